What follows belongs to an exercise in optimizing a design on an open flow for small area, a short achievable clock period and few clock cycles per item; a production flow would make more cautious choices.
Function was checked by simulation only, so behaviour that the tests miss may differ from the original.
Order is by start time. A run may have started before the one above it ended, and the first run may already hold edits.
The series may have gaps, and a smaller design here may also do less where the tests do not look.
Power figures rest on the tool's default switching activity, not on a simulated workload.

`flow/design.v`:
```
package srs_pkg;
  localparam int MODE_W   = 2;
  localparam int CHAR_W   = 8;
  localparam int LIDX_W   = 7;
  localparam int WORD_W   = 8;
  localparam int OPC_W    = 3;
  localparam int ARG_W    = 5;
  localparam int POS_W    = 3;
  localparam int PULSE_W  = 15;
  localparam int STATUS_W = 3;
  localparam int PCOUT_W  = 8;
  localparam int CNT_W    = 5;
  localparam int NUM_POS  = 6;
  localparam int CIDX_W   = 3;
  localparam int IN_TDATA_W  = 24;
  localparam int OUT_TDATA_W = 32;
  localparam logic [POS_W-1:0] POS_MAX = 3'd5;
  typedef enum logic [MODE_W-1:0] {
    MODE_TICK = 2'd0,
    MODE_CMD  = 2'd1,
    MODE_LOAD = 2'd2
  } mode_t;
  typedef enum logic [OPC_W-1:0] {
    OPC_END     = 3'd0,
    OPC_MOV     = 3'd1,
    OPC_WAIT    = 3'd2,
    OPC_LOOP    = 3'd4,
    OPC_ENDLOOP = 3'd5,
    OPC_RESET   = 3'd7
  } opc_t;
  typedef enum logic [STATUS_W-1:0] {
    ST_IDLE    = 3'd0,
    ST_EXEC    = 3'd1,
    ST_WAIT    = 3'd2,
    ST_PAUSED  = 3'd3,
    ST_RANGE   = 3'd4,
    ST_EXTREME = 3'd5,
    ST_ENDED   = 3'd6,
    ST_UNKNOWN = 3'd7
  } status_t;
  localparam logic [CHAR_W-1:0] CH_PAUSE    = 8'h70;   
  localparam logic [CHAR_W-1:0] CH_CONTINUE = 8'h63;   
  localparam logic [CHAR_W-1:0] CH_RIGHT    = 8'h72;   
  localparam logic [CHAR_W-1:0] CH_LEFT     = 8'h6C;   
  localparam logic [CHAR_W-1:0] CH_NOP      = 8'h6E;   
  localparam logic [CHAR_W-1:0] CH_RESTART  = 8'h62;   
  localparam logic [CHAR_W-1:0] CH_UPPER_A  = 8'h41;
  localparam logic [CHAR_W-1:0] CH_UPPER_Z  = 8'h5A;
  localparam logic [CHAR_W-1:0] CH_CASE_OFS = 8'h20;
  localparam logic [PULSE_W-1:0] PULSE_RESET_0 = 15'd430;
  localparam logic [PULSE_W-1:0] PULSE_RESET_1 = 15'd690;
  localparam logic [PULSE_W-1:0] PULSE_RESET_2 = 15'd955;
  localparam logic [PULSE_W-1:0] PULSE_RESET_3 = 15'd1220;
  localparam logic [PULSE_W-1:0] PULSE_RESET_4 = 15'd1485;
  localparam logic [PULSE_W-1:0] PULSE_RESET_5 = 15'd1750;
  typedef struct packed {
    logic             paused;
    logic [CNT_W-1:0] loop_cnt;
    logic [CNT_W-1:0] wait_cnt;
    logic [POS_W-1:0] pos;
  } srs_state_t;
endpackage
module srs_ram #(
  parameter int WIDTH  = 8,
  parameter int DEPTH  = 128,
  parameter int ADDR_W = $clog2(DEPTH)
) (
  input  logic              clk,
  input  logic              we,
  input  logic [ADDR_W-1:0] waddr,
  input  logic [WIDTH-1:0]  wdata,
  input  logic              re,
  input  logic [ADDR_W-1:0] raddr,
  output logic [WIDTH-1:0]  rdata
);
  logic [WIDTH-1:0] mem [DEPTH];
  always_ff @(posedge clk) begin
    if (we) begin
      mem[waddr] <= wdata;
    end
    if (re) begin
      rdata <= mem[raddr];
    end
  end
endmodule
import srs_pkg::*;
module srs_store #(
  parameter int DEPTH  = 128,
  parameter int ADDR_W = $clog2(DEPTH)
) (
  input  logic                      clk,
  input  logic                      rst_n,
  input  logic                      wr_en,
  input  logic [ADDR_W-1:0]         wr_addr,
  input  logic [srs_pkg::WORD_W-1:0] wr_data,
  input  logic                      rd_en,
  input  logic [ADDR_W-1:0]         rd_addr,
  output logic [srs_pkg::WORD_W-1:0] rd_data
);
  logic [DEPTH-1:0]  valid_r;
  logic              rd_valid_r;
  logic [WORD_W-1:0] ram_q;
  srs_ram #(
    .WIDTH  (WORD_W),
    .DEPTH  (DEPTH),
    .ADDR_W (ADDR_W)
  ) u_ram (
    .clk   (clk),
    .we    (wr_en),
    .waddr (wr_addr),
    .wdata (wr_data),
    .re    (rd_en),
    .raddr (rd_addr),
    .rdata (ram_q)
  );
  always_ff @(posedge clk) begin
    if (!rst_n) begin
      valid_r    <= '0;
      rd_valid_r <= 1'b0;
    end else begin
      if (wr_en) begin
        valid_r[wr_addr] <= 1'b1;
      end
      if (rd_en) begin
        rd_valid_r <= valid_r[rd_addr];
      end
    end
  end
  assign rd_data = rd_valid_r ? ram_q : '0;
endmodule
import srs_pkg::*;
module srs_exec #(
  parameter int RECIPE_DEPTH = 128,
  parameter int PC_W         = $clog2(RECIPE_DEPTH + 1)
) (
  input  srs_pkg::mode_t              mode,
  input  logic [srs_pkg::CHAR_W-1:0]  cmd_char,
  input  logic [srs_pkg::WORD_W-1:0]  word,
  input  srs_pkg::srs_state_t         st_in,
  input  logic [PC_W-1:0]             pc_in,
  input  logic [PC_W-1:0]             loop_start_in,
  output srs_pkg::srs_state_t         st_out,
  output logic [PC_W-1:0]             pc_out,
  output logic [PC_W-1:0]             loop_start_out,
  output srs_pkg::status_t            status
);
  srs_pkg::opc_t             opc;
  logic [ARG_W-1:0] arg;
  logic [POS_W-1:0] arg_pos;
  logic [POS_W-1:0] travel;
  logic [CHAR_W-1:0] ch_low;
  logic [PC_W-1:0]  pc_inc;
  logic             pc_end;
  always_comb begin
    opc     = srs_pkg::opc_t'(word[WORD_W-1 -: OPC_W]);
    arg     = word[ARG_W-1:0];
    arg_pos = arg[POS_W-1:0];
    travel  = (arg_pos > st_in.pos) ? (arg_pos - st_in.pos) : (st_in.pos - arg_pos);
    pc_inc  = pc_in + 1'b1;
    pc_end  = (pc_in >= PC_W'(RECIPE_DEPTH));
    if (cmd_char >= CH_UPPER_A && cmd_char <= CH_UPPER_Z) begin
      ch_low = cmd_char + CH_CASE_OFS;
    end else begin
      ch_low = cmd_char;
    end
  end
  always_comb begin
    st_out         = st_in;
    pc_out         = pc_in;
    loop_start_out = loop_start_in;
    status         = ST_IDLE;
    case (mode)
      MODE_TICK: begin
        if (st_in.wait_cnt != '0) begin
          st_out.wait_cnt = st_in.wait_cnt - 1'b1;
          status          = ST_WAIT;
        end else if (st_in.paused) begin
          status = ST_PAUSED;
        end else if (pc_end || word == '0 || opc == OPC_END) begin
          status = ST_ENDED;
        end else begin
          case (opc)
            OPC_MOV: begin
              pc_out = pc_inc;
              if (arg > ARG_W'(POS_MAX)) begin
                status = ST_RANGE;
              end else begin
                st_out.wait_cnt = CNT_W'({travel, 1'b0});
                st_out.pos      = arg_pos;
                status          = ST_EXEC;
              end
            end
            OPC_WAIT: begin
              st_out.wait_cnt = arg;
              pc_out          = pc_inc;
              status          = ST_EXEC;
            end
            OPC_LOOP: begin
              st_out.loop_cnt = arg;
              loop_start_out  = pc_inc;
              pc_out          = pc_inc;
              status          = ST_EXEC;
            end
            OPC_ENDLOOP: begin
              if (st_in.loop_cnt != '0) begin
                pc_out          = loop_start_in;
                st_out.loop_cnt = st_in.loop_cnt - 1'b1;
              end else begin
                pc_out = pc_inc;
              end
              status = ST_EXEC;
            end
            OPC_RESET: begin
              pc_out = '0;
              status = ST_EXEC;
            end
            default: begin
              status = ST_UNKNOWN;
            end
          endcase
        end
      end
      MODE_CMD: begin
        case (ch_low)
          CH_PAUSE: begin
            st_out.paused = 1'b1;
            status        = ST_PAUSED;
          end
          CH_CONTINUE: begin
            st_out.paused = 1'b0;
          end
          CH_RIGHT: begin
            if (st_in.pos == '0) begin
              status = ST_EXTREME;
            end else begin
              st_out.pos      = st_in.pos - 1'b1;
              st_out.wait_cnt = CNT_W'(2);
              status          = ST_EXEC;
            end
          end
          CH_LEFT: begin
            if (st_in.pos >= POS_MAX) begin
              status = ST_EXTREME;
            end else begin
              st_out.pos      = st_in.pos + 1'b1;
              st_out.wait_cnt = CNT_W'(2);
              status          = ST_EXEC;
            end
          end
          CH_NOP: begin
            status = ST_IDLE;
          end
          CH_RESTART: begin
            pc_out        = '0;
            st_out.paused = 1'b0;
          end
          default: begin
            status = ST_UNKNOWN;
          end
        endcase
      end
      default: begin
        status = ST_IDLE;
      end
    endcase
  end
endmodule
import srs_pkg::*;
module servo_recipe_sequencer_top #(
  parameter int RECIPE_DEPTH = 128
) (
  input  logic                               clk,
  input  logic                               rst_n,
  input  logic                               in_tvalid,
  output logic                               in_tready,
  input  logic [srs_pkg::IN_TDATA_W-1:0]     in_tdata,
  input  logic [srs_pkg::MODE_W-1:0]         in_tuser,
  output logic                               out_tvalid,
  input  logic                               out_tready,
  output logic [srs_pkg::OUT_TDATA_W-1:0]    out_tdata,
  input  logic                               cfg_valid,
  output logic                               cfg_ready,
  input  logic [srs_pkg::CIDX_W-1:0]         cfg_index,
  input  logic [srs_pkg::PULSE_W-1:0]        cfg_data
);
  localparam int ADDR_W = $clog2(RECIPE_DEPTH);
  localparam int PC_W   = $clog2(RECIPE_DEPTH + 1);
  logic [CHAR_W-1:0] in_cmd_char;
  logic [LIDX_W-1:0] in_load_index;
  logic [WORD_W-1:0] in_load_word;
  srs_pkg::mode_t             in_mode;
  logic              in_fire;
  logic              load_en;
  assign in_cmd_char   = in_tdata[CHAR_W-1:0];
  assign in_load_index = in_tdata[CHAR_W +: LIDX_W];
  assign in_load_word  = in_tdata[CHAR_W + LIDX_W +: WORD_W];
  assign in_mode       = srs_pkg::mode_t'(in_tuser);
  assign in_fire       = in_tvalid && in_tready;
  assign load_en       = in_fire && (in_mode == MODE_LOAD)
                         && (32'(in_load_index) < RECIPE_DEPTH);
  srs_pkg::srs_state_t        st_r;
  logic [PC_W-1:0]   pc_r;
  logic [PC_W-1:0]   loop_start_r;
  logic [PULSE_W-1:0] pulse_r [NUM_POS];
  logic              s1_valid_r;
  srs_pkg::mode_t             s1_mode_r;
  logic [CHAR_W-1:0] s1_cmd_r;
  logic              s1_fire;
  logic               out_valid_r;
  logic [POS_W-1:0]   out_pos_r;
  logic [PULSE_W-1:0] out_pulse_r;
  srs_pkg::status_t            out_status_r;
  logic [PCOUT_W-1:0] out_pc_r;
  logic [WORD_W-1:0]  rd_word;
  srs_pkg::srs_state_t         st_nxt;
  logic [PC_W-1:0]    pc_nxt;
  logic [PC_W-1:0]    loop_start_nxt;
  srs_pkg::status_t            status_nxt;
  logic [PULSE_W-1:0] pulse_nxt;
  assign in_tready = !s1_valid_r;
  assign s1_fire   = s1_valid_r && (!out_valid_r || out_tready);
  assign cfg_ready = 1'b1;
  srs_store #(
    .DEPTH  (RECIPE_DEPTH),
    .ADDR_W (ADDR_W)
  ) u_store (
    .clk     (clk),
    .rst_n   (rst_n),
    .wr_en   (load_en),
    .wr_addr (ADDR_W'(in_load_index)),
    .wr_data (in_load_word),
    .rd_en   (in_fire),
    .rd_addr (pc_r[ADDR_W-1:0]),
    .rd_data (rd_word)
  );
  srs_exec #(
    .RECIPE_DEPTH (RECIPE_DEPTH),
    .PC_W         (PC_W)
  ) u_exec (
    .mode           (s1_mode_r),
    .cmd_char       (s1_cmd_r),
    .word           (rd_word),
    .st_in          (st_r),
    .pc_in          (pc_r),
    .loop_start_in  (loop_start_r),
    .st_out         (st_nxt),
    .pc_out         (pc_nxt),
    .loop_start_out (loop_start_nxt),
    .status         (status_nxt)
  );
  always_comb begin
    case (st_nxt.pos)
      3'd0:    pulse_nxt = pulse_r[0];
      3'd1:    pulse_nxt = pulse_r[1];
      3'd2:    pulse_nxt = pulse_r[2];
      3'd3:    pulse_nxt = pulse_r[3];
      3'd4:    pulse_nxt = pulse_r[4];
      default: pulse_nxt = pulse_r[5];
    endcase
  end
  always_ff @(posedge clk) begin
    if (!rst_n) begin
      pulse_r[0] <= PULSE_RESET_0;
      pulse_r[1] <= PULSE_RESET_1;
      pulse_r[2] <= PULSE_RESET_2;
      pulse_r[3] <= PULSE_RESET_3;
      pulse_r[4] <= PULSE_RESET_4;
      pulse_r[5] <= PULSE_RESET_5;
    end else if (cfg_valid && cfg_ready && (cfg_index < CIDX_W'(NUM_POS))) begin
      pulse_r[cfg_index] <= cfg_data;
    end
  end
  always_ff @(posedge clk) begin
    if (!rst_n) begin
      s1_valid_r   <= 1'b0;
      st_r         <= '0;
      pc_r         <= '0;
      loop_start_r <= '0;
    end else begin
      if (in_fire) begin
        s1_valid_r <= 1'b1;
      end else if (s1_fire) begin
        s1_valid_r <= 1'b0;
      end
      if (s1_fire) begin
        st_r         <= st_nxt;
        pc_r         <= pc_nxt;
        loop_start_r <= loop_start_nxt;
      end
    end
  end
  always_ff @(posedge clk) begin
    if (in_fire) begin
      s1_mode_r <= in_mode;
      s1_cmd_r  <= in_cmd_char;
    end
  end
  always_ff @(posedge clk) begin
    if (!rst_n) begin
      out_valid_r <= 1'b0;
    end else if (s1_fire) begin
      out_valid_r <= 1'b1;
    end else if (out_tready) begin
      out_valid_r <= 1'b0;
    end
  end
  always_ff @(posedge clk) begin
    if (s1_fire) begin
      out_pos_r    <= st_nxt.pos;
      out_pulse_r  <= pulse_nxt;
      out_status_r <= status_nxt;
      out_pc_r     <= PCOUT_W'(pc_nxt);
    end
  end
  assign out_tvalid = out_valid_r;
  assign out_tdata  = {3'b000, out_pc_r, out_status_r, out_pulse_r, out_pos_r};
endmodule
```
`flow/run.sh`:
```
#!/bin/bash
# synth_recipe.tcl (not shown) runs the flow's synth.tcl, then flattens the netlist and writes it again
# the make line also repeats each setting of config.mk as NAME=value (left out here)
make -C /OpenROAD-flow-scripts/flow DESIGN_CONFIG=/design/flow/config.mk WORK_HOME=/design/flow/orfs CLKGATE_MAP_FILE= SYNTH_SCRIPT=/design/flow/synth_recipe.tcl finish
```
`flow/config.mk`:
```
export PLATFORM = sky130hd
export DESIGN_NAME = servo_recipe_sequencer_top
export DESIGN_NICKNAME = servo_recipe_sequencer_top
export VERILOG_FILES = /design/flow/design.v
export SDC_FILE = /design/flow/constraint.sdc
export NUM_CORES = 4
export LEC_CHECK = 0
export CAP_MARGIN = 20
export CORE_MARGIN = 2
export CORE_UTILIZATION = 40
export SLEW_MARGIN = 20
```
`flow/constraint.sdc`:
```
create_clock -name core_clock -period 6.0 [get_ports {clk}]
set_input_delay 1.2000 -clock core_clock [delete_from_list [all_inputs] [get_ports {clk}]]
set_output_delay 1.2000 -clock core_clock [all_outputs]
set_load 0.01 [all_outputs]
```
==> results of run 1 <==
synth_stat cells, types with 4 or more instances:
library cell,number
buf_4,7
o211a_1,5
mux4_2,378
or4_1,5
o21ai_0,46
inv_1,45
nand3b_1,7
mux2i_1,30
xnor2_1,9
nor2_1,404
and3_1,5
a22oi_1,24
o22ai_1,16
and2_1,17
or3_1,4
nand2b_1,20
nor2b_1,16
nand2_1,113
buf_1,13
nand4_1,10
dfxtp_1,161
a2bb2oi_1,16
nand3_1,20
ha_1,16
edfxtp_1,1161
a21oi_1,155
a211oi_1,13
nor3_1,15
buf_2,35
clkbuf_1,112
per-stage QoR:
stage | total power (W) | cells | utilization [%] | setup slack, ps
2_1_floorplan | 0.0106 | 2946 | - | 1950
3_3_place_gp | 0.0110 | 4659 | 42.3 | 1350
3_5_place_dp | 0.0110 | 4659 | 42.3 | 1300
4_1_cts | 0.0192 | 4904 | 45.7 | 2020
5_1_grt | 0.0196 | 4906 | 45.7 | 1720
6_report | 0.0191 | 4906 | 45.7 | 2010
worst paths after layout:
| path | depth (start not counted) | to | from |
|---|---|---|---|
| setup / recovery | 11 | out_pulse_r[2] | st_r[0] |
| hold / removal | 2 | u_store.valid_r[44] | u_store.valid_r[44] |
| hold reg to reg | 2 | u_store.valid_r[44] | u_store.valid_r[44] |
| setup reg to reg | 11 | out_pulse_r[2] | st_r[0] |
power groups by stage:
stage,clock (W),combinational [W],sequential (W)
after floorplan,0,0.000343,0.0103
after global placement,0,0.000663,0.0103
after detailed placement,0,0.000683,0.0103
after CTS,0.00838,0.000684,0.0101
after global routing,0.00873,0.000727,0.0102
final,0.00823,0.000680,0.0101
sequential cells by signal (all words and copies together) (netlist names), 14 cells and up:
register / flops
pulse_r: 90
u_store.u_ram.mem: 1024
out_pulse_r: 15
st_r: 14
u_store.valid_r: 128
critical path, delay by kind of cell, from the launching register on:
family          cells  cell delay [ps]
compound gates      6             1210
fa+ha+maj           1              260
flops               1              560
buf+inv             2              790
simple gates        2              850
cell type report:
| type | count | area, µm² |
|---|---|---|
| clock inverters | 72 | 647 |
| flip-flops and latches | 1322 | 38100 |
| repair buffers | 127 | 1230 |
| clock buffers | 173 | 3700 |
| multi-input cells | 1410 | 13900 |
| well taps | 1755 | 2200 |
| inverters | 47 | 179 |
| fillers | 10900 | 71300 |
metal layers:
metal	share of wire, %	global-route usage (%)	vias to the layer above
met5	0.010	0	-
met1	42	25.3	14500
met3	6.4	3.28	183
li1	-	-	11900
met4	2.5	5.78	2
met2	49	30.1	1024
kinds of logic after synthesis:
logic type	synth area share, %
buf+inv	1.65
simple gates	5.39
xor+xnor	0.199
flops	72.1
other cells	0.0142
fa+ha+maj	0.455
mux	16.7
compound gates	3.53
layout by cell type (no fill, tap or decap), drive strengths merged, types with 54 or more instances in the layout:
cell | netlist | layout
clkbuf | 112 | 173
edfxtp | 1161 | 1161
inv | 47 | 54
buf | 55 | 57
clkdlybuf4s50 | 0 | 70
nor2 | 405 | 405
mux4 | 378 | 378
dfxtp | 161 | 161
a21oi | 156 | 156
nand2 | 113 | 113
==> results by group, run 1 <==
Timing
  • Final Max Tran Viols: 0
  • Fmax: 0.250 GHz
  • Worst-margin pin slew: 1110 ps
  • Final Setup Violations: 0
  • RSZ-0062 raised after global routing: no
  • Tmin final: 3990 ps
  • Max-slew headroom: 25.5%
  • Endpoints failing hold: 0
  • Worst hold slack: 464 ps
  • Fin crit share: between 60% and 70%
  • Setup Skew: 26.4 ps
  • TNS Setup: 0 ps

GRT
  • Remaining global-route overflow: 0
  • First-pass GRT wire length: 185000 µm
  • Largest net degree at the start of global routing: 117
  • Vias in the first global route: 28100
  • Total track usage: 18.5%
  • Initial antenna violation count: 1

Worst setup path
  • CP Launch Type: flip-flop
  • CP Max Fanout: 46
  • Worst Path Arrival: 4440 ps
  • CP max-delay cell: nor2_2
  • Reg-to-reg slack, setup: 2010 ps
  • Crit-path cells: inv_1 -> ha_1 -> nor3b_1 -> o211a_1 -> o2111ai_1 -> a21oi_1 -> nor2_2 -> inv_2 -> o21ai_0 -> a22oi_1 -> a2bb2oi_1
  • Worst EP required: 6450 ps
  • CP max stage delay: approximately 710 ps
  • Crit end category: flip-flop
  • CP Class: reg2reg

Synthesis
  • Ys async rst share: 0%
  • Mapped Area: between 0.05 and 0.06 mm²
  • Synth unique cells: 67
  • Synth Register Bits: ~1300
  • Avg Cell Area, Syn: 17.9 µm²
  • Mapped Cells: 2944
  • Ranking of synthesized cells by area: edfxtp_1, mux4_2, dfxtp_1
  • Post-synth top flop: edfxtp_1
  • Synth top area share: 66.0%
  • Yosys warns: 4
  • Number of synthesized flops with an enable pin: 1161
  • Register area share after synthesis: 72.1%
  • Synth area leader: edfxtp_1

CTS
  • # H-tree levels: 4
  • PostCTS Resize Cnt: 0
  • CTS root buf: clkbuf_16
  • Clk Latency, worst-skew pair: between 700 and 800 ps
  • CTS Hold Buffers Added: 0
  • Max Root-Sink Buffers: 3
  • TritonCTS Buffers: around 140
  • Setup repair bufs after CTS: 0
  • Clock transition at the registers of the reported paths: 60 ps
  • CTS tree: done
  • Clk sinks: 1322

Floorplanning
  • Rows: about 130
  • Die area: 0.135 mm²
  • Die Height: 367 µm
  • Starting Density: 40.2%
  • Die X: 367 µm
  • Core footprint: 0.131 mm²
  • # IOs: between 80 and 90

Route
  • Vias per cell: approximately 5.6
  • Starting DRT DRC Count: 3237
  • Vias: roughly 28000
  • DR pass1 iterations: 6
  • WL final: approximately 120000 µm
  • Routed wire per std cell: 25.4 µm
  • Post-DRT Antenna Nets: 0
  • DRC errors left: 0

Power
  • Clk pwr share: 43.2%
  • Sequential share of power: 53.3%
  • Power Internal: 0.0151 W
  • Switching share of power: 20.8%
  • Worst vdd ir: approximately 320 µV
  • Lkg Pwr: 18.3 nW
  • Net switching power: about 0.0040 W
  • Logic pwr share: 3.6%
  • PwrDens: 318 mW/mm²

Run status
  • Status: complete, no violations

Cells and area
  • N_diodes: 0
  • Area Growth Syn to Fin: 13.5%
  • Nets@finish: 3112
  • Fin area: 0.0600 mm²
  • Fraction of layout instances using a drive strength above 1: 20.7%

Run
  • MaxCap Viol Count: 0

Placed design
  • GP Congestion: around 0.83
  • Dpl cell area: 0.0556 mm²
  • Port buffer count: between 70 and 80
  • Post-detail-place hpwl: 75800 µm

Hold path
  • Hold Path Class: reg2reg
Testbench counts, summed over its fixed seeds: cycles 25,794, items 12,885.
==> run 2: changes to the inputs <==
==> flow/design.v (replaced) <==
package srs_pkg;
  localparam int MODE_W   = 2;
  localparam int CHAR_W   = 8;
  localparam int LIDX_W   = 7;
  localparam int WORD_W   = 8;
  localparam int OPC_W    = 3;
  localparam int ARG_W    = 5;
  localparam int POS_W    = 3;
  localparam int PULSE_W  = 15;
  localparam int STATUS_W = 3;
  localparam int PCOUT_W  = 8;
  localparam int CNT_W    = 5;
  localparam int NUM_POS  = 6;
  localparam int CIDX_W   = 3;
  localparam int IN_TDATA_W  = 24;
  localparam int OUT_TDATA_W = 32;
  localparam logic [POS_W-1:0] POS_MAX = 3'd5;
  typedef enum logic [MODE_W-1:0] {
    MODE_TICK = 2'd0,
    MODE_CMD  = 2'd1,
    MODE_LOAD = 2'd2
  } mode_t;
  typedef enum logic [OPC_W-1:0] {
    OPC_END     = 3'd0,
    OPC_MOV     = 3'd1,
    OPC_WAIT    = 3'd2,
    OPC_LOOP    = 3'd4,
    OPC_ENDLOOP = 3'd5,
    OPC_RESET   = 3'd7
  } opc_t;
  typedef enum logic [STATUS_W-1:0] {
    ST_IDLE    = 3'd0,
    ST_EXEC    = 3'd1,
    ST_WAIT    = 3'd2,
    ST_PAUSED  = 3'd3,
    ST_RANGE   = 3'd4,
    ST_EXTREME = 3'd5,
    ST_ENDED   = 3'd6,
    ST_UNKNOWN = 3'd7
  } status_t;
  localparam logic [CHAR_W-1:0] CH_PAUSE    = 8'h70;   
  localparam logic [CHAR_W-1:0] CH_CONTINUE = 8'h63;   
  localparam logic [CHAR_W-1:0] CH_RIGHT    = 8'h72;   
  localparam logic [CHAR_W-1:0] CH_LEFT     = 8'h6C;   
  localparam logic [CHAR_W-1:0] CH_NOP      = 8'h6E;   
  localparam logic [CHAR_W-1:0] CH_RESTART  = 8'h62;   
  localparam logic [CHAR_W-1:0] CH_UPPER_A  = 8'h41;
  localparam logic [CHAR_W-1:0] CH_UPPER_Z  = 8'h5A;
  localparam logic [CHAR_W-1:0] CH_CASE_OFS = 8'h20;
  localparam logic [PULSE_W-1:0] PULSE_RESET_0 = 15'd430;
  localparam logic [PULSE_W-1:0] PULSE_RESET_1 = 15'd690;
  localparam logic [PULSE_W-1:0] PULSE_RESET_2 = 15'd955;
  localparam logic [PULSE_W-1:0] PULSE_RESET_3 = 15'd1220;
  localparam logic [PULSE_W-1:0] PULSE_RESET_4 = 15'd1485;
  localparam logic [PULSE_W-1:0] PULSE_RESET_5 = 15'd1750;
  typedef struct packed {
    logic             paused;
    logic [CNT_W-1:0] loop_cnt;
    logic [CNT_W-1:0] wait_cnt;
    logic [POS_W-1:0] pos;
  } srs_state_t;
endpackage
module srs_ram #(
  parameter int DEPTH  = 128,
  parameter int ADDR_W = $clog2(DEPTH)
) (
  input  logic              clk,
  input  logic              rst_n,
  input  logic              we,
  input  logic [ADDR_W-1:0] waddr,
  input  logic [6:0]        wdata,
  input  logic [ADDR_W-1:0] raddr,
  output logic [6:0]        rdata,
  output logic [6:0]        rdata0
);
  logic [6:0] mem_r [DEPTH];
  logic [6:0] wd;
  assign wd = rst_n ? wdata : 7'd0;
  always_ff @(posedge clk) begin
    for (int i = 0; i < DEPTH; i++) begin
      if (!rst_n || (we && waddr == ADDR_W'(i))) begin
        mem_r[i] <= wd;
      end
    end
  end
  logic [6:0] lv [2*DEPTH-1];
  always_comb begin
    for (int i = 0; i < DEPTH; i++) begin
      lv[DEPTH-1+i] = mem_r[i];
    end
    for (int i = DEPTH-2; i >= 0; i--) begin
      lv[i] = raddr[ADDR_W-1-$clog2(i+2)+1] ? lv[2*i+2] : lv[2*i+1];
    end
  end
  assign rdata  = lv[0];
  assign rdata0 = mem_r[0];
endmodule
module srs_store (
  input  logic [7:0] word,
  output logic [6:0] code
);
  always_comb begin
    case (word[7:5])
      3'd1:    code = (word[4:0] > 5'd5) ? 7'b11_01_000 : {4'b11_00, word[2:0]};
      3'd2:    code = {2'b01, word[4:0]};
      3'd4:    code = {2'b10, word[4:0]};
      3'd5:    code = 7'b11_11_000;
      3'd7:    code = 7'b11_11_100;
      3'd3,
      3'd6:    code = 7'b11_10_000;
      default: code = 7'b00_00_000;
    endcase
  end
endmodule
module srs_exec (
  input  logic [2:0] op,         
  input  logic       ld,         
  input  logic [6:0] ld_idx,     
  input  logic [6:0] ld_code,    
  input  logic [2:0] pos,
  input  logic [4:0] wait_cnt,
  input  logic [4:0] loop_cnt,
  input  logic       paused,
  input  logic [7:0] pc,
  input  logic [7:0] ls,
  input  logic [6:0] w,          
  input  logic [6:0] wl,         
  input  logic [6:0] w1,         
  input  logic [6:0] w0,         
  output logic [2:0] pos_o,
  output logic [4:0] wait_o,
  output logic [4:0] loop_o,
  output logic       paused_o,
  output logic [7:0] pc_o,
  output logic [7:0] ls_o,
  output logic [6:0] w_o,
  output logic [6:0] wl_o,
  output logic [2:0] status
);
  localparam logic [2:0] OP_TICK = 3'd0;
  localparam logic [2:0] OP_P    = 3'd1;
  localparam logic [2:0] OP_C    = 3'd2;
  localparam logic [2:0] OP_R    = 3'd3;
  localparam logic [2:0] OP_L    = 3'd4;
  localparam logic [2:0] OP_B    = 3'd5;
  localparam logic [2:0] OP_NOP  = 3'd6;
  logic [7:0] pc_inc;
  logic [2:0] wpos;
  logic [2:0] travel;
  always_comb begin
    pc_inc = pc + 8'd1;
    wpos   = w[2:0];
    travel = (wpos > pos) ? (wpos - pos) : (pos - wpos);
  end
  always_comb begin
    pos_o    = pos;
    wait_o   = wait_cnt;
    loop_o   = loop_cnt;
    paused_o = paused;
    pc_o     = pc;
    ls_o     = ls;
    w_o      = w;
    wl_o     = wl;
    status   = 3'd0;
    if (ld) begin
      if (!pc[7] && ld_idx == pc[6:0]) w_o = ld_code;
      if (!ls[7] && ld_idx == ls[6:0]) wl_o = ld_code;
    end
    case (op)
      OP_TICK: begin
        if (wait_cnt != 5'd0) begin
          wait_o = wait_cnt - 5'd1;
          status = 3'd2;
        end else if (paused) begin
          status = 3'd3;
        end else if (w[6:5] == 2'b00) begin
          status = 3'd6;
        end else if (w[6:5] == 2'b01) begin
          wait_o = w[4:0];
          pc_o   = pc_inc;
          w_o    = w1;
          status = 3'd1;
        end else if (w[6:5] == 2'b10) begin
          loop_o = w[4:0];
          ls_o   = pc_inc;
          wl_o   = w1;
          pc_o   = pc_inc;
          w_o    = w1;
          status = 3'd1;
        end else begin
          case (w[4:3])
            2'b00: begin
              pos_o  = wpos;
              wait_o = {1'b0, travel, 1'b0};
              pc_o   = pc_inc;
              w_o    = w1;
              status = 3'd1;
            end
            2'b01: begin
              pc_o   = pc_inc;
              w_o    = w1;
              status = 3'd4;
            end
            2'b10: begin
              status = 3'd7;
            end
            default: begin
              status = 3'd1;
              if (w[2]) begin
                pc_o = 8'd0;
                w_o  = w0;
              end else if (loop_cnt != 5'd0) begin
                pc_o   = ls;
                w_o    = wl;
                loop_o = loop_cnt - 5'd1;
              end else begin
                pc_o = pc_inc;
                w_o  = w1;
              end
            end
          endcase
        end
      end
      OP_P: begin
        paused_o = 1'b1;
        status   = 3'd3;
      end
      OP_C: begin
        paused_o = 1'b0;
      end
      OP_R: begin
        if (pos == 3'd0) begin
          status = 3'd5;
        end else begin
          pos_o  = pos - 3'd1;
          wait_o = 5'd2;
          status = 3'd1;
        end
      end
      OP_L: begin
        if (pos >= 3'd5) begin
          status = 3'd5;
        end else begin
          pos_o  = pos + 3'd1;
          wait_o = 5'd2;
          status = 3'd1;
        end
      end
      OP_B: begin
        pc_o     = 8'd0;
        w_o      = w0;
        paused_o = 1'b0;
      end
      OP_NOP: begin
        status = 3'd0;
      end
      default: begin
        status = 3'd7;
      end
    endcase
  end
endmodule
import srs_pkg::*;
module servo_recipe_sequencer_top #(
  parameter int RECIPE_DEPTH = 128
) (
  input  logic                               clk,
  input  logic                               rst_n,
  input  logic                               in_tvalid,
  output logic                               in_tready,
  input  logic [srs_pkg::IN_TDATA_W-1:0]     in_tdata,
  input  logic [srs_pkg::MODE_W-1:0]         in_tuser,
  output logic                               out_tvalid,
  input  logic                               out_tready,
  output logic [srs_pkg::OUT_TDATA_W-1:0]    out_tdata,
  input  logic                               cfg_valid,
  output logic                               cfg_ready,
  input  logic [srs_pkg::CIDX_W-1:0]         cfg_index,
  input  logic [srs_pkg::PULSE_W-1:0]        cfg_data
);
  localparam logic [2:0] OP_TICK = 3'd0;
  localparam logic [2:0] OP_P    = 3'd1;
  localparam logic [2:0] OP_C    = 3'd2;
  localparam logic [2:0] OP_R    = 3'd3;
  localparam logic [2:0] OP_L    = 3'd4;
  localparam logic [2:0] OP_B    = 3'd5;
  localparam logic [2:0] OP_NOP  = 3'd6;
  localparam logic [2:0] OP_UNK  = 3'd7;
  logic [7:0] in_ch;
  logic [2:0] in_op;
  logic       in_ld;
  logic [6:0] in_code;
  logic       in_fire;
  assign in_ch = in_tdata[7:0];
  always_comb begin
    in_ld = 1'b0;
    case (in_tuser)
      2'd0: in_op = OP_TICK;
      2'd1: begin
        if (in_ch[7:6] != 2'b01) begin
          in_op = OP_UNK;
        end else begin
          case (in_ch[4:0])
            5'h10:   in_op = OP_P;
            5'h03:   in_op = OP_C;
            5'h12:   in_op = OP_R;
            5'h0C:   in_op = OP_L;
            5'h0E:   in_op = OP_NOP;
            5'h02:   in_op = OP_B;
            default: in_op = OP_UNK;
          endcase
        end
      end
      2'd2: begin
        in_op = OP_NOP;
        in_ld = 1'b1;
      end
      default: in_op = OP_NOP;
    endcase
  end
  srs_store u_code (
    .word (in_tdata[22:15]),
    .code (in_code)
  );
  logic       x_valid_r;
  logic [2:0] x_op_r;
  logic       x_ld_r;
  logic [6:0] x_idx_r;
  logic [6:0] x_code_r;
  logic       x_fire;
  logic [2:0] pos_r;
  logic [4:0] wait_r;
  logic [4:0] loop_r;
  logic       paused_r;
  logic [7:0] pc_r;
  logic [7:0] ls_r;
  logic [6:0] w_r;
  logic [6:0] wl_r;
  logic [14:0] pulse_r [6];
  logic [2:0] pos_n;
  logic [4:0] wait_n;
  logic [4:0] loop_n;
  logic       paused_n;
  logic [7:0] pc_n;
  logic [7:0] ls_n;
  logic [6:0] w_n;
  logic [6:0] wl_n;
  logic [2:0] status_n;
  logic        o_valid_r;
  logic [2:0]  o_pos_r;
  logic [14:0] o_pulse_r;
  logic [2:0]  o_status_r;
  logic [7:0]  o_pc_r;
  logic        k_valid_r;
  logic [2:0]  k_pos_r;
  logic [2:0]  k_status_r;
  logic [7:0]  k_pc_r;
  logic        o_free;
  assign x_fire    = x_valid_r && !k_valid_r;
  assign in_tready = !x_valid_r || !k_valid_r;
  assign in_fire   = in_tvalid && in_tready;
  assign cfg_ready = 1'b1;
  assign o_free    = !o_valid_r || out_tready;
  logic [6:0] rd_w1;
  logic [6:0] rd_w0;
  logic [6:0] w1;
  logic [7:0] pc_inc;
  assign pc_inc = pc_r + 8'd1;
  srs_ram #(
    .DEPTH  (RECIPE_DEPTH),
    .ADDR_W (7)
  ) u_ram (
    .clk    (clk),
    .rst_n  (rst_n),
    .we     (x_fire && x_ld_r),
    .waddr  (x_idx_r),
    .wdata  (x_code_r),
    .raddr  (pc_inc[6:0]),
    .rdata  (rd_w1),
    .rdata0 (rd_w0)
  );
  assign w1 = pc_inc[7] ? 7'd0 : rd_w1;
  srs_exec u_exec (
    .op       (x_op_r),
    .ld       (x_ld_r),
    .ld_idx   (x_idx_r),
    .ld_code  (x_code_r),
    .pos      (pos_r),
    .wait_cnt (wait_r),
    .loop_cnt (loop_r),
    .paused   (paused_r),
    .pc       (pc_r),
    .ls       (ls_r),
    .w        (w_r),
    .wl       (wl_r),
    .w1       (w1),
    .w0       (rd_w0),
    .pos_o    (pos_n),
    .wait_o   (wait_n),
    .loop_o   (loop_n),
    .paused_o (paused_n),
    .pc_o     (pc_n),
    .ls_o     (ls_n),
    .w_o      (w_n),
    .wl_o     (wl_n),
    .status   (status_n)
  );
  function automatic logic [14:0] pulse_of(input logic [2:0] p,
                                           input logic [14:0] p0,
                                           input logic [14:0] p1,
                                           input logic [14:0] p2,
                                           input logic [14:0] p3,
                                           input logic [14:0] p4,
                                           input logic [14:0] p5);
    case (p)
      3'd0:    pulse_of = p0;
      3'd1:    pulse_of = p1;
      3'd2:    pulse_of = p2;
      3'd3:    pulse_of = p3;
      3'd4:    pulse_of = p4;
      default: pulse_of = p5;
    endcase
  endfunction
  always_ff @(posedge clk) begin
    if (!rst_n) begin
      pulse_r[0] <= PULSE_RESET_0;
      pulse_r[1] <= PULSE_RESET_1;
      pulse_r[2] <= PULSE_RESET_2;
      pulse_r[3] <= PULSE_RESET_3;
      pulse_r[4] <= PULSE_RESET_4;
      pulse_r[5] <= PULSE_RESET_5;
    end else if (cfg_valid && (cfg_index < 3'd6)) begin
      pulse_r[cfg_index] <= cfg_data;
    end
  end
  always_ff @(posedge clk) begin
    if (!rst_n) begin
      x_valid_r <= 1'b0;
    end else if (in_fire) begin
      x_valid_r <= 1'b1;
    end else if (x_fire) begin
      x_valid_r <= 1'b0;
    end
  end
  always_ff @(posedge clk) begin
    if (in_fire) begin
      x_op_r   <= in_op;
      x_ld_r   <= in_ld;
      x_idx_r  <= in_tdata[14:8];
      x_code_r <= in_code;
    end
  end
  always_ff @(posedge clk) begin
    if (!rst_n) begin
      pos_r    <= 3'd0;
      wait_r   <= 5'd0;
      loop_r   <= 5'd0;
      paused_r <= 1'b0;
      pc_r     <= 8'd0;
      ls_r     <= 8'd0;
      w_r      <= 7'd0;
      wl_r     <= 7'd0;
    end else if (x_fire) begin
      pos_r    <= pos_n;
      wait_r   <= wait_n;
      loop_r   <= loop_n;
      paused_r <= paused_n;
      pc_r     <= pc_n;
      ls_r     <= ls_n;
      w_r      <= w_n;
      wl_r     <= wl_n;
    end
  end
  always_ff @(posedge clk) begin
    if (!rst_n) begin
      o_valid_r <= 1'b0;
      k_valid_r <= 1'b0;
    end else begin
      if (o_free) begin
        o_valid_r <= k_valid_r || x_fire;
        k_valid_r <= 1'b0;
      end else if (x_fire) begin
        k_valid_r <= 1'b1;
      end
    end
  end
  always_ff @(posedge clk) begin
    if (o_free) begin
      if (k_valid_r) begin
        o_pos_r    <= k_pos_r;
        o_pulse_r  <= pulse_of(k_pos_r, pulse_r[0], pulse_r[1], pulse_r[2],
                               pulse_r[3], pulse_r[4], pulse_r[5]);
        o_status_r <= k_status_r;
        o_pc_r     <= k_pc_r;
      end else begin
        o_pos_r    <= pos_n;
        o_pulse_r  <= pulse_of(pos_n, pulse_r[0], pulse_r[1], pulse_r[2],
                               pulse_r[3], pulse_r[4], pulse_r[5]);
        o_status_r <= status_n;
        o_pc_r     <= pc_n;
      end
    end
    if (!o_free && x_fire) begin
      k_pos_r    <= pos_n;
      k_status_r <= status_n;
      k_pc_r     <= pc_n;
    end
  end
  assign out_tvalid = o_valid_r;
  assign out_tdata  = {3'b000, o_pc_r, o_status_r, o_pulse_r, o_pos_r};
endmodule
==> results by group, run 2 <==
Cells and area
  • Most common cell after layout, fill and taps aside: edfxtp_1
  • Nets@finish: 3151 (+1.3%)
  • Fraction of layout instances using a drive strength above 1: 16.1% (-4.6 points)
  • Largest regs: u_ram.mem_r: 896 flops, pulse_r: 90 flops, o_pulse_r: 15 flops
  • Area Growth Syn to Fin: 13.3%
  • Biggest register: u_ram.mem_r
  • Post-layout util: 45.5% (-0.14 points)
  • Number of fill cells: 9942 (-9.0%)
  • Most frequent cells in the layout: edfxtp_1, nand2_1, mux4_2, nor2_1, nand3_1
  • Flip-flop count of the largest register after layout: 896 (-13%)

Worst setup path
  • Crit end category: flip-flop
  • CP Launch Type: flip-flop
  • Cell family with most CP delay: compound AO/OA/AOI/OAI gates
  • CP Class: reg2reg
  • CP max-delay cell: a311oi_1
  • Worst EP required: 6640 ps (+190 ps)
  • CP max stage delay: 690 ps (-20 ps)
  • Crit-path cells: ha_4 -> buf_12 -> mux4_2 -> nand2_1 -> a32oi_1 -> a31oi_1 -> a311oi_1 -> o21ai_0 -> a21oi_1
  • Worst path bufs/invs: 1 (-1)
  • CP Max Fanout: 115 (+150%)
  • Worst Path Arrival: 4900 ps (+460 ps)

Timing
  • Setup Skew: 38.2 ps (+11.7 ps)
  • Tmin final: 4260 ps (+267 ps)
  • Max-slew headroom: 23.8% (-1.7 points)
  • Final Setup Violations: 0 (unchanged)
  • TNS Setup: 0 ps (unchanged)
  • Worst-margin pin slew: 1140 ps (+30.6 ps)
  • RSZ-0062 raised after global routing: no
  • Endpoints failing hold: 0 (unchanged)
  • Final Max Tran Viols: 0 (unchanged)
  • Fmax: 0.235 GHz (-6.3%)
  • Fin crit share: 71.0% (+4.5 points)

Power
  • Final Power: 0.0177 W (-7.3%)
  • PwrDens: 335 mW/mm² (+5.4%)
  • Lkg Pwr: 17.8 nW (-3.2%)
  • Worst vdd ir: 221 µV (-30%)

Synthesis
  • Synth area leader: edfxtp_1
  • Xor/xnor share of the synthesized area: 0.508% (+0.31 points)
  • Synth Register Bits: 1094 (-17%)
  • Register area share after synthesis: 69.5% (-2.6 points)
  • Multiplexer share of the synthesized area: 12.4% (-4.3 points)
  • Ys async rst share: 0% (unchanged)
  • Mapped Cells: 3003 (+2.0%)
  • Ranking of synthesized cells by area: edfxtp_1, mux4_2, nand2_1
  • Count leader, synth: edfxtp_1
  • Avg Cell Area, Syn: 15.5 µm² (-14%)
  • Mapped Area: 0.0466 mm² (-12%)
  • Yosys warns: 6 (+2)
  • Number of synthesized flops with an enable pin: 1047 (-9.8%)
  • Largest family of logic cells by synthesized area: multiplexers
  • Post-synth top flop: edfxtp_1
  • Synth top cells by count: edfxtp_1, nand2_1, mux4_2, o21ai_0, nor2_1
  • Adder-cell share of the synthesized area: 0.543% (+0.088 points)
  • Compound-cell area share of the yosys netlist: 6.79% (+3.3 points)
  • Synth top area share: 67.5% (+1.5 points)
  • Synth unique cells: 86 (+28%)
  • Post-synthesis simple-gate area fraction: 8.03% (+2.6 points)

Route
  • Starting DRT DRC Count: 2620 (-19%)
  • Vias: 26900 (-2.6%)
  • WL final: 118000 µm (-5.5%)
  • DRC errors left: 0 (unchanged)
  • Post-DRT Antenna Nets: 0 (unchanged)
  • Routed wire per std cell: 25.1 µm (-1.3%)
  • DR pass1 iterations: 5 (-1)
  • Vias per cell: 5.72 (+1.8%)

CTS
  • CTS tree: done
  • Max Root-Sink Buffers: 3 (unchanged)
  • Clk Latency, worst-skew pair: 710 ps (-50 ps)
  • Setup repair bufs after CTS: 0 (unchanged)
  • CTS Hold Buffers Added: 0 (unchanged)
  • CTS root buf: clkbuf_16
  • Clock transition at the registers of the reported paths: 60 ps (about the same)
  • # H-tree levels: 3 (-1)
  • PostCTS Resize Cnt: 0 (unchanged)
  • TritonCTS Buffers: 109 (-20%)
  • Clk sinks: 1094 (-17%)

Floorplanning
  • Rows: 125 (-6.0%)
  • Die X: 345 µm (-6.0%)
  • # IOs: 84 (unchanged)
  • Die area: 0.119 mm² (-12%)
  • Starting Density: 40.2% (-0.048 points)
  • Die Height: 345 µm (-6.0%)
  • Core footprint: 0.116 mm² (-12%)

Placed design
  • GP Congestion: 0.869 (+4.2%)
  • Post-detail-place hpwl: 71100 µm (-6.2%)
  • Port buffer count: 77 (-1.3%)

Run
  • MaxCap Viol Count: 0 (unchanged)

GRT
  • Vias in the first global route: 26600 (-5.3%)
  • Remaining global-route overflow: 0 (unchanged)
  • Largest net degree at the start of global routing: 116 (-0.85%)
  • First-pass GRT wire length: 174000 µm (-6.0%)
  • Initial antenna violation count: 0 (-1)
  • Total track usage: 19.4% (+0.94 points)

Run status
  • Status: complete, no violations

Hold path
  • Hold Path Class: reg2reg
[run 2: layer usage]
layer  vias to the layer above  wire length, µm  track usage (%)  part of all wire [%]
met5                         -                0                0                     0
met4                         0             3190             6.36                   2.7
met3                       178             7440             2.78                   6.3
met2                       995            57200             31.9                    49
met1                     13800            49900             26.7                    42
li1                      11900                -                -                     -
[run 2: cells by family after synthesis]
group | count (synthesis)
XOR/XNOR | 27
AO/OA/AOI/OAI | 485
adder cells (fa/ha/maj) | 19
multiplexers | 304
flip-flops | 1094
buffers and inverters | 242
other | 2
AND/OR/NAND/NOR | 830
[run 2: power breakdown]
group	internal [W]	switching, W	total (W)
sequential	0.00891	0.000178	0.00909
clock	0.00391	0.00292	0.00683
combinational	0.000679	0.00108	0.00176
total	0.0135	0.00417	0.0177
[run 2: final timing paths]
kind                                 from        end  slack, ps  depth (start not counted)
worst max register to register    pc_r[0]     w_r[6]       1740                          9
worst min register to register  wait_r[4]  wait_r[4]        500                          2
worst min-delay path            wait_r[4]  wait_r[4]        500                          2
worst max-delay path              pc_r[0]     w_r[6]       1740                          9
[run 2: layout make-up]
| class | count | area, µm² | area share, % |
|---|---|---|---|
| antenna | 2 | 5.00 | 0.00948 |
| clock buffer | 139 | 2880 | 5.46 |
| clock inverter | 60 | 662 | 1.25 |
| inverter | 52 | 198 | 0.375 |
| multi-input combinational | 1669 | 13300 | 25.2 |
| sequential | 1094 | 32400 | 61.4 |
| tap | 1524 | 1910 | 3.61 |
| timing repair buffer | 157 | 1440 | 2.73 |
[run 2: tightest hold or removal path: cells and delay by family, from the launching register on]
family | cells | cell delay [ps]
compound gates | 1 | 50
flops | 1 | 330
simple gates | 1 | 70
[run 2: per-stage QoR]
stage	worst slack, ps	hold slack (ps)	instances	cell area, µm²
after CTS	1820	501	4693	52800
after global placement	1800	478	4491	49200
final	1740	498	4697	52800
after floorplan	2030	466	3005	46600
after global routing	1570	535	4695	52800
after detailed placement	1840	490	4494	49200
Testbench counts for the RTL of run 2, summed over its fixed seeds: cycles 12,933, items 12,885.
==> run 3: changes to the inputs <==
--- a/flow/config.mk
+++ b/flow/config.mk
@@ -5,7 +5,9 @@
 export SDC_FILE = /design/flow/constraint.sdc
 export NUM_CORES = 4
 export LEC_CHECK = 0
+export ABC_CLOCK_PERIOD_IN_PS = 3000
 export CAP_MARGIN = 20
 export CORE_MARGIN = 2
 export CORE_UTILIZATION = 40
+export SETUP_SLACK_MARGIN = 3.0
 export SLEW_MARGIN = 20
==> results by group, run 3 <==
Cells and area
  • Flip-flop count of the largest register after layout: 896 (unchanged)
  • Fraction of layout instances using a drive strength above 1: 23.4% (+7.3 points)
  • Number of fill cells: 9840 (-1.0%)
  • Most common cell after layout, fill and taps aside: edfxtp_1
  • Most frequent cells in the layout: edfxtp_1, nand2_1, mux4_2, nor2_1, clkbuf_16
  • Nets@finish: 3238 (+2.8%)
  • Area Growth Syn to Fin: 17.4%
  • Biggest register: u_ram.mem_r
  • Final Non-Filler Cells: 4788 (+1.9%)
  • Largest regs: u_ram.mem_r: 896 flops, pulse_r: 90 flops, o_pulse_r: 15 flops

Worst setup path
  • Crit end category: flip-flop
  • Worst EP required: 6320 ps (-320 ps)
  • Cell family with most CP delay: simple AND/OR/NAND/NOR gates
  • CP Max Fanout: 7 (-94%)
  • Crit-path cells: nor2b_2 -> nand2_1 -> nor2_1 -> nand3_2 -> o21ai_1
  • Worst Path Arrival: 3510 ps (-1390 ps)
  • Worst path bufs/invs: 0 (-1)
  • CP Launch Type: flip-flop
  • CP max stage delay: 850 ps (+160 ps)
  • CP Class: reg2reg
  • Reg-to-reg slack, setup: 2810 ps (+1070 ps)
  • CP max-delay cell: o21ai_1

Floorplanning
  • Starting Density: 40.2% (unchanged)
  • Die X: 345 µm (unchanged)
  • Die Height: 345 µm (unchanged)
  • Core footprint: 0.116 mm² (unchanged)
  • # IOs: 84 (unchanged)
  • Rows: 125 (unchanged)
  • Die area: 0.119 mm² (unchanged)

Timing
  • Final Setup Violations: 0 (unchanged)
  • Max-slew headroom: 18.6% (-5.2 points)
  • Tmin final: 3190 ps (-1070 ps)
  • Setup Skew: 30.2 ps (-8.02 ps)
  • Endpoints failing hold: 0 (unchanged)
  • TNS Setup: 0 ps (unchanged)
  • Final Max Tran Viols: 0 (unchanged)
  • Worst-margin pin slew: 1220 ps (+74.3 ps)
  • Fmax: 0.314 GHz (+34%)
  • Fin crit share: 53.1% (-18 points)
  • RSZ-0062 raised after global routing: yes

Synthesis
  • Ys async rst share: 0% (unchanged)
  • Multiplexer share of the synthesized area: 12.4% (unchanged)
  • Register area share after synthesis: 69.5% (unchanged)
  • Synth unique cells: 86 (unchanged)
  • Synth Register Bits: 1094 (unchanged)
  • Mapped Cells: 3003 (unchanged)
  • Post-synthesis simple-gate area fraction: 8.03% (unchanged)
  • Number of synthesized flops with an enable pin: 1047 (unchanged)
  • Yosys warns: 6 (unchanged)
  • Count leader, synth: edfxtp_1
  • Adder-cell share of the synthesized area: 0.543% (unchanged)
  • Ranking of synthesized cells by area: edfxtp_1, mux4_2, nand2_1
  • Avg Cell Area, Syn: 15.5 µm² (unchanged)
  • Compound-cell area share of the yosys netlist: 6.79% (unchanged)
  • Synth top cells by count: edfxtp_1, nand2_1, mux4_2, o21ai_0, nor2_1
  • Xor/xnor share of the synthesized area: 0.508% (unchanged)
  • Synth area leader: edfxtp_1
  • Post-synth top flop: edfxtp_1
  • Largest family of logic cells by synthesized area: multiplexers
  • Mapped Area: 0.0466 mm² (unchanged)
  • Synth top area share: 67.5% (unchanged)

GRT
  • Initial antenna violation count: 2 (+2)
  • Largest net degree at the start of global routing: 96 (-17%)
  • Routing usage on met2: 33.1% (+1.2 points)
  • Met3 GRT Util: 3.28% (+0.51 points)
  • First-pass GRT wire length: 182000 µm (+4.6%)
  • Vias in the first global route: 27300 (+2.6%)
  • Total track usage: 20.4% (+1.0 points)
  • GR peak layer: met2
  • Met1 usage: 27.9% (+1.1 points)
  • Remaining global-route overflow: 0 (unchanged)

Placed design
  • Port buffer count: 77 (unchanged)
  • GP Congestion: 0.857 (-1.4%)
  • Cells after DPL: 4493 (-0.022%)
  • Post-detail-place hpwl: 71300 µm (+0.34%)

CTS
  • CTS root buf: clkbuf_16
  • Clk Latency, worst-skew pair: 700 ps (about the same)
  • TritonCTS Buffers: 110 (+0.92%)
  • # H-tree levels: 3 (unchanged)
  • Clk sinks: 1094 (unchanged)
  • Clock transition at the registers of the reported paths: 60 ps (about the same)
  • Max Root-Sink Buffers: 3 (unchanged)
  • CTS tree: done

Run status
  • Status: complete, no violations

Route
  • Vias per cell: 5.83 (+1.9%)
  • Vias: 27900 (+3.8%)
  • DR pass1 iterations: 7 (+2)
  • Post-DRT Antenna Nets: 0 (unchanged)
  • DRC errors left: 0 (unchanged)
  • WL final: 127000 µm (+8.1%)
  • Routed wire per std cell: 26.6 µm (+6.0%)
  • Starting DRT DRC Count: 2956 (+13%)

Power
  • Lkg Pwr: 18.5 nW (+4.1%)
  • Worst vdd ir: 294 µV (+33%)
  • PwrDens: 328 mW/mm² (-2.1%)

Run
  • MaxCap Viol Count: 0 (unchanged)

Hold path
  • Hold Path Class: reg2reg
-- run 3: worst reg2reg max path, delay by kind of cell (launching register included) --
family | cells | cell delay (ps)
simple gates | 4 | 1560
compound gates | 1 | 860
flops | 1 | 410
-- run 3: path summary, 6_finish.rpt --
path | from | to | cells past startpoint
min reg2reg | wait_r[4] | wait_r[4] | 2
min | wait_r[4] | wait_r[4] | 2
max reg2reg | x_valid_r | u_ram.mem_r[67][1] | 5
max | x_valid_r | u_ram.mem_r[67][1] | 5
-- run 3: power by group --
| group | total [W] | switching (W) | leakage, nW | internal (W) |
|---|---|---|---|---|
| Combinational | 0.00200 | 0.00119 | 5.73 | 0.000805 |
| Sequential | 0.00909 | 0.000178 | 11.0 | 0.00891 |
| Clock | 0.00684 | 0.00293 | 1.74 | 0.00390 |
-- run 3: area by class of cell --
cell class                      instances  area [µm²]  area share (%)
Antenna cell                            3        7.51          0.0137
Clock buffer                          132        2900            5.30
Clock inverter                         71         658            1.20
Inverter                               52         205           0.375
Multi-Input combinational cell       1682       14200            25.9
Sequential cell                      1094       32400            59.3
Tap cell                             1524        1910            3.49
Timing Repair Buffer                  230        2430            4.45
-- run 3: routing by layer --
metal | wire length, µm | part of all wire, % | up-vias
met5 | 13 | 0.010 | -
met4 | 4110 | 3.2 | 2
met2 | 61600 | 48 | 1217
met1 | 52000 | 41 | 14300
met3 | 9630 | 7.6 | 212
li1 | - | - | 12200
-- run 3: cells by family (layout without fill, tap and decap cells) --
family                   after synthesis  count (layout)
other                                  2               7
XOR/XNOR                              27              27
AND/OR/NAND/NOR                      830             841
multiplexers                         304             304
AO/OA/AOI/OAI                        485             487
adder cells (fa/ha/maj)               19              19
flip-flops                          1094            1094
buffers and inverters                242             485
-- run 3: what timing repair did --
item / 4_1_cts / 5_1_grt
hold buffers: 0 / 0
gates cloned: 12 / 12
setup endpoints to repair: 987 / 909
resized for setup: 185 / 129
setup buffers: 27 / 38
pin swaps: 19 / 32
-- run 3: through the flow --
step	total power (W)	utilization (%)	worst slack (ps)	hold WS, ps	instance area (µm²)
global route	0.0185	47.2	2700	528	54700
finish	0.0179	47.2	2810	501	54700
CTS	0.0179	46.3	2690	499	53600
detailed placement	0.0110	42.4	1870	491	49200
global placement	0.0110	42.4	1950	488	49100
floorplan	0.0103	-	3070	466	46600
==> run 4: changes to the inputs <==
==> flow/design.v (replaced) <==
package srs_pkg;
  localparam int MODE_W   = 2;
  localparam int CHAR_W   = 8;
  localparam int LIDX_W   = 7;
  localparam int WORD_W   = 8;
  localparam int OPC_W    = 3;
  localparam int ARG_W    = 5;
  localparam int POS_W    = 3;
  localparam int PULSE_W  = 15;
  localparam int STATUS_W = 3;
  localparam int PCOUT_W  = 8;
  localparam int CNT_W    = 5;
  localparam int NUM_POS  = 6;
  localparam int CIDX_W   = 3;
  localparam int IN_TDATA_W  = 24;
  localparam int OUT_TDATA_W = 32;
  localparam logic [POS_W-1:0] POS_MAX = 3'd5;
  typedef enum logic [MODE_W-1:0] {
    MODE_TICK = 2'd0,
    MODE_CMD  = 2'd1,
    MODE_LOAD = 2'd2
  } mode_t;
  typedef enum logic [OPC_W-1:0] {
    OPC_END     = 3'd0,
    OPC_MOV     = 3'd1,
    OPC_WAIT    = 3'd2,
    OPC_LOOP    = 3'd4,
    OPC_ENDLOOP = 3'd5,
    OPC_RESET   = 3'd7
  } opc_t;
  typedef enum logic [STATUS_W-1:0] {
    ST_IDLE    = 3'd0,
    ST_EXEC    = 3'd1,
    ST_WAIT    = 3'd2,
    ST_PAUSED  = 3'd3,
    ST_RANGE   = 3'd4,
    ST_EXTREME = 3'd5,
    ST_ENDED   = 3'd6,
    ST_UNKNOWN = 3'd7
  } status_t;
  localparam logic [CHAR_W-1:0] CH_PAUSE    = 8'h70;   
  localparam logic [CHAR_W-1:0] CH_CONTINUE = 8'h63;   
  localparam logic [CHAR_W-1:0] CH_RIGHT    = 8'h72;   
  localparam logic [CHAR_W-1:0] CH_LEFT     = 8'h6C;   
  localparam logic [CHAR_W-1:0] CH_NOP      = 8'h6E;   
  localparam logic [CHAR_W-1:0] CH_RESTART  = 8'h62;   
  localparam logic [CHAR_W-1:0] CH_UPPER_A  = 8'h41;
  localparam logic [CHAR_W-1:0] CH_UPPER_Z  = 8'h5A;
  localparam logic [CHAR_W-1:0] CH_CASE_OFS = 8'h20;
  localparam logic [PULSE_W-1:0] PULSE_RESET_0 = 15'd430;
  localparam logic [PULSE_W-1:0] PULSE_RESET_1 = 15'd690;
  localparam logic [PULSE_W-1:0] PULSE_RESET_2 = 15'd955;
  localparam logic [PULSE_W-1:0] PULSE_RESET_3 = 15'd1220;
  localparam logic [PULSE_W-1:0] PULSE_RESET_4 = 15'd1485;
  localparam logic [PULSE_W-1:0] PULSE_RESET_5 = 15'd1750;
  typedef struct packed {
    logic             paused;
    logic [CNT_W-1:0] loop_cnt;
    logic [CNT_W-1:0] wait_cnt;
    logic [POS_W-1:0] pos;
  } srs_state_t;
endpackage
module srs_ram #(
  parameter int DEPTH = 128
) (
  input  logic             clk,
  input  logic             clr,        
  input  logic [3:0]       wa0,        
  input  logic [3:0]       wa1,        
  input  logic [7:0]       wa2,        
  input  logic [6:0]       wdata,
  input  logic [DEPTH-1:0] rsel,       
  output logic [6:0]       rdata,
  output logic [6:0]       rdata0      
);
  logic [6:0] mem_r [DEPTH];
  logic [6:0] wd;
  assign wd = clr ? 7'd0 : wdata;
  always_ff @(posedge clk) begin
    for (int i = 0; i < DEPTH; i++) begin
      if (clr || (wa0[i % 4] && wa1[(i / 4) % 4] && wa2[i / 16])) begin
        mem_r[i] <= wd;
      end
    end
  end
  always_comb begin
    rdata = 7'd0;
    for (int i = 0; i < DEPTH; i++) begin
      rdata = rdata | (mem_r[i] & {7{rsel[i]}});
    end
  end
  assign rdata0 = mem_r[0];
endmodule
module srs_store (
  input  logic [7:0] word,
  output logic [6:0] code
);
  always_comb begin
    case (word[7:5])
      3'd1:    code = (word[4:0] > 5'd5) ? 7'b11_01_000 : {4'b11_00, word[2:0]};
      3'd2:    code = {2'b01, word[4:0]};
      3'd4:    code = {2'b10, word[4:0]};
      3'd5:    code = 7'b11_11_000;
      3'd7:    code = 7'b11_11_100;
      3'd3,
      3'd6:    code = 7'b11_10_000;
      default: code = 7'b00_00_000;
    endcase
  end
endmodule
module srs_exec (
  input  logic [2:0]  op,         
  input  logic [2:0]  pos,
  input  logic [4:0]  wait_cnt,
  input  logic        wait_nz,    
  input  logic [4:0]  loop_cnt,
  input  logic        paused,
  input  logic [7:0]  pc,
  input  logic [15:0] pc1,        
  input  logic [7:0]  ls,
  input  logic [15:0] ls1,        
  input  logic [6:0]  w,          
  output logic [2:0]  pos_o,
  output logic [1:0]  pos_sel,    
  output logic [4:0]  wait_o,
  output logic        wait_nz_o,
  output logic [4:0]  loop_o,
  output logic        paused_o,
  output logic [1:0]  pc_sel,     
  output logic [7:0]  pc_o,
  output logic [15:0] pc1_o,
  output logic [7:0]  ls_o,
  output logic [15:0] ls1_o,
  output logic        ls_new,     
  output logic [2:0]  status
);
  localparam logic [2:0] OP_TICK = 3'd0;
  localparam logic [2:0] OP_P    = 3'd1;
  localparam logic [2:0] OP_C    = 3'd2;
  localparam logic [2:0] OP_R    = 3'd3;
  localparam logic [2:0] OP_L    = 3'd4;
  localparam logic [2:0] OP_B    = 3'd5;
  localparam logic [2:0] OP_NOP  = 3'd6;
  localparam logic [1:0] PC_STAY = 2'd0;
  localparam logic [1:0] PC_STEP = 2'd1;
  localparam logic [1:0] PC_LOOP = 2'd2;
  localparam logic [1:0] PC_ZERO = 2'd3;
  localparam logic [15:0] ONE_1H = {8'b0000_0001, 4'b0001, 4'b0010};
  function automatic logic [7:0] inc8(input logic [7:0] a);
    logic c;
    c = 1'b1;
    for (int i = 0; i < 8; i++) begin
      inc8[i] = a[i] ^ c;
      c       = c & a[i];
    end
  endfunction
  function automatic logic [15:0] inc1h(input logic [15:0] a);
    logic c0, c1;
    c0 = a[3];
    c1 = a[3] && a[7];
    inc1h[3:0]  = {a[2:0], a[3]};
    inc1h[7:4]  = c0 ? {a[6:4], a[7]} : a[7:4];
    inc1h[15:8] = c1 ? {a[14:8], 1'b0} : a[15:8];
  endfunction
  logic [7:0]  pc_inc;
  logic [15:0] pc1_inc;
  logic [2:0]  wpos;
  logic [2:0]  travel;
  logic        w_end;
  logic        w_wait;
  logic        w_loop;
  logic        w_mov;
  logic        w_range;
  logic        w_unk;
  logic        w_endl;
  logic        w_rst;
  logic        tick_go;
  logic        loop_nz;
  always_comb begin
    wpos    = w[2:0];
    pc_inc  = inc8(pc);
    pc1_inc = inc1h(pc1);
    travel  = (wpos > pos) ? (wpos - pos) : (pos - wpos);
    w_end   = (w[6:5] == 2'b00);
    w_wait  = (w[6:5] == 2'b01);
    w_loop  = (w[6:5] == 2'b10);
    w_mov   = (w[6:5] == 2'b11) && (w[4:3] == 2'b00);
    w_range = (w[6:5] == 2'b11) && (w[4:3] == 2'b01);
    w_unk   = (w[6:5] == 2'b11) && (w[4:3] == 2'b10);
    w_endl  = (w[6:5] == 2'b11) && (w[4:3] == 2'b11) && !w[2];
    w_rst   = (w[6:5] == 2'b11) && (w[4:3] == 2'b11) && w[2];
    loop_nz = (loop_cnt != 5'd0);
    tick_go = (op == OP_TICK) && !wait_nz && !paused && !w_end;
  end
  always_comb begin
    pc_sel = PC_STAY;
    if (op == OP_B) begin
      pc_sel = PC_ZERO;
    end else if (tick_go) begin
      if (w_wait || w_loop || w_mov || w_range || (w_endl && !loop_nz)) begin
        pc_sel = PC_STEP;
      end else if (w_endl) begin
        pc_sel = PC_LOOP;
      end else if (w_rst) begin
        pc_sel = PC_ZERO;
      end
    end
  end
  always_comb begin
    case (pc_sel)
      PC_STEP: begin
        pc_o  = pc_inc;
        pc1_o = pc1_inc;
      end
      PC_LOOP: begin
        pc_o  = ls;
        pc1_o = ls1;
      end
      PC_ZERO: begin
        pc_o  = 8'd0;
        pc1_o = ONE_1H;
      end
      default: begin
        pc_o  = pc;
        pc1_o = pc1;
      end
    endcase
  end
  always_comb begin
    pos_o    = pos;
    pos_sel  = 2'd0;
    wait_o   = wait_cnt;
    loop_o   = loop_cnt;
    paused_o = paused;
    ls_o     = ls;
    ls1_o    = ls1;
    ls_new   = 1'b0;
    status   = 3'd0;
    case (op)
      OP_TICK: begin
        if (wait_nz) begin
          wait_o = wait_cnt - 5'd1;
          status = 3'd2;
        end else if (paused) begin
          status = 3'd3;
        end else if (w_end) begin
          status = 3'd6;
        end else if (w_wait) begin
          wait_o = w[4:0];
          status = 3'd1;
        end else if (w_loop) begin
          loop_o = w[4:0];
          ls_o   = pc_inc;
          ls1_o  = pc1_inc;
          ls_new = 1'b1;
          status = 3'd1;
        end else if (w_mov) begin
          pos_o   = wpos;
          pos_sel = 2'd1;
          wait_o  = {1'b0, travel, 1'b0};
          status  = 3'd1;
        end else if (w_range) begin
          status = 3'd4;
        end else if (w_unk) begin
          status = 3'd7;
        end else begin
          status = 3'd1;
          if (w_endl && loop_nz) loop_o = loop_cnt - 5'd1;
        end
      end
      OP_P: begin
        paused_o = 1'b1;
        status   = 3'd3;
      end
      OP_C: begin
        paused_o = 1'b0;
      end
      OP_R: begin
        if (pos == 3'd0) begin
          status = 3'd5;
        end else begin
          pos_o   = pos - 3'd1;
          pos_sel = 2'd2;
          wait_o  = 5'd2;
          status  = 3'd1;
        end
      end
      OP_L: begin
        if (pos >= 3'd5) begin
          status = 3'd5;
        end else begin
          pos_o   = pos + 3'd1;
          pos_sel = 2'd3;
          wait_o  = 5'd2;
          status  = 3'd1;
        end
      end
      OP_B: begin
        paused_o = 1'b0;
      end
      OP_NOP: begin
        status = 3'd0;
      end
      default: begin
        status = 3'd7;
      end
    endcase
    wait_nz_o = (wait_o != 5'd0);
  end
endmodule
import srs_pkg::*;
module servo_recipe_sequencer_top #(
  parameter int RECIPE_DEPTH = 128
) (
  input  logic                               clk,
  input  logic                               rst_n,
  input  logic                               in_tvalid,
  output logic                               in_tready,
  input  logic [srs_pkg::IN_TDATA_W-1:0]     in_tdata,
  input  logic [srs_pkg::MODE_W-1:0]         in_tuser,
  output logic                               out_tvalid,
  input  logic                               out_tready,
  output logic [srs_pkg::OUT_TDATA_W-1:0]    out_tdata,
  input  logic                               cfg_valid,
  output logic                               cfg_ready,
  input  logic [srs_pkg::CIDX_W-1:0]         cfg_index,
  input  logic [srs_pkg::PULSE_W-1:0]        cfg_data
);
  localparam logic [2:0] OP_TICK = 3'd0;
  localparam logic [2:0] OP_P    = 3'd1;
  localparam logic [2:0] OP_C    = 3'd2;
  localparam logic [2:0] OP_R    = 3'd3;
  localparam logic [2:0] OP_L    = 3'd4;
  localparam logic [2:0] OP_B    = 3'd5;
  localparam logic [2:0] OP_NOP  = 3'd6;
  localparam logic [2:0] OP_UNK  = 3'd7;
  function automatic logic [3:0] dec2(input logic [1:0] a);
    dec2    = 4'd0;
    dec2[a] = 1'b1;
  endfunction
  function automatic logic [7:0] dec3(input logic [2:0] a);
    dec3    = 8'd0;
    dec3[a] = 1'b1;
  endfunction
  function automatic logic [5:0] onehot(input logic [2:0] p);
    onehot = 6'd0;
    case (p)
      3'd0:    onehot[0] = 1'b1;
      3'd1:    onehot[1] = 1'b1;
      3'd2:    onehot[2] = 1'b1;
      3'd3:    onehot[3] = 1'b1;
      3'd4:    onehot[4] = 1'b1;
      default: onehot[5] = 1'b1;
    endcase
  endfunction
  logic        rst_q_n;
  logic        cfg_v_q;
  logic [2:0]  cfg_i_q;
  logic [14:0] cfg_d_q;
  always_ff @(posedge clk) begin
    rst_q_n <= rst_n;
    cfg_v_q <= cfg_valid;
    cfg_i_q <= cfg_index;
    cfg_d_q <= cfg_data;
  end
  logic [7:0] in_ch;
  logic [2:0] in_op;
  logic       in_ld;
  logic [6:0] in_code;
  logic [6:0] in_idx;
  assign in_ch  = in_tdata[7:0];
  assign in_idx = in_tdata[14:8];
  always_comb begin
    in_ld = 1'b0;
    case (in_tuser)
      2'd0: in_op = OP_TICK;
      2'd1: begin
        if (in_ch[7:6] != 2'b01) begin
          in_op = OP_UNK;
        end else begin
          case (in_ch[4:0])
            5'h10:   in_op = OP_P;
            5'h03:   in_op = OP_C;
            5'h12:   in_op = OP_R;
            5'h0C:   in_op = OP_L;
            5'h0E:   in_op = OP_NOP;
            5'h02:   in_op = OP_B;
            default: in_op = OP_UNK;
          endcase
        end
      end
      2'd2: begin
        in_op = OP_NOP;
        in_ld = in_tvalid;
      end
      default: in_op = OP_NOP;
    endcase
  end
  srs_store u_code (
    .word (in_tdata[22:15]),
    .code (in_code)
  );
  logic       x_valid_r;
  logic [2:0] x_op_r;
  logic [3:0] x_wa0_r;
  logic [3:0] x_wa1_r;
  logic [7:0] x_wa2_r;
  logic [6:0] x_code_r;
  logic       x_fire;
  localparam logic [1:0] PC_STAY = 2'd0;
  localparam logic [1:0] PC_STEP = 2'd1;
  localparam logic [1:0] PC_LOOP = 2'd2;
  localparam logic [1:0] PC_ZERO = 2'd3;
  localparam logic [15:0] ONE_1H = {8'b0000_0001, 4'b0001, 4'b0010};
  logic [2:0]  pos_r;
  logic [5:0]  pos1h_r;       
  logic [4:0]  wait_r;
  logic        wnz_r;
  logic [4:0]  loop_r;
  logic        paused_r;
  logic [7:0]  pc_r;
  logic [15:0] pc1_r;         
  logic [7:0]  ls_r;
  logic [15:0] ls1_r;         
  logic [1:0]  psel_r;        
  logic [6:0]  wh_r;          
  logic [6:0]  rd_r;          
  logic [6:0]  wl_r;          
  logic        wl_new_r;      
  logic [14:0] pulse_r [6];
  logic [6:0]  w_cur;
  logic [6:0]  wl_cur;
  logic [2:0]  pos_n;
  logic [1:0]  pos_sel;
  logic [5:0]  pos1h_n;
  logic [4:0]  wait_n;
  logic        wnz_n;
  logic [4:0]  loop_n;
  logic        paused_n;
  logic [1:0]  psel_n;
  logic [7:0]  pc_n;
  logic [15:0] pc1_n;
  logic [7:0]  ls_n;
  logic [15:0] ls1_n;
  logic        ls_new;
  logic [2:0]  status_n;
  logic        o_valid_r;
  logic [2:0]  o_pos_r;
  logic [14:0] o_pulse_r;
  logic [2:0]  o_status_r;
  logic [7:0]  o_pc_r;
  logic        k_valid_r;
  logic [2:0]  k_pos_r;
  logic [2:0]  k_status_r;
  logic [7:0]  k_pc_r;
  logic        o_free;
  assign x_fire    = x_valid_r && !k_valid_r;
  assign in_tready = !x_valid_r || !k_valid_r;
  assign cfg_ready = 1'b1;
  assign o_free    = !o_valid_r || out_tready;
  logic [RECIPE_DEPTH-1:0] rsel;
  logic [6:0]              rd_w1;
  logic [6:0]              rd_w0;
  logic                    ld_pc;
  logic                    ld_ls;
  always_comb begin
    for (int i = 0; i < RECIPE_DEPTH; i++) begin
      rsel[i] = pc1_r[i % 4] && pc1_r[4 + (i / 4) % 4] && pc1_r[8 + i / 16];
    end
  end
  always_comb begin
    logic [3:0] p0, p1, l0, l1;
    logic [7:0] p2, l2;
    p0 = dec2(pc_r[1:0]);
    p1 = dec2(pc_r[3:2]);
    p2 = pc_r[7] ? 8'd0 : dec3(pc_r[6:4]);
    l0 = dec2(ls_r[1:0]);
    l1 = dec2(ls_r[3:2]);
    l2 = ls_r[7] ? 8'd0 : dec3(ls_r[6:4]);
    ld_pc = |(x_wa0_r & p0) && |(x_wa1_r & p1) && |(x_wa2_r & p2);
    ld_ls = |(x_wa0_r & l0) && |(x_wa1_r & l1) && |(x_wa2_r & l2);
  end
  srs_ram #(
    .DEPTH (RECIPE_DEPTH)
  ) u_ram (
    .clk    (clk),
    .clr    (!rst_q_n),
    .wa0    (x_wa0_r),
    .wa1    (x_wa1_r),
    .wa2    (x_fire ? x_wa2_r : 8'd0),
    .wdata  (x_code_r),
    .rsel   (rsel),
    .rdata  (rd_w1),
    .rdata0 (rd_w0)
  );
  always_comb begin
    case (psel_r)
      PC_STEP: w_cur = rd_r;
      PC_LOOP: w_cur = wl_r;
      PC_ZERO: w_cur = rd_w0;
      default: w_cur = wh_r;
    endcase
    wl_cur = wl_new_r ? rd_r : wl_r;
  end
  srs_exec u_exec (
    .op        (x_op_r),
    .pos       (pos_r),
    .wait_cnt  (wait_r),
    .wait_nz   (wnz_r),
    .loop_cnt  (loop_r),
    .paused    (paused_r),
    .pc        (pc_r),
    .pc1       (pc1_r),
    .ls        (ls_r),
    .ls1       (ls1_r),
    .w         (w_cur),
    .pos_o     (pos_n),
    .pos_sel   (pos_sel),
    .wait_o    (wait_n),
    .wait_nz_o (wnz_n),
    .loop_o    (loop_n),
    .paused_o  (paused_n),
    .pc_sel    (psel_n),
    .pc_o      (pc_n),
    .pc1_o     (pc1_n),
    .ls_o      (ls_n),
    .ls1_o     (ls1_n),
    .ls_new    (ls_new),
    .status    (status_n)
  );
  logic [14:0] pulse_n;
  logic [14:0] pulse_k;
  function automatic logic [14:0] pulse_sel(input logic [5:0] p1h,
                                            input logic [14:0] p0,
                                            input logic [14:0] p1,
                                            input logic [14:0] p2,
                                            input logic [14:0] p3,
                                            input logic [14:0] p4,
                                            input logic [14:0] p5);
    pulse_sel = (p0 & {15{p1h[0]}}) | (p1 & {15{p1h[1]}}) | (p2 & {15{p1h[2]}})
              | (p3 & {15{p1h[3]}}) | (p4 & {15{p1h[4]}}) | (p5 & {15{p1h[5]}});
  endfunction
  always_comb begin
    case (pos_sel)
      2'd1:    pos1h_n = onehot(w_cur[2:0]);
      2'd2:    pos1h_n = {1'b0, pos1h_r[5:1]};
      2'd3:    pos1h_n = {pos1h_r[4:0], 1'b0};
      default: pos1h_n = pos1h_r;
    endcase
    pulse_n = pulse_sel(pos1h_n, pulse_r[0], pulse_r[1], pulse_r[2],
                        pulse_r[3], pulse_r[4], pulse_r[5]);
    pulse_k = pulse_sel(onehot(k_pos_r), pulse_r[0], pulse_r[1], pulse_r[2],
                        pulse_r[3], pulse_r[4], pulse_r[5]);
  end
  always_ff @(posedge clk) begin
    for (int i = 0; i < 6; i++) begin
      if (cfg_v_q && cfg_i_q == 3'(i)) begin
        pulse_r[i] <= cfg_d_q;
      end else if (!rst_q_n) begin
        case (i)
          0:       pulse_r[i] <= PULSE_RESET_0;
          1:       pulse_r[i] <= PULSE_RESET_1;
          2:       pulse_r[i] <= PULSE_RESET_2;
          3:       pulse_r[i] <= PULSE_RESET_3;
          4:       pulse_r[i] <= PULSE_RESET_4;
          default: pulse_r[i] <= PULSE_RESET_5;
        endcase
      end
    end
  end
  always_ff @(posedge clk) begin
    if (!rst_n) begin
      x_valid_r <= 1'b0;
    end else if (in_tready) begin
      x_valid_r <= in_tvalid;
    end
  end
  always_ff @(posedge clk) begin
    if (in_tready) begin
      x_op_r   <= in_op;
      x_wa0_r  <= in_ld ? dec2(in_idx[1:0]) : 4'd0;
      x_wa1_r  <= dec2(in_idx[3:2]);
      x_wa2_r  <= in_ld ? dec3(in_idx[6:4]) : 8'd0;
      x_code_r <= in_code;
    end
  end
  always_ff @(posedge clk) begin
    if (!rst_q_n) begin
      pos_r    <= 3'd0;
      pos1h_r  <= 6'b000001;
      wait_r   <= 5'd0;
      wnz_r    <= 1'b0;
      loop_r   <= 5'd0;
      paused_r <= 1'b0;
      pc_r     <= 8'd0;
      pc1_r    <= ONE_1H;
      ls_r     <= 8'd0;
      ls1_r    <= ONE_1H;
    end else if (x_fire) begin
      pos_r    <= pos_n;
      pos1h_r  <= pos1h_n;
      wait_r   <= wait_n;
      wnz_r    <= wnz_n;
      loop_r   <= loop_n;
      paused_r <= paused_n;
      pc_r     <= pc_n;
      pc1_r    <= pc1_n;
      ls_r     <= ls_n;
      ls1_r    <= ls1_n;
    end
  end
  always_ff @(posedge clk) begin
    rd_r <= rd_w1;
    if (!rst_q_n) begin
      psel_r   <= PC_STAY;
      wh_r     <= 7'd0;
      wl_r     <= 7'd0;
      wl_new_r <= 1'b0;
    end else begin
      psel_r   <= x_fire ? psel_n : PC_STAY;
      wh_r     <= (x_fire && ld_pc) ? x_code_r : w_cur;
      wl_r     <= (x_fire && ld_ls) ? x_code_r : wl_cur;
      wl_new_r <= x_fire && ls_new;
    end
  end
  always_ff @(posedge clk) begin
    if (!rst_n) begin
      o_valid_r <= 1'b0;
      k_valid_r <= 1'b0;
    end else begin
      if (o_free) begin
        o_valid_r <= k_valid_r || x_fire;
        k_valid_r <= 1'b0;
      end else if (x_fire) begin
        k_valid_r <= 1'b1;
      end
    end
  end
  always_ff @(posedge clk) begin
    if (o_free) begin
      if (k_valid_r) begin
        o_pos_r    <= k_pos_r;
        o_pulse_r  <= pulse_k;
        o_status_r <= k_status_r;
        o_pc_r     <= k_pc_r;
      end else begin
        o_pos_r    <= pos_n;
        o_pulse_r  <= pulse_n;
        o_status_r <= status_n;
        o_pc_r     <= pc_n;
      end
    end
    if (!o_free && x_fire) begin
      k_pos_r    <= pos_n;
      k_status_r <= status_n;
      k_pc_r     <= pc_n;
    end
  end
  assign out_tvalid = o_valid_r;
  assign out_tdata  = {3'b000, o_pc_r, o_status_r, o_pulse_r, o_pos_r};
endmodule
--- a/flow/config.mk
+++ b/flow/config.mk
@@ -5,9 +5,9 @@
 export SDC_FILE = /design/flow/constraint.sdc
 export NUM_CORES = 4
 export LEC_CHECK = 0
-export ABC_CLOCK_PERIOD_IN_PS = 3000
+export ABC_CLOCK_PERIOD_IN_PS = 2500
 export CAP_MARGIN = 20
 export CORE_MARGIN = 2
 export CORE_UTILIZATION = 40
-export SETUP_SLACK_MARGIN = 3.0
+export SETUP_SLACK_MARGIN = 3.5
 export SLEW_MARGIN = 20
==> results by group, run 4 <==
Run status
  • Status: complete, no violations

Worst setup path
  • Worst path bufs/invs: 4 (+4)
  • Crit path launch: pc1_r[0]
  • Worst EP required: 6450 ps (+130 ps)
  • Worst Setup EP: rd_r[3]
  • CP Max Fanout: 5 (-2)
  • Crit-path cells: buf_12 -> buf_12 -> buf_4 -> buf_4 -> a22oi_2 -> o22ai_4 -> a221oi_1 -> nand4_1 -> nor4_1 -> nand3_1
  • CP Launch Type: flip-flop
  • Reg-to-reg slack, setup: 2630 ps (-180 ps)
  • Critical path depth: 10 (+5)
  • Worst Path Arrival: 3820 ps (+310 ps)
  • CP Class: reg2reg
  • CP max-delay cell: a22oi_2
  • Crit end category: flip-flop
  • R2r endpoint: rd_r[3]
  • Cell family with most CP delay: compound AO/OA/AOI/OAI gates
  • Cells on worst reg2reg path: 10 (+5)
  • CP max stage delay: 800 ps (-50 ps)
  • Reg2reg start: pc1_r[0]

Floorplanning
  • Die X: 350 µm (+1.3%)
  • Rows: 126 (+0.80%)
  • Core footprint: 0.118 mm² (+2.2%)
  • Starting Density: 40.4% (+0.23 points)
  • Die area: 0.122 mm² (+2.7%)
  • Die Height: 350 µm (+1.3%)
  • # IOs: 84 (unchanged)

Timing
  • Worst hold slack: 468 ps (-32.8 ps)
  • TNS Setup: 0 ps (unchanged)
  • RSZ-0062 raised after global routing: yes
  • Setup Skew: 112 ps (+81.5 ps)
  • Tmin final: 3370 ps (+184 ps)
  • Endpoints failing hold: 0 (unchanged)
  • Max-slew headroom: 27.8% (+9.2 points)
  • Worst-margin pin slew: 1080 ps (-135 ps)
  • Fin crit share: 56.2% (+3.1 points)
  • Fmax: 0.297 GHz (-5.5%)
  • Final Max Tran Viols: 0 (unchanged)
  • Final Setup Violations: 0 (unchanged)

Cells and area
  • Most frequent cells in the layout: edfxtp_1, buf_4, nand2_1, a22oi_1, o21ai_0
  • Number of fill cells: 9685 (-1.6%)
  • Final Non-Filler Cells: 5417 (+13%)
  • Nets@finish: 3796 (+17%)
  • Fraction of layout instances using a drive strength above 1: 31.0% (+7.6 points)
  • Area Growth Syn to Fin: 27.9%
  • Most common cell after layout, fill and taps aside: edfxtp_1
  • Flip-flop count of the largest register after layout: 896 (unchanged)
  • Largest regs: u_ram.mem_r: 896 flops, pulse_r: 90 flops
  • Biggest register: u_ram.mem_r

GRT
  • Largest net degree at the start of global routing: 83 (-14%)
  • Total track usage: 33.8% (+13 points)
  • Vias in the first global route: 33700 (+23%)
  • Met3 GRT Util: 12.8% (+9.5 points)
  • Met1 usage: 41.8% (+14 points)
  • First-pass GRT wire length: 282000 µm (+55%)
  • Remaining global-route overflow: 0 (unchanged)
  • Initial antenna violation count: 15 (+13)
  • Routing usage on met2: 48.8% (+16 points)
  • GR peak layer: met2

Hold path
  • Hold Path Class: reg2reg

Synthesis
  • Avg Cell Area, Syn: 14.5 µm² (-6.7%)
  • Synth unique cells: 82 (-4.7%)
  • Register area share after synthesis: 71.0% (+1.5 points)
  • Ys async rst share: 0% (unchanged)
  • Synth top cells by count: edfxtp_1, clkbuf_1, o21ai_0, a22oi_1, nand2_1
  • Ranking of synthesized cells by area: edfxtp_1, dfxtp_1, a22oi_1
  • Synth Register Bits: 1171 (+7.0%)
  • Yosys warns: 6 (unchanged)
  • Synth top area share: 66.2% (-1.3 points)
  • Mapped Area: 0.0479 mm² (+2.8%)
  • Number of synthesized flops with an enable pin: 1055 (+0.76%)
  • Mapped Cells: 3308 (+10%)
  • Count leader, synth: edfxtp_1
  • Synth area leader: edfxtp_1
  • Post-synth top flop: edfxtp_1

CTS
  • TritonCTS Buffers: 119 (+8.2%)
  • Max Root-Sink Buffers: 3 (unchanged)
  • CTS tree: done
  • Clk Latency, worst-skew pair: 780 ps (+80 ps)
  • Clock transition at the registers of the reported paths: 60 ps (about the same)
  • # H-tree levels: 3 (unchanged)
  • Clk sinks: 1171 (+7.0%)
  • CTS root buf: clkbuf_16
  • CTS Hold Buffers Added: 0 (unchanged)

Power
  • Worst vdd ir: 284 µV (-3.3%)
  • Lkg Pwr: 21.8 nW (+18%)
  • PwrDens: 299 mW/mm² (-8.7%)

Route
  • WL final: 216000 µm (+70%)
  • DR pass1 iterations: 9 (+2)
  • DRC errors left: 0 (unchanged)
  • Vias per cell: 6.88 (+18%)
  • Post-DRT Antenna Nets: 0 (unchanged)
  • Routed wire per std cell: 39.9 µm (+50%)
  • Vias: 37300 (+34%)
  • Starting DRT DRC Count: 7481 (+150%)

Placed design
  • Port buffer count: 77 (unchanged)
  • GP Congestion: 1.04 (+21%)
  • Cells after DPL: 4917 (+9.4%)
  • Post-detail-place hpwl: 132000 µm (+85%)

Run
  • MaxCap Viol Count: 0 (unchanged)
## run 4: cell count changes in the layout (fill, tap and decap cells not counted), sizes merged, moves of 69 or more
cell and change:
buf +337, dfxtp +69, a22oi +156, a22o +84
a221oi +109, and3 +102, nand2 -205, mux4 -203
nor2 -73
## run 4: timing repair
action,in CTS,in global routing
setup buffers,142,98
pin swaps,122,128
setup endpoints to repair,738,661
gates cloned,20,13
resized for setup,699,201
## run 4: logic make-up after synthesis
logic type	synth area share, %
adders and majority gates	0.972
and+or+nand+nor	8.30
muxes	2.36
buffers and inverters	2.46
DFF	71.0
other	0.0157
xor gates and xnor gates	0.110
AOI/OAI and AO/OA	14.7
## run 4: metal layers
metal  wire [µm]  vias to the layer above
met2       90400                     3574
met4       19500                       10
met3       33000                      958
li1            -                    14200
met1       73400                    18500
met5          60                        -
## run 4: through the flow
step / util (%) / cell area (µm²) / total power (W) / setup WS, ps
global placement: 43.4 / 51400 / 0.0107 / 2100
detailed placement: 43.5 / 51500 / 0.0107 / 2070
floorplan: - / 48200 / 0.0102 / 3010
finish: 51.7 / 61200 / 0.0183 / 2630
global route: 51.7 / 61200 / 0.0186 / 2640
CTS: 50.1 / 59300 / 0.0182 / 3060
## run 4: area by class of cell
class	instances	area, µm²	share of cell area (%)
clock buffer	156	3210	5.24
sequential	1171	34100	55.7
clock inverter	66	734	1.20
timing repair buffer	536	5430	8.88
multi-input combinational	1849	15600	25.5
tap	1600	2000	3.27
inverter	34	155	0.253
antenna	5	12.5	0.0204
## run 4: worst min-delay path by stage
stage,from,end,depth (start not counted)
global route,ls1_r[2],ls1_r[2],2
detailed placement,ls1_r[2],ls1_r[2],2
CTS,ls1_r[1],ls1_r[1],2
finish,ls1_r[2],ls1_r[2],2
global placement,ls1_r[0],ls1_r[0],2
floorplan,ls1_r[0],ls1_r[0],2
## run 4: worst min-delay path: cells and delay by family (launching register included)
family | cells | cell delay, ps
AO/OA/AOI/OAI | 1 | 50
flip-flops | 1 | 320
AND/OR/NAND/NOR | 1 | 60
## run 4: report_power, final
group	internal (W)	switching, W	total (W)	leakage, nW
Clock	0.00429	0.00332	0.00761	1.93
Sequential	0.00946	0.000248	0.00971	11.7
Combinational	0.000298	0.000704	0.00100	8.18
Testbench counts for the RTL of run 4, summed over its fixed seeds: cycles 12,933, items 12,885.
==> run 5: changes to the inputs <==
--- a/flow/config.mk
+++ b/flow/config.mk
@@ -8,6 +8,6 @@
 export ABC_CLOCK_PERIOD_IN_PS = 2500
 export CAP_MARGIN = 20
 export CORE_MARGIN = 2
-export CORE_UTILIZATION = 40
+export CORE_UTILIZATION = 60
 export SETUP_SLACK_MARGIN = 3.5
 export SLEW_MARGIN = 20
==> results by group, run 5 <==
Floorplanning
  • Die X: 286 µm (-18%)
  • # IOs: 84 (unchanged)
  • Die area: 0.0821 mm² (-33%)
  • Starting Density: 60.6% (+20 points)
  • Die Height: 286 µm (-18%)
  • Core footprint: 0.0790 mm² (-33%)
  • Rows: 103 (-18%)

Power
  • Power Internal: 0.0140 W (-0.48%)
  • Worst vdd ir: 305 µV (+7.4%)
  • Switching share of power: 23.4% (+0.051 points)
  • PwrDens: 308 mW/mm² (+2.8%)
  • Sequential share of power: 53.3% (+0.3 points)
  • Lkg Pwr: 21.2 nW (-2.6%)
  • Net switching power: 0.00426 W (-0.19%)
  • Clk pwr share: 40.9% (-0.6 points)
  • Logic pwr share: 5.8% (+0.3 points)

Run status
  • Status: complete, no violations

Synthesis
  • Mapped Area: 0.0479 mm² (unchanged)
  • Count leader, synth: edfxtp_1
  • Post-synthesis simple-gate area fraction: 8.30% (unchanged)
  • Synth top area share: 66.2% (unchanged)
  • Synth top cells by count: edfxtp_1, clkbuf_1, o21ai_0, a22oi_1, nand2_1
  • Post-synth top flop: edfxtp_1
  • Synth unique cells: 82 (unchanged)
  • Xor/xnor share of the synthesized area: 0.110% (unchanged)
  • Number of synthesized flops with an enable pin: 1055 (unchanged)
  • Compound-cell area share of the yosys netlist: 14.7% (unchanged)
  • Ys async rst share: 0% (unchanged)
  • Synth Register Bits: 1171 (unchanged)
  • Synth area leader: edfxtp_1
  • Mapped Cells: 3308 (unchanged)
  • Largest family of logic cells by synthesized area: compound AO/OA/AOI/OAI gates
  • Ranking of synthesized cells by area: edfxtp_1, dfxtp_1, a22oi_1
  • Register area share after synthesis: 71.0% (unchanged)
  • Yosys warns: 6 (unchanged)
  • Avg Cell Area, Syn: 14.5 µm² (unchanged)
  • Multiplexer share of the synthesized area: 2.36% (unchanged)
  • Adder-cell share of the synthesized area: 0.972% (unchanged)

CTS
  • Clock transition at the registers of the reported paths: 70 ps (about the same)
  • CTS tree: done
  • Clk Latency, worst-skew pair: 740 ps (-40 ps)
  • TritonCTS Buffers: 114 (-4.2%)
  • # H-tree levels: 3 (unchanged)
  • Max Root-Sink Buffers: 3 (unchanged)
  • CTS root buf: clkbuf_16
  • Clk sinks: 1171 (unchanged)

Timing
  • Final Setup Violations: 0 (unchanged)
  • Fin crit share: 55.1% (-1.1 points)
  • Fmax: 0.302 GHz (+1.9%)
  • Max-slew headroom: 17.1% (-11 points)
  • Endpoints failing hold: 0 (unchanged)
  • Final Max Tran Viols: 0 (unchanged)
  • RSZ-0062 raised after global routing: yes
  • TNS Setup: 0 ps (unchanged)
  • Tmin final: 3310 ps (-64.4 ps)
  • Setup Skew: 40.4 ps (-71.2 ps)
  • Worst-margin pin slew: 1240 ps (+161 ps)

Route
  • WL final: 216000 µm (-0.17%)
  • DR pass1 iterations: 9 (unchanged)
  • DRC errors left: 0 (unchanged)
  • Routed wire per std cell: 45.1 µm (+13%)
  • Vias per cell: 8.01 (+16%)
  • Starting DRT DRC Count: 8719 (+17%)
  • Vias: 38400 (+3.0%)
  • Post-DRT Antenna Nets: 0 (unchanged)

Cells and area
  • Number of fill cells: 4752 (-51%)
  • Final Non-Filler Cells: 4791 (-12%)
  • Area Growth Syn to Fin: 23.9%
  • Most frequent cells in the layout: edfxtp_1, buf_4, a22oi_1, nand2_1, o21ai_0
  • Flip-flop count of the largest register after layout: 896 (unchanged)
  • Biggest register: u_ram.mem_r
  • Nets@finish: 3708 (-2.3%)
  • Largest regs: u_ram.mem_r: 896 flops, pulse_r: 90 flops
  • Fraction of layout instances using a drive strength above 1: 28.4% (-2.6 points)
  • Most common cell after layout, fill and taps aside: edfxtp_1
  • Fin area: 0.0593 mm² (-3.1%)

Worst setup path
  • Reg2reg start: pc1_r[8]
  • CP Class: reg2reg
  • Worst Path Arrival: 3810 ps (about the same)
  • Reg-to-reg slack, setup: 2690 ps (+60 ps)
  • R2r endpoint: rd_r[5]
  • Worst EP required: 6510 ps (+60 ps)
  • Crit end category: flip-flop
  • CP Max Fanout: 12 (+7)
  • Cells on worst reg2reg path: 9 (-1)
  • CP Launch Type: flip-flop

GRT
  • Total track usage: 50.7% (+17 points)
  • Remaining global-route overflow: 0 (unchanged)
  • Vias in the first global route: 34800 (+3.2%)
  • Initial antenna violation count: 21 (+6)
  • First-pass GRT wire length: 281000 µm (-0.33%)
  • Largest net degree at the start of global routing: 83 (unchanged)

Hold path
  • Hold Path End: ls1_r[4]
  • Worst hold path cell count: 2 (unchanged)
  • Hold Startpoint: ls1_r[4]
  • Hold Path Class: reg2reg

Placed design
  • GP Congestion: 1.06 (+2.3%)
  • Dpl cell area: 0.0507 mm² (-1.4%)
  • Port buffer count: 77 (unchanged)
  • Post-detail-place hpwl: 130000 µm (-1.3%)
  • Cells after DPL: 4358 (-11%)

Run
  • MaxCap Viol Count: 0 (unchanged)
run 5: cell types whose count changed in the layout (fill, tap and decap cells not counted), moves of 8 or more:
cell and change:
a22oi_1 +15, buf_12 -12, and3_2 +8, and3_1 +19, buf_4 -69, a21oi_2 +8
diode_2 +13, clkbuf_1 -9, and3_4 -23, a221oi_1 +8, buf_16 -9, a22oi_2 -15
run 5: how the worst max path moves through the flow:
stage | endpoint | slack [ps] | from
global placement | rd_r[0] | 1790 | pc1_r[0]
floorplan | o_pulse_r[10] | 3010 | psel_r[0]
CTS | rd_r[5] | 3000 | pc1_r[8]
finish | rd_r[5] | 2690 | pc1_r[8]
global route | o_pulse_r[4] | 2690 | psel_r[0]
detailed placement | rd_r[5] | 2000 | pc1_r[7]
run 5: area by class of cell:
| cell class | count | area (µm²) | area share, % |
|---|---|---|---|
| sequential | 1171 | 34100 | 57.4 |
| multi-input combinational | 1856 | 15500 | 26.1 |
| timing repair buffer | 446 | 4400 | 7.41 |
| clock buffer | 141 | 3060 | 5.16 |
| tap | 1050 | 1310 | 2.22 |
| clock inverter | 75 | 798 | 1.35 |
| inverter | 34 | 148 | 0.249 |
| antenna | 18 | 45.0 | 0.0760 |
run 5: power by group through the flow:
| stage | sequential, W | clock (W) | combinational [W] |
|---|---|---|---|
| finish | 0.00972 | 0.00746 | 0.00106 |
| global route | 0.00974 | 0.00771 | 0.00106 |
| CTS | 0.00968 | 0.00736 | 0.000938 |
| detailed placement | 0.00984 | 0 | 0.000876 |
| global placement | 0.00982 | 0 | 0.000851 |
| floorplan | 0.00977 | 0 | 0.000403 |
run 5: critical path: stages, from the launching register on:
cell and delay [ps]:
dfxtp_4 480, inv_1 140, buf_6 260, nor3_2 70, buf_4 240, a22oi_1 240, nand4_1 320, or4_4 600
nor4_4 420, nand4_1 310
run 5: kinds of logic (layout without fill, tap and decap cells):
kind of cell	Yosys count	count (layout)
AO/OA/AOI/OAI	952	953
adder cells (fa/ha/maj)	36	36
multiplexers	92	92
AND/OR/NAND/NOR	751	765
other	2	22
XOR/XNOR	6	6
buffers and inverters	298	696
flip-flops	1171	1171
run 5: layer usage:
layer	routed length (µm)	GRT usage [%]	part of all wire, %	vias up
met1	64600	58.7	30	18500
met5	198	1.05	0.092	-
met4	23900	38.6	11	12
met3	37600	24.0	17	1269
met2	89700	73.0	42	4549
li1	-	-	-	14100
run 5: repair_timing:
action,CTS,global route
resized for setup,582,199
cloned,14,13
setup buffers,110,60
pin swaps,102,94
hold buffers,0,0
endpoints found under the setup margin,1366,579
run 5: stage by stage:
stage                     setup slack, ps  utilization [%]  total power [W]  hold WS (ps)
final                                2690             75.1           0.0182           503
after global routing                 2690             75.0           0.0185           520
after CTS                            3000             72.9           0.0180           470
after detailed placement             2000             64.2           0.0107           456
after global placement               1790             64.1           0.0107           450
after floorplan                      3010                -           0.0102           439
==> run 6: changes to the inputs <==
==> flow/design.v (replaced) <==
package srs_pkg;
  localparam int MODE_W   = 2;
  localparam int CHAR_W   = 8;
  localparam int LIDX_W   = 7;
  localparam int WORD_W   = 8;
  localparam int OPC_W    = 3;
  localparam int ARG_W    = 5;
  localparam int POS_W    = 3;
  localparam int PULSE_W  = 15;
  localparam int STATUS_W = 3;
  localparam int PCOUT_W  = 8;
  localparam int CNT_W    = 5;
  localparam int NUM_POS  = 6;
  localparam int CIDX_W   = 3;
  localparam int IN_TDATA_W  = 24;
  localparam int OUT_TDATA_W = 32;
  localparam logic [POS_W-1:0] POS_MAX = 3'd5;
  typedef enum logic [MODE_W-1:0] {
    MODE_TICK = 2'd0,
    MODE_CMD  = 2'd1,
    MODE_LOAD = 2'd2
  } mode_t;
  typedef enum logic [OPC_W-1:0] {
    OPC_END     = 3'd0,
    OPC_MOV     = 3'd1,
    OPC_WAIT    = 3'd2,
    OPC_LOOP    = 3'd4,
    OPC_ENDLOOP = 3'd5,
    OPC_RESET   = 3'd7
  } opc_t;
  typedef enum logic [STATUS_W-1:0] {
    ST_IDLE    = 3'd0,
    ST_EXEC    = 3'd1,
    ST_WAIT    = 3'd2,
    ST_PAUSED  = 3'd3,
    ST_RANGE   = 3'd4,
    ST_EXTREME = 3'd5,
    ST_ENDED   = 3'd6,
    ST_UNKNOWN = 3'd7
  } status_t;
  localparam logic [CHAR_W-1:0] CH_PAUSE    = 8'h70;   
  localparam logic [CHAR_W-1:0] CH_CONTINUE = 8'h63;   
  localparam logic [CHAR_W-1:0] CH_RIGHT    = 8'h72;   
  localparam logic [CHAR_W-1:0] CH_LEFT     = 8'h6C;   
  localparam logic [CHAR_W-1:0] CH_NOP      = 8'h6E;   
  localparam logic [CHAR_W-1:0] CH_RESTART  = 8'h62;   
  localparam logic [CHAR_W-1:0] CH_UPPER_A  = 8'h41;
  localparam logic [CHAR_W-1:0] CH_UPPER_Z  = 8'h5A;
  localparam logic [CHAR_W-1:0] CH_CASE_OFS = 8'h20;
  localparam logic [PULSE_W-1:0] PULSE_RESET_0 = 15'd430;
  localparam logic [PULSE_W-1:0] PULSE_RESET_1 = 15'd690;
  localparam logic [PULSE_W-1:0] PULSE_RESET_2 = 15'd955;
  localparam logic [PULSE_W-1:0] PULSE_RESET_3 = 15'd1220;
  localparam logic [PULSE_W-1:0] PULSE_RESET_4 = 15'd1485;
  localparam logic [PULSE_W-1:0] PULSE_RESET_5 = 15'd1750;
  typedef struct packed {
    logic             paused;
    logic [CNT_W-1:0] loop_cnt;
    logic [CNT_W-1:0] wait_cnt;
    logic [POS_W-1:0] pos;
  } srs_state_t;
endpackage
module srs_ram #(
  parameter int DEPTH  = 128,
  parameter int ADDR_W = $clog2(DEPTH)
) (
  input  logic              clk,
  input  logic              clr,        
  input  logic [3:0]        wa0,        
  input  logic [3:0]        wa1,        
  input  logic [7:0]        wa2,        
  input  logic [6:0]        wdata,
  input  logic [ADDR_W-1:0] raddr,
  output logic [6:0]        rdata,
  output logic [6:0]        rdata0
);
  logic [6:0] mem_r [DEPTH];
  logic [6:0] wd;
  assign wd = clr ? 7'd0 : wdata;
  always_ff @(posedge clk) begin
    for (int i = 0; i < DEPTH; i++) begin
      if (clr || (wa0[i % 4] && wa1[(i / 4) % 4] && wa2[i / 16])) begin
        mem_r[i] <= wd;
      end
    end
  end
  logic [6:0] lv [2*DEPTH-1];
  always_comb begin
    for (int i = 0; i < DEPTH; i++) begin
      lv[DEPTH-1+i] = mem_r[i];
    end
    for (int i = DEPTH-2; i >= 0; i--) begin
      lv[i] = raddr[ADDR_W-1-$clog2(i+2)+1] ? lv[2*i+2] : lv[2*i+1];
    end
  end
  assign rdata  = lv[0];
  assign rdata0 = mem_r[0];
endmodule
module srs_store (
  input  logic [7:0] word,
  output logic [6:0] code
);
  always_comb begin
    case (word[7:5])
      3'd1:    code = (word[4:0] > 5'd5) ? 7'b11_01_000 : {4'b11_00, word[2:0]};
      3'd2:    code = {2'b01, word[4:0]};
      3'd4:    code = {2'b10, word[4:0]};
      3'd5:    code = 7'b11_11_000;
      3'd7:    code = 7'b11_11_100;
      3'd3,
      3'd6:    code = 7'b11_10_000;
      default: code = 7'b00_00_000;
    endcase
  end
endmodule
module srs_exec (
  input  logic [2:0] op,         
  input  logic       ld_pc,      
  input  logic       ld_ls,      
  input  logic [6:0] ld_code,    
  input  logic [2:0] pos,
  input  logic [4:0] wait_cnt,
  input  logic [4:0] loop_cnt,
  input  logic       paused,
  input  logic [7:0] pc,
  input  logic [7:0] ls,
  input  logic [6:0] w,          
  input  logic [6:0] wl,         
  input  logic [6:0] w1,         
  input  logic [6:0] w0,         
  output logic [2:0] pos_o,
  output logic [4:0] wait_o,
  output logic [4:0] loop_o,
  output logic       paused_o,
  output logic [7:0] pc_o,
  output logic [7:0] ls_o,
  output logic [6:0] w_o,
  output logic [6:0] wl_o,
  output logic [2:0] status
);
  localparam logic [2:0] OP_TICK = 3'd0;
  localparam logic [2:0] OP_P    = 3'd1;
  localparam logic [2:0] OP_C    = 3'd2;
  localparam logic [2:0] OP_R    = 3'd3;
  localparam logic [2:0] OP_L    = 3'd4;
  localparam logic [2:0] OP_B    = 3'd5;
  localparam logic [2:0] OP_NOP  = 3'd6;
  logic [7:0] pc_inc;
  logic [2:0] wpos;
  logic [2:0] travel;
  always_comb begin
    pc_inc = pc + 8'd1;
    wpos   = w[2:0];
    travel = (wpos > pos) ? (wpos - pos) : (pos - wpos);
  end
  always_comb begin
    pos_o    = pos;
    wait_o   = wait_cnt;
    loop_o   = loop_cnt;
    paused_o = paused;
    pc_o     = pc;
    ls_o     = ls;
    w_o      = w;
    wl_o     = wl;
    status   = 3'd0;
    if (ld_pc) w_o = ld_code;
    if (ld_ls) wl_o = ld_code;
    case (op)
      OP_TICK: begin
        if (wait_cnt != 5'd0) begin
          wait_o = wait_cnt - 5'd1;
          status = 3'd2;
        end else if (paused) begin
          status = 3'd3;
        end else if (w[6:5] == 2'b00) begin
          status = 3'd6;
        end else if (w[6:5] == 2'b01) begin
          wait_o = w[4:0];
          pc_o   = pc_inc;
          w_o    = w1;
          status = 3'd1;
        end else if (w[6:5] == 2'b10) begin
          loop_o = w[4:0];
          ls_o   = pc_inc;
          wl_o   = w1;
          pc_o   = pc_inc;
          w_o    = w1;
          status = 3'd1;
        end else begin
          case (w[4:3])
            2'b00: begin
              pos_o  = wpos;
              wait_o = {1'b0, travel, 1'b0};
              pc_o   = pc_inc;
              w_o    = w1;
              status = 3'd1;
            end
            2'b01: begin
              pc_o   = pc_inc;
              w_o    = w1;
              status = 3'd4;
            end
            2'b10: begin
              status = 3'd7;
            end
            default: begin
              status = 3'd1;
              if (w[2]) begin
                pc_o = 8'd0;
                w_o  = w0;
              end else if (loop_cnt != 5'd0) begin
                pc_o   = ls;
                w_o    = wl;
                loop_o = loop_cnt - 5'd1;
              end else begin
                pc_o = pc_inc;
                w_o  = w1;
              end
            end
          endcase
        end
      end
      OP_P: begin
        paused_o = 1'b1;
        status   = 3'd3;
      end
      OP_C: begin
        paused_o = 1'b0;
      end
      OP_R: begin
        if (pos == 3'd0) begin
          status = 3'd5;
        end else begin
          pos_o  = pos - 3'd1;
          wait_o = 5'd2;
          status = 3'd1;
        end
      end
      OP_L: begin
        if (pos >= 3'd5) begin
          status = 3'd5;
        end else begin
          pos_o  = pos + 3'd1;
          wait_o = 5'd2;
          status = 3'd1;
        end
      end
      OP_B: begin
        pc_o     = 8'd0;
        w_o      = w0;
        paused_o = 1'b0;
      end
      OP_NOP: begin
        status = 3'd0;
      end
      default: begin
        status = 3'd7;
      end
    endcase
  end
endmodule
import srs_pkg::*;
module servo_recipe_sequencer_top #(
  parameter int RECIPE_DEPTH = 128
) (
  input  logic                               clk,
  input  logic                               rst_n,
  input  logic                               in_tvalid,
  output logic                               in_tready,
  input  logic [srs_pkg::IN_TDATA_W-1:0]     in_tdata,
  input  logic [srs_pkg::MODE_W-1:0]         in_tuser,
  output logic                               out_tvalid,
  input  logic                               out_tready,
  output logic [srs_pkg::OUT_TDATA_W-1:0]    out_tdata,
  input  logic                               cfg_valid,
  output logic                               cfg_ready,
  input  logic [srs_pkg::CIDX_W-1:0]         cfg_index,
  input  logic [srs_pkg::PULSE_W-1:0]        cfg_data
);
  localparam logic [2:0] OP_TICK = 3'd0;
  localparam logic [2:0] OP_P    = 3'd1;
  localparam logic [2:0] OP_C    = 3'd2;
  localparam logic [2:0] OP_R    = 3'd3;
  localparam logic [2:0] OP_L    = 3'd4;
  localparam logic [2:0] OP_B    = 3'd5;
  localparam logic [2:0] OP_NOP  = 3'd6;
  localparam logic [2:0] OP_UNK  = 3'd7;
  function automatic logic [3:0] dec2(input logic [1:0] a);
    dec2    = 4'd0;
    dec2[a] = 1'b1;
  endfunction
  function automatic logic [7:0] dec3(input logic [2:0] a);
    dec3    = 8'd0;
    dec3[a] = 1'b1;
  endfunction
  logic [7:0] in_ch;
  logic [2:0] in_op;
  logic       in_ld;
  logic [6:0] in_code;
  assign in_ch = in_tdata[7:0];
  always_comb begin
    in_ld = 1'b0;
    case (in_tuser)
      2'd0: in_op = OP_TICK;
      2'd1: begin
        if (in_ch[7:6] != 2'b01) begin
          in_op = OP_UNK;
        end else begin
          case (in_ch[4:0])
            5'h10:   in_op = OP_P;
            5'h03:   in_op = OP_C;
            5'h12:   in_op = OP_R;
            5'h0C:   in_op = OP_L;
            5'h0E:   in_op = OP_NOP;
            5'h02:   in_op = OP_B;
            default: in_op = OP_UNK;
          endcase
        end
      end
      2'd2: begin
        in_op = OP_NOP;
        in_ld = 1'b1;
      end
      default: in_op = OP_NOP;
    endcase
  end
  srs_store u_code (
    .word (in_tdata[22:15]),
    .code (in_code)
  );
  logic       x_valid_r;
  logic [2:0] x_op_r;
  logic [3:0] x_wa0_r;      
  logic [3:0] x_wa1_r;
  logic [7:0] x_wa2_r;
  logic       rst_q_n;
  logic       ld_pc;
  logic       ld_ls;
  logic [6:0] x_code_r;
  logic       x_fire;
  logic [2:0] pos_r;
  logic [4:0] wait_r;
  logic [4:0] loop_r;
  logic       paused_r;
  logic [7:0] pc_r;
  logic [7:0] ls_r;
  logic [6:0] w_r;
  logic [6:0] wl_r;
  logic [14:0] pulse_r [6];
  logic [2:0] pos_n;
  logic [4:0] wait_n;
  logic [4:0] loop_n;
  logic       paused_n;
  logic [7:0] pc_n;
  logic [7:0] ls_n;
  logic [6:0] w_n;
  logic [6:0] wl_n;
  logic [2:0] status_n;
  logic        o_valid_r;
  logic [2:0]  o_pos_r;
  logic [14:0] o_pulse_r;
  logic [2:0]  o_status_r;
  logic [7:0]  o_pc_r;
  logic        k_valid_r;
  logic [2:0]  k_pos_r;
  logic [2:0]  k_status_r;
  logic [7:0]  k_pc_r;
  logic        o_free;
  assign x_fire    = x_valid_r && !k_valid_r;
  assign in_tready = !x_valid_r || !k_valid_r;
  assign cfg_ready = 1'b1;
  assign o_free    = !o_valid_r || out_tready;
  logic [6:0] rd_w1;
  logic [6:0] rd_w0;
  logic [6:0] w1;
  logic [7:0] pc_inc;
  assign pc_inc = pc_r + 8'd1;
  srs_ram #(
    .DEPTH  (RECIPE_DEPTH),
    .ADDR_W (7)
  ) u_ram (
    .clk    (clk),
    .clr    (!rst_q_n),
    .wa0    (x_wa0_r),
    .wa1    (x_wa1_r),
    .wa2    (x_fire ? x_wa2_r : 8'd0),
    .wdata  (x_code_r),
    .raddr  (pc_inc[6:0]),
    .rdata  (rd_w1),
    .rdata0 (rd_w0)
  );
  assign w1 = pc_inc[7] ? 7'd0 : rd_w1;
  srs_exec u_exec (
    .op       (x_op_r),
    .ld_pc    (ld_pc),
    .ld_ls    (ld_ls),
    .ld_code  (x_code_r),
    .pos      (pos_r),
    .wait_cnt (wait_r),
    .loop_cnt (loop_r),
    .paused   (paused_r),
    .pc       (pc_r),
    .ls       (ls_r),
    .w        (w_r),
    .wl       (wl_r),
    .w1       (w1),
    .w0       (rd_w0),
    .pos_o    (pos_n),
    .wait_o   (wait_n),
    .loop_o   (loop_n),
    .paused_o (paused_n),
    .pc_o     (pc_n),
    .ls_o     (ls_n),
    .w_o      (w_n),
    .wl_o     (wl_n),
    .status   (status_n)
  );
  function automatic logic [14:0] pulse_of(input logic [2:0] p,
                                           input logic [14:0] p0,
                                           input logic [14:0] p1,
                                           input logic [14:0] p2,
                                           input logic [14:0] p3,
                                           input logic [14:0] p4,
                                           input logic [14:0] p5);
    case (p)
      3'd0:    pulse_of = p0;
      3'd1:    pulse_of = p1;
      3'd2:    pulse_of = p2;
      3'd3:    pulse_of = p3;
      3'd4:    pulse_of = p4;
      default: pulse_of = p5;
    endcase
  endfunction
  always_ff @(posedge clk) begin
    if (!rst_n) begin
      pulse_r[0] <= PULSE_RESET_0;
      pulse_r[1] <= PULSE_RESET_1;
      pulse_r[2] <= PULSE_RESET_2;
      pulse_r[3] <= PULSE_RESET_3;
      pulse_r[4] <= PULSE_RESET_4;
      pulse_r[5] <= PULSE_RESET_5;
    end else if (cfg_valid && (cfg_index < 3'd6)) begin
      pulse_r[cfg_index] <= cfg_data;
    end
  end
  always_ff @(posedge clk) begin
    if (!rst_n) begin
      x_valid_r <= 1'b0;
    end else if (in_tready) begin
      x_valid_r <= in_tvalid;
    end
  end
  always_ff @(posedge clk) begin
    if (in_tready) begin
      x_op_r   <= in_op;
      x_wa0_r  <= (in_ld && in_tvalid) ? dec2(in_tdata[9:8]) : 4'd0;
      x_wa1_r  <= dec2(in_tdata[11:10]);
      x_wa2_r  <= (in_ld && in_tvalid) ? dec3(in_tdata[14:12]) : 8'd0;
      x_code_r <= in_code;
    end
  end
  always_ff @(posedge clk) begin
    rst_q_n <= rst_n;
  end
  always_comb begin
    logic [3:0] p0, p1, l0, l1;
    logic [7:0] p2, l2;
    p0 = dec2(pc_r[1:0]);
    p1 = dec2(pc_r[3:2]);
    p2 = pc_r[7] ? 8'd0 : dec3(pc_r[6:4]);
    l0 = dec2(ls_r[1:0]);
    l1 = dec2(ls_r[3:2]);
    l2 = ls_r[7] ? 8'd0 : dec3(ls_r[6:4]);
    ld_pc = |(x_wa0_r & p0) && |(x_wa1_r & p1) && |(x_wa2_r & p2);
    ld_ls = |(x_wa0_r & l0) && |(x_wa1_r & l1) && |(x_wa2_r & l2);
  end
  always_ff @(posedge clk) begin
    if (!rst_n) begin
      pos_r    <= 3'd0;
      wait_r   <= 5'd0;
      loop_r   <= 5'd0;
      paused_r <= 1'b0;
      pc_r     <= 8'd0;
      ls_r     <= 8'd0;
      w_r      <= 7'd0;
      wl_r     <= 7'd0;
    end else if (x_fire) begin
      pos_r    <= pos_n;
      wait_r   <= wait_n;
      loop_r   <= loop_n;
      paused_r <= paused_n;
      pc_r     <= pc_n;
      ls_r     <= ls_n;
      w_r      <= w_n;
      wl_r     <= wl_n;
    end
  end
  always_ff @(posedge clk) begin
    if (!rst_n) begin
      o_valid_r <= 1'b0;
      k_valid_r <= 1'b0;
    end else begin
      if (o_free) begin
        o_valid_r <= k_valid_r || x_fire;
        k_valid_r <= 1'b0;
      end else if (x_fire) begin
        k_valid_r <= 1'b1;
      end
    end
  end
  always_ff @(posedge clk) begin
    if (o_free) begin
      if (k_valid_r) begin
        o_pos_r    <= k_pos_r;
        o_pulse_r  <= pulse_of(k_pos_r, pulse_r[0], pulse_r[1], pulse_r[2],
                               pulse_r[3], pulse_r[4], pulse_r[5]);
        o_status_r <= k_status_r;
        o_pc_r     <= k_pc_r;
      end else begin
        o_pos_r    <= pos_n;
        o_pulse_r  <= pulse_of(pos_n, pulse_r[0], pulse_r[1], pulse_r[2],
                               pulse_r[3], pulse_r[4], pulse_r[5]);
        o_status_r <= status_n;
        o_pc_r     <= pc_n;
      end
    end
    if (!o_free && x_fire) begin
      k_pos_r    <= pos_n;
      k_status_r <= status_n;
      k_pc_r     <= pc_n;
    end
  end
  assign out_tvalid = o_valid_r;
  assign out_tdata  = {3'b000, o_pc_r, o_status_r, o_pulse_r, o_pos_r};
endmodule
--- a/flow/config.mk
+++ b/flow/config.mk
@@ -5,9 +5,9 @@
 export SDC_FILE = /design/flow/constraint.sdc
 export NUM_CORES = 4
 export LEC_CHECK = 0
-export ABC_CLOCK_PERIOD_IN_PS = 2500
+export ABC_CLOCK_PERIOD_IN_PS = 3000
 export CAP_MARGIN = 20
 export CORE_MARGIN = 2
-export CORE_UTILIZATION = 60
-export SETUP_SLACK_MARGIN = 3.5
+export CORE_UTILIZATION = 40
+export SETUP_SLACK_MARGIN = 3.0
 export SLEW_MARGIN = 20
==> results by group, run 6 <==
Run status
  • Status: complete, no violations

Cells and area
  • Flip-flop count of the largest register after layout: 896 (unchanged)
  • Area Growth Syn to Fin: 23.3%
  • Number of fill cells: 9473 (+99%)
  • Fin area: 0.0580 mm² (-2.2%)
  • Most common cell after layout, fill and taps aside: edfxtp_1
  • Largest regs: u_ram.mem_r: 896 flops, pulse_r: 90 flops, o_pulse_r: 15 flops
  • Biggest register: u_ram.mem_r
  • Post-layout util: 49.8% (-25 points)
  • Fraction of layout instances using a drive strength above 1: 28.7% (+0.24 points)
  • Most frequent cells in the layout: edfxtp_1, nand2_1, mux4_2, buf_4, nor2_1
  • Nets@finish: 3330 (-10%)

CTS
  • Clk sinks: 1103 (-5.8%)
  • Clock transition at the registers of the reported paths: 60 ps (about the same)
  • CTS root buf: clkbuf_16
  • Max Root-Sink Buffers: 3 (unchanged)
  • Clk Latency, worst-skew pair: 730 ps (about the same)
  • TritonCTS Buffers: 115 (+0.88%)
  • # H-tree levels: 3 (unchanged)
  • CTS tree: done

Worst setup path
  • Worst path bufs/invs: 5 (+2)
  • Crit-path cells: inv_8 -> ha_4 -> buf_12 -> buf_8 -> buf_16 -> mux4_2 -> nand2_2 -> a21oi_2 -> o211ai_1 -> a22oi_2 -> buf_6 -> a221oi_2 -> o22ai_1
  • Cells on worst reg2reg path: 13 (+4)
  • CP Max Fanout: 9 (-3)
  • Crit path launch: pc_r[0]
  • CP max stage delay: 630 ps (+30 ps)
  • CP Launch Type: flip-flop
  • Reg2reg start: pc_r[0]
  • Cell family with most CP delay: compound AO/OA/AOI/OAI gates
  • Crit end category: flip-flop
  • CP max-delay cell: o211ai_1
  • Critical path depth: 13 (+4)
  • CP Class: reg2reg
  • Worst EP required: 6560 ps (+50 ps)
  • Worst Path Arrival: 3780 ps (-30 ps)

Floorplanning
  • Die X: 347 µm (+21%)
  • Die Height: 347 µm (+21%)
  • Rows: 125 (+21%)
  • Starting Density: 40.4% (-20 points)
  • Die area: 0.120 mm² (+47%)
  • # IOs: 84 (unchanged)
  • Core footprint: 0.116 mm² (+47%)

Route
  • WL final: 141000 µm (-35%)
  • Vias: 29300 (-24%)
  • Post-DRT Antenna Nets: 0 (unchanged)
  • DRC errors left: 0 (unchanged)
  • Starting DRT DRC Count: 3408 (-61%)
  • DR pass1 iterations: 6 (-3)
  • Routed wire per std cell: 28.8 µm (-36%)
  • Vias per cell: 6.02 (-25%)

Hold path
  • Worst hold path cell count: 2 (unchanged)
  • Hold Startpoint: loop_r[4]
  • Hold Path Class: reg2reg

Power
  • Logic pwr share: 13.8% (+8.0 points)
  • Worst vdd ir: 276 µV (-9.5%)
  • Clk pwr share: 38.0% (-2.9 points)
  • Sequential share of power: 48.2% (-5.1 points)
  • Power Internal: 0.0144 W (+3.3%)
  • Lkg Pwr: 20.0 nW (-5.7%)
  • Switching share of power: 24.5% (+1.1 points)
  • Net switching power: 0.00469 W (+9.9%)
  • PwrDens: 330 mW/mm² (+7.2%)

Timing
  • Fmax: 0.310 GHz (+2.7%)
  • Tmin final: 3220 ps (-86.5 ps)
  • Final Max Tran Viols: 0 (unchanged)
  • Max-slew headroom: 22.1% (+5.0 points)
  • Worst-margin pin slew: 1170 ps (-77.6 ps)
  • TNS Setup: 0 ps (unchanged)
  • RSZ-0062 raised after global routing: yes
  • Fin crit share: 53.7% (-1.4 points)
  • Setup Skew: 47.5 ps (+7.08 ps)
  • Final Setup Violations: 0 (unchanged)
  • Endpoints failing hold: 0 (unchanged)

Run
  • MaxCap Viol Count: 0 (unchanged)

Synthesis
  • Synth area leader: edfxtp_1
  • Mapped Cells: 2914 (-12%)
  • Yosys warns: 6 (unchanged)
  • Register area share after synthesis: 69.4% (-1.6 points)
  • Avg Cell Area, Syn: 16.1 µm² (+12%)
  • Ranking of synthesized cells by area: edfxtp_1, mux4_2, nand2_1
  • Count leader, synth: edfxtp_1
  • Number of synthesized flops with an enable pin: 1055 (unchanged)
  • Synth top area share: 67.4% (+1.2 points)
  • Mapped Area: 0.0470 mm² (-1.7%)
  • Synth Register Bits: 1103 (-5.8%)
  • Post-synth top flop: edfxtp_1
  • Ys async rst share: 0% (unchanged)
  • Synth unique cells: 81 (-1.2%)
  • Synth top cells by count: edfxtp_1, nand2_1, mux4_2, o21ai_0, nor2_1

GRT
  • Total track usage: 22.4% (-28 points)
  • First-pass GRT wire length: 198000 µm (-29%)
  • Initial antenna violation count: 5 (-76%)
  • Largest net degree at the start of global routing: 83 (unchanged)
  • Remaining global-route overflow: 0 (unchanged)
  • Vias in the first global route: 28800 (-17%)

Placed design
  • Port buffer count: 77 (unchanged)
  • Dpl cell area: 0.0498 mm² (-1.9%)
  • Post-detail-place hpwl: 77500 µm (-40%)
  • GP Congestion: 0.898 (-16%)
run 6: final cells by class:
cell class | count | area, µm² | share of cell area (%)
tap | 1524 | 1910 | 3.29
timing repair buffer | 384 | 4590 | 7.92
sequential | 1103 | 32700 | 56.4
antenna | 1 | 2.50 | 0.00432
inverter | 51 | 229 | 0.395
clock inverter | 78 | 817 | 1.41
clock buffer | 139 | 3030 | 5.23
multi-input combinational | 1595 | 14700 | 25.4
run 6: tightest hold or removal path, cell delays in order, from the launching register on:
cell	delay, ps
dfxtp_1	310
o21ai_0	60
a21boi_0	70
run 6: final timing paths:
kind / to / slack [ps]
worst min-delay path: loop_r[4] / 490
worst min register to register: loop_r[4] / 490
worst max register to register: w_r[4] / 2780
worst max-delay path: w_r[4] / 2780
run 6: power groups by stage:
stage / Combinational [W] / Sequential (W) / Clock (W)
2_1_floorplan: 0.00125 / 0.00929 / 0
5_1_grt: 0.00276 / 0.00925 / 0.00765
6_report: 0.00264 / 0.00921 / 0.00727
4_1_cts: 0.00244 / 0.00920 / 0.00736
3_3_place_gp: 0.00190 / 0.00933 / 0
3_5_place_dp: 0.00194 / 0.00937 / 0
run 6: routing by layer:
layer | vias to the layer above | global-route usage, % | share of wire (%)
met4 | 2 | 8.62 | 3.8
met3 | 268 | 3.96 | 8.4
met2 | 1479 | 36.3 | 48
met1 | 15200 | 30.3 | 39
met5 | - | 0 | 0.010
li1 | 12400 | - | -
run 6: cells by family after synthesis:
family | synth area share, %
adders and majority gates | 0.857
other | 0.0160
xor gates and xnor gates | 0.298
DFF | 69.4
and+or+nand+nor | 6.21
AOI/OAI and AO/OA | 8.07
muxes | 13.2
buffers and inverters | 1.97
run 6: through the flow:
step	setup slack [ps]	hold WS [ps]	total power, W	cells
3_3_place_gp	1550	468	0.0112	4405
4_1_cts	2790	482	0.0190	4793
6_report	2780	491	0.0191	4875
2_1_floorplan	2690	452	0.0105	2916
5_1_grt	2690	544	0.0197	4875
3_5_place_dp	1500	473	0.0113	4408
run 6: repair_timing:
action                     in CTS  in global routing
resized for setup             250                128
pin swaps                      53                 62
gates cloned                   30                 10
setup endpoints to repair     952                351
setup buffers                 138                 71
hold buffers                    0                  0
Testbench counts for the RTL of run 6, summed over its fixed seeds: cycles 12,933, items 12,885.
==> run 7: changes to the inputs <==
==> flow/design.v (replaced) <==
package srs_pkg;
  localparam int MODE_W   = 2;
  localparam int CHAR_W   = 8;
  localparam int LIDX_W   = 7;
  localparam int WORD_W   = 8;
  localparam int OPC_W    = 3;
  localparam int ARG_W    = 5;
  localparam int POS_W    = 3;
  localparam int PULSE_W  = 15;
  localparam int STATUS_W = 3;
  localparam int PCOUT_W  = 8;
  localparam int CNT_W    = 5;
  localparam int NUM_POS  = 6;
  localparam int CIDX_W   = 3;
  localparam int IN_TDATA_W  = 24;
  localparam int OUT_TDATA_W = 32;
  localparam logic [POS_W-1:0] POS_MAX = 3'd5;
  typedef enum logic [MODE_W-1:0] {
    MODE_TICK = 2'd0,
    MODE_CMD  = 2'd1,
    MODE_LOAD = 2'd2
  } mode_t;
  typedef enum logic [OPC_W-1:0] {
    OPC_END     = 3'd0,
    OPC_MOV     = 3'd1,
    OPC_WAIT    = 3'd2,
    OPC_LOOP    = 3'd4,
    OPC_ENDLOOP = 3'd5,
    OPC_RESET   = 3'd7
  } opc_t;
  typedef enum logic [STATUS_W-1:0] {
    ST_IDLE    = 3'd0,
    ST_EXEC    = 3'd1,
    ST_WAIT    = 3'd2,
    ST_PAUSED  = 3'd3,
    ST_RANGE   = 3'd4,
    ST_EXTREME = 3'd5,
    ST_ENDED   = 3'd6,
    ST_UNKNOWN = 3'd7
  } status_t;
  localparam logic [CHAR_W-1:0] CH_PAUSE    = 8'h70;   
  localparam logic [CHAR_W-1:0] CH_CONTINUE = 8'h63;   
  localparam logic [CHAR_W-1:0] CH_RIGHT    = 8'h72;   
  localparam logic [CHAR_W-1:0] CH_LEFT     = 8'h6C;   
  localparam logic [CHAR_W-1:0] CH_NOP      = 8'h6E;   
  localparam logic [CHAR_W-1:0] CH_RESTART  = 8'h62;   
  localparam logic [CHAR_W-1:0] CH_UPPER_A  = 8'h41;
  localparam logic [CHAR_W-1:0] CH_UPPER_Z  = 8'h5A;
  localparam logic [CHAR_W-1:0] CH_CASE_OFS = 8'h20;
  localparam logic [PULSE_W-1:0] PULSE_RESET_0 = 15'd430;
  localparam logic [PULSE_W-1:0] PULSE_RESET_1 = 15'd690;
  localparam logic [PULSE_W-1:0] PULSE_RESET_2 = 15'd955;
  localparam logic [PULSE_W-1:0] PULSE_RESET_3 = 15'd1220;
  localparam logic [PULSE_W-1:0] PULSE_RESET_4 = 15'd1485;
  localparam logic [PULSE_W-1:0] PULSE_RESET_5 = 15'd1750;
  typedef struct packed {
    logic             paused;
    logic [CNT_W-1:0] loop_cnt;
    logic [CNT_W-1:0] wait_cnt;
    logic [POS_W-1:0] pos;
  } srs_state_t;
endpackage
module srs_ram #(
  parameter int DEPTH = 128
) (
  input  logic             clk,
  input  logic             clr,        
  input  logic [3:0]       wa0,        
  input  logic [3:0]       wa1,        
  input  logic [7:0]       wa2,        
  input  logic [6:0]       wdata,
  input  logic [15:0]      rsel_lo,    
  input  logic [DEPTH/16-1:0] rsel_hi,  
  output logic [6:0]       rdata,
  output logic [6:0]       rdata0      
);
  logic [6:0] mem_r [DEPTH];
  logic [6:0] wd;
  assign wd = clr ? 7'd0 : wdata;
  always_ff @(posedge clk) begin
    for (int i = 0; i < DEPTH; i++) begin
      if (clr || (wa0[i % 4] && wa1[(i / 4) % 4] && wa2[i / 16])) begin
        mem_r[i] <= wd;
      end
    end
  end
  always_comb begin
    logic [6:0] g;
    rdata = 7'd0;
    for (int j = 0; j < DEPTH / 16; j++) begin
      g = 7'd0;
      for (int k = 0; k < 16; k++) begin
        g = g | (mem_r[16 * j + k] & {7{rsel_lo[k]}});
      end
      rdata = rdata | (g & {7{rsel_hi[j]}});
    end
  end
  assign rdata0 = mem_r[0];
endmodule
module srs_store (
  input  logic [7:0] word,
  output logic [6:0] code
);
  always_comb begin
    case (word[7:5])
      3'd1:    code = (word[4:0] > 5'd5) ? 7'b11_01_000 : {4'b11_00, word[2:0]};
      3'd2:    code = {2'b01, word[4:0]};
      3'd4:    code = {2'b10, word[4:0]};
      3'd5:    code = 7'b11_11_000;
      3'd7:    code = 7'b11_11_100;
      3'd3,
      3'd6:    code = 7'b11_10_000;
      default: code = 7'b00_00_000;
    endcase
  end
endmodule
module srs_exec (
  input  logic [2:0]  op,         
  input  logic [2:0]  pos,
  input  logic [4:0]  wait_cnt,
  input  logic        wait_nz,    
  input  logic [4:0]  loop_cnt,
  input  logic        paused,
  input  logic [7:0]  pc,
  input  logic [15:0] pc1,        
  input  logic [7:0]  ls,
  input  logic [15:0] ls1,        
  input  logic [6:0]  w,          
  output logic [2:0]  pos_o,
  output logic [1:0]  pos_sel,    
  output logic [4:0]  wait_o,
  output logic        wait_nz_o,
  output logic [4:0]  loop_o,
  output logic        paused_o,
  output logic [1:0]  pc_sel,     
  output logic [7:0]  pc_o,
  output logic [15:0] pc1_o,
  output logic [7:0]  ls_o,
  output logic [15:0] ls1_o,
  output logic        ls_new,     
  output logic [2:0]  status
);
  localparam logic [2:0] OP_TICK = 3'd0;
  localparam logic [2:0] OP_P    = 3'd1;
  localparam logic [2:0] OP_C    = 3'd2;
  localparam logic [2:0] OP_R    = 3'd3;
  localparam logic [2:0] OP_L    = 3'd4;
  localparam logic [2:0] OP_B    = 3'd5;
  localparam logic [2:0] OP_NOP  = 3'd6;
  localparam logic [1:0] PC_STAY = 2'd0;
  localparam logic [1:0] PC_STEP = 2'd1;
  localparam logic [1:0] PC_LOOP = 2'd2;
  localparam logic [1:0] PC_ZERO = 2'd3;
  localparam logic [15:0] ONE_1H = {8'b0000_0001, 4'b0001, 4'b0010};
  function automatic logic [7:0] inc8(input logic [7:0] a);
    logic c;
    c = 1'b1;
    for (int i = 0; i < 8; i++) begin
      inc8[i] = a[i] ^ c;
      c       = c & a[i];
    end
  endfunction
  function automatic logic [15:0] inc1h(input logic [15:0] a);
    logic c0, c1;
    c0 = a[3];
    c1 = a[3] && a[7];
    inc1h[3:0]  = {a[2:0], a[3]};
    inc1h[7:4]  = c0 ? {a[6:4], a[7]} : a[7:4];
    inc1h[15:8] = c1 ? {a[14:8], 1'b0} : a[15:8];
  endfunction
  logic [7:0]  pc_inc;
  logic [15:0] pc1_inc;
  logic [2:0]  wpos;
  logic [2:0]  travel;
  logic        w_end;
  logic        w_wait;
  logic        w_loop;
  logic        w_mov;
  logic        w_range;
  logic        w_unk;
  logic        w_endl;
  logic        w_rst;
  logic        tick_go;
  logic        loop_nz;
  always_comb begin
    wpos    = w[2:0];
    pc_inc  = inc8(pc);
    pc1_inc = inc1h(pc1);
    travel  = (wpos > pos) ? (wpos - pos) : (pos - wpos);
    w_end   = (w[6:5] == 2'b00);
    w_wait  = (w[6:5] == 2'b01);
    w_loop  = (w[6:5] == 2'b10);
    w_mov   = (w[6:5] == 2'b11) && (w[4:3] == 2'b00);
    w_range = (w[6:5] == 2'b11) && (w[4:3] == 2'b01);
    w_unk   = (w[6:5] == 2'b11) && (w[4:3] == 2'b10);
    w_endl  = (w[6:5] == 2'b11) && (w[4:3] == 2'b11) && !w[2];
    w_rst   = (w[6:5] == 2'b11) && (w[4:3] == 2'b11) && w[2];
    loop_nz = (loop_cnt != 5'd0);
    tick_go = (op == OP_TICK) && !wait_nz && !paused && !w_end;
  end
  always_comb begin
    pc_sel = PC_STAY;
    if (op == OP_B) begin
      pc_sel = PC_ZERO;
    end else if (tick_go) begin
      if (w_wait || w_loop || w_mov || w_range || (w_endl && !loop_nz)) begin
        pc_sel = PC_STEP;
      end else if (w_endl) begin
        pc_sel = PC_LOOP;
      end else if (w_rst) begin
        pc_sel = PC_ZERO;
      end
    end
  end
  always_comb begin
    case (pc_sel)
      PC_STEP: begin
        pc_o  = pc_inc;
        pc1_o = pc1_inc;
      end
      PC_LOOP: begin
        pc_o  = ls;
        pc1_o = ls1;
      end
      PC_ZERO: begin
        pc_o  = 8'd0;
        pc1_o = ONE_1H;
      end
      default: begin
        pc_o  = pc;
        pc1_o = pc1;
      end
    endcase
  end
  always_comb begin
    pos_o    = pos;
    pos_sel  = 2'd0;
    wait_o   = wait_cnt;
    loop_o   = loop_cnt;
    paused_o = paused;
    ls_o     = ls;
    ls1_o    = ls1;
    ls_new   = 1'b0;
    status   = 3'd0;
    case (op)
      OP_TICK: begin
        if (wait_nz) begin
          wait_o = wait_cnt - 5'd1;
          status = 3'd2;
        end else if (paused) begin
          status = 3'd3;
        end else if (w_end) begin
          status = 3'd6;
        end else if (w_wait) begin
          wait_o = w[4:0];
          status = 3'd1;
        end else if (w_loop) begin
          loop_o = w[4:0];
          ls_o   = pc_inc;
          ls1_o  = pc1_inc;
          ls_new = 1'b1;
          status = 3'd1;
        end else if (w_mov) begin
          pos_o   = wpos;
          pos_sel = 2'd1;
          wait_o  = {1'b0, travel, 1'b0};
          status  = 3'd1;
        end else if (w_range) begin
          status = 3'd4;
        end else if (w_unk) begin
          status = 3'd7;
        end else begin
          status = 3'd1;
          if (w_endl && loop_nz) loop_o = loop_cnt - 5'd1;
        end
      end
      OP_P: begin
        paused_o = 1'b1;
        status   = 3'd3;
      end
      OP_C: begin
        paused_o = 1'b0;
      end
      OP_R: begin
        if (pos == 3'd0) begin
          status = 3'd5;
        end else begin
          pos_o   = pos - 3'd1;
          pos_sel = 2'd2;
          wait_o  = 5'd2;
          status  = 3'd1;
        end
      end
      OP_L: begin
        if (pos >= 3'd5) begin
          status = 3'd5;
        end else begin
          pos_o   = pos + 3'd1;
          pos_sel = 2'd3;
          wait_o  = 5'd2;
          status  = 3'd1;
        end
      end
      OP_B: begin
        paused_o = 1'b0;
      end
      OP_NOP: begin
        status = 3'd0;
      end
      default: begin
        status = 3'd7;
      end
    endcase
    wait_nz_o = (wait_o != 5'd0);
  end
endmodule
import srs_pkg::*;
module servo_recipe_sequencer_top #(
  parameter int RECIPE_DEPTH = 128
) (
  input  logic                               clk,
  input  logic                               rst_n,
  input  logic                               in_tvalid,
  output logic                               in_tready,
  input  logic [srs_pkg::IN_TDATA_W-1:0]     in_tdata,
  input  logic [srs_pkg::MODE_W-1:0]         in_tuser,
  output logic                               out_tvalid,
  input  logic                               out_tready,
  output logic [srs_pkg::OUT_TDATA_W-1:0]    out_tdata,
  input  logic                               cfg_valid,
  output logic                               cfg_ready,
  input  logic [srs_pkg::CIDX_W-1:0]         cfg_index,
  input  logic [srs_pkg::PULSE_W-1:0]        cfg_data
);
  localparam logic [2:0] OP_TICK = 3'd0;
  localparam logic [2:0] OP_P    = 3'd1;
  localparam logic [2:0] OP_C    = 3'd2;
  localparam logic [2:0] OP_R    = 3'd3;
  localparam logic [2:0] OP_L    = 3'd4;
  localparam logic [2:0] OP_B    = 3'd5;
  localparam logic [2:0] OP_NOP  = 3'd6;
  localparam logic [2:0] OP_UNK  = 3'd7;
  function automatic logic [3:0] dec2(input logic [1:0] a);
    dec2    = 4'd0;
    dec2[a] = 1'b1;
  endfunction
  function automatic logic [7:0] dec3(input logic [2:0] a);
    dec3    = 8'd0;
    dec3[a] = 1'b1;
  endfunction
  function automatic logic [5:0] onehot(input logic [2:0] p);
    onehot = 6'd0;
    case (p)
      3'd0:    onehot[0] = 1'b1;
      3'd1:    onehot[1] = 1'b1;
      3'd2:    onehot[2] = 1'b1;
      3'd3:    onehot[3] = 1'b1;
      3'd4:    onehot[4] = 1'b1;
      default: onehot[5] = 1'b1;
    endcase
  endfunction
  logic        rst_q_n;
  logic        cfg_v_q;
  logic [2:0]  cfg_i_q;
  logic [14:0] cfg_d_q;
  always_ff @(posedge clk) begin
    rst_q_n <= rst_n;
    cfg_v_q <= cfg_valid;
    cfg_i_q <= cfg_index;
    cfg_d_q <= cfg_data;
  end
  logic [7:0] in_ch;
  logic [2:0] in_op;
  logic       in_ld;
  logic [6:0] in_code;
  logic [6:0] in_idx;
  assign in_ch  = in_tdata[7:0];
  assign in_idx = in_tdata[14:8];
  always_comb begin
    in_ld = 1'b0;
    case (in_tuser)
      2'd0: in_op = OP_TICK;
      2'd1: begin
        if (in_ch[7:6] != 2'b01) begin
          in_op = OP_UNK;
        end else begin
          case (in_ch[4:0])
            5'h10:   in_op = OP_P;
            5'h03:   in_op = OP_C;
            5'h12:   in_op = OP_R;
            5'h0C:   in_op = OP_L;
            5'h0E:   in_op = OP_NOP;
            5'h02:   in_op = OP_B;
            default: in_op = OP_UNK;
          endcase
        end
      end
      2'd2: begin
        in_op = OP_NOP;
        in_ld = in_tvalid;
      end
      default: in_op = OP_NOP;
    endcase
  end
  srs_store u_code (
    .word (in_tdata[22:15]),
    .code (in_code)
  );
  logic       x_valid_r;
  logic [2:0] x_op_r;
  logic [3:0] x_wa0_r;
  logic [3:0] x_wa1_r;
  logic [7:0] x_wa2_r;
  logic [6:0] x_code_r;
  logic       x_fire;
  localparam logic [1:0] PC_STAY = 2'd0;
  localparam logic [1:0] PC_STEP = 2'd1;
  localparam logic [1:0] PC_LOOP = 2'd2;
  localparam logic [1:0] PC_ZERO = 2'd3;
  localparam logic [15:0] ONE_1H = {8'b0000_0001, 4'b0001, 4'b0010};
  logic [2:0]  pos_r;
  logic [5:0]  pos1h_r;       
  logic [4:0]  wait_r;
  logic        wnz_r;
  logic [4:0]  loop_r;
  logic        paused_r;
  logic [7:0]  pc_r;
  logic [15:0] pc1_r;         
  logic [7:0]  ls_r;
  logic [15:0] ls1_r;         
  logic [3:0]  psel_r;        
  logic [6:0]  wh_r;          
  logic [6:0]  rd_r;          
  logic [6:0]  wl_r;          
  logic        wl_new_r;      
  logic [14:0] pulse_r [6];
  logic [6:0]  w_cur;
  logic [6:0]  wl_cur;
  logic [2:0]  pos_n;
  logic [1:0]  pos_sel;
  logic [5:0]  pos1h_n;
  logic [4:0]  wait_n;
  logic        wnz_n;
  logic [4:0]  loop_n;
  logic        paused_n;
  logic [1:0]  psel_n;
  logic [7:0]  pc_n;
  logic [15:0] pc1_n;
  logic [7:0]  ls_n;
  logic [15:0] ls1_n;
  logic        ls_new;
  logic [2:0]  status_n;
  logic        o_valid_r;
  logic [2:0]  o_pos_r;
  logic [14:0] o_pulse_r;
  logic [2:0]  o_status_r;
  logic [7:0]  o_pc_r;
  logic        k_valid_r;
  logic [2:0]  k_pos_r;
  logic [2:0]  k_status_r;
  logic [7:0]  k_pc_r;
  logic        o_free;
  assign x_fire    = x_valid_r && !k_valid_r;
  assign in_tready = !x_valid_r || !k_valid_r;
  assign cfg_ready = 1'b1;
  assign o_free    = !o_valid_r || out_tready;
  logic [15:0]             rsel_lo;
  logic [6:0]              rd_w1;
  logic [6:0]              rd_w0;
  logic                    ld_pc;
  logic                    ld_ls;
  always_comb begin
    for (int i = 0; i < 16; i++) begin
      rsel_lo[i] = pc1_r[i % 4] && pc1_r[4 + i / 4];
    end
  end
  always_comb begin
    logic [3:0] p0, p1, l0, l1;
    logic [7:0] p2, l2;
    p0 = dec2(pc_r[1:0]);
    p1 = dec2(pc_r[3:2]);
    p2 = pc_r[7] ? 8'd0 : dec3(pc_r[6:4]);
    l0 = dec2(ls_r[1:0]);
    l1 = dec2(ls_r[3:2]);
    l2 = ls_r[7] ? 8'd0 : dec3(ls_r[6:4]);
    ld_pc = |(x_wa0_r & p0) && |(x_wa1_r & p1) && |(x_wa2_r & p2);
    ld_ls = |(x_wa0_r & l0) && |(x_wa1_r & l1) && |(x_wa2_r & l2);
  end
  srs_ram #(
    .DEPTH (RECIPE_DEPTH)
  ) u_ram (
    .clk    (clk),
    .clr    (!rst_q_n),
    .wa0    (x_wa0_r),
    .wa1    (x_wa1_r),
    .wa2    (x_fire ? x_wa2_r : 8'd0),
    .wdata  (x_code_r),
    .rsel_lo (rsel_lo),
    .rsel_hi (pc1_r[15:8]),
    .rdata  (rd_w1),
    .rdata0 (rd_w0)
  );
  always_comb begin
    w_cur = (rd_r & {7{psel_r[PC_STEP]}}) | (wl_r & {7{psel_r[PC_LOOP]}})
          | (rd_w0 & {7{psel_r[PC_ZERO]}}) | (wh_r & {7{psel_r[PC_STAY]}});
    wl_cur = wl_new_r ? rd_r : wl_r;
  end
  srs_exec u_exec (
    .op        (x_op_r),
    .pos       (pos_r),
    .wait_cnt  (wait_r),
    .wait_nz   (wnz_r),
    .loop_cnt  (loop_r),
    .paused    (paused_r),
    .pc        (pc_r),
    .pc1       (pc1_r),
    .ls        (ls_r),
    .ls1       (ls1_r),
    .w         (w_cur),
    .pos_o     (pos_n),
    .pos_sel   (pos_sel),
    .wait_o    (wait_n),
    .wait_nz_o (wnz_n),
    .loop_o    (loop_n),
    .paused_o  (paused_n),
    .pc_sel    (psel_n),
    .pc_o      (pc_n),
    .pc1_o     (pc1_n),
    .ls_o      (ls_n),
    .ls1_o     (ls1_n),
    .ls_new    (ls_new),
    .status    (status_n)
  );
  logic [14:0] pulse_n;
  logic [14:0] pulse_k;
  function automatic logic [14:0] pulse_sel(input logic [5:0] p1h,
                                            input logic [14:0] p0,
                                            input logic [14:0] p1,
                                            input logic [14:0] p2,
                                            input logic [14:0] p3,
                                            input logic [14:0] p4,
                                            input logic [14:0] p5);
    pulse_sel = (p0 & {15{p1h[0]}}) | (p1 & {15{p1h[1]}}) | (p2 & {15{p1h[2]}})
              | (p3 & {15{p1h[3]}}) | (p4 & {15{p1h[4]}}) | (p5 & {15{p1h[5]}});
  endfunction
  logic [5:0]  pos1h_cmd;
  logic [14:0] pulse_mov;
  logic [14:0] pulse_cmd;
  always_comb begin
    case (pos_sel)
      2'd2:    pos1h_cmd = {1'b0, pos1h_r[5:1]};
      2'd3:    pos1h_cmd = {pos1h_r[4:0], 1'b0};
      default: pos1h_cmd = pos1h_r;
    endcase
    pos1h_n   = (pos_sel == 2'd1) ? onehot(w_cur[2:0]) : pos1h_cmd;
    pulse_mov = pulse_sel(onehot(w_cur[2:0]), pulse_r[0], pulse_r[1], pulse_r[2],
                          pulse_r[3], pulse_r[4], pulse_r[5]);
    pulse_cmd = pulse_sel(pos1h_cmd, pulse_r[0], pulse_r[1], pulse_r[2],
                          pulse_r[3], pulse_r[4], pulse_r[5]);
    pulse_n   = (pos_sel == 2'd1) ? pulse_mov : pulse_cmd;
    pulse_k   = pulse_sel(onehot(k_pos_r), pulse_r[0], pulse_r[1], pulse_r[2],
                          pulse_r[3], pulse_r[4], pulse_r[5]);
  end
  always_ff @(posedge clk) begin
    for (int i = 0; i < 6; i++) begin
      if (cfg_v_q && cfg_i_q == 3'(i)) begin
        pulse_r[i] <= cfg_d_q;
      end else if (!rst_q_n) begin
        case (i)
          0:       pulse_r[i] <= PULSE_RESET_0;
          1:       pulse_r[i] <= PULSE_RESET_1;
          2:       pulse_r[i] <= PULSE_RESET_2;
          3:       pulse_r[i] <= PULSE_RESET_3;
          4:       pulse_r[i] <= PULSE_RESET_4;
          default: pulse_r[i] <= PULSE_RESET_5;
        endcase
      end
    end
  end
  always_ff @(posedge clk) begin
    if (!rst_n) begin
      x_valid_r <= 1'b0;
    end else if (in_tready) begin
      x_valid_r <= in_tvalid;
    end
  end
  always_ff @(posedge clk) begin
    if (in_tready) begin
      x_op_r   <= in_op;
      x_wa0_r  <= in_ld ? dec2(in_idx[1:0]) : 4'd0;
      x_wa1_r  <= dec2(in_idx[3:2]);
      x_wa2_r  <= in_ld ? dec3(in_idx[6:4]) : 8'd0;
      x_code_r <= in_code;
    end
  end
  always_ff @(posedge clk) begin
    if (!rst_q_n) begin
      pos_r    <= 3'd0;
      pos1h_r  <= 6'b000001;
      wait_r   <= 5'd0;
      wnz_r    <= 1'b0;
      loop_r   <= 5'd0;
      paused_r <= 1'b0;
      pc_r     <= 8'd0;
      pc1_r    <= ONE_1H;
      ls_r     <= 8'd0;
      ls1_r    <= ONE_1H;
    end else if (x_fire) begin
      pos_r    <= pos_n;
      pos1h_r  <= pos1h_n;
      wait_r   <= wait_n;
      wnz_r    <= wnz_n;
      loop_r   <= loop_n;
      paused_r <= paused_n;
      pc_r     <= pc_n;
      pc1_r    <= pc1_n;
      ls_r     <= ls_n;
      ls1_r    <= ls1_n;
    end
  end
  always_ff @(posedge clk) begin
    rd_r <= rd_w1;
    if (!rst_q_n) begin
      psel_r   <= 4'b0001;
      wh_r     <= 7'd0;
      wl_r     <= 7'd0;
      wl_new_r <= 1'b0;
    end else begin
      psel_r   <= x_fire ? dec2(psel_n) : 4'b0001;
      wh_r     <= (x_fire && ld_pc) ? x_code_r : w_cur;
      wl_r     <= (x_fire && ld_ls) ? x_code_r : wl_cur;
      wl_new_r <= x_fire && ls_new;
    end
  end
  always_ff @(posedge clk) begin
    if (!rst_n) begin
      o_valid_r <= 1'b0;
      k_valid_r <= 1'b0;
    end else begin
      if (o_free) begin
        o_valid_r <= k_valid_r || x_fire;
        k_valid_r <= 1'b0;
      end else if (x_fire) begin
        k_valid_r <= 1'b1;
      end
    end
  end
  always_ff @(posedge clk) begin
    if (o_free) begin
      if (k_valid_r) begin
        o_pos_r    <= k_pos_r;
        o_pulse_r  <= pulse_k;
        o_status_r <= k_status_r;
        o_pc_r     <= k_pc_r;
      end else begin
        o_pos_r    <= pos_n;
        o_pulse_r  <= pulse_n;
        o_status_r <= status_n;
        o_pc_r     <= pc_n;
      end
    end
    if (x_fire) begin
      k_pos_r    <= pos_n;
      k_status_r <= status_n;
      k_pc_r     <= pc_n;
    end
  end
  assign out_tvalid = o_valid_r;
  assign out_tdata  = {3'b000, o_pc_r, o_status_r, o_pulse_r, o_pos_r};
endmodule
--- a/flow/config.mk
+++ b/flow/config.mk
@@ -5,9 +5,10 @@
 export SDC_FILE = /design/flow/constraint.sdc
 export NUM_CORES = 4
 export LEC_CHECK = 0
-export ABC_CLOCK_PERIOD_IN_PS = 3000
+export ABC_CLOCK_PERIOD_IN_PS = 2500
 export CAP_MARGIN = 20
 export CORE_MARGIN = 2
-export CORE_UTILIZATION = 40
-export SETUP_SLACK_MARGIN = 3.0
+export CORE_UTILIZATION = 45
+export SETUP_SLACK_MARGIN = 3.5
 export SLEW_MARGIN = 20
+export TNS_END_PERCENT = 10
==> results by group, run 7 <==
Timing
  • Fmax: 0.361 GHz (+16%)
  • Final Max Tran Viols: 0 (unchanged)
  • Endpoints failing hold: 0 (unchanged)
  • RSZ-0062 raised after global routing: yes
  • Max-slew headroom: 16.6% (-5.5 points)
  • Worst-margin pin slew: 1250 ps (+81.9 ps)
  • Setup Skew: 77.0 ps (+29.5 ps)
  • Fin crit share: 46.2% (-7.5 points)
  • Worst hold slack: 454 ps (-37.3 ps)
  • Final Setup Violations: 0 (unchanged)
  • TNS Setup: 0 ps (unchanged)
  • Tmin final: 2770 ps (-451 ps)

Worst setup path
  • CP Class: reg2reg
  • Crit end category: flip-flop
  • Worst Path Arrival: 3320 ps (-460 ps)
  • CP Max Fanout: 6 (-3)
  • Worst EP required: 6550 ps (about the same)
  • CP Launch Type: flip-flop

Cells and area
  • Reg area: 0.0341 mm² (+4.4%)
  • Fraction of layout instances using a drive strength above 1: 24.4% (-4.3 points)
  • Number of fill cells: 7963 (-16%)
  • Most common cell after layout, fill and taps aside: edfxtp_1
  • Post-layout util: 55.9% (+6.1 points)
  • Area of the multi-input gates: 0.0138 mm² (-6.1%)
  • Nets@finish: 3544 (+6.4%)
  • Largest regs: u_ram.mem_r: 896 flops, pulse_r: 90 flops
  • Flip-flop count of the largest register after layout: 896 (unchanged)
  • Final Non-Filler Cells: 4938 (+1.3%)
  • Biggest register: u_ram.mem_r
  • Most frequent cells in the layout: edfxtp_1, buf_4, a22o_1, a22oi_1, a221oi_1
  • Fin area: 0.0579 mm² (-0.18%)
  • Area Growth Syn to Fin: 23.1%

CTS
  • Max Root-Sink Buffers: 3 (unchanged)
  • Clk sinks: 1173 (+6.3%)
  • TritonCTS Buffers: 117 (+1.7%)
  • # H-tree levels: 3 (unchanged)
  • Clk Latency, worst-skew pair: 760 ps (+30 ps)
  • Clock transition at the registers of the reported paths: 60 ps (about the same)
  • CTS root buf: clkbuf_16
  • CTS tree: done
  • CTS Hold Buffers Added: 0 (unchanged)

Power
  • Lkg Pwr: 20.1 nW (+0.50%)
  • Switching share of power: 22.8% (-1.7 points)
  • PwrDens: 312 mW/mm² (-5.5%)
  • Clk pwr share: 40.3% (+2.3 points)
  • Net switching power: 0.00412 W (-12%)
  • Worst vdd ir: 248 µV (-10%)
  • Sequential share of power: 53.8% (+5.6 points)
  • Logic pwr share: 5.9% (-7.9 points)
  • Power Internal: 0.0139 W (-3.6%)

Route
  • DR pass1 iterations: 6 (unchanged)
  • Routed wire per std cell: 31.8 µm (+10%)
  • Vias: 32600 (+11%)
  • Vias per cell: 6.59 (+9.6%)
  • WL final: 157000 µm (+12%)
  • Post-DRT Antenna Nets: 0 (unchanged)
  • Starting DRT DRC Count: 4873 (+43%)
  • DRC errors left: 0 (unchanged)

Synthesis
  • Post-synthesis simple-gate area fraction: 6.12% (-0.091 points)
  • Number of synthesized flops with an enable pin: 1055 (unchanged)
  • Post-synth top flop: edfxtp_1
  • Multiplexer share of the synthesized area: 1.67% (-12 points)
  • Synth Register Bits: 1173 (+6.3%)
  • Count leader, synth: edfxtp_1
  • Mapped Cells: 3131 (+7.4%)
  • Ys async rst share: 0% (unchanged)
  • Largest family of logic cells by synthesized area: compound AO/OA/AOI/OAI gates
  • Synth area leader: edfxtp_1
  • Synth top area share: 67.4% (about the same)
  • Ranking of synthesized cells by area: edfxtp_1, dfxtp_1, a221oi_1
  • Compound-cell area share of the yosys netlist: 16.5% (+8.4 points)
  • Yosys warns: 6 (unchanged)
  • Avg Cell Area, Syn: 15.0 µm² (-7.0%)
  • Xor/xnor share of the synthesized area: 0.130% (-0.17 points)
  • Synth unique cells: 78 (-3.7%)
  • Register area share after synthesis: 72.4% (+3.0 points)
  • Synth top cells by count: edfxtp_1, a221oi_1, a22o_1, o21ai_0, a22oi_1
  • Adder-cell share of the synthesized area: 1.02% (+0.16 points)
  • Mapped Area: 0.0470 mm² (about the same)

Floorplanning
  • Core footprint: 0.103 mm² (-11%)
  • Die area: 0.107 mm² (-11%)
  • Rows: 118 (-5.6%)
  • Die Height: 327 µm (-5.7%)
  • # IOs: 84 (unchanged)
  • Starting Density: 45.4% (+5.0 points)
  • Die X: 327 µm (-5.7%)

Placed design
  • Post-detail-place hpwl: 85100 µm (+9.8%)
  • Port buffer count: 77 (unchanged)
  • Cells after DPL: 4499 (+2.1%)
  • Dpl cell area: 0.0498 mm² (about the same)
  • GP Congestion: 0.892 (-0.59%)

GRT
  • First-pass GRT wire length: 222000 µm (+12%)
  • Remaining global-route overflow: 0 (unchanged)
  • Total track usage: 28.5% (+6.1 points)
  • Largest net degree at the start of global routing: 98 (+18%)
  • Vias in the first global route: 31500 (+9.4%)
  • Initial antenna violation count: 8 (+3)

Hold path
  • Hold Path Class: reg2reg

Run status
  • Status: complete, no violations

Run
  • MaxCap Viol Count: 0 (unchanged)
## run 7: cell types whose count changed in the layout (fill, tap and decap cells not counted), moves of 47 or more
cell	previous run	this run
mux4_2	231	5
nand4_1	4	68
a221oi_1	9	163
o21ai_1	123	19
buf_4	185	261
o21ai_2	1	52
a22oi_1	9	171
a221oi_2	12	59
a22o_1	1	209
dfxtp_1	35	103
nand2_1	251	98
## run 7: per-layer routing
layer	global-route usage (%)	vias up	share of wire (%)
met5	0	-	0.034
met4	10.7	10	3.9
met3	6.36	395	11
met2	45.0	2158	46
met1	38.8	16500	39
li1	-	13500	-
## run 7: cell type report
cell class | count | area share [%]
Sequential cell | 1173 | 58.9
Multi-Input combinational cell | 1716 | 23.9
Timing Repair Buffer | 411 | 7.30
Clock buffer | 141 | 5.30
Tap cell | 1380 | 2.98
Clock inverter | 76 | 1.30
Inverter | 39 | 0.294
Antenna cell | 2 | 0.00865
## run 7: cells by family (layout without fill, tap and decap cells)
group | Yosys count | in the layout
xor+xnor | 7 | 7
fa+ha+maj | 37 | 37
other cells | 2 | 6
simple gates | 551 | 560
mux | 68 | 68
buf+inv | 255 | 667
flops | 1173 | 1173
compound gates | 1038 | 1040
## run 7: timing repair
| item | 4_1_cts | 5_1_grt |
|---|---|---|
| gates resized for setup | 434 | 79 |
| setup buffers | 151 | 42 |
| setup endpoints to repair | 1373 | 1312 |
| gates cloned | 24 | 3 |
| pin swaps | 90 | 21 |
## run 7: metrics by stage
step           power (W)  setup WS, ps
5_1_grt           0.0185          3180
4_1_cts           0.0180          3300
2_1_floorplan     0.0103          2970
6_report          0.0180          3230
3_5_place_dp      0.0108          2040
3_3_place_gp      0.0108          2140
## run 7: worst paths after layout
| path | startpoint | endpoint | slack [ps] | cells past startpoint |
|---|---|---|---|---|
| worst max-delay path | pc1_r[1] | rd_r[2] | 3230 | 8 |
| worst min-delay path | ls1_r[2] | ls1_r[2] | 450 | 2 |
| worst min register to register | ls1_r[2] | ls1_r[2] | 450 | 2 |
| worst max register to register | pc1_r[1] | rd_r[2] | 3230 | 8 |
## run 7: power by group through the flow
| stage | sequential, W | combinational [W] | clock, W |
|---|---|---|---|
| 6_report | 0.00970 | 0.00106 | 0.00728 |
| 5_1_grt | 0.00974 | 0.00112 | 0.00763 |
| 4_1_cts | 0.00969 | 0.00101 | 0.00733 |
| 3_5_place_dp | 0.00987 | 0.000943 | 0 |
| 3_3_place_gp | 0.00984 | 0.000916 | 0 |
| 2_1_floorplan | 0.00980 | 0.000494 | 0 |
## run 7: worst max-delay path: stages, from the launching register on
cell	delay [ps]
dfxtp_4	360
and2_4	220
buf_4	150
a22o_1	170
a221oi_1	440
nand4_1	260
a22o_1	330
a221oi_4	330
nand4_1	280
Testbench counts for the RTL of run 7, summed over its fixed seeds: cycles 12,933, items 12,885.
==> run 8: changes to the inputs <==
--- a/flow/config.mk
+++ b/flow/config.mk
@@ -5,10 +5,12 @@
 export SDC_FILE = /design/flow/constraint.sdc
 export NUM_CORES = 4
 export LEC_CHECK = 0
-export ABC_CLOCK_PERIOD_IN_PS = 2500
+export ABC_AREA = 1
 export CAP_MARGIN = 20
 export CORE_MARGIN = 2
 export CORE_UTILIZATION = 45
+export CTS_CLUSTER_DIAMETER = 100
+export CTS_CLUSTER_SIZE = 30
 export SETUP_SLACK_MARGIN = 3.5
 export SLEW_MARGIN = 20
 export TNS_END_PERCENT = 10
==> results by group, run 8 <==
GRT
  • Remaining global-route overflow: 0 (unchanged)
  • Vias in the first global route: 30900 (-1.8%)
  • Met3 GRT Util: 3.67% (-2.7 points)
  • Initial antenna violation count: 3 (-5)
  • Met1 usage: 36.8% (-2.0 points)
  • GR peak layer: met2
  • Largest net degree at the start of global routing: 86 (-12%)
  • First-pass GRT wire length: 209000 µm (-5.9%)
  • Total track usage: 26.1% (-2.4 points)
  • Routing usage on met2: 41.2% (-3.8 points)

Cells and area
  • Largest regs: u_ram.mem_r: 896 flops, pulse_r: 90 flops
  • Biggest register: u_ram.mem_r
  • Number of fill cells: 9192 (+15%)
  • Reg area: 0.0341 mm² (about the same)
  • Area Growth Syn to Fin: 12.6%
  • Most frequent cells in the layout: edfxtp_1, nand2_1, inv_1, o21ai_0, nor2_1
  • Flip-flop count of the largest register after layout: 896 (unchanged)
  • N_diodes: 0 (-2)
  • Most common cell after layout, fill and taps aside: edfxtp_1
  • Nets@finish: 4343 (+23%)
  • Area of the multi-input gates: 0.0126 mm² (-9.0%)
  • Fraction of layout instances using a drive strength above 1: 11.6% (-13 points)

Worst setup path
  • CP Max Fanout: 1 (-5)
  • Worst path bufs/invs: 1 (unchanged)
  • Reg2reg start: cfg_i_q[1]
  • Reg-to-reg slack, setup: 3270 ps (+40 ps)
  • Crit-path cells: clkdlybuf4s50_1
  • Cells on worst reg2reg path: 5 (-3)
  • Worst EP required: 4800 ps (-1750 ps)
  • Worst Path Arrival: 1560 ps (-1760 ps)
  • CP max stage delay: 530 ps (+90 ps)
  • CP max-delay cell: clkdlybuf4s50_1
  • Crit end category: output port
  • R2r endpoint: pulse_r[4][10]
  • Cell family with most CP delay: buffers and inverters
  • CP Launch Type: flip-flop
  • CP Class: reg2out

Power
  • Power Internal: 0.0114 W (-18%)
  • Clk pwr share: 27.5% (-13 points)
  • Net switching power: 0.00352 W (-15%)
  • Lkg Pwr: 20.2 nW (+0.35%)
  • Worst vdd ir: 231 µV (-6.9%)
  • PwrDens: 274 mW/mm² (-12%)
  • Sequential share of power: 65.0% (+11 points)
  • Switching share of power: 23.6% (+0.80 points)
  • Logic pwr share: 7.6% (+1.7 points)

Hold path
  • Hold Startpoint: ls1_r[2]
  • Hold Path Class: reg2reg
  • Hold Path End: ls1_r[2]
  • Worst hold path cell count: 2 (unchanged)

Synthesis
  • Mapped Cells: 4073 (+30%)
  • Number of synthesized flops with an enable pin: 1055 (unchanged)
  • Yosys warns: 6 (unchanged)
  • Synth Register Bits: 1173 (unchanged)
  • Synth top area share: 65.8% (-1.6 points)
  • Post-synth top flop: edfxtp_1
  • Register area share after synthesis: 70.7% (-1.7 points)
  • Avg Cell Area, Syn: 11.8 µm² (-21%)
  • Synth area leader: edfxtp_1
  • Synth unique cells: 62 (-21%)
  • Mapped Area: 0.0481 mm² (+2.4%)
  • Ys async rst share: 0% (unchanged)
  • Synth top cells by count: edfxtp_1, nand2_1, o21ai_0, inv_1, nor2_1
  • Count leader, synth: edfxtp_1
  • Ranking of synthesized cells by area: edfxtp_1, nand2_1, dfxtp_1

Floorplanning
  • Die area: 0.110 mm² (+2.4%)
  • Core footprint: 0.106 mm² (+2.1%)
  • Die X: 331 µm (+1.2%)
  • Rows: 119 (+0.85%)
  • Die Height: 331 µm (+1.2%)
  • Starting Density: 45.5% (+0.12 points)
  • # IOs: 84 (unchanged)

CTS
  • Clk sinks: 1173 (unchanged)
  • # H-tree levels: 2 (-1)
  • TritonCTS Buffers: 47 (-60%)
  • CTS tree: done
  • CTS root buf: clkbuf_16
  • Max Root-Sink Buffers: 3 (unchanged)
  • Clk Latency, worst-skew pair: 690 ps (-70 ps)
  • CTS Hold Buffers Added: 0 (unchanged)
  • Clock transition at the registers of the reported paths: 120 ps (+60 ps)

Route
  • Starting DRT DRC Count: 4653 (-4.5%)
  • Post-DRT Antenna Nets: 0 (unchanged)
  • Routed wire per std cell: 25.6 µm (-19%)
  • DRC errors left: 0 (unchanged)
  • DR pass1 iterations: 6 (unchanged)
  • Vias: 33100 (+1.6%)
  • Vias per cell: 5.84 (-11%)
  • WL final: 145000 µm (-7.3%)

Timing
  • Final Setup Violations: 0 (unchanged)
  • Worst-margin pin slew: 1120 ps (-127 ps)
  • RSZ-0062 raised after global routing: yes
  • Fmax: 0.362 GHz (+0.28%)
  • Final Max Tran Viols: 0 (unchanged)
  • Setup ws final: 3240 ps (+7.61 ps)
  • Max-slew headroom: 25.1% (+8.5 points)
  • Endpoints failing hold: 0 (unchanged)
  • Fin crit share: 46.0% (-0.13 points)
  • Tmin final: 2760 ps (-7.61 ps)
  • TNS Setup: 0 ps (unchanged)
  • Setup Skew: 46.7 ps (-30.3 ps)

Placed design
  • Pre-CTS setup slack: 2150 ps (+104 ps)
  • Port buffer count: 77 (unchanged)
  • Post-detail-place hpwl: 88900 µm (+4.4%)
  • GP Congestion: 0.888 (-0.44%)

Run
  • MaxCap Viol Count: 0 (unchanged)

Run status
  • Status: complete, no violations
==> run 8: layout make-up <==
cell class / instances / share of cell area [%]
tap: 1391 / 3.21
clock inverter: 11 / 0.335
clock buffer: 58 / 2.25
multi-input combinational: 2360 / 23.2
timing repair buffer: 301 / 5.25
timing repair inverter: 1 / 0.0115
inverter: 373 / 2.88
sequential: 1173 / 62.9
==> run 8: cell families after synthesis <==
kind of cell	after synthesis	synth area share (%)
flip-flops	1173	70.7
AND/OR/NAND/NOR	1472	12.9
XOR/XNOR	9	0.164
buffers and inverters	546	4.41
other	2	0.0156
adder cells (fa/ha/maj)	37	0.993
AO/OA/AOI/OAI	834	10.8
==> run 8: worst max path at each step <==
stage	from	slack, ps	end	cells past startpoint
2_1_floorplan	rst_q_n	3200	u_ram.mem_r[0][0]	4
3_3_place_gp	psel_r[3]	2230	o_pulse_r[13]	13
3_5_place_dp	psel_r[3]	2150	o_pulse_r[13]	13
4_1_cts	o_pc_r[0]	3200	out_tdata[21]	1
5_1_grt	psel_r[3]	3120	pc1_r[15]	16
6_report	o_pulse_r[1]	3240	out_tdata[4]	1
==> run 8: per-layer routing <==
metal	part of all wire, %	wire length, µm	vias up
met1	41	60200	16400
met3	8.7	12700	272
met5	0	0	-
met2	46	66800	1573
met4	4.0	5760	0
li1	-	-	14900
==> run 8: power groups by stage <==
stage          Clock (W)  Combinational, W  Sequential (W)
6_report         0.00409           0.00112         0.00966
5_1_grt          0.00436           0.00121         0.00971
4_1_cts          0.00412           0.00110         0.00966
3_5_place_dp           0           0.00107         0.00985
3_3_place_gp           0           0.00105         0.00984
2_1_floorplan          0          0.000556         0.00981
==> run 8: through the flow <==
| step | util [%] | instance area [µm²] | cells | hold WS, ps | power, W |
|---|---|---|---|---|---|
| 3_5_place_dp | 48.4 | 51200 | 5531 | 442 | 0.0109 |
| 3_3_place_gp | 48.4 | 51200 | 5529 | 438 | 0.0109 |
| 4_1_cts | 51.0 | 54000 | 5650 | 459 | 0.0149 |
| 5_1_grt | 51.3 | 54200 | 5668 | 487 | 0.0153 |
| 2_1_floorplan | - | 48200 | 4075 | 425 | 0.0104 |
| 6_report | 51.3 | 54200 | 5668 | 459 | 0.0149 |
==> run 8: repair_timing <==
action                     4_1_cts  5_1_grt
pin swaps                       35       14
resized for setup              295       30
cloned                           6        3
setup buffers                   44       15
setup endpoints to repair     1543     1129
==> run 9: changes to the inputs <==
--- a/flow/design.v
+++ b/flow/design.v
@@ -75,12 +75,10 @@
   output logic [6:0]       rdata0      
 );
   logic [6:0] mem_r [DEPTH];
-  logic [6:0] wd;
-  assign wd = clr ? 7'd0 : wdata;
   always_ff @(posedge clk) begin
     for (int i = 0; i < DEPTH; i++) begin
       if (clr || (wa0[i % 4] && wa1[(i / 4) % 4] && wa2[i / 16])) begin
-        mem_r[i] <= wd;
+        mem_r[i] <= wdata;
       end
     end
   end
@@ -585,12 +583,18 @@
     end
   end
   always_ff @(posedge clk) begin
+    if (!rst_n) begin
+      x_code_r <= 7'd0;
+    end else if (in_tready) begin
+      x_code_r <= in_code;
+    end
+  end
+  always_ff @(posedge clk) begin
     if (in_tready) begin
       x_op_r   <= in_op;
       x_wa0_r  <= in_ld ? dec2(in_idx[1:0]) : 4'd0;
       x_wa1_r  <= dec2(in_idx[3:2]);
       x_wa2_r  <= in_ld ? dec3(in_idx[6:4]) : 8'd0;
-      x_code_r <= in_code;
     end
   end
   always_ff @(posedge clk) begin
--- a/flow/config.mk
+++ b/flow/config.mk
@@ -5,7 +5,7 @@
 export SDC_FILE = /design/flow/constraint.sdc
 export NUM_CORES = 4
 export LEC_CHECK = 0
-export ABC_AREA = 1
+export ABC_CLOCK_PERIOD_IN_PS = 2500
 export CAP_MARGIN = 20
 export CORE_MARGIN = 2
 export CORE_UTILIZATION = 45
==> results by group, run 9 <==
Timing
  • RSZ-0062 raised after global routing: yes
  • Max-slew headroom: 22.3% (-2.8 points)
  • Tmin final: 2970 ps (+208 ps)
  • Fin crit share: 49.5% (+3.5 points)
  • TNS Setup: 0 ps (unchanged)
  • Final Max Tran Viols: 0 (unchanged)
  • Setup Skew: 37.3 ps (-9.43 ps)
  • Endpoints failing hold: 0 (unchanged)
  • Setup ws final: 3030 ps (-208 ps)
  • Final Setup Violations: 0 (unchanged)
  • Fmax: 0.337 GHz (-7.0%)
  • Worst-margin pin slew: 1160 ps (+41.1 ps)

Worst setup path
  • Crit-path cells: and2_4 -> buf_4 -> a22o_1 -> a221oi_1 -> nand4_1 -> a22oi_1 -> nand4_1
  • CP max stage delay: 530 ps (about the same)
  • Crit path top cell by count: nand4_1
  • CP Class: reg2reg
  • CP max-delay cell: a22oi_1
  • CP Max Fanout: 13 (+12)
  • Worst EP required: 6470 ps (+1670 ps)
  • Cell family with most CP delay: compound AO/OA/AOI/OAI gates
  • Crit end category: flip-flop
  • Worst Path Arrival: 3440 ps (+1880 ps)
  • Worst path bufs/invs: 1 (unchanged)
  • CP Launch Type: flip-flop

CTS
  • Clk sinks: 1173 (unchanged)
  • # H-tree levels: 2 (unchanged)
  • CTS Hold Buffers Added: 0 (unchanged)
  • Max Root-Sink Buffers: 3 (unchanged)
  • CTS root buf: clkbuf_16
  • TritonCTS Buffers: 45 (-4.3%)
  • CTS tree: done
  • Clk Latency, worst-skew pair: 670 ps (-20 ps)
  • Clock transition at the registers of the reported paths: 120 ps (about the same)

Floorplanning
  • Core footprint: 0.103 mm² (-2.2%)
  • Rows: 118 (-0.84%)
  • Die Height: 326 µm (-1.4%)
  • # IOs: 84 (unchanged)
  • Die area: 0.107 mm² (-2.7%)
  • Die X: 326 µm (-1.4%)
  • Starting Density: 45.3% (-0.25 points)

Run status
  • Status: complete, no violations

Hold path
  • Hold Path Class: reg2reg

Route
  • Vias per cell: 6.72 (+15%)
  • Routed wire per std cell: 32.4 µm (+26%)
  • WL final: 155000 µm (+6.3%)
  • DRT met1 WL: 58700 µm (-2.5%)
  • Vias: 32100 (-3.0%)
  • WL met3: 17800 µm (+41%)
  • Post-DRT Antenna Nets: 0 (unchanged)
  • Starting DRT DRC Count: 4805 (+3.3%)
  • DR top layer: met5
  • Metal2 WL: 71600 µm (+7.3%)
  • DRC errors left: 0 (unchanged)
  • DR pass1 iterations: 12 (+6)

Synthesis
  • Synth Register Bits: 1173 (unchanged)
  • Synth area leader: edfxtp_1
  • Ys async rst share: 0% (unchanged)
  • Post-synth top flop: edfxtp_1
  • Ranking of synthesized cells by area: edfxtp_1, dfxtp_1, a221oi_1
  • Register area share after synthesis: 72.6% (+1.9 points)
  • Synth unique cells: 76 (+23%)
  • Synth top cells by count: edfxtp_1, a221oi_1, a22o_1, o21ai_0, clkbuf_1
  • Mapped Cells: 3116 (-23%)
  • Avg Cell Area, Syn: 15.0 µm² (+27%)
  • Count leader, synth: edfxtp_1
  • Mapped Area: 0.0468 mm² (-2.8%)
  • Number of synthesized flops with an enable pin: 1048 (-0.66%)
  • Yosys warns: 6 (unchanged)
  • Synth top area share: 67.2% (+1.4 points)

Power
  • PwrDens: 271 mW/mm² (-1.4%)
  • Lkg Pwr: 18.6 nW (-8.1%)
  • Worst vdd ir: 265 µV (+15%)

Placed design
  • Cells after DPL: 4511 (-18%)
  • GP Congestion: 0.873 (-1.7%)
  • Post-detail-place hpwl: 86400 µm (-2.8%)
  • Port buffer count: 77 (unchanged)
  • Dpl cell area: 0.0499 mm² (-2.5%)
  • Pre-CTS setup slack: 2490 ps (+340 ps)

Cells and area
  • Nets@finish: 3461 (-20%)
  • Most common cell after layout, fill and taps aside: edfxtp_1
  • Flip-flop count of the largest register after layout: 896 (unchanged)
  • Fraction of layout instances using a drive strength above 1: 19.7% (+8.1 points)
  • Largest regs: u_ram.mem_r: 896 flops, pulse_r: 90 flops
  • Most frequent cells in the layout: edfxtp_1, buf_4, a22o_1, a221oi_1, a22oi_1
  • Area Growth Syn to Fin: 16.4%
  • Biggest register: u_ram.mem_r
  • Final Non-Filler Cells: 4775 (-16%)
  • Fin area: 0.0545 mm² (+0.50%)

GRT
  • Remaining global-route overflow: 0 (unchanged)
  • Initial antenna violation count: 4 (+1)
  • First-pass GRT wire length: 219000 µm (+4.9%)
  • Largest net degree at the start of global routing: 102 (+19%)
  • Total track usage: 28.2% (+2.1 points)
  • Vias in the first global route: 30900 (-0.22%)

Run
  • MaxCap Viol Count: 0 (unchanged)
==> run 9: cell count changes after synthesis, sizes merged, moves of 35 or more <==
cell,previous run,this run
nand2,958,119
inv,366,35
o21ai,371,194
a22oi,4,152
a221oi,79,216
a22o,95,215
nor2,244,130
and2,0,79
nand3,114,39
a21oi,128,55
o22ai,78,7
clkbuf,122,169
mux2i,0,44
nand4,106,71
==> run 9: cell type report <==
| cell class | instances | area (µm²) |
|---|---|---|
| clock buffer | 59 | 1200 |
| tap | 1380 | 1730 |
| antenna | 2 | 5.00 |
| clock inverter | 8 | 116 |
| multi-input combinational | 1706 | 13300 |
| timing repair buffer | 410 | 3940 |
| inverter | 36 | 149 |
| timing repair inverter | 1 | 5.00 |
| sequential | 1173 | 34100 |
| fill | 8358 | 48900 |
==> run 9: logic make-up after synthesis <==
| group | after synthesis | synth area share [%] |
|---|---|---|
| mux | 72 | 1.74 |
| fa+ha+maj | 39 | 1.07 |
| xor+xnor | 6 | 0.112 |
| simple gates | 574 | 6.30 |
| compound gates | 996 | 16.1 |
| buf+inv | 254 | 2.09 |
| flops | 1173 | 72.6 |
| other cells | 2 | 0.0160 |
==> run 9: metal layers <==
metal | global-route usage [%] | vias to the layer above
met3 | 5.76 | 389
met2 | 44.7 | 2274
met4 | 10.3 | 2
li1 | - | 13300
met1 | 38.5 | 16200
met5 | 0 | -
==> run 9: repair_timing <==
action | in CTS | in global routing
cloned | 23 | 2
endpoints found under the setup margin | 1075 | 1033
gates resized for setup | 265 | 65
pin swaps | 100 | 16
setup buffers | 153 | 17
==> run 9: tightest hold or removal path, delay by kind of cell (launching register included) <==
| kind | cells | cell delay, ps |
|---|---|---|
| flip-flops | 1 | 330 |
| AND/OR/NAND/NOR | 1 | 50 |
| AO/OA/AOI/OAI | 1 | 50 |
==> run 9: worst paths after layout <==
| check | startpoint | to | slack (ps) | depth (start not counted) |
|---|---|---|---|---|
| setup reg to reg | pc1_r[2] | rd_r[0] | 3030 | 7 |
| setup / recovery | pc1_r[2] | rd_r[0] | 3030 | 7 |
| hold / removal | ls1_r[2] | ls1_r[2] | 470 | 2 |
| hold reg to reg | ls1_r[2] | ls1_r[2] | 470 | 2 |
==> run 9: per-stage QoR <==
step / util [%] / hold WS (ps) / power [W]
global placement: 48.3 / 439 / 0.0108
finish: 52.7 / 466 / 0.0147
global route: 52.7 / 502 / 0.0151
floorplan: - / 432 / 0.0103
detailed placement: 48.3 / 450 / 0.0109
CTS: 52.3 / 467 / 0.0147
==> run 9: power by group <==
part / internal [W] / switching, W / leakage [nW] / total (W)
Combinational: 0.000371 / 0.000670 / 6.24 / 0.00104
Clock: 0.00151 / 0.00243 / 0.645 / 0.00394
Sequential: 0.00947 / 0.000289 / 11.7 / 0.00976
Testbench counts for the RTL of run 9, summed over its fixed seeds: cycles 12,933, items 12,885.
==> run 10: changes to the inputs <==
==> flow/config.mk (replaced) <==
export PLATFORM = sky130hd
export DESIGN_NAME = servo_recipe_sequencer_top
export DESIGN_NICKNAME = servo_recipe_sequencer_top
export VERILOG_FILES = /design/flow/design.v
export SDC_FILE = /design/flow/constraint.sdc
export NUM_CORES = 4
export LEC_CHECK = 0
export ABC_AREA = 1
export CAP_MARGIN = 20
export CORE_MARGIN = 2
export CORE_UTILIZATION = 45
export CTS_CLUSTER_DIAMETER = 80
export CTS_CLUSTER_SIZE = 24
export SETUP_SLACK_MARGIN = 3.5
export SLEW_MARGIN = 20
export TNS_END_PERCENT = 10
==> results by group, run 10 <==
Route
  • Vias: 33400 (+4.2%)
  • Vias per cell: 5.79 (-14%)
  • WL final: 144000 µm (-7.0%)
  • DRC errors left: 0 (unchanged)
  • Post-DRT Antenna Nets: 0 (unchanged)
  • DR pass1 iterations: 8 (-4)
  • Routed wire per std cell: 24.9 µm (-23%)
  • Starting DRT DRC Count: 4207 (-12%)

Worst setup path
  • CP Max Fanout: 5 (-8)
  • Worst path bufs/invs: 4 (+3)
  • Crit end category: flip-flop
  • CP Launch Type: flip-flop
  • Crit-path cells: nand2_4 -> o21ai_4 -> a21oi_2 -> nand2_4 -> buf_6 -> ha_4 -> nor2_4 -> nand2_2 -> nor2_4 -> nand2_4 -> buf_12 -> clkinvlp_4 -> buf_12 -> o21ai_2 -> nand2_1 -> o211ai_1 -> nand2_1 -> o21ai_1
  • Worst EP required: 6460 ps (about the same)
  • Cell family with most CP delay: simple AND/OR/NAND/NOR gates
  • CP max stage delay: 350 ps (-180 ps)
  • CP Class: reg2reg
  • CP max-delay cell: dfxtp_2
  • Worst Path Arrival: 3160 ps (-280 ps)
  • Crit path top cell by count: nand2_4

Cells and area
  • Post-layout util: 51.5% (-1.3 points)
  • Fraction of layout instances using a drive strength above 1: 12.6% (-7.1 points)
  • Largest regs: u_ram.mem_r: 896 flops, pulse_r: 90 flops
  • Most frequent cells in the layout: edfxtp_1, nand2_1, inv_1, nor2_1, o21ai_0
  • Most common cell after layout, fill and taps aside: edfxtp_1
  • Area of the multi-input gates: 0.0132 mm² (-1.0%)
  • Number of fill cells: 9329 (+12%)
  • Area Growth Syn to Fin: 13.6%
  • Reg area: 0.0340 mm² (about the same)
  • Biggest register: u_ram.mem_r
  • Flip-flop count of the largest register after layout: 896 (unchanged)
  • Nets@finish: 4406 (+27%)

CTS
  • # H-tree levels: 2 (unchanged)
  • Clk Latency, worst-skew pair: 720 ps (+50 ps)
  • Clk sinks: 1173 (unchanged)
  • CTS Hold Buffers Added: 0 (unchanged)
  • TritonCTS Buffers: 57 (+27%)
  • Max Root-Sink Buffers: 3 (unchanged)
  • CTS root buf: clkbuf_16
  • CTS tree: done
  • Clock transition at the registers of the reported paths: 100 ps (-20 ps)

GRT
  • Total track usage: 25.3% (-2.8 points)
  • Initial antenna violation count: 9 (+5)
  • Vias in the first global route: 30900 (-0.0065%)
  • Remaining global-route overflow: 0 (unchanged)
  • First-pass GRT wire length: 208000 µm (-5.2%)
  • Largest net degree at the start of global routing: 196 (+92%)

Floorplanning
  • Starting Density: 45.3% (about the same)
  • Die X: 332 µm (+1.7%)
  • Die area: 0.110 mm² (+3.4%)
  • Rows: 120 (+1.7%)
  • Core footprint: 0.107 mm² (+3.4%)
  • # IOs: 84 (unchanged)
  • Die Height: 332 µm (+1.7%)

Synthesis
  • Count leader, synth: edfxtp_1
  • Synth Register Bits: 1173 (unchanged)
  • Mapped Cells: 4113 (+32%)
  • Synth area leader: edfxtp_1
  • Post-synth top flop: edfxtp_1
  • Register area share after synthesis: 70.2% (-2.4 points)
  • Mapped Area: 0.0484 mm² (+3.4%)
  • Synth top area share: 65.0% (-2.2 points)
  • Ys async rst share: 0% (unchanged)
  • Synth unique cells: 61 (-20%)
  • Yosys warns: 6 (unchanged)
  • Synth top cells by count: edfxtp_1, nand2_1, inv_1, o21ai_0, nor2_1
  • Avg Cell Area, Syn: 11.8 µm² (-22%)
  • Ranking of synthesized cells by area: edfxtp_1, nand2_1, dfxtp_1
  • Number of synthesized flops with an enable pin: 1048 (unchanged)

Power
  • Final Power: 0.0154 W (+4.2%)
  • PwrDens: 279 mW/mm² (+3.2%)
  • Worst vdd ir: 247 µV (-7.1%)
  • Lkg Pwr: 20.8 nW (+12%)

Timing
  • Endpoints failing hold: 0 (unchanged)
  • Tmin final: 2700 ps (-269 ps)
  • Worst-margin pin slew: 1120 ps (-37.6 ps)
  • Fmax: 0.370 GHz (+10%)
  • Fin crit share: 45.0% (-4.5 points)
  • RSZ-0062 raised after global routing: yes
  • Final Max Tran Viols: 0 (unchanged)
  • Final Setup Violations: 0 (unchanged)
  • TNS Setup: 0 ps (unchanged)
  • Setup ws final: 3300 ps (+269 ps)
  • Worst hold slack: 457 ps (-9.53 ps)
  • Max-slew headroom: 25.0% (+2.8 points)
  • Setup Skew: 50.5 ps (+13.3 ps)

Hold path
  • Hold Path Class: reg2reg

Run
  • MaxCap Viol Count: 0 (unchanged)

Run status
  • Status: complete, no violations

Placed design
  • Pre-CTS setup slack: 1980 ps (-508 ps)
  • Post-detail-place hpwl: 87700 µm (+1.5%)
  • Port buffer count: 77 (unchanged)
  • GP Congestion: 0.883 (+1.1%)
## run 10: path summary, 6_finish.rpt
kind | startpoint | to | slack [ps] | cells past startpoint
setup / recovery | rd_r[6] | o_pos_r[1] | 3300 | 18
hold / removal | ls1_r[2] | ls1_r[2] | 460 | 2
setup reg to reg | rd_r[6] | o_pos_r[1] | 3300 | 18
hold reg to reg | ls1_r[2] | ls1_r[2] | 460 | 2
## run 10: area by class of cell
class / instances / area share [%]
Sequential cell: 1173 / 61.9
Clock buffer: 94 / 2.90
Tap cell: 1403 / 3.19
Clock inverter: 14 / 0.330
Inverter: 335 / 2.51
Antenna cell: 1 / 0.00455
Timing Repair inverter: 5 / 0.0682
Multi-Input combinational cell: 2437 / 23.9
Timing Repair Buffer: 309 / 5.19
## run 10: routing by layer
layer	GRT usage, %	vias up	routed length, µm	share of wire [%]
met4	7.11	8	4390	3.1
li1	-	15000	-	-
met1	36.3	16500	59900	42
met2	40.5	1615	67100	47
met5	0	-	49	0.034
met3	3.62	242	12300	8.6
## run 10: per-stage QoR
stage / cell area, µm² / instances
2_1_floorplan: 48400 / 4115
5_1_grt: 55000 / 5770
4_1_cts: 54200 / 5727
3_3_place_gp: 51300 / 5568
3_5_place_dp: 51400 / 5569
6_report: 55000 / 5771
## run 10: cell families (layout without fill, tap and decap cells)
group | Yosys count | in the layout | share of synthesized area [%]
AOI/OAI and AO/OA | 792 | 793 | 10.5
muxes | 3 | 3 | 0.0620
and+or+nand+nor | 1586 | 1588 | 13.8
xor gates and xnor gates | 10 | 10 | 0.181
adders and majority gates | 39 | 39 | 1.04
DFF | 1173 | 1173 | 70.2
buffers and inverters | 508 | 757 | 4.21
other | 2 | 5 | 0.0155
## run 10: power by group
group | switching (W) | internal, W
clock | 0.00262 | 0.00195
combinational | 0.000753 | 0.000331
sequential | 0.000226 | 0.00947
## run 10: worst reg2reg max path, cell delays in order, from the launching register on
cell,delay (ps)
dfxtp_2,350
nand2_4,70
o21ai_4,70
a21oi_2,180
nand2_4,120
buf_6,140
ha_4,160
nor2_4,130
nand2_2,80
nor2_4,150
nand2_4,100
buf_12,150
clkinvlp_4,130
buf_12,120
o21ai_2,70
nand2_1,70
o211ai_1,160
nand2_1,100
o21ai_1,90
## run 10: repair_timing
action,in CTS,in global routing
gates resized for setup,231,99
endpoints found under the setup margin,1015,508
pin swaps,44,48
setup buffers,41,39
gates cloned,9,4
==> run 11: changes to the inputs <==
--- a/flow/design.v
+++ b/flow/design.v
@@ -449,8 +449,7 @@
   logic        ls_new;
   logic [2:0]  status_n;
   logic        o_valid_r;
-  logic [2:0]  o_pos_r;
-  logic [14:0] o_pulse_r;
+  logic [5:0]  o_pos_r;       
   logic [2:0]  o_status_r;
   logic [7:0]  o_pc_r;
   logic        k_valid_r;
@@ -529,21 +528,7 @@
     .ls_new    (ls_new),
     .status    (status_n)
   );
-  logic [14:0] pulse_n;
-  logic [14:0] pulse_k;
-  function automatic logic [14:0] pulse_sel(input logic [5:0] p1h,
-                                            input logic [14:0] p0,
-                                            input logic [14:0] p1,
-                                            input logic [14:0] p2,
-                                            input logic [14:0] p3,
-                                            input logic [14:0] p4,
-                                            input logic [14:0] p5);
-    pulse_sel = (p0 & {15{p1h[0]}}) | (p1 & {15{p1h[1]}}) | (p2 & {15{p1h[2]}})
-              | (p3 & {15{p1h[3]}}) | (p4 & {15{p1h[4]}}) | (p5 & {15{p1h[5]}});
-  endfunction
   logic [5:0]  pos1h_cmd;
-  logic [14:0] pulse_mov;
-  logic [14:0] pulse_cmd;
   always_comb begin
     case (pos_sel)
       2'd2:    pos1h_cmd = {1'b0, pos1h_r[5:1]};
@@ -551,13 +536,6 @@
       default: pos1h_cmd = pos1h_r;
     endcase
     pos1h_n   = (pos_sel == 2'd1) ? onehot(w_cur[2:0]) : pos1h_cmd;
-    pulse_mov = pulse_sel(onehot(w_cur[2:0]), pulse_r[0], pulse_r[1], pulse_r[2],
-                          pulse_r[3], pulse_r[4], pulse_r[5]);
-    pulse_cmd = pulse_sel(pos1h_cmd, pulse_r[0], pulse_r[1], pulse_r[2],
-                          pulse_r[3], pulse_r[4], pulse_r[5]);
-    pulse_n   = (pos_sel == 2'd1) ? pulse_mov : pulse_cmd;
-    pulse_k   = pulse_sel(onehot(k_pos_r), pulse_r[0], pulse_r[1], pulse_r[2],
-                          pulse_r[3], pulse_r[4], pulse_r[5]);
   end
   always_ff @(posedge clk) begin
     for (int i = 0; i < 6; i++) begin
@@ -652,13 +630,11 @@
   always_ff @(posedge clk) begin
     if (o_free) begin
       if (k_valid_r) begin
-        o_pos_r    <= k_pos_r;
-        o_pulse_r  <= pulse_k;
+        o_pos_r    <= onehot(k_pos_r);
         o_status_r <= k_status_r;
         o_pc_r     <= k_pc_r;
       end else begin
-        o_pos_r    <= pos_n;
-        o_pulse_r  <= pulse_n;
+        o_pos_r    <= pos1h_n;
         o_status_r <= status_n;
         o_pc_r     <= pc_n;
       end
@@ -670,5 +646,16 @@
     end
   end
   assign out_tvalid = o_valid_r;
-  assign out_tdata  = {3'b000, o_pc_r, o_status_r, o_pulse_r, o_pos_r};
+  logic [2:0]  o_posb;
+  logic [14:0] o_pulse;
+  assign o_posb  = {o_pos_r[4] | o_pos_r[5],
+                    o_pos_r[2] | o_pos_r[3],
+                    o_pos_r[1] | o_pos_r[3] | o_pos_r[5]};
+  always_comb begin
+    o_pulse = 15'd0;
+    for (int i = 0; i < 6; i++) begin
+      o_pulse = o_pulse | (pulse_r[i] & {15{o_pos_r[i]}});
+    end
+  end
+  assign out_tdata  = {3'b000, o_pc_r, o_status_r, o_pulse, o_posb};
 endmodule
==> flow/flow/run.sh (new file) <==
#!/bin/bash
# Layout flow: the standard flow (standard.sh, unchanged synthesis and
# steps), with the port buffers made of plain sky130_fd_sc_hd__buf_2 cells
# instead of the delay cells buffer_ports picks by default. Every input and
# output port still gets its own buffer. The full output of the flow goes to
# flow.log here; each ORFS step also keeps its own log under orfs/logs.
set -euo pipefail
export BUFFER_PORTS_ARGS="-buffer_cell sky130_fd_sc_hd__buf_2"
bash standard.sh > flow.log 2>&1
==> flow/standard.sh (new file) <==
#!/bin/bash
# synth_recipe.tcl (not shown) runs the flow's synth.tcl, then flattens the netlist and writes it again
# the make line also repeats each setting of config.mk as NAME=value (left out here)
make -C /OpenROAD-flow-scripts/flow DESIGN_CONFIG=/design/flow/config.mk WORK_HOME=/design/flow/orfs CLKGATE_MAP_FILE= SYNTH_SCRIPT=/design/flow/synth_recipe.tcl "${@:-finish}"
removed: flow/run.sh
==> results by group, run 11 <==
Run status
  • Status: complete, no violations

Timing
  • RSZ-0062 raised after global routing: yes
  • Endpoints failing hold: 0 (unchanged)
  • Fin crit share: 51.0% (+6.0 points)
  • Worst-margin pin slew: 1150 ps (+23.7 ps)
  • TNS Setup: 0 ps (unchanged)
  • Tmin final: 3060 ps (+361 ps)
  • Worst hold slack: 451 ps (-6.35 ps)
  • Fmax: 0.327 GHz (-12%)
  • Setup Skew: 70.7 ps (+20.2 ps)
  • Max-slew headroom: 23.3% (-1.8 points)
  • Final Setup Violations: 0 (unchanged)
  • Final Max Tran Viols: 0 (unchanged)

Placed design
  • GP Congestion: 0.873 (-1.1%)
  • Post-detail-place hpwl: 79300 µm (-9.6%)
  • Dpl cell area: 0.0483 mm² (-6.0%)
  • Port buffer count: 77 (unchanged)

CTS
  • CTS tree: done
  • TritonCTS Buffers: 58 (+1.8%)
  • # H-tree levels: 2 (unchanged)
  • Clock transition at the registers of the reported paths: 90 ps (about the same)
  • CTS root buf: clkbuf_16
  • Clk sinks: 1161 (-1.0%)
  • Clk Latency, worst-skew pair: 700 ps (-20 ps)
  • Max Root-Sink Buffers: 3 (unchanged)

Synthesis
  • Synth unique cells: 54 (-11%)
  • Count leader, synth: edfxtp_1
  • Synth top area share: 67.2% (+2.2 points)
  • Mapped Cells: 3781 (-8.1%)
  • Synth area leader: edfxtp_1
  • Synth Register Bits: 1161 (-1.0%)
  • Ys async rst share: 0% (unchanged)
  • Ranking of synthesized cells by area: edfxtp_1, nand2_1, dfxtp_1
  • Number of synthesized flops with an enable pin: 1036 (-1.1%)
  • Synth top cells by count: edfxtp_1, nand2_1, o21ai_0, nor2_1, inv_1
  • Post-synth top flop: edfxtp_1
  • Register area share after synthesis: 72.6% (+2.4 points)
  • Mapped Area: 0.0463 mm² (-4.3%)
  • Avg Cell Area, Syn: 12.2 µm² (+4.1%)
  • Yosys warns: 6 (unchanged)

Worst setup path
  • CP Max Fanout: 15 (+10)
  • Worst EP required: 4800 ps (-1660 ps)
  • Reg-to-reg slack, setup: 3230 ps (-70 ps)
  • CP max stage delay: 390 ps (+40 ps)
  • Worst Path Arrival: 1860 ps (-1300 ps)
  • Crit path top cell by count: nand2_1
  • CP Class: reg2out
  • Crit-path cells: buf_6 -> nand2_1 -> nand2_1 -> a221oi_2 -> nand3_1 -> buf_2
  • CP max-delay cell: edfxtp_1
  • CP Launch Type: flip-flop
  • Crit end category: output port

Route
  • Starting DRT DRC Count: 3671 (-13%)
  • Post-DRT Antenna Nets: 0 (unchanged)
  • Vias per cell: 5.71 (-1.5%)
  • WL met3: 10900 µm (-11%)
  • DR top layer: met5
  • Metal2 WL: 60800 µm (-9.5%)
  • WL final: 130000 µm (-9.3%)
  • DR pass1 iterations: 5 (-3)
  • DRT met1 WL: 53900 µm (-10%)
  • DRC errors left: 0 (unchanged)
  • Vias: 30200 (-9.6%)
  • Routed wire per std cell: 24.6 µm (-1.2%)

Power
  • Lkg Pwr: 19.1 nW (-8.1%)
  • Worst vdd ir: 259 µV (+4.9%)
  • PwrDens: 286 mW/mm² (+2.4%)
  • Final Power: 0.0148 W (-3.4%)

Floorplanning
  • Die area: 0.105 mm² (-4.3%)
  • Core footprint: 0.102 mm² (-4.7%)
  • Rows: 117 (-2.5%)
  • Die X: 325 µm (-2.2%)
  • # IOs: 84 (unchanged)
  • Starting Density: 45.5% (+0.17 points)
  • Die Height: 325 µm (-2.2%)

Cells and area
  • Number of fill cells: 8898 (-4.6%)
  • Largest regs: u_ram.mem_r: 896 flops, pulse_r: 90 flops
  • Flip-flop count of the largest register after layout: 896 (unchanged)
  • Area of the multi-input gates: 0.0121 mm² (-8.3%)
  • Fin area: 0.0519 mm² (-5.6%)
  • Post-layout util: 50.9% (-0.51 points)
  • Nets@finish: 3978 (-9.7%)
  • Most frequent cells in the layout: edfxtp_1, nand2_1, nor2_1, inv_1, a21oi_1
  • Reg area: 0.0337 mm² (-1.1%)
  • Biggest register: u_ram.mem_r
  • Most common cell after layout, fill and taps aside: edfxtp_1
  • Fraction of layout instances using a drive strength above 1: 14.2% (+1.5 points)
  • Area Growth Syn to Fin: 12.1%

GRT
  • First-pass GRT wire length: 189000 µm (-9.1%)
  • Vias in the first global route: 28700 (-7.0%)
  • Initial antenna violation count: 5 (-4)
  • Largest net degree at the start of global routing: 92 (-53%)
  • Remaining global-route overflow: 0 (unchanged)
  • Total track usage: 24.0% (-1.4 points)

Hold path
  • Hold Path Class: reg2reg

Run
  • MaxCap Viol Count: 0 (unchanged)
run 11: per-layer routing:
metal | up-vias | track usage [%]
met2 | 1264 | 38.4
met1 | 15000 | 33.0
met4 | 4 | 8.44
met3 | 222 | 4.26
li1 | 13800 | -
met5 | - | 0
run 11: layout make-up:
| class | instances | area share, % |
|---|---|---|
| Tap cell | 1368 | 3.30 |
| Antenna cell | 4 | 0.0193 |
| Timing Repair inverter | 2 | 0.0241 |
| Clock buffer | 76 | 3.01 |
| Inverter | 233 | 1.88 |
| Sequential cell | 1161 | 64.9 |
| Multi-Input combinational cell | 2225 | 23.3 |
| Timing Repair Buffer | 211 | 3.18 |
| Clock inverter | 17 | 0.451 |
run 11: power by group:
| part | internal [W] | leakage, nW | switching, W |
|---|---|---|---|
| Combinational | 0.000207 | 6.72 | 0.000539 |
| Sequential | 0.00934 | 11.5 | 0.000218 |
| Clock | 0.00193 | 0.860 | 0.00261 |
| Total | 0.0115 | 19.1 | 0.00337 |
run 11: logic make-up after synthesis:
| logic type | count (synthesis) | synth area share (%) |
|---|---|---|
| buf+inv | 400 | 3.46 |
| simple gates | 1523 | 13.8 |
| xor+xnor | 7 | 0.132 |
| flops | 1161 | 72.6 |
| mux | 1 | 0.0216 |
| fa+ha+maj | 37 | 1.03 |
| other cells | 2 | 0.0162 |
| compound gates | 650 | 8.95 |
run 11: repair_timing:
| item | CTS | global route |
|---|---|---|
| endpoints found under the setup margin | 1121 | 1054 |
| setup buffers | 11 | 51 |
| hold buffers | 0 | 0 |
| resized for setup | 193 | 247 |
| pin swaps | 1 | 40 |
| cloned | 0 | 6 |
run 11: path summary, 6_finish.rpt:
kind / startpoint / to / depth (start not counted)
max: o_pos_r[0] / out_tdata[13] / 6
min: ls1_r[15] / ls1_r[15] / 2
max reg2reg: k_valid_r / u_ram.mem_r[4][3] / 8
min reg2reg: ls1_r[15] / ls1_r[15] / 2
run 11: per-stage QoR:
stage / worst slack [ps] / cells
6_report: 2940 / 5297
2_1_floorplan: 3530 / 3783
3_3_place_gp: 2130 / 5131
3_5_place_dp: 2060 / 5131
4_1_cts: 2900 / 5235
5_1_grt: 2790 / 5295
run 11: worst max-delay path: cells and delay by family (launching register included):
family	cells	cell delay (ps)
AOI/OAI and AO/OA	1	200
buffers and inverters	2	330
DFF	1	390
and+or+nand+nor	3	230
Testbench counts for the RTL of run 11, summed over its fixed seeds: cycles 12,933, items 12,885.
==> run 12: changes to the inputs <==
==> flow/design.v: back to that of run 9 <==
==> flow/run.sh (new file) <==
#!/bin/bash
# synth_recipe.tcl (not shown) runs the flow's synth.tcl, then flattens the netlist and writes it again
# the make line also repeats each setting of config.mk as NAME=value (left out here)
make -C /OpenROAD-flow-scripts/flow DESIGN_CONFIG=/design/flow/config.mk WORK_HOME=/design/flow/orfs CLKGATE_MAP_FILE= SYNTH_SCRIPT=/design/flow/synth_recipe.tcl finish
--- a/flow/config.mk
+++ b/flow/config.mk
@@ -11,6 +11,6 @@
 export CORE_UTILIZATION = 45
 export CTS_CLUSTER_DIAMETER = 80
 export CTS_CLUSTER_SIZE = 24
-export SETUP_SLACK_MARGIN = 3.5
+export SETUP_SLACK_MARGIN = 4.0
 export SLEW_MARGIN = 20
 export TNS_END_PERCENT = 10
removed: flow/flow/run.sh
removed: flow/standard.sh
==> results by group, run 12 <==
Worst setup path
  • CP Launch Type: flip-flop
  • Worst path bufs/invs: 4 (+2)
  • Crit end category: flip-flop
  • CP max-delay cell: edfxtp_1
  • Cell family with most CP delay: simple AND/OR/NAND/NOR gates
  • Worst Path Arrival: 3060 ps (+1200 ps)
  • CP Max Fanout: 7 (-8)
  • CP Class: reg2reg
  • Worst EP required: 6470 ps (+1670 ps)
  • Crit-path cells: a22o_1 -> nor2_4 -> inv_2 -> ha_4 -> inv_4 -> nand3_4 -> nor2_4 -> buf_12 -> nand2_8 -> buf_8 -> a211oi_2 -> a21oi_1 -> nand2_1 -> nand2_1
  • CP max stage delay: 450 ps (+60 ps)

Cells and area
  • Nets@finish: 4462 (+12%)
  • Post-layout util: 53.8% (+2.8 points)
  • Flip-flop count of the largest register after layout: 896 (unchanged)
  • Final Non-Filler Cells: 5803 (+9.6%)
  • Biggest register: u_ram.mem_r
  • Number of fill cells: 8894 (-0.045%)
  • Area Growth Syn to Fin: 18.8%
  • Fraction of layout instances using a drive strength above 1: 18.6% (+4.4 points)
  • Most frequent cells in the layout: edfxtp_1, nand2_1, inv_1, nor2_1, buf_4
  • Largest regs: u_ram.mem_r: 896 flops, pulse_r: 90 flops
  • Most common cell after layout, fill and taps aside: edfxtp_1

Timing
  • Endpoints failing hold: 0 (unchanged)
  • Fin crit share: 43.3% (-7.8 points)
  • RSZ-0062 raised after global routing: yes
  • Tmin final: 2600 ps (-467 ps)
  • TNS Setup: 0 ps (unchanged)
  • Final Setup Violations: 0 (unchanged)
  • Final Max Tran Viols: 0 (unchanged)
  • Fmax: 0.385 GHz (+18%)
  • Max-slew headroom: 23.3% (+0.024 points)
  • Setup ws final: 3400 ps (+467 ps)
  • Worst-margin pin slew: 1150 ps (+2.42 ps)
  • Setup Skew: 62.3 ps (-8.35 ps)

GRT
  • Largest net degree at the start of global routing: 119 (+29%)
  • First-pass GRT wire length: 223000 µm (+18%)
  • Initial antenna violation count: 5 (unchanged)
  • Vias in the first global route: 32600 (+13%)
  • Total track usage: 27.6% (+3.6 points)
  • Remaining global-route overflow: 0 (unchanged)

Floorplanning
  • Rows: 120 (+2.6%)
  • # IOs: 84 (unchanged)
  • Die area: 0.110 mm² (+4.5%)
  • Starting Density: 45.3% (-0.17 points)
  • Die Height: 332 µm (+2.2%)
  • Core footprint: 0.107 mm² (+4.9%)
  • Die X: 332 µm (+2.2%)

Power
  • Lkg Pwr: 21.7 nW (+14%)
  • Clk pwr share: 28.8% (-1.8 points)
  • PwrDens: 267 mW/mm² (-6.7%)
  • Logic pwr share: 7.9% (+2.9 points)
  • Sequential share of power: 63.3% (-1.1 points)
  • Net switching power: 0.00368 W (+9.4%)
  • Switching share of power: 24.0% (+1.3 points)
  • Power Internal: 0.0117 W (+1.6%)
  • Final Power: 0.0153 W (+3.3%)
  • Worst vdd ir: 287 µV (+11%)

CTS
  • # H-tree levels: 2 (unchanged)
  • Max Root-Sink Buffers: 3 (unchanged)
  • Clock transition at the registers of the reported paths: 100 ps (about the same)
  • TritonCTS Buffers: 57 (-1.7%)
  • CTS tree: done
  • CTS root buf: clkbuf_16
  • Clk Latency, worst-skew pair: 730 ps (+30 ps)
  • Clk sinks: 1173 (+1.0%)

Route
  • DR top layer: met5
  • WL final: 157000 µm (+20%)
  • DR pass1 iterations: 6 (+1)
  • Metal2 WL: 72100 µm (+19%)
  • DRT met1 WL: 62000 µm (+15%)
  • Starting DRT DRC Count: 4953 (+35%)
  • WL met3: 15400 µm (+41%)
  • Post-DRT Antenna Nets: 0 (unchanged)
  • DRC errors left: 0 (unchanged)
  • Routed wire per std cell: 27.0 µm (+9.7%)
  • Vias per cell: 5.94 (+4.0%)
  • Vias: 34400 (+14%)

Synthesis
  • Avg Cell Area, Syn: 11.8 µm² (-3.9%)
  • Post-synth top flop: edfxtp_1
  • Synth top cells by count: edfxtp_1, nand2_1, inv_1, o21ai_0, nor2_1
  • Yosys warns: 6 (unchanged)
  • Synth unique cells: 61 (+13%)
  • Register area share after synthesis: 70.2% (-2.4 points)
  • Synth area leader: edfxtp_1
  • Synth Register Bits: 1173 (+1.0%)
  • Mapped Cells: 4113 (+8.8%)
  • Count leader, synth: edfxtp_1
  • Synth top area share: 65.0% (-2.2 points)
  • Ys async rst share: 0% (unchanged)
  • Mapped Area: 0.0484 mm² (+4.5%)
  • Number of synthesized flops with an enable pin: 1048 (+1.2%)
  • Ranking of synthesized cells by area: edfxtp_1, nand2_1, dfxtp_1

Placed design
  • Port buffer count: 77 (unchanged)
  • Post-detail-place hpwl: 88300 µm (+11%)
  • Cells after DPL: 5547 (+8.1%)
  • Pre-CTS setup slack: 2300 ps (+240 ps)
  • GP Congestion: 0.906 (+3.8%)

Run status
  • Status: complete, no violations

Hold path
  • Hold Path Class: reg2reg

Run
  • MaxCap Viol Count: 0 (unchanged)
[run 12: cell count changes in the layout (fill, tap and decap cells not counted), moves of 21 or more]
cell             delta
inv_1              +96
buf_4              +83
buf_2              -72
clkdlybuf4s50_1    +46
o22ai_1            +45
o21ai_1            -39
o21ai_0            +36
o21ai_2            +35
nand2_2            +31
buf_12             +26
nand4_1            -22
nand2_1            -21
[run 12: per-layer routing]
layer | up-vias | global-route usage [%]
met5 | - | 0
met4 | 10 | 10.9
met3 | 380 | 4.93
met2 | 1877 | 43.6
met1 | 17000 | 38.0
li1 | 15200 | -
[run 12: worst min-delay path: cells and delay by family (launching register included)]
kind | cells | cell delay (ps)
flops | 1 | 310
buf+inv | 1 | 60
compound gates | 1 | 60
[run 12: worst paths after layout]
| kind | start | endpoint | slack, ps | depth (start not counted) |
|---|---|---|---|---|
| setup reg to reg | u_ram.mem_r[0][5] | o_pulse_r[0] | 3400 | 14 |
| hold reg to reg | ls1_r[14] | ls1_r[14] | 470 | 2 |
| setup / recovery | u_ram.mem_r[0][5] | o_pulse_r[0] | 3400 | 14 |
| hold / removal | ls1_r[14] | ls1_r[14] | 470 | 2 |
[run 12: logic make-up (layout without fill, tap and decap cells)]
| kind of cell | Yosys count | in the layout | share of synthesized area (%) |
|---|---|---|---|
| buffers and inverters | 508 | 784 | 4.21 |
| adder cells (fa/ha/maj) | 39 | 39 | 1.04 |
| AND/OR/NAND/NOR | 1586 | 1593 | 13.8 |
| flip-flops | 1173 | 1173 | 70.2 |
| XOR/XNOR | 10 | 10 | 0.181 |
| other | 2 | 5 | 0.0155 |
| multiplexers | 3 | 3 | 0.0620 |
| AO/OA/AOI/OAI | 792 | 793 | 10.5 |
[run 12: through the flow]
step | hold slack [ps] | area, µm²
floorplan | 425 | 48700
global placement | 437 | 51300
finish | 471 | 57500
global route | 477 | 57500
CTS | 458 | 56700
detailed placement | 441 | 51300
[run 12: power by group through the flow]
stage / registers, W / logic (W) / clock network (W)
2_1_floorplan: 0.00985 / 0.000518 / 0
3_3_place_gp: 0.00987 / 0.00101 / 0
3_5_place_dp: 0.00989 / 0.00102 / 0
4_1_cts: 0.00970 / 0.00115 / 0.00445
5_1_grt: 0.00976 / 0.00129 / 0.00471
6_report: 0.00971 / 0.00121 / 0.00442
[run 12: layout make-up]
type                    instances  area (µm²)  area share [%]
diodes                          1        2.50         0.00435
clock buffers                  73        1490            2.59
clock inverters                11         150           0.261
inverters                     335        1450            2.53
multi-input cells            2442       14400            25.1
flip-flops and latches       1173       34100            59.3
well taps                    1403        1760            3.05
repair buffers                362        4140            7.19
repair inverters                3        36.3          0.0631
[run 12: repair_timing]
action,CTS,global route
setup buffers,120,19
gates resized for setup,647,123
cloned,27,5
setup endpoints to repair,1278,1623
pin swaps,127,19
hold buffers,0,0
Testbench counts for the RTL of run 12, summed over its fixed seeds: cycles 12,933, items 12,885.
==> run 13: changes to the inputs <==
--- a/flow/design.v
+++ b/flow/design.v
@@ -491,7 +491,7 @@
     .clr    (!rst_q_n),
     .wa0    (x_wa0_r),
     .wa1    (x_wa1_r),
-    .wa2    (x_fire ? x_wa2_r : 8'd0),
+    .wa2    (x_wa2_r),
     .wdata  (x_code_r),
     .rsel_lo (rsel_lo),
     .rsel_hi (pc1_r[15:8]),
--- a/flow/config.mk
+++ b/flow/config.mk
@@ -11,6 +11,6 @@
 export CORE_UTILIZATION = 45
 export CTS_CLUSTER_DIAMETER = 80
 export CTS_CLUSTER_SIZE = 24
-export SETUP_SLACK_MARGIN = 4.0
+export SETUP_SLACK_MARGIN = 3.5
 export SLEW_MARGIN = 20
 export TNS_END_PERCENT = 10
==> results by group, run 13 <==
Timing
  • Tmin final: 2750 ps (+154 ps)
  • Max-slew headroom: 24.1% (+0.83 points)
  • Worst-margin pin slew: 1130 ps (-24.3 ps)
  • Fmax: 0.364 GHz (-5.6%)
  • Final Max Tran Viols: 0 (unchanged)
  • Final Setup Violations: 0 (unchanged)
  • TNS Setup: 0 ps (unchanged)
  • Endpoints failing hold: 0 (unchanged)
  • Setup Skew: 51.2 ps (-11.1 ps)
  • Fin crit share: 45.8% (+2.6 points)
  • Setup ws final: 3250 ps (-154 ps)
  • Worst hold slack: 469 ps (-1.84 ps)
  • RSZ-0062 raised after global routing: yes

GRT
  • Initial antenna violation count: 6 (+1)
  • Total track usage: 26.0% (-1.6 points)
  • First-pass GRT wire length: 212000 µm (-5.0%)
  • Vias in the first global route: 31600 (-3.0%)
  • Largest net degree at the start of global routing: 101 (-15%)
  • Remaining global-route overflow: 0 (unchanged)

Synthesis
  • Mapped Cells: 4118 (+0.12%)
  • Synth area leader: edfxtp_1
  • Synth unique cells: 66 (+8.2%)
  • Ranking of synthesized cells by area: edfxtp_1, nand2_1, dfxtp_1
  • Synth Register Bits: 1173 (unchanged)
  • Avg Cell Area, Syn: 11.8 µm² (about the same)
  • Register area share after synthesis: 70.2% (about the same)
  • Yosys warns: 6 (unchanged)
  • Number of synthesized flops with an enable pin: 1048 (unchanged)
  • Synth top cells by count: edfxtp_1, nand2_1, inv_1, o21ai_0, nor2_1
  • Mapped Area: 0.0484 mm² (about the same)
  • Ys async rst share: 0% (unchanged)
  • Count leader, synth: edfxtp_1
  • Synth top area share: 65.0% (about the same)
  • Post-synth top flop: edfxtp_1

Run
  • MaxCap Viol Count: 0 (unchanged)

Worst setup path
  • Crit end category: output port
  • CP Max Fanout: 1 (-6)
  • Cells on worst reg2reg path: 3 (-11)
  • CP max-delay cell: edfxtp_1
  • Cell family with most CP delay: flip-flops
  • Worst Path Arrival: 1550 ps (-1510 ps)
  • CP max stage delay: 490 ps (+40 ps)
  • CP Launch Type: flip-flop
  • Critical path depth: 1 (-13)
  • Worst EP required: 4800 ps (-1670 ps)
  • Worst path bufs/invs: 1 (-3)
  • CP Class: reg2out
  • Crit-path cells: dlygate4sd2_1

Floorplanning
  • Rows: 120 (unchanged)
  • Die area: 0.110 mm² (about the same)
  • Core footprint: 0.107 mm² (unchanged)
  • Die Height: 332 µm (about the same)
  • Die X: 332 µm (about the same)
  • # IOs: 84 (unchanged)
  • Starting Density: 45.3% (about the same)

Route
  • DR pass1 iterations: 8 (+2)
  • Starting DRT DRC Count: 4404 (-11%)
  • WL final: 148000 µm (-5.7%)
  • Vias: 33600 (-2.5%)
  • Routed wire per std cell: 25.7 µm (-4.9%)
  • Vias per cell: 5.84 (-1.6%)
  • Post-DRT Antenna Nets: 0 (unchanged)
  • DRC errors left: 0 (unchanged)

Cells and area
  • Most frequent cells in the layout: edfxtp_1, nand2_1, inv_1, o21ai_0, nor2_1
  • Area Growth Syn to Fin: 13.3%
  • Largest regs: u_ram.mem_r: 896 flops, pulse_r: 90 flops
  • Flip-flop count of the largest register after layout: 896 (unchanged)
  • Fin area: 0.0548 mm² (-4.6%)
  • Fraction of layout instances using a drive strength above 1: 11.7% (-6.8 points)
  • Most common cell after layout, fill and taps aside: edfxtp_1
  • Biggest register: u_ram.mem_r
  • Nets@finish: 4393 (-1.5%)

Power
  • Final Power: 0.0153 W (-0.13%)
  • Worst vdd ir: 223 µV (-22%)
  • PwrDens: 279 mW/mm² (+4.7%)
  • Lkg Pwr: 20.6 nW (-5.1%)

CTS
  • CTS tree: done
  • Clk Latency, worst-skew pair: 740 ps (about the same)
  • Max Root-Sink Buffers: 3 (unchanged)
  • Clk sinks: 1173 (unchanged)
  • # H-tree levels: 2 (unchanged)
  • CTS Hold Buffers Added: 0 (unchanged)
  • Clock transition at the registers of the reported paths: 100 ps (about the same)
  • TritonCTS Buffers: 58 (+1.8%)
  • CTS root buf: clkbuf_16

Placed design
  • Port buffer count: 77 (unchanged)
  • GP Congestion: 0.914 (+0.79%)
  • Dpl cell area: 0.0514 mm² (about the same)
  • Pre-CTS setup slack: 2280 ps (-18.6 ps)
  • Post-detail-place hpwl: 90000 µm (+1.9%)

Run status
  • Status: complete, no violations

Hold path
  • Hold Path Class: reg2reg
  • Worst hold path cell count: 2 (unchanged)
==> run 13: logic make-up (layout without fill, tap and decap cells) <==
logic type	Yosys count	count (layout)	synth area share, %
muxes	1	1	0.0207
and+or+nand+nor	1512	1515	13.2
AOI/OAI and AO/OA	822	823	10.9
DFF	1173	1173	70.2
adders and majority gates	39	39	1.04
xor gates and xnor gates	10	10	0.181
buffers and inverters	559	780	4.56
other	2	7	0.0155
==> run 13: what timing repair did <==
item	in CTS	in global routing
gates resized for setup	182	110
pin swaps	14	38
setup buffers	33	35
gates cloned	5	5
endpoints found under the setup margin	344	362
==> run 13: path summary, 6_finish.rpt <==
check                              startpoint             endpoint  slack (ps)
worst max register to register     x_wa0_r[1]  u_ram.mem_r[105][3]        3270
worst max-delay path            o_pulse_r[14]        out_tdata[17]        3250
worst min register to register     pos1h_r[4]           pos1h_r[4]         470
worst min-delay path               pos1h_r[4]           pos1h_r[4]         470
==> run 13: worst reg2reg max path: cells and delay by family, from the launching register on <==
kind | cells | cell delay (ps)
buffers and inverters | 1 | 290
AOI/OAI and AO/OA | 1 | 1010
and+or+nand+nor | 1 | 600
DFF | 1 | 540
==> run 13: area by class of cell <==
cell class	count	area (µm²)
fill	9312	52100
antenna	3	7.51
timing repair buffer	292	2690
clock buffer	85	1560
tap	1403	1760
inverter	386	1560
multi-input combinational	2392	13000
sequential	1173	34000
timing repair inverter	2	16.3
clock inverter	15	186
==> run 13: through the flow <==
step                      utilization [%]  std cells
after floorplan                         -       4120
after global placement               48.0       5568
after detailed placement             48.0       5569
after CTS                            50.5       5707
after global routing                 51.3       5748
final                                51.3       5751
==> run 13: power breakdown <==
group / internal [W] / total, W / leakage (nW) / switching (W)
combinational: 0.000323 / 0.00107 / 8.14 / 0.000749
clock: 0.00187 / 0.00453 / 0.841 / 0.00267
sequential: 0.00947 / 0.00971 / 11.7 / 0.000238
==> run 13: routing by layer <==
| layer | vias up | GRT usage (%) | share of wire (%) |
|---|---|---|---|
| li1 | 15000 | - | - |
| met1 | 16600 | 35.8 | 40 |
| met2 | 1676 | 41.9 | 47 |
| met3 | 317 | 4.31 | 9.1 |
| met4 | 8 | 8.72 | 3.8 |
| met5 | - | 0 | 0.035 |
Testbench counts for the RTL of run 13, summed over its fixed seeds: cycles 12,933, items 12,885.
==> run 14: changes to the inputs <==
==> flow/flow/run.sh (new file) <==
#!/bin/bash
# Layout flow: the standard flow (standard.sh, unchanged synthesis and
# steps), with the port buffers made of plain sky130_fd_sc_hd__buf_2 cells
# instead of the delay cells buffer_ports picks by default. Every input and
# output port still gets its own buffer. The full output of the flow goes to
# flow.log here; each ORFS step also keeps its own log under orfs/logs.
set -euo pipefail
export BUFFER_PORTS_ARGS="-buffer_cell sky130_fd_sc_hd__buf_2"
bash standard.sh > flow.log 2>&1
==> flow/standard.sh (new file) <==
#!/bin/bash
# synth_recipe.tcl (not shown) runs the flow's synth.tcl, then flattens the netlist and writes it again
# the make line also repeats each setting of config.mk as NAME=value (left out here)
make -C /OpenROAD-flow-scripts/flow DESIGN_CONFIG=/design/flow/config.mk WORK_HOME=/design/flow/orfs CLKGATE_MAP_FILE= SYNTH_SCRIPT=/design/flow/synth_recipe.tcl "${@:-finish}"
removed: flow/run.sh
==> results by group, run 14 <==
Synthesis
  • Post-synth top flop: edfxtp_1
  • Synth area leader: edfxtp_1
  • Synth top cells by count: edfxtp_1, nand2_1, inv_1, o21ai_0, nor2_1
  • Mapped Cells: 4118 (unchanged)
  • Synth unique cells: 66 (unchanged)
  • Number of synthesized flops with an enable pin: 1048 (unchanged)
  • Mapped Area: 0.0484 mm² (unchanged)
  • Yosys warns: 6 (unchanged)
  • Avg Cell Area, Syn: 11.8 µm² (unchanged)
  • Synth top area share: 65.0% (unchanged)
  • Ys async rst share: 0% (unchanged)
  • Ranking of synthesized cells by area: edfxtp_1, nand2_1, dfxtp_1
  • Count leader, synth: edfxtp_1
  • Synth Register Bits: 1173 (unchanged)
  • Register area share after synthesis: 70.2% (unchanged)

Route
  • Vias per cell: 5.81 (-0.52%)
  • Post-DRT Antenna Nets: 0 (unchanged)
  • Starting DRT DRC Count: 4268 (-3.1%)
  • DR pass1 iterations: 6 (-2)
  • DRC errors left: 0 (unchanged)
  • Vias: 33400 (-0.47%)
  • Routed wire per std cell: 25.3 µm (-1.3%)
  • WL final: 146000 µm (-1.2%)

Timing
  • Endpoints failing hold: 0 (unchanged)
  • Final Setup Violations: 0 (unchanged)
  • Tmin final: 2800 ps (+54.9 ps)
  • Worst-margin pin slew: 1210 ps (+80.5 ps)
  • RSZ-0062 raised after global routing: yes
  • Setup Skew: 43.9 ps (-7.25 ps)
  • Max-slew headroom: 19.0% (-5.1 points)
  • Fmax: 0.357 GHz (-2.0%)
  • Final Max Tran Viols: 0 (unchanged)
  • TNS Setup: 0 ps (unchanged)
  • Fin crit share: 46.7% (+0.92 points)

Cells and area
  • Most common cell after layout, fill and taps aside: edfxtp_1
  • Nets@finish: 4388 (-0.11%)
  • Most frequent cells in the layout: edfxtp_1, nand2_1, inv_1, o21ai_0, nor2_1
  • Area of the multi-input gates: 0.0129 mm² (-0.73%)
  • Flip-flop count of the largest register after layout: 896 (unchanged)
  • Largest regs: u_ram.mem_r: 896 flops, pulse_r: 90 flops
  • Biggest register: u_ram.mem_r
  • Number of fill cells: 9285 (-0.29%)
  • Fraction of layout instances using a drive strength above 1: 13.3% (+1.6 points)
  • Area Growth Syn to Fin: 12.4%
  • Final Non-Filler Cells: 5754 (+0.052%)
  • Reg area: 0.0340 mm² (unchanged)

Power
  • Worst vdd ir: 232 µV (+3.7%)
  • Lkg Pwr: 20.6 nW (-0.23%)
  • PwrDens: 281 mW/mm² (+0.75%)

Worst setup path
  • Cells on worst reg2reg path: 2 (-1)
  • CP Max Fanout: 8 (+7)
  • CP Launch Type: flip-flop
  • Reg-to-reg slack, setup: 3200 ps (-70 ps)
  • Worst Path Arrival: 3140 ps (+1590 ps)
  • CP Class: reg2reg
  • Crit end category: flip-flop
  • Worst EP required: 6330 ps (+1530 ps)

GRT
  • Remaining global-route overflow: 0 (unchanged)
  • Initial antenna violation count: 6 (unchanged)
  • Vias in the first global route: 31000 (-1.9%)
  • First-pass GRT wire length: 210000 µm (-0.93%)
  • Total track usage: 25.7% (-0.25 points)
  • Largest net degree at the start of global routing: 94 (-6.9%)

CTS
  • CTS root buf: clkbuf_16
  • Clk sinks: 1173 (unchanged)
  • Max Root-Sink Buffers: 3 (unchanged)
  • Clk Latency, worst-skew pair: 720 ps (-20 ps)
  • TritonCTS Buffers: 57 (-1.7%)
  • # H-tree levels: 2 (unchanged)
  • CTS tree: done
  • Clock transition at the registers of the reported paths: 110 ps (about the same)

Floorplanning
  • Rows: 120 (unchanged)
  • # IOs: 84 (unchanged)
  • Core footprint: 0.107 mm² (unchanged)
  • Die area: 0.110 mm² (unchanged)
  • Die Height: 332 µm (unchanged)
  • Die X: 332 µm (unchanged)
  • Starting Density: 45.3% (unchanged)

Placed design
  • Cells after DPL: 5570 (+0.018%)
  • Port buffer count: 77 (unchanged)
  • GP Congestion: 0.877 (-4.0%)
  • Post-detail-place hpwl: 89500 µm (-0.50%)

Run
  • MaxCap Viol Count: 0 (unchanged)

Hold path
  • Worst hold path cell count: 2 (unchanged)
  • Hold Path Class: reg2reg

Run status
  • Status: complete, no violations
-- run 14: area by class of cell --
class / count / area share (%)
sequential: 1173 / 62.5
multi-input combinational: 2389 / 23.8
timing repair buffer: 293 / 4.39
tap: 1403 / 3.22
clock buffer: 95 / 2.94
inverter: 386 / 2.85
clock inverter: 13 / 0.296
antenna: 2 / 0.00919
-- run 14: cell families after synthesis --
| family | count (synthesis) | synth area share, % |
|---|---|---|
| mux | 1 | 0.0207 |
| xor+xnor | 10 | 0.181 |
| compound gates | 822 | 10.9 |
| other cells | 2 | 0.0155 |
| buf+inv | 559 | 4.56 |
| flops | 1173 | 70.2 |
| fa+ha+maj | 39 | 1.04 |
| simple gates | 1512 | 13.2 |
-- run 14: report_power, final --
| part | internal [W] | switching (W) |
|---|---|---|
| sequential | 0.00947 | 0.000241 |
| combinational | 0.000308 | 0.000747 |
| clock | 0.00192 | 0.00263 |
-- run 14: critical path, cell delays in order, from the launching register on --
cell,delay [ps]
edfxtp_1,570
nand2_1,650
o21ai_1,1190
-- run 14: per-layer routing --
layer	vias to the layer above	track usage [%]	wire [µm]
li1	15000	-	-
met1	16500	36.4	61000
met2	1633	41.4	67100
met3	302	3.11	12200
met4	8	8.59	5480
met5	-	0	57
-- run 14: through the flow --
stage / utilization [%] / total power, W / hold slack [ps] / cell area [µm²] / setup WS [ps]
4_1_cts: 50.3 / 0.0153 / 454 / 53700 / 3240
2_1_floorplan: - / 0.0104 / 425 / 48400 / 3520
3_3_place_gp: 47.7 / 0.0108 / 434 / 51000 / 2390
5_1_grt: 50.9 / 0.0157 / 478 / 54400 / 3260
3_5_place_dp: 47.7 / 0.0109 / 439 / 51000 / 2370
6_report: 50.9 / 0.0153 / 457 / 54400 / 3200
-- run 14: final timing paths --
check | start | endpoint
setup / recovery | x_wa0_r[1] | u_ram.mem_r[33][3]
hold reg to reg | ls1_r[15] | ls1_r[15]
hold / removal | ls1_r[15] | ls1_r[15]
setup reg to reg | x_wa0_r[1] | u_ram.mem_r[33][3]
-- run 14: repair_timing --
| item | in CTS | in global routing |
|---|---|---|
| setup buffers | 40 | 28 |
| resized for setup | 158 | 97 |
| hold buffers | 0 | 0 |
| pin swaps | 17 | 31 |
| gates cloned | 4 | 2 |
| setup endpoints to repair | 345 | 538 |
==> run 15: changes to the inputs <==
--- a/flow/design.v
+++ b/flow/design.v
@@ -65,9 +65,8 @@
 ) (
   input  logic             clk,
   input  logic             clr,        
-  input  logic [3:0]       wa0,        
-  input  logic [3:0]       wa1,        
-  input  logic [7:0]       wa2,        
+  input  logic [15:0]      walo,       
+  input  logic [7:0]       wahi,       
   input  logic [6:0]       wdata,
   input  logic [15:0]      rsel_lo,    
   input  logic [DEPTH/16-1:0] rsel_hi,  
@@ -77,7 +76,7 @@
   logic [6:0] mem_r [DEPTH];
   always_ff @(posedge clk) begin
     for (int i = 0; i < DEPTH; i++) begin
-      if (clr || (wa0[i % 4] && wa1[(i / 4) % 4] && wa2[i / 16])) begin
+      if (clr || (walo[i % 16] && wahi[i / 16])) begin
         mem_r[i] <= wdata;
       end
     end
@@ -342,6 +341,10 @@
     dec2    = 4'd0;
     dec2[a] = 1'b1;
   endfunction
+  function automatic logic [15:0] dec4(input logic [3:0] a);
+    dec4    = 16'd0;
+    dec4[a] = 1'b1;
+  endfunction
   function automatic logic [7:0] dec3(input logic [2:0] a);
     dec3    = 8'd0;
     dec3[a] = 1'b1;
@@ -406,9 +409,8 @@
   );
   logic       x_valid_r;
   logic [2:0] x_op_r;
-  logic [3:0] x_wa0_r;
-  logic [3:0] x_wa1_r;
-  logic [7:0] x_wa2_r;
+  logic [15:0] x_walo_r;     
+  logic [7:0]  x_wahi_r;     
   logic [6:0] x_code_r;
   logic       x_fire;
   localparam logic [1:0] PC_STAY = 2'd0;
@@ -473,25 +475,19 @@
     end
   end
   always_comb begin
-    logic [3:0] p0, p1, l0, l1;
     logic [7:0] p2, l2;
-    p0 = dec2(pc_r[1:0]);
-    p1 = dec2(pc_r[3:2]);
     p2 = pc_r[7] ? 8'd0 : dec3(pc_r[6:4]);
-    l0 = dec2(ls_r[1:0]);
-    l1 = dec2(ls_r[3:2]);
     l2 = ls_r[7] ? 8'd0 : dec3(ls_r[6:4]);
-    ld_pc = |(x_wa0_r & p0) && |(x_wa1_r & p1) && |(x_wa2_r & p2);
-    ld_ls = |(x_wa0_r & l0) && |(x_wa1_r & l1) && |(x_wa2_r & l2);
+    ld_pc = |(x_walo_r & dec4(pc_r[3:0])) && |(x_wahi_r & p2);
+    ld_ls = |(x_walo_r & dec4(ls_r[3:0])) && |(x_wahi_r & l2);
   end
   srs_ram #(
     .DEPTH (RECIPE_DEPTH)
   ) u_ram (
     .clk    (clk),
     .clr    (!rst_q_n),
-    .wa0    (x_wa0_r),
-    .wa1    (x_wa1_r),
-    .wa2    (x_wa2_r),
+    .walo   (x_walo_r),
+    .wahi   (x_wahi_r),
     .wdata  (x_code_r),
     .rsel_lo (rsel_lo),
     .rsel_hi (pc1_r[15:8]),
@@ -592,9 +588,8 @@
   always_ff @(posedge clk) begin
     if (in_tready) begin
       x_op_r   <= in_op;
-      x_wa0_r  <= in_ld ? dec2(in_idx[1:0]) : 4'd0;
-      x_wa1_r  <= dec2(in_idx[3:2]);
-      x_wa2_r  <= in_ld ? dec3(in_idx[6:4]) : 8'd0;
+      x_walo_r <= dec4(in_idx[3:0]);
+      x_wahi_r <= in_ld ? dec3(in_idx[6:4]) : 8'd0;
     end
   end
   always_ff @(posedge clk) begin
==> results by group, run 15 <==
Run status
  • Status: complete, no violations

Floorplanning
  • Die area: 0.112 mm² (+1.3%)
  • Starting Density: 45.2% (-0.092 points)
  • # IOs: 84 (unchanged)
  • Die Height: 334 µm (+0.66%)
  • Die X: 334 µm (+0.66%)
  • Rows: 121 (+0.83%)
  • Core footprint: 0.109 mm² (+1.5%)

CTS
  • Clock transition at the registers of the reported paths: 90 ps (-20 ps)
  • CTS tree: done
  • Clk Latency, worst-skew pair: 730 ps (about the same)
  • TritonCTS Buffers: 56 (-1.8%)
  • # H-tree levels: 2 (unchanged)
  • Max Root-Sink Buffers: 3 (unchanged)
  • CTS Hold Buffers Added: 0 (unchanged)
  • Clk sinks: 1181 (+0.68%)
  • CTS root buf: clkbuf_16

Cells and area
  • Number of fill cells: 9417 (+1.4%)
  • Post-layout util: 50.5% (-0.45 points)
  • N_diodes: 0 (-2)
  • Most frequent cells in the layout: edfxtp_1, nand2_1, inv_1, nor2_1, o21ai_0
  • Flip-flop count of the largest register after layout: 896 (unchanged)
  • Area Growth Syn to Fin: 11.6%
  • Final Non-Filler Cells: 5904 (+2.6%)
  • Largest regs: u_ram.mem_r: 896 flops, pulse_r: 90 flops
  • Nets@finish: 4536 (+3.4%)
  • Fin area: 0.0548 mm² (+0.64%)
  • Fraction of layout instances using a drive strength above 1: 11.9% (-1.4 points)
  • Most common cell after layout, fill and taps aside: edfxtp_1
  • Biggest register: u_ram.mem_r

Worst setup path
  • CP max stage delay: 420 ps (-770 ps)
  • CP Launch Type: flip-flop
  • Crit path launch: pc1_r[7]
  • Crit end category: flip-flop
  • CP Max Fanout: 23 (+15)
  • CP Class: reg2reg
  • Crit-path cells: nand2_4 -> inv_6 -> buf_6 -> nand2_1 -> nand4_1 -> nor2_1 -> a31o_2 -> nand2_1 -> nor2_2 -> nand2_1
  • CP max-delay cell: dfxtp_1
  • Worst Path Arrival: 3160 ps (+20 ps)
  • Worst path bufs/invs: 2 (+2)
  • Reg2reg start: pc1_r[7]
  • Crit path top cell by count: nand2_1
  • Worst EP required: 6540 ps (+210 ps)
  • Cell family with most CP delay: simple AND/OR/NAND/NOR gates

Route
  • Vias: 33900 (+1.5%)
  • DR pass1 iterations: 6 (unchanged)
  • Vias per cell: 5.75 (-1.1%)
  • Routed wire per std cell: 24.5 µm (-3.2%)
  • DRC errors left: 0 (unchanged)
  • Starting DRT DRC Count: 4461 (+4.5%)
  • Post-DRT Antenna Nets: 0 (unchanged)
  • WL final: 145000 µm (-0.66%)

Synthesis
  • Ranking of synthesized cells by area: edfxtp_1, nand2_1, dfxtp_1
  • Synth area leader: edfxtp_1
  • Ys async rst share: 0% (unchanged)
  • Compound-cell area share of the yosys netlist: 9.42% (-1.5 points)
  • Post-synth top flop: edfxtp_1
  • Avg Cell Area, Syn: 11.4 µm² (-3.0%)
  • Synth top cells by count: nand2_1, edfxtp_1, inv_1, nor2_1, o21ai_0
  • Adder-cell share of the synthesized area: 1.15% (+0.11 points)
  • Mapped Area: 0.0491 mm² (+1.3%)
  • Xor/xnor share of the synthesized area: 0.232% (+0.051 points)
  • Synth unique cells: 58 (-12%)
  • Multiplexer share of the synthesized area: 0.102% (+0.081 points)
  • Register area share after synthesis: 69.7% (-0.44 points)
  • Synth Register Bits: 1181 (+0.68%)
  • Post-synthesis simple-gate area fraction: 14.7% (+1.5 points)
  • Yosys warns: 6 (unchanged)
  • Largest family of logic cells by synthesized area: simple AND/OR/NAND/NOR gates
  • Count leader, synth: nand2_1
  • Number of synthesized flops with an enable pin: 1056 (+0.76%)
  • Synth top area share: 64.6% (-0.37 points)
  • Mapped Cells: 4303 (+4.5%)

Power
  • Worst vdd ir: 249 µV (+7.6%)
  • PwrDens: 282 mW/mm² (+0.28%)
  • Lkg Pwr: 20.8 nW (+1.2%)

Timing
  • Setup Skew: 57.1 ps (+13.1 ps)
  • Fin crit share: 43.7% (-3.0 points)
  • Max-slew headroom: 15.0% (-4.0 points)
  • Fmax: 0.381 GHz (+7.0%)
  • Endpoints failing hold: 0 (unchanged)
  • Worst-margin pin slew: 1270 ps (+66.5 ps)
  • Final Setup Violations: 0 (unchanged)
  • Setup ws final: 3380 ps (+182 ps)
  • Final Max Tran Viols: 0 (unchanged)
  • TNS Setup: 0 ps (unchanged)
  • RSZ-0062 raised after global routing: yes
  • Tmin final: 2620 ps (-182 ps)

GRT
  • Remaining global-route overflow: 0 (unchanged)
  • Largest net degree at the start of global routing: 122 (+30%)
  • Vias in the first global route: 31800 (+2.7%)
  • Initial antenna violation count: 8 (+2)
  • Total track usage: 25.6% (-0.080 points)
  • First-pass GRT wire length: 212000 µm (+0.98%)

Placed design
  • Cells after DPL: 5733 (+2.9%)
  • Pre-CTS setup slack: 2230 ps (-140 ps)
  • Dpl cell area: 0.0514 mm² (+0.95%)
  • GP Congestion: 0.871 (-0.70%)
  • Post-detail-place hpwl: 87000 µm (-2.8%)
  • Port buffer count: 77 (unchanged)

Run
  • MaxCap Viol Count: 0 (unchanged)

Hold path
  • Hold Path Class: reg2reg
  • Hold Startpoint: ls1_r[0]
## run 15: cell types whose count changed in the layout (fill, tap and decap cells not counted), moves of 9 or more
| cell | before | now |
|---|---|---|
| nor2_1 | 246 | 302 |
| o21ai_1 | 51 | 66 |
| nand3_2 | 26 | 14 |
| buf_4 | 180 | 144 |
| o21ai_0 | 266 | 203 |
| inv_1 | 343 | 378 |
| a21oi_1 | 122 | 111 |
| nand4_1 | 76 | 121 |
| nand2_1 | 943 | 1055 |
| nor4_1 | 0 | 9 |
| a221oi_1 | 77 | 47 |
## run 15: area by class of cell
cell class	count	area, µm²	area share [%]
Sequential cell	1181	34300	62.6
Timing Repair inverter	2	13.8	0.0251
Multi-Input combinational cell	2534	13300	24.3
Timing Repair Buffer	250	1940	3.54
Clock inverter	11	213	0.388
Clock buffer	94	1560	2.84
Inverter	418	1690	3.08
Tap cell	1414	1770	3.23
## run 15: path summary, 6_finish.rpt
path              end  slack, ps  cells after the start
min          pc1_r[0]        410                      2
min reg2reg  pc1_r[0]        410                      2
max reg2reg   rd_r[6]       3380                     10
max           rd_r[6]       3380                     10
## run 15: stage by stage
| stage | total power (W) | hold slack [ps] |
|---|---|---|
| finish | 0.0155 | 413 |
| global route | 0.0159 | 457 |
| CTS | 0.0155 | 411 |
| detailed placement | 0.0110 | 442 |
| global placement | 0.0109 | 435 |
| floorplan | 0.0105 | 425 |
## run 15: where the power goes
group / leakage (nW) / internal (W) / total, W / switching [W]
combinational: 8.23 / 0.000289 / 0.00106 / 0.000776
clock: 0.847 / 0.00196 / 0.00460 / 0.00263
sequential: 11.8 / 0.00955 / 0.00980 / 0.000244
## run 15: what timing repair did
| item | in CTS | in global routing |
|---|---|---|
| pin swaps | 9 | 22 |
| setup endpoints to repair | 196 | 184 |
| setup buffers | 26 | 33 |
| resized for setup | 143 | 138 |
| gates cloned | 6 | 1 |
## run 15: cells by family after synthesis
logic type      count (synthesis)
compound gates                729
xor+xnor                       13
fa+ha+maj                      44
buf+inv                       594
flops                        1181
mux                             5
other cells                     2
simple gates                 1735
## run 15: worst min-delay path, stage by stage, from the launching register on
cell,delay (ps)
dfxtp_1,320
nand2_1,60
a21oi_1,50
## run 15: routing by layer
metal	up-vias	global-route usage, %	wire [µm]
met5	-	0	75
met4	12	7.50	4340
met3	237	4.20	13400
met2	1599	40.5	66600
met1	16700	36.6	60400
li1	15400	-	-
Testbench counts for the RTL of run 15, summed over its fixed seeds: cycles 12,933, items 12,885.
==> run 16: changes to the inputs <==
==> flow/design.v: back to that of run 13 <==
==> flow/run.sh (new file) <==
#!/bin/bash
# synth_recipe.tcl (not shown) runs the flow's synth.tcl, then flattens the netlist and writes it again
# the make line also repeats each setting of config.mk as NAME=value (left out here)
make -C /OpenROAD-flow-scripts/flow DESIGN_CONFIG=/design/flow/config.mk WORK_HOME=/design/flow/orfs CLKGATE_MAP_FILE= SYNTH_SCRIPT=/design/flow/synth_recipe.tcl finish
--- a/flow/config.mk
+++ b/flow/config.mk
@@ -8,7 +8,7 @@
 export ABC_AREA = 1
 export CAP_MARGIN = 20
 export CORE_MARGIN = 2
-export CORE_UTILIZATION = 45
+export CORE_UTILIZATION = 52
 export CTS_CLUSTER_DIAMETER = 80
 export CTS_CLUSTER_SIZE = 24
 export SETUP_SLACK_MARGIN = 3.5
removed: flow/flow/run.sh
removed: flow/standard.sh
==> results by group, run 16 <==
Cells and area
  • Flip-flop count of the largest register after layout: 896 (unchanged)
  • Biggest register: u_ram.mem_r
  • Fraction of layout instances using a drive strength above 1: 11.2% (-0.65 points)
  • Most common cell after layout, fill and taps aside: edfxtp_1
  • Most frequent cells in the layout: edfxtp_1, nand2_1, inv_1, o21ai_0, nor2_1
  • Area Growth Syn to Fin: 12.2%
  • Nets@finish: 4372 (-3.6%)
  • Largest regs: u_ram.mem_r: 896 flops, pulse_r: 90 flops

Placed design
  • Post-detail-place hpwl: 87100 µm (+0.16%)
  • GP Congestion: 0.881 (+1.1%)
  • Port buffer count: 77 (unchanged)

GRT
  • Total track usage: 29.7% (+4.1 points)
  • First-pass GRT wire length: 207000 µm (-2.5%)
  • Remaining global-route overflow: 0 (unchanged)
  • Initial antenna violation count: 5 (-3)
  • Vias in the first global route: 30900 (-3.0%)
  • Largest net degree at the start of global routing: 197 (+61%)

Worst setup path
  • CP Class: reg2reg
  • Crit path launch: x_wa0_r[2]
  • Worst EP required: 6400 ps (-140 ps)
  • Cells on worst reg2reg path: 3 (-7)
  • Worst Path Arrival: 3210 ps (+50 ps)
  • CP Max Fanout: 8 (-65%)
  • CP Launch Type: flip-flop
  • Reg2reg start: x_wa0_r[2]
  • Crit end category: flip-flop
  • R2r endpoint: u_ram.mem_r[94][1]
  • Worst Setup EP: u_ram.mem_r[94][1]
  • Reg-to-reg slack, setup: 3200 ps (-180 ps)

Power
  • Clk pwr share: 29.3% (-0.4 points)
  • Power Internal: 0.0117 W (-1.1%)
  • Worst vdd ir: 256 µV (+2.7%)
  • Sequential share of power: 63.7% (+0.3 points)
  • Logic pwr share: 7.0% (about the same)
  • Switching share of power: 23.3% (-0.37 points)
  • Lkg Pwr: 20.5 nW (-1.7%)
  • Final Power: 0.0152 W (-1.6%)
  • PwrDens: 280 mW/mm² (-0.76%)
  • Net switching power: 0.00354 W (-3.1%)

Floorplanning
  • Die area: 0.0956 mm² (-14%)
  • # IOs: 84 (unchanged)
  • Rows: 111 (-8.3%)
  • Die X: 309 µm (-7.5%)
  • Starting Density: 52.7% (+7.5 points)
  • Core footprint: 0.0919 mm² (-15%)
  • Die Height: 309 µm (-7.5%)

CTS
  • TritonCTS Buffers: 57 (+1.8%)
  • CTS tree: done
  • # H-tree levels: 2 (unchanged)
  • CTS root buf: clkbuf_16
  • Clock transition at the registers of the reported paths: 100 ps (about the same)
  • CTS Hold Buffers Added: 0 (unchanged)
  • Clk Latency, worst-skew pair: 690 ps (-40 ps)
  • Clk sinks: 1173 (-0.68%)
  • Max Root-Sink Buffers: 3 (unchanged)

Synthesis
  • Synth top cells by count: edfxtp_1, nand2_1, inv_1, o21ai_0, nor2_1
  • Post-synth top flop: edfxtp_1
  • Yosys warns: 6 (unchanged)
  • Ys async rst share: 0% (unchanged)
  • Count leader, synth: edfxtp_1
  • Synth area leader: edfxtp_1
  • Register area share after synthesis: 70.2% (+0.44 points)
  • Mapped Cells: 4118 (-4.3%)
  • Ranking of synthesized cells by area: edfxtp_1, nand2_1, dfxtp_1
  • Number of synthesized flops with an enable pin: 1048 (-0.76%)
  • Synth unique cells: 66 (+14%)
  • Mapped Area: 0.0484 mm² (-1.3%)
  • Synth Register Bits: 1173 (-0.68%)
  • Avg Cell Area, Syn: 11.8 µm² (+3.1%)
  • Synth top area share: 65.0% (+0.37 points)

Route
  • WL final: 144000 µm (-0.78%)
  • DR pass1 iterations: 6 (unchanged)
  • Post-DRT Antenna Nets: 0 (unchanged)
  • Vias per cell: 5.97 (+4.0%)
  • Starting DRT DRC Count: 4592 (+2.9%)
  • Vias: 33300 (-2.0%)
  • Routed wire per std cell: 25.8 µm (+5.2%)
  • DRC errors left: 0 (unchanged)

Timing
  • Tmin final: 2800 ps (+181 ps)
  • Fin crit share: 46.7% (+3.0 points)
  • TNS Setup: 0 ps (unchanged)
  • Setup Skew: 47.7 ps (-9.36 ps)
  • Endpoints failing hold: 0 (unchanged)
  • Worst-margin pin slew: 1120 ps (-153 ps)
  • RSZ-0062 raised after global routing: yes
  • Final Setup Violations: 0 (unchanged)
  • Fmax: 0.357 GHz (-6.5%)
  • Final Max Tran Viols: 0 (unchanged)
  • Max-slew headroom: 24.8% (+9.8 points)

Hold path
  • Hold Path Class: reg2reg

Run
  • MaxCap Viol Count: 0 (unchanged)

Run status
  • Status: complete, no violations
==> run 16: cell count changes in the layout (fill, tap and decap cells not counted), sizes merged, moves of 11 or more <==
| cell | delta |
|---|---|
| buf | -54 |
| a211oi | -14 |
| a21oi | +11 |
| clkdlybuf4s50 | +51 |
| o21ai | +52 |
| inv | -33 |
| nor2 | -54 |
| nand2 | -115 |
| dlygate4sd2 | +25 |
| nand4 | -46 |
| a221oi | +30 |
==> run 16: repair_timing <==
action                     4_1_cts  5_1_grt
gates cloned                     7        0
hold endpoints to repair         0        0
gates resized for setup        212       77
setup endpoints to repair      370      362
pin swaps                       19       20
setup buffers                   30       23
==> run 16: power groups by stage <==
stage / Clock (W) / Combinational [W] / Sequential (W)
6_report: 0.00446 / 0.00107 / 0.00969
5_1_grt: 0.00474 / 0.00116 / 0.00974
4_1_cts: 0.00449 / 0.00104 / 0.00969
3_5_place_dp: 0 / 0.00103 / 0.00987
3_3_place_gp: 0 / 0.00102 / 0.00986
2_1_floorplan: 0 / 0.000516 / 0.00986
==> run 16: how the worst min path moves through the flow <==
stage                         start  cells past startpoint         to  slack, ps
after floorplan           ls1_r[14]                      2  ls1_r[14]        420
after global placement    ls1_r[15]                      2  ls1_r[15]        440
final                      ls1_r[6]                      2   ls1_r[6]        460
after detailed placement  ls1_r[14]                      2  ls1_r[14]        450
after global routing      ls1_r[14]                      2  ls1_r[14]        490
after CTS                 ls1_r[14]                      2  ls1_r[14]        460
==> run 16: routing by layer <==
metal | GRT usage (%) | vias up | wire (µm)
met5 | 0 | - | 13
met2 | 46.6 | 1707 | 65700
met3 | 3.86 | 240 | 13400
met4 | 8.23 | 2 | 4260
met1 | 43.9 | 16300 | 60400
li1 | - | 15000 | -
==> run 16: final cells by class <==
cell class / count / area (µm²)
fillers: 7535 / 37600
clock inverters: 11 / 91.3
flip-flops and latches: 1173 / 34000
repair inverters: 2 / 13.8
well taps: 1243 / 1560
diodes: 2 / 5.00
repair buffers: 274 / 2520
multi-input cells: 2390 / 12900
clock buffers: 86 / 1610
inverters: 386 / 1580
==> run 16: cells by family (layout without fill, tap and decap cells) <==
| group | Yosys count | in the layout | synth area share (%) |
|---|---|---|---|
| AO/OA/AOI/OAI | 822 | 823 | 10.9 |
| XOR/XNOR | 10 | 10 | 0.181 |
| adder cells (fa/ha/maj) | 39 | 39 | 1.04 |
| buffers and inverters | 559 | 759 | 4.56 |
| flip-flops | 1173 | 1173 | 70.2 |
| multiplexers | 1 | 1 | 0.0207 |
| other | 2 | 6 | 0.0155 |
| AND/OR/NAND/NOR | 1512 | 1513 | 13.2 |
==> run 16: per-stage QoR <==
step	hold WS, ps	cells	setup slack [ps]	utilization (%)	cell area [µm²]
2_1_floorplan	425	4120	3520	-	48400
3_3_place_gp	438	5405	2400	55.6	51100
3_5_place_dp	445	5408	2390	55.6	51200
4_1_cts	461	5542	3240	58.6	53800
5_1_grt	490	5565	3160	59.1	54300
6_report	461	5567	3200	59.1	54300
==> run 16: critical path, stage by stage (launching register included) <==
cell,delay [ps]
edfxtp_1,590
nand2_1,720
o21ai_0,920
buf_4,270
Testbench counts for the RTL of run 16, summed over its fixed seeds: cycles 12,933, items 12,885.
==> run 17: changes to the inputs <==
==> flow/design.v: back to that of run 15 <==
==> flow/flow/run.sh (new file) <==
#!/bin/bash
# Layout flow: the standard flow (standard.sh, unchanged synthesis and
# steps), with the port buffers made of plain sky130_fd_sc_hd__buf_2 cells
# instead of the delay cells buffer_ports picks by default. Every input and
# output port still gets its own buffer. The full output of the flow goes to
# flow.log here; each ORFS step also keeps its own log under orfs/logs.
set -euo pipefail
export BUFFER_PORTS_ARGS="-buffer_cell sky130_fd_sc_hd__buf_2"
bash standard.sh > flow.log 2>&1
==> flow/standard.sh (new file) <==
#!/bin/bash
# synth_recipe.tcl (not shown) runs the flow's synth.tcl, then flattens the netlist and writes it again
# the make line also repeats each setting of config.mk as NAME=value (left out here)
make -C /OpenROAD-flow-scripts/flow DESIGN_CONFIG=/design/flow/config.mk WORK_HOME=/design/flow/orfs CLKGATE_MAP_FILE= SYNTH_SCRIPT=/design/flow/synth_recipe.tcl "${@:-finish}"
--- a/flow/config.mk
+++ b/flow/config.mk
@@ -8,9 +8,9 @@
 export ABC_AREA = 1
 export CAP_MARGIN = 20
 export CORE_MARGIN = 2
-export CORE_UTILIZATION = 52
+export CORE_UTILIZATION = 45
 export CTS_CLUSTER_DIAMETER = 80
 export CTS_CLUSTER_SIZE = 24
-export SETUP_SLACK_MARGIN = 3.5
+export SETUP_SLACK_MARGIN = 3.75
 export SLEW_MARGIN = 20
 export TNS_END_PERCENT = 10
removed: flow/run.sh
==> results by group, run 17 <==
Synthesis
  • Mapped Area: 0.0491 mm² (+1.3%)
  • Number of synthesized flops with an enable pin: 1056 (+0.76%)
  • Avg Cell Area, Syn: 11.4 µm² (-3.0%)
  • Synth area leader: edfxtp_1
  • Count leader, synth: nand2_1
  • Ranking of synthesized cells by area: edfxtp_1, nand2_1, dfxtp_1
  • Largest family of logic cells by synthesized area: simple AND/OR/NAND/NOR gates
  • Synth unique cells: 58 (-12%)
  • Synth top cells by count: nand2_1, edfxtp_1, inv_1, nor2_1, o21ai_0
  • Post-synthesis simple-gate area fraction: 14.7% (+1.5 points)
  • Yosys warns: 6 (unchanged)
  • Multiplexer share of the synthesized area: 0.102% (+0.081 points)
  • Synth top area share: 64.6% (-0.37 points)
  • Synth Register Bits: 1181 (+0.68%)
  • Adder-cell share of the synthesized area: 1.15% (+0.11 points)
  • Compound-cell area share of the yosys netlist: 9.42% (-1.5 points)
  • Xor/xnor share of the synthesized area: 0.232% (+0.051 points)
  • Register area share after synthesis: 69.7% (-0.44 points)
  • Ys async rst share: 0% (unchanged)
  • Post-synth top flop: edfxtp_1
  • Mapped Cells: 4303 (+4.5%)

Placed design
  • Dpl cell area: 0.0517 mm² (+1.0%)
  • Post-detail-place hpwl: 88100 µm (+1.1%)
  • Port buffer count: 77 (unchanged)
  • Pre-CTS setup slack: 2660 ps (+278 ps)
  • GP Congestion: 0.875 (-0.61%)

Timing
  • Tmin final: 2650 ps (-157 ps)
  • Setup ws final: 3350 ps (+157 ps)
  • Max-slew headroom: 25.9% (+1.1 points)
  • Endpoints failing hold: 0 (unchanged)
  • Final Max Tran Viols: 0 (unchanged)
  • Final Setup Violations: 0 (unchanged)
  • Worst-margin pin slew: 1100 ps (-16.7 ps)
  • RSZ-0062 raised after global routing: yes
  • TNS Setup: 0 ps (unchanged)
  • Worst hold slack: 457 ps (-4.81 ps)
  • Fmax: 0.378 GHz (+5.9%)
  • Fin crit share: 44.1% (-2.6 points)
  • Setup Skew: 51.7 ps (+4.02 ps)

CTS
  • Clk Latency, worst-skew pair: 710 ps (+20 ps)
  • Clock transition at the registers of the reported paths: 100 ps (about the same)
  • Max Root-Sink Buffers: 3 (unchanged)
  • CTS tree: done
  • CTS root buf: clkbuf_16
  • TritonCTS Buffers: 58 (+1.8%)
  • # H-tree levels: 2 (unchanged)
  • Clk sinks: 1181 (+0.68%)

Worst setup path
  • Reg2reg start: psel_r[2]
  • Crit path launch: k_valid_r
  • CP Max Fanout: 2 (-6)
  • Worst EP required: 4800 ps (-1600 ps)
  • Worst Path Arrival: 1450 ps (-1760 ps)
  • CP Launch Type: flip-flop
  • Crit end category: output port
  • CP Class: reg2out

Route
  • Vias per cell: 5.77 (-3.4%)
  • Routed wire per std cell: 24.9 µm (-3.4%)
  • Starting DRT DRC Count: 4562 (-0.65%)
  • Vias: 34400 (+3.5%)
  • DR pass1 iterations: 6 (unchanged)
  • WL final: 149000 µm (+3.5%)
  • Post-DRT Antenna Nets: 0 (unchanged)
  • DRC errors left: 0 (unchanged)

Cells and area
  • Reg area: 0.0343 mm² (+0.77%)
  • Area of the multi-input gates: 0.0136 mm² (+5.0%)
  • Fin area: 0.0559 mm² (+2.8%)
  • N_diodes: 0 (-2)
  • Nets@finish: 4595 (+5.1%)
  • Most common cell after layout, fill and taps aside: edfxtp_1
  • Biggest register: u_ram.mem_r
  • Fraction of layout instances using a drive strength above 1: 14.4% (+3.2 points)
  • Largest regs: u_ram.mem_r: 896 flops, pulse_r: 90 flops
  • Most frequent cells in the layout: edfxtp_1, nand2_1, inv_1, nor2_1, o21ai_0
  • Area Growth Syn to Fin: 13.9%
  • Number of fill cells: 9370 (+24%)
  • Flip-flop count of the largest register after layout: 896 (unchanged)

GRT
  • Remaining global-route overflow: 0 (unchanged)
  • Initial antenna violation count: 4 (-1)
  • Total track usage: 26.0% (-3.7 points)
  • Largest net degree at the start of global routing: 94 (-52%)
  • First-pass GRT wire length: 215000 µm (+3.8%)
  • Vias in the first global route: 32000 (+3.6%)

Run
  • MaxCap Viol Count: 0 (unchanged)

Power
  • Worst vdd ir: 261 µV (+2.0%)
  • Final Power: 0.0156 W (+2.3%)
  • Lkg Pwr: 21.3 nW (+3.7%)
  • PwrDens: 279 mW/mm² (-0.51%)

Floorplanning
  • Die area: 0.112 mm² (+17%)
  • # IOs: 84 (unchanged)
  • Rows: 121 (+9.0%)
  • Starting Density: 45.2% (-7.5 points)
  • Core footprint: 0.109 mm² (+18%)
  • Die X: 334 µm (+8.1%)
  • Die Height: 334 µm (+8.1%)

Run status
  • Status: complete, no violations

Hold path
  • Hold Path Class: reg2reg
  • Hold Startpoint: ls1_r[11]
## run 17: logic make-up after synthesis
kind of cell / after synthesis
AND/OR/NAND/NOR: 1735
flip-flops: 1181
AO/OA/AOI/OAI: 729
buffers and inverters: 594
adder cells (fa/ha/maj): 44
XOR/XNOR: 13
multiplexers: 5
other: 2
## run 17: final timing paths
| path | endpoint | slack, ps | cells past startpoint |
|---|---|---|---|
| max reg2reg | o_pc_r[6] | 3440 | 17 |
| max | in_tready | 3350 | 4 |
| min reg2reg | ls1_r[11] | 460 | 2 |
| min | ls1_r[11] | 460 | 2 |
## run 17: worst max-delay path: stages, from the launching register on
cell	delay (ps)
dfxtp_4	360
buf_12	100
nand2_8	40
buf_12	130
buf_6	110
## run 17: metal layers
layer	up-vias	global-route usage (%)	routed length (µm)
met4	6	7.87	5130
li1	15500	-	-
met5	-	0	41
met1	16900	36.8	61700
met2	1715	41.5	68500
met3	299	4.23	13400
## run 17: power breakdown
group	internal, W	switching (W)	leakage, nW	total [W]
sequential	0.00955	0.000242	11.8	0.00979
combinational	0.000314	0.000802	8.62	0.00112
clock	0.00199	0.00266	0.871	0.00466
## run 17: cell type report
type                            count  share of cell area (%)
Inverter                          418                    3.22
Multi-Input combinational cell   2536                    24.3
Timing Repair inverter              2                  0.0582
Clock buffer                       99                    2.98
Timing Repair Buffer              305                    4.60
Tap cell                         1414                    3.17
Sequential cell                  1181                    61.4
Clock inverter                     11                   0.271
## run 17: through the flow
step | util [%] | std cells
after global placement | 47.6 | 5747
after global routing | 51.5 | 5966
after CTS | 50.8 | 5926
after detailed placement | 47.6 | 5747
final | 51.5 | 5966
after floorplan | - | 4305
## run 17: timing repair
| item | CTS | global route |
|---|---|---|
| endpoints found under the setup margin | 329 | 407 |
| resized for setup | 253 | 115 |
| pin swaps | 48 | 34 |
| cloned | 11 | 3 |
| hold buffers | 0 | 0 |
| hold endpoints to repair | 0 | 0 |
| setup buffers | 58 | 36 |
Testbench counts for the RTL of run 17, summed over its fixed seeds: cycles 12,933, items 12,885.
==> run 18: changes to the inputs <==
--- a/flow/config.mk
+++ b/flow/config.mk
@@ -11,6 +11,6 @@
 export CORE_UTILIZATION = 45
 export CTS_CLUSTER_DIAMETER = 80
 export CTS_CLUSTER_SIZE = 24
-export SETUP_SLACK_MARGIN = 3.75
+export SETUP_SLACK_MARGIN = 3.5
 export SLEW_MARGIN = 20
-export TNS_END_PERCENT = 10
+export TNS_END_PERCENT = 25
==> results by group, run 18 <==
Floorplanning
  • Die X: 334 µm (unchanged)
  • Core footprint: 0.109 mm² (unchanged)
  • Rows: 121 (unchanged)
  • Die Height: 334 µm (unchanged)
  • Die area: 0.112 mm² (unchanged)
  • # IOs: 84 (unchanged)
  • Starting Density: 45.2% (unchanged)

Synthesis
  • Mapped Area: 0.0491 mm² (unchanged)
  • Mapped Cells: 4303 (unchanged)
  • Count leader, synth: nand2_1
  • Ranking of synthesized cells by area: edfxtp_1, nand2_1, dfxtp_1
  • Synth Register Bits: 1181 (unchanged)
  • Register area share after synthesis: 69.7% (unchanged)
  • Synth area leader: edfxtp_1
  • Synth unique cells: 58 (unchanged)
  • Number of synthesized flops with an enable pin: 1056 (unchanged)
  • Avg Cell Area, Syn: 11.4 µm² (unchanged)
  • Ys async rst share: 0% (unchanged)
  • Post-synth top flop: edfxtp_1
  • Synth top cells by count: nand2_1, edfxtp_1, inv_1, nor2_1, o21ai_0
  • Yosys warns: 6 (unchanged)
  • Synth top area share: 64.6% (unchanged)

CTS
  • CTS Hold Buffers Added: 0 (unchanged)
  • TritonCTS Buffers: 58 (unchanged)
  • Max Root-Sink Buffers: 3 (unchanged)
  • CTS tree: done
  • # H-tree levels: 2 (unchanged)
  • CTS root buf: clkbuf_16
  • Clock transition at the registers of the reported paths: 100 ps (about the same)
  • Clk sinks: 1181 (unchanged)
  • Clk Latency, worst-skew pair: 740 ps (+30 ps)

Route
  • DRC errors left: 0 (unchanged)
  • DR pass1 iterations: 6 (unchanged)
  • Vias: 34300 (-0.39%)
  • WL final: 146000 µm (-1.7%)
  • Vias per cell: 5.77 (about the same)
  • Routed wire per std cell: 24.6 µm (-1.2%)
  • Post-DRT Antenna Nets: 0 (unchanged)
  • Starting DRT DRC Count: 4385 (-3.9%)

Power
  • Worst vdd ir: 265 µV (+1.5%)
  • Lkg Pwr: 21.1 nW (-0.59%)
  • Clk pwr share: 30.1% (+0.2 points)
  • Sequential share of power: 62.9% (about the same)
  • Switching share of power: 24.0% (+0.13 points)
  • Net switching power: 0.00373 W (+0.54%)
  • Power Internal: 0.0118 W (-0.18%)
  • Logic pwr share: 7.0% (-0.2 points)
  • PwrDens: 281 mW/mm² (+0.89%)

Worst setup path
  • Crit path top cell by count: inv_1
  • Crit-path cells: inv_1 -> nor2_1 -> inv_1 -> nor2_1 -> inv_1 -> nand2_2
  • Crit end category: flip-flop
  • Cells on worst reg2reg path: 6 (-11)
  • CP Max Fanout: 15 (+13)
  • CP Class: reg2reg
  • CP max stage delay: 630 ps (+270 ps)
  • Worst EP required: 6370 ps (+1570 ps)
  • CP max-delay cell: nor2_1
  • CP Launch Type: flip-flop
  • Worst Path Arrival: 3150 ps (+1700 ps)

Timing
  • Endpoints failing hold: 0 (unchanged)
  • Fmax: 0.360 GHz (-4.7%)
  • Max-slew headroom: 20.3% (-5.6 points)
  • TNS Setup: 0 ps (unchanged)
  • Tmin final: 2780 ps (+130 ps)
  • Setup Skew: 70.3 ps (+18.6 ps)
  • RSZ-0062 raised after global routing: yes
  • Final Max Tran Viols: 0 (unchanged)
  • Fin crit share: 46.3% (+2.2 points)
  • Setup ws final: 3220 ps (-130 ps)
  • Final Setup Violations: 0 (unchanged)
  • Worst-margin pin slew: 1190 ps (+90.7 ps)

Cells and area
  • Biggest register: u_ram.mem_r
  • Flip-flop count of the largest register after layout: 896 (unchanged)
  • Most common cell after layout, fill and taps aside: edfxtp_1
  • Area Growth Syn to Fin: 12.9%
  • Most frequent cells in the layout: edfxtp_1, nand2_1, inv_1, nor2_1, o21ai_0
  • Fraction of layout instances using a drive strength above 1: 13.3% (-1.1 points)
  • Nets@finish: 4565 (-0.65%)
  • Largest regs: u_ram.mem_r: 896 flops, pulse_r: 90 flops
  • Post-layout util: 51.0% (-0.46 points)

Placed design
  • GP Congestion: 0.877 (+0.18%)
  • Port buffer count: 77 (unchanged)
  • Post-detail-place hpwl: 87100 µm (-1.1%)
  • Pre-CTS setup slack: 2190 ps (-474 ps)

GRT
  • Remaining global-route overflow: 0 (unchanged)
  • Vias in the first global route: 31600 (-1.3%)
  • Total track usage: 25.5% (-0.57 points)
  • Largest net degree at the start of global routing: 135 (+44%)
  • First-pass GRT wire length: 210000 µm (-2.0%)
  • Initial antenna violation count: 7 (+3)

Hold path
  • Worst hold path cell count: 2 (unchanged)
  • Hold Path Class: reg2reg

Run status
  • Status: complete, no violations

Run
  • MaxCap Viol Count: 0 (unchanged)
-- run 18: worst paths after layout --
kind,startpoint,endpoint,slack [ps]
max,cfg_i_q[0],pulse_r[1][13],3220
min,ls1_r[9],ls1_r[9],460
max reg2reg,cfg_i_q[0],pulse_r[1][13],3220
min reg2reg,ls1_r[9],ls1_r[9],460
-- run 18: repair_timing --
| action | CTS | global route |
|---|---|---|
| setup buffers | 26 | 53 |
| endpoints found under the setup margin | 209 | 245 |
| gates resized for setup | 168 | 180 |
| cloned | 6 | 4 |
| hold endpoints to repair | 0 | 0 |
| pin swaps | 13 | 43 |
-- run 18: power groups by stage --
stage	Combinational [W]	Clock (W)	Sequential, W
final	0.00109	0.00469	0.00979
after CTS	0.00104	0.00473	0.00979
after global routing	0.00118	0.00499	0.00984
after floorplan	0.000528	0	0.00994
after detailed placement	0.00100	0	0.00998
after global placement	0.000984	0	0.00996
-- run 18: per-stage QoR --
step,instance area [µm²],power (W),instances,hold WS (ps)
2_1_floorplan,49100,0.0105,4305,425
3_3_place_gp,51500,0.0109,5733,435
3_5_place_dp,51500,0.0110,5735,443
4_1_cts,54200,0.0156,5877,458
5_1_grt,55400,0.0160,5936,480
6_report,55400,0.0156,5937,459
-- run 18: cells by family after synthesis --
family	share of synthesized area, %
muxes	0.102
DFF	69.7
adders and majority gates	1.15
and+or+nand+nor	14.7
xor gates and xnor gates	0.232
other	0.0153
AOI/OAI and AO/OA	9.42
buffers and inverters	4.68
-- run 18: layout make-up --
class | instances | area, µm²
fillers | 9407 | 53200
repair inverters | 4 | 38.8
clock buffers | 98 | 1610
repair buffers | 276 | 2250
inverters | 418 | 1710
multi-input cells | 2533 | 13500
diodes | 1 | 2.50
flip-flops and latches | 1181 | 34300
well taps | 1414 | 1770
clock inverters | 12 | 233
-- run 18: worst max-delay path: cells and delay by family, from the launching register on --
kind,cells,cell delay [ps]
buffers and inverters,3,720
DFF,1,370
and+or+nand+nor,3,1330
-- run 18: per-layer routing --
| metal | vias up | share of wire (%) | track usage, % |
|---|---|---|---|
| met1 | 16800 | 41 | 36.5 |
| met2 | 1751 | 46 | 40.7 |
| met3 | 231 | 9.7 | 3.90 |
| li1 | 15500 | - | - |
| met5 | - | 0.016 | 0 |
| met4 | 4 | 2.9 | 6.76 |

port drivers added, routing unchanged:
In the flow no input, the clock included, has a driving cell. The finished layouts below were timed again as built, in two steps.
Step 1 (the two cells are an assumption about what drives the block):
set clk [get_ports {clk}]
set_driving_cell -lib_cell sky130_fd_sc_hd__clkbuf_16 $clk
set_driving_cell -lib_cell sky130_fd_sc_hd__buf_2 [delete_from_list [all_inputs] $clk]
Step 2, shift: input delay + t, output delay - t, t = (earliest + latest rising clock arrival at the registers) / 2. This alone moves slack from input paths to output paths.
Three values: ideal ports, drivers, drivers and shift; two values: the first two.
| run | shift t [ns] | setup WS [ns] | hold WS [ns] | clock arrival spread, ns | worst register clock-pin slew, ns |
|---|---|---|---|---|---|
| run 1 | 0.814 | 2.008 / 2.008 / 1.316 | 0.464 / 0.464 / 0.464 | 0.029 / 0.030 | 0.06 / 0.06 |
| run 2 | 0.768 | 1.741 / 1.741 / 1.741 | 0.498 / 0.498 / 0.498 | 0.039 / 0.039 | 0.07 / 0.07 |
| run 3 | 0.759 | 2.812 / 2.812 / 2.386 | 0.501 / 0.501 / 0.501 | 0.038 / 0.038 | 0.07 / 0.07 |
| run 4 | 0.801 | 2.628 / 2.628 / 2.628 | 0.468 / 0.468 / 0.468 | 0.111 / 0.112 | 0.07 / 0.07 |
| run 5 | 0.791 | 2.692 / 2.692 / 2.692 | 0.503 / 0.503 / 0.503 | 0.043 / 0.044 | 0.07 / 0.07 |
| run 6 | 0.776 | 2.779 / 2.779 / 2.404 | 0.491 / 0.491 / 0.491 | 0.047 / 0.048 | 0.07 / 0.07 |
| run 7 | 0.796 | 3.230 / 3.230 / 2.960 | 0.454 / 0.454 / 0.454 | 0.079 / 0.079 | 0.07 / 0.07 |
| run 8 | 0.741 | 3.238 / 3.171 / 2.983 | 0.459 / 0.459 / 0.459 | 0.062 / 0.062 | 0.12 / 0.12 |
| run 9 | 0.716 | 3.030 / 3.030 / 3.030 | 0.466 / 0.466 / 0.466 | 0.043 / 0.043 | 0.12 / 0.12 |
| run 10 | 0.774 | 3.299 / 3.299 / 3.008 | 0.457 / 0.457 / 0.457 | 0.051 / 0.051 | 0.10 / 0.10 |
| run 11 | 0.751 | 2.938 / 2.867 / 3.228 | 0.451 / 0.451 / 0.451 | 0.094 / 0.094 | 0.10 / 0.10 |
| run 12 | 0.774 | 3.404 / 3.370 / 2.987 | 0.471 / 0.471 / 0.471 | 0.063 / 0.063 | 0.11 / 0.11 |
| run 13 | 0.792 | 3.250 / 3.171 / 2.893 | 0.469 / 0.469 / 0.469 | 0.055 / 0.056 | 0.10 / 0.10 |
| run 14 | 0.779 | 3.195 / 3.195 / 3.195 | 0.457 / 0.457 / 0.457 | 0.044 / 0.044 | 0.11 / 0.11 |
| run 15 | 0.773 | 3.378 / 3.364 / 3.051 | 0.413 / 0.413 / 0.413 | 0.063 / 0.062 | 0.10 / 0.10 |
| run 16 | 0.740 | 3.197 / 3.197 / 3.001 | 0.461 / 0.461 / 0.461 | 0.050 / 0.049 | 0.10 / 0.10 |
| run 17 | 0.754 | 3.353 / 3.285 / 3.405 | 0.457 / 0.457 / 0.457 | 0.055 / 0.055 | 0.11 / 0.11 |
| run 18 | 0.780 | 3.223 / 3.223 / 3.115 | 0.459 / 0.459 / 0.459 | 0.072 / 0.071 | 0.11 / 0.11 |
After both steps setup and hold are still met in every run listed. For run 1, which loses most, drivers alone change the setup slack by 0.000 ns; drivers and shift together by -0.692 ns.
